This is an optimization exercise on Yosys and OpenROAD, whose aim is small area, not a production implementation. Where RTL was checked, it was by simulation tests only, not by an equivalence proof against the original. Runs are listed by start time; runs that overlapped did not see each other's results, and the first one shown may already differ from the original design. Not every run is shown, and edits may drop behaviour that the tests do not exercise. The RTL of runs 1 and 3 to 7 was laid out without a check of its function. Power figures rest on the tool's default switching activity, not on a simulated workload.

==> flow/design.v <==
`default_nettype none
package skfd_pkg;
    localparam int FIFO_DEPTH = 32;
    localparam int CNT_W      = $clog2(FIFO_DEPTH + 1);
    localparam int COUNT_W    = 6;
    localparam logic [7:0] SC_EXT       = 8'hE0;
    localparam logic [7:0] SC_LSHIFT    = 8'h2A;
    localparam logic [7:0] SC_RSHIFT    = 8'h36;
    localparam logic [7:0] SC_LSHIFT_BR = 8'hAA;
    localparam logic [7:0] SC_RSHIFT_BR = 8'hB6;
    localparam logic [7:0] SC_CAPS      = 8'h3A;
    localparam logic [7:0] SC_TAB       = 8'h0F;
    localparam logic [7:0] SC_UP        = 8'h48;
    localparam logic [7:0] SC_DOWN      = 8'h50;
    localparam logic [7:0] SC_LEFT      = 8'h4B;
    localparam logic [7:0] SC_RIGHT     = 8'h4D;
    localparam logic [7:0] TOK_UP    = 8'hF1;
    localparam logic [7:0] TOK_DOWN  = 8'hF2;
    localparam logic [7:0] TOK_LEFT  = 8'hF3;
    localparam logic [7:0] TOK_RIGHT = 8'hF4;
    typedef enum logic [1:0] {
        MODE_SCAN     = 2'd0,
        MODE_POP      = 2'd1,
        MODE_CLEAR    = 2'd2,
        MODE_FLAG_CLR = 2'd3
    } mode_t;
    typedef struct packed {
        mode_t      mode;
        logic [7:0] scan_byte;
        logic       snapshot_enable;
    } cmd_t;
    typedef struct packed {
        logic               key_valid;
        logic [7:0]         key_char;
        logic [7:0]         key_scan;
        logic               key_pressed;
        logic [COUNT_W-1:0] fifo_count;
        logic               snapshot_saved;
        logic               snapshot_request;
    } evt_t;
    typedef struct packed {
        logic [7:0] ch;
        logic [7:0] scan;
        logic       pressed;
    } entry_t;
    localparam int ENTRY_W = 17;    
    typedef struct packed {
        logic   push;
        entry_t entry;
        logic   snap_req;
        logic   saved;
    } dec_t;
    typedef struct packed {
        logic shift;
        logic load;
    } cell_ctrl_t;
    function automatic logic [7:0] lower_char(input logic [6:0] code);
        logic [7:0] ch;
        case (code)
            7'h01: ch = 8'h1B;
            7'h02: ch = 8'h31;
            7'h03: ch = 8'h32;
            7'h04: ch = 8'h33;
            7'h05: ch = 8'h34;
            7'h06: ch = 8'h35;
            7'h07: ch = 8'h36;
            7'h08: ch = 8'h37;
            7'h09: ch = 8'h38;
            7'h0A: ch = 8'h39;
            7'h0B: ch = 8'h30;
            7'h0C: ch = 8'h2D;
            7'h0D: ch = 8'h3D;
            7'h0E: ch = 8'h08;
            7'h0F: ch = 8'h09;
            7'h10: ch = 8'h71;
            7'h11: ch = 8'h77;
            7'h12: ch = 8'h65;
            7'h13: ch = 8'h72;
            7'h14: ch = 8'h74;
            7'h15: ch = 8'h79;
            7'h16: ch = 8'h75;
            7'h17: ch = 8'h69;
            7'h18: ch = 8'h6F;
            7'h19: ch = 8'h70;
            7'h1A: ch = 8'h5B;
            7'h1B: ch = 8'h5D;
            7'h1C: ch = 8'h0A;
            7'h1E: ch = 8'h61;
            7'h1F: ch = 8'h73;
            7'h20: ch = 8'h64;
            7'h21: ch = 8'h66;
            7'h22: ch = 8'h67;
            7'h23: ch = 8'h68;
            7'h24: ch = 8'h6A;
            7'h25: ch = 8'h6B;
            7'h26: ch = 8'h6C;
            7'h27: ch = 8'h3B;
            7'h28: ch = 8'h27;
            7'h29: ch = 8'h60;
            7'h2B: ch = 8'h5C;
            7'h2C: ch = 8'h7A;
            7'h2D: ch = 8'h78;
            7'h2E: ch = 8'h63;
            7'h2F: ch = 8'h76;
            7'h30: ch = 8'h62;
            7'h31: ch = 8'h6E;
            7'h32: ch = 8'h6D;
            7'h33: ch = 8'h2C;
            7'h34: ch = 8'h2E;
            7'h35: ch = 8'h2F;
            7'h37: ch = 8'h2A;
            7'h39: ch = 8'h20;
            default: ch = 8'h00;
        endcase
        lower_char = ch;
    endfunction
    function automatic logic [7:0] upper_char(input logic [6:0] code);
        logic [7:0] ch;
        case (code)
            7'h01: ch = 8'h1B;
            7'h0E: ch = 8'h08;
            7'h0F: ch = 8'h09;
            7'h10: ch = 8'h51;
            7'h11: ch = 8'h57;
            7'h12: ch = 8'h45;
            7'h13: ch = 8'h52;
            7'h14: ch = 8'h54;
            7'h15: ch = 8'h59;
            7'h16: ch = 8'h55;
            7'h17: ch = 8'h49;
            7'h18: ch = 8'h4F;
            7'h19: ch = 8'h50;
            7'h1C: ch = 8'h0A;
            7'h1E: ch = 8'h41;
            7'h1F: ch = 8'h53;
            7'h20: ch = 8'h44;
            7'h21: ch = 8'h46;
            7'h22: ch = 8'h47;
            7'h23: ch = 8'h48;
            7'h24: ch = 8'h4A;
            7'h25: ch = 8'h4B;
            7'h26: ch = 8'h4C;
            7'h2C: ch = 8'h5A;
            7'h2D: ch = 8'h58;
            7'h2E: ch = 8'h43;
            7'h2F: ch = 8'h56;
            7'h30: ch = 8'h42;
            7'h31: ch = 8'h4E;
            7'h32: ch = 8'h4D;
            7'h39: ch = 8'h20;
            default: ch = 8'h00;
        endcase
        upper_char = ch;
    endfunction
endpackage
`default_nettype wire
`default_nettype none
module skfd_cell (
    input  wire logic                 clk,
    input  skfd_pkg::cell_ctrl_t ctrl,
    input  skfd_pkg::entry_t     neighbor,
    input  skfd_pkg::entry_t     fresh,
    output skfd_pkg::entry_t          entry
);
    skfd_pkg::entry_t entry_reg, entry_next;
    always_comb
    begin
        entry_next = entry_reg;
        if (ctrl.load)
        begin
            entry_next = fresh;
        end
        else if (ctrl.shift)
        begin
            entry_next = neighbor;
        end
    end
    always_ff @(posedge clk)
    begin
        entry_reg <= entry_next;
    end
    assign entry = entry_reg;
endmodule
`default_nettype wire
`default_nettype none
module skfd_chain (
    input  wire logic                        clk,
    input  wire logic                        rst_n,
    input  wire logic                        accept,
    input  skfd_pkg::mode_t             mode,
    input  wire logic                        push,
    input  skfd_pkg::entry_t            fresh,
    output skfd_pkg::entry_t                 head,
    output logic                             pop_ok,
    output logic [skfd_pkg::CNT_W-1:0]       count_after
);
    logic [skfd_pkg::CNT_W-1:0] count_reg, count_next;
    logic             full;
    logic             do_push;
    logic             shift_all;
    logic [skfd_pkg::FIFO_DEPTH*skfd_pkg::ENTRY_W-1:0] cell_q;
    assign full    = (count_reg == skfd_pkg::CNT_W'(skfd_pkg::FIFO_DEPTH));
    assign do_push = accept && mode == skfd_pkg::MODE_SCAN && push;
    assign pop_ok  = accept && mode == skfd_pkg::MODE_POP && count_reg != '0;
    assign shift_all = pop_ok || (do_push && full);
    always_comb
    begin
        count_next = count_reg;
        if (accept)
        begin
            case (mode)
                skfd_pkg::MODE_SCAN:
                begin
                    if (do_push && !full)
                    begin
                        count_next = count_reg + skfd_pkg::CNT_W'(1);
                    end
                end
                skfd_pkg::MODE_POP:
                begin
                    if (pop_ok)
                    begin
                        count_next = count_reg - skfd_pkg::CNT_W'(1);
                    end
                end
                skfd_pkg::MODE_CLEAR:    count_next = '0;
                skfd_pkg::MODE_FLAG_CLR: count_next = count_reg;
                default:       count_next = count_reg;
            endcase
        end
    end
    always_ff @(posedge clk or negedge rst_n)
    begin
        if (!rst_n)
        begin
            count_reg <= '0;
        end
        else
        begin
            count_reg <= count_next;
        end
    end
    for (genvar i = 0; i < skfd_pkg::FIFO_DEPTH; i++)
    begin : g_cell
        localparam int EW = skfd_pkg::ENTRY_W;
        skfd_pkg::cell_ctrl_t ctrl;
        skfd_pkg::entry_t     nb;
        assign ctrl.shift = shift_all;
        assign ctrl.load  = do_push &&
                            (full ? (i == skfd_pkg::FIFO_DEPTH - 1) : (count_reg == skfd_pkg::CNT_W'(i)));
        if (i < skfd_pkg::FIFO_DEPTH - 1)
        begin : g_mid
            assign nb = cell_q[(i+1)*EW +: EW];
        end
        else
        begin : g_last
            assign nb = fresh;
        end
        skfd_cell u_cell (
            .clk      (clk),
            .ctrl     (ctrl),
            .neighbor (nb),
            .fresh    (fresh),
            .entry    (cell_q[i*EW +: EW])
        );
    end
    assign head        = cell_q[0 +: skfd_pkg::ENTRY_W];
    assign count_after = count_next;
endmodule
`default_nettype wire
`default_nettype none
module skfd_decode (
    input  wire logic            clk,
    input  wire logic            rst_n,
    input  wire logic            accept,
    input  skfd_pkg::cmd_t  cmd,
    output skfd_pkg::dec_t       dec
);
    logic prefix_reg, prefix_next;
    logic shift_reg, shift_next;
    logic caps_reg, caps_next;
    logic saved_reg, saved_next;
    logic [7:0] b;
    logic [7:0] ch;
    logic       push;
    logic       snap_req;
    assign b = cmd.scan_byte;
    always_comb
    begin
        prefix_next = prefix_reg;
        shift_next  = shift_reg;
        caps_next   = caps_reg;
        saved_next  = saved_reg;
        ch          = 8'h00;
        push        = 1'b0;
        snap_req    = 1'b0;
        if (accept && cmd.mode == skfd_pkg::MODE_SCAN)
        begin
            if (b == skfd_pkg::SC_EXT)
            begin
                prefix_next = 1'b1;
            end
            else if (prefix_reg)
            begin
                prefix_next = 1'b0;
                if (!b[7])
                begin
                    case (b)
                        skfd_pkg::SC_UP:    ch = skfd_pkg::TOK_UP;
                        skfd_pkg::SC_DOWN:  ch = skfd_pkg::TOK_DOWN;
                        skfd_pkg::SC_LEFT:  ch = skfd_pkg::TOK_LEFT;
                        skfd_pkg::SC_RIGHT: ch = skfd_pkg::TOK_RIGHT;
                        default:  ch = 8'h00;
                    endcase
                    push = (ch != 8'h00);
                end
            end
            else if (b == skfd_pkg::SC_LSHIFT || b == skfd_pkg::SC_RSHIFT)
            begin
                shift_next = 1'b1;
            end
            else if (b == skfd_pkg::SC_LSHIFT_BR || b == skfd_pkg::SC_RSHIFT_BR)
            begin
                shift_next = 1'b0;
            end
            else if (b == skfd_pkg::SC_CAPS)
            begin
                caps_next = !caps_reg;
            end
            else if (b == skfd_pkg::SC_TAB && shift_reg && cmd.snapshot_enable)
            begin
                saved_next = 1'b1;
                snap_req   = 1'b1;
            end
            else if (!b[7])
            begin
                ch   = caps_reg ? skfd_pkg::upper_char(b[6:0]) : skfd_pkg::lower_char(b[6:0]);
                push = (ch != 8'h00);
            end
        end
        if (accept && cmd.mode == skfd_pkg::MODE_FLAG_CLR)
        begin
            saved_next = 1'b0;
        end
    end
    always_comb
    begin
        dec.push          = push;
        dec.entry.ch      = ch;
        dec.entry.scan    = b;
        dec.entry.pressed = 1'b1;
        dec.snap_req      = snap_req;
        dec.saved         = saved_next;
    end
    always_ff @(posedge clk or negedge rst_n)
    begin
        if (!rst_n)
        begin
            prefix_reg <= 1'b0;
            shift_reg  <= 1'b0;
            caps_reg   <= 1'b0;
            saved_reg  <= 1'b0;
        end
        else
        begin
            prefix_reg <= prefix_next;
            shift_reg  <= shift_next;
            caps_reg   <= caps_next;
            saved_reg  <= saved_next;
        end
    end
endmodule
`default_nettype wire
`default_nettype none
module scancode_key_decoder_fifo_top (
    input  wire logic            clk,
    input  wire logic            rst_n,
    input  wire logic            cmd_valid,
    output logic                 cmd_stall,
    input  wire logic [10:0]     cmd_in,
    output logic                 evt_valid,
    input  wire logic            evt_stall,
    output logic [25:0]          evt_out
);
    skfd_pkg::cmd_t cmd;
    skfd_pkg::evt_t evt;
    assign cmd     = skfd_pkg::cmd_t'(cmd_in);
    assign evt_out = evt;
    logic             accept;
    logic             take;
    skfd_pkg::dec_t             dec;
    skfd_pkg::entry_t           head;
    logic             pop_ok;
    logic [skfd_pkg::CNT_W-1:0] count_after;
    skfd_pkg::evt_t             res;
    logic out_valid_reg, out_valid_next;
    logic skid_valid_reg, skid_valid_next;
    skfd_pkg::evt_t out_reg, out_next;
    skfd_pkg::evt_t skid_reg, skid_next;
    assign cmd_stall = skid_valid_reg;
    assign accept    = cmd_valid && !cmd_stall;
    assign take      = out_valid_reg && !evt_stall;
    skfd_decode u_decode (
        .clk   (clk),
        .rst_n (rst_n),
        .accept(accept),
        .cmd   (cmd),
        .dec   (dec)
    );
    skfd_chain u_chain (
        .clk         (clk),
        .rst_n       (rst_n),
        .accept      (accept),
        .mode        (cmd.mode),
        .push        (dec.push),
        .fresh       (dec.entry),
        .head        (head),
        .pop_ok      (pop_ok),
        .count_after (count_after)
    );
    always_comb
    begin
        res.key_valid        = pop_ok;
        res.key_char         = pop_ok ? head.ch : 8'h00;
        res.key_scan         = pop_ok ? head.scan : 8'h00;
        res.key_pressed      = pop_ok ? head.pressed : 1'b0;
        res.fifo_count       = skfd_pkg::COUNT_W'(count_after);
        res.snapshot_saved   = dec.saved;
        res.snapshot_request = dec.snap_req;
    end
    always_comb
    begin
        out_valid_next  = out_valid_reg;
        skid_valid_next = skid_valid_reg;
        out_next        = out_reg;
        skid_next       = skid_reg;
        if (take)
        begin
            if (skid_valid_reg)
            begin
                out_next        = skid_reg;
                skid_valid_next = 1'b0;
            end
            else
            begin
                out_valid_next = accept;
                out_next       = res;
            end
        end
        else if (!out_valid_reg)
        begin
            out_valid_next = accept;
            out_next       = res;
        end
        else if (accept)
        begin
            skid_valid_next = 1'b1;
            skid_next       = res;
        end
    end
    always_ff @(posedge clk or negedge rst_n)
    begin
        if (!rst_n)
        begin
            out_valid_reg  <= 1'b0;
            skid_valid_reg <= 1'b0;
        end
        else
        begin
            out_valid_reg  <= out_valid_next;
            skid_valid_reg <= skid_valid_next;
        end
    end
    always_ff @(posedge clk)
    begin
        out_reg  <= out_next;
        skid_reg <= skid_next;
    end
    assign evt_valid = out_valid_reg;
    assign evt       = out_reg;
endmodule
`default_nettype wire
==> flow/run.sh <==
#!/bin/bash
# synth_recipe.tcl (not shown) runs the flow's synth.tcl, then flattens the netlist and writes it again
# the make line also repeats each setting of config.mk as NAME=value (left out here)
make -C /OpenROAD-flow-scripts/flow DESIGN_CONFIG=/design/flow/config.mk WORK_HOME=/design/flow/orfs CLKGATE_MAP_FILE= SYNTH_SCRIPT=/design/flow/synth_recipe.tcl finish
==> flow/config.mk <==
export PLATFORM = sky130hd
export DESIGN_NAME = scancode_key_decoder_fifo_top
export DESIGN_NICKNAME = scancode_key_decoder_fifo_top
export VERILOG_FILES = /design/flow/design.v
export SDC_FILE = /design/flow/constraint.sdc
export NUM_CORES = 4
export LEC_CHECK = 0
export CAP_MARGIN = 20
export CORE_MARGIN = 2
export CORE_UTILIZATION = 40
export SLEW_MARGIN = 20
==> flow/constraint.sdc <==
create_clock -name core_clock -period 4.0 [get_ports {clk}]
set_input_delay 0.8000 -clock core_clock [delete_from_list [all_inputs] [get_ports {clk}]]
set_output_delay 0.8000 -clock core_clock [all_outputs]
set_load 0.01 [all_outputs]
==> results of run 1 <==
[placed cells by master, fill, tap and decap left out, types with 4 or more instances in the layout]
cell	instances
sky130_fd_sc_hd__dfrtp_1	12
sky130_fd_sc_hd__bufinv_16	6
sky130_fd_sc_hd__a21oi_1	23
sky130_fd_sc_hd__clkinvlp_4	8
sky130_fd_sc_hd__clkinv_1	14
sky130_fd_sc_hd__nand2_4	9
sky130_fd_sc_hd__clkbuf_1	8
sky130_fd_sc_hd__nor4_1	4
sky130_fd_sc_hd__nand4_1	6
sky130_fd_sc_hd__nor3_1	11
sky130_fd_sc_hd__a31oi_1	9
sky130_fd_sc_hd__mux2_2	398
sky130_fd_sc_hd__buf_12	62
sky130_fd_sc_hd__nor2_1	24
sky130_fd_sc_hd__nand3b_1	4
sky130_fd_sc_hd__nand3_2	13
sky130_fd_sc_hd__mux2_4	72
sky130_fd_sc_hd__a21o_1	22
sky130_fd_sc_hd__buf_2	7
sky130_fd_sc_hd__nand2_1	31
sky130_fd_sc_hd__clkbuf_16	57
sky130_fd_sc_hd__and3_1	7
sky130_fd_sc_hd__and2_1	52
sky130_fd_sc_hd__nand3_4	12
sky130_fd_sc_hd__nand3_1	23
sky130_fd_sc_hd__o21ai_0	21
sky130_fd_sc_hd__mux2i_1	11
sky130_fd_sc_hd__inv_1	13
sky130_fd_sc_hd__buf_4	119
sky130_fd_sc_hd__clkdlybuf4s50_1	35
sky130_fd_sc_hd__clkinv_2	11
sky130_fd_sc_hd__nand2b_1	10
sky130_fd_sc_hd__nor2b_1	17
sky130_fd_sc_hd__edfxtp_1	562
sky130_fd_sc_hd__nand2_2	22
sky130_fd_sc_hd__ha_1	19
sky130_fd_sc_hd__o211ai_1	7
[per-stage QoR]
step | instances | setup WS (ps)
finish | 2681 | 357
global placement | 2571 | -248
floorplan | 1611 | 18.9
detailed placement | 2571 | -219
CTS | 2677 | 407
global route | 2679 | 213
[worst min path at each step]
stage / slack (ps) / endpoint / cells past startpoint / start
6_report: 510 / u_chain.g_cell[26].u_cell.entry_reg[8] / 1 / u_chain.g_cell[27].u_cell.entry_reg[8]
5_1_grt: 540 / u_chain.g_cell[23].u_cell.entry_reg[8] / 1 / u_chain.g_cell[24].u_cell.entry_reg[8]
4_1_cts: 520 / u_chain.g_cell[26].u_cell.entry_reg[8] / 1 / u_chain.g_cell[27].u_cell.entry_reg[8]
3_5_place_dp: 500 / u_chain.g_cell[5].u_cell.entry_reg[8] / 1 / u_chain.g_cell[6].u_cell.entry_reg[8]
3_3_place_gp: 490 / out_reg[1] / 2 / skid_reg[1]
2_1_floorplan: 480 / out_reg[1] / 2 / skid_reg[1]
[layer usage]
layer | track usage (%) | up-vias | share of wire, %
li1 | - | 6529 | -
met1 | 24.3 | 7125 | 48
met2 | 26.7 | 303 | 46
met3 | 2.48 | 62 | 4.2
met4 | 3.76 | 0 | 1.6
met5 | 0 | - | 0
[worst max-delay path: cells and delay by family]
family / cells / cell delay [ps]
buf+inv: 7 / 1200
simple gates: 3 / 720
fa+ha+maj: 1 / 400
compound gates: 5 / 800
[cell type report]
cell class | count | area (sq um) | area share [%]
flip-flops and latches | 574 | 17200 | 54.7
multi-input cells | 895 | 8650 | 27.6
repair buffers | 225 | 2570 | 8.20
clock buffers | 65 | 1460 | 4.64
well taps | 864 | 1080 | 3.44
clock inverters | 41 | 387 | 1.23
inverters | 15 | 58.8 | 0.187
diodes | 2 | 5.00 | 0.0159
[logic make-up after synthesis]
group / count (synthesis) / share of synthesized area [%]
adders and majority gates: 19 / 0.904
AOI/OAI and AO/OA: 134 / 3.64
and+or+nand+nor: 258 / 5.84
xor gates and xnor gates: 3 / 0.0999
DFF: 574 / 65.3
muxes: 481 / 21.6
buffers and inverters: 142 / 2.63
[power by group]
part	internal, mW	leakage, nW	switching (mW)	total (mW)
Clock	3.00	0.879	2.25	5.25
Sequential	7.25	5.31	0.220	7.47
Combinational	0.867	5.17	1.15	2.02
Total	11.1	11.4	3.63	14.7
==> impl_results.md, run 1 <==
* Status: finished clean
* TritonCTS buffer count at 57
* Yosys cell types at 67
* Fillcell total at 5512
* Total number of placement rows at 94
* Pin count of the biggest net entering global routing at 33
* Full die area at 0.0678 sq mm
* Total number of clock tree sinks at 574
* Worst min path class: register to register
* Overall die width at 260 um
* Count of final hold-check violations at 0
* Worst vdd ir at 432 uV
* IO Port Bufs at 42
* Max_slew headroom at 33.3%
* Buffer depth of the longest clock path at 3
* Combined area of all synthesized cells at 0.0263 sq mm
* Initial DRT Pass Iterations at 6
* Share of the synthesized area in the top cell type at 64.2%
* Clock Pin Slew Worst Setup and Hold Paths at 60 ps
* Most common library cells after synthesis: sky130_fd_sc_hd__edfxtp_1, sky130_fd_sc_hd__mux2_2, sky130_fd_sc_hd__clkbuf_1, sky130_fd_sc_hd__mux2_4, sky130_fd_sc_hd__nand2_1
* Cell taking the most area after synthesis: sky130_fd_sc_hd__edfxtp_1
* WHS at 514 ps
* Global-route total usage across every layer at 16.8%
* Final core area utilization at 48.0%
* Detail Placement HPWL at 35900 um
* Average via count per standard cell at 5.23
* Synth area leaders: sky130_fd_sc_hd__edfxtp_1, sky130_fd_sc_hd__mux2_2, sky130_fd_sc_hd__mux2_4
* Latest clock arrival within the worst-skew pair at 620 ps
* Residual DRC at 0
* Placer Congestion at 0.888
* Number of antenna violations at the first check in global routing at 0
* Slowest cell on the critical path: sky130_fd_sc_hd__or4_1
* # hold bufs at CTS at 0
* Synth Warn # at 4
* Total I/O pin count at 43
* WL final at 56400 um
* Number of post-CTS setup repair buffers at 0
* Primary FF master, synth: sky130_fd_sc_hd__edfxtp_1
* Top achievable clock speed at 275 MHz
* H-tree depth at 2
* Final Total Pwr at 14.7 mW
* TritonCTS clock tree: built
* R2R setup slack at 520 ps
* Antenna violation net count after detailed routing at 0
* CP endpoint kind: register
* Post-synthesis area per instance at 16.3 sq um
* Element type at the critical path start: primary input
* Slew at the pin closest to its max-slew limit at 1000 ps
* Worst Setup EP: u_chain.g_cell[14].u_cell.entry_reg[1]
* Cells on worst reg2reg path at 12
* Sequential area share after synthesis at 65.3%
* Clk Tree Root Cell: sky130_fd_sc_hd__clkbuf_16
* Required time at the worst-slack endpoint at 4300 ps
* Beginning of the critical path: cmd_in[1]
* Most common cell in the synthesized netlist: sky130_fd_sc_hd__edfxtp_1
* Growth of design area from synthesis to finish at 19.4%
* First-pass GRT wire length at 87600 um
* Via count of the first global-routing pass at 14.3k
* Core area at 0.0654 sq mm
* Post-synthesis register bit count at 574
* Cell count after synthesis at 1611
* Nets@finish at 1802
* Height of the die at 260 um
* Share of synthesized registers carrying an async set or reset at 2.09%
* Clock period minus final worst setup slack at 3640 ps
* Final std cell area, no fill at 0.0314 sq mm
* Max Fanout on Critical Path at 17
* Setup repair after global routing missed its margin: no
* Share of the cycle needed by the critical path after routing at 91.1%
* Startpoint of the lowest-slack register-to-register path: u_decode.caps_reg
* Number of DRC violations after detailed-routing iteration 0 at 1083
* Fin. max-slew vios at 0
* Leakage power at 11.4 nW
* Final number of setup-violating endpoints at 0
* Vias after detailed routing at 14.0k
* Total power per unit cell area at 470 mW/mm^2
* Flip-flop count of the largest register after layout at 512
* Max-cap check violation count at 0
* Post-route clock skew at 32.5 ps
* Number of flops mapped to enable cells by yosys at 562
* Sum of negative setup slack at 0 ps
* R2R Path End: u_chain.g_cell[14].u_cell.entry_reg[1]
* Crit-path most repeated cell: sky130_fd_sc_hd__buf_4
* Arrival time at the worst endpoint at 3940 ps
* Area post-placement at 0.0295 sq mm
* Share of layout cells above drive strength 1 at 45.3%
* CP max stage delay at 510 ps
* Starting Density at 40.2%
* Worst path cell trace: buf_2, inv_2, ha_1, buf_4, a21oi_1, or4_1, o22a_1, a21oi_2, o41ai_4, buf_4, a21boi_2, buf_12, nand3_1, buf_12, nand2_2, buf_4
* GR Overflow Total at 0
* WL per Instance at 21.0 um
* Post-cts gate resize count at 0
* Critical setup path kind: primary input to register
==> run 2, diff against run 1 <==
==> flow/design.v (replaced) <==
`default_nettype none
package skfd_pkg;
    localparam int FIFO_DEPTH = 32;
    localparam int CNT_W      = $clog2(FIFO_DEPTH + 1);
    localparam int COUNT_W    = 6;
    localparam logic [7:0] SC_EXT       = 8'hE0;
    localparam logic [7:0] SC_LSHIFT    = 8'h2A;
    localparam logic [7:0] SC_RSHIFT    = 8'h36;
    localparam logic [7:0] SC_LSHIFT_BR = 8'hAA;
    localparam logic [7:0] SC_RSHIFT_BR = 8'hB6;
    localparam logic [7:0] SC_CAPS      = 8'h3A;
    localparam logic [7:0] SC_TAB       = 8'h0F;
    localparam logic [7:0] SC_UP        = 8'h48;
    localparam logic [7:0] SC_DOWN      = 8'h50;
    localparam logic [7:0] SC_LEFT      = 8'h4B;
    localparam logic [7:0] SC_RIGHT     = 8'h4D;
    localparam logic [7:0] TOK_UP    = 8'hF1;
    localparam logic [7:0] TOK_DOWN  = 8'hF2;
    localparam logic [7:0] TOK_LEFT  = 8'hF3;
    localparam logic [7:0] TOK_RIGHT = 8'hF4;
    typedef enum logic [1:0] {
        MODE_SCAN     = 2'd0,
        MODE_POP      = 2'd1,
        MODE_CLEAR    = 2'd2,
        MODE_FLAG_CLR = 2'd3
    } mode_t;
    typedef struct packed {
        mode_t      mode;
        logic [7:0] scan_byte;
        logic       snapshot_enable;
    } cmd_t;
    typedef struct packed {
        logic               key_valid;
        logic [7:0]         key_char;
        logic [7:0]         key_scan;
        logic               key_pressed;
        logic [COUNT_W-1:0] fifo_count;
        logic               snapshot_saved;
        logic               snapshot_request;
    } evt_t;
    typedef struct packed {
        logic [7:0] ch;
        logic [7:0] scan;
        logic       pressed;
    } entry_t;
    localparam int ENTRY_W = 17;    
    typedef struct packed {
        logic   push;
        entry_t entry;
        logic   snap_req;
        logic   saved;
    } dec_t;
    typedef struct packed {
        logic shift;
        logic load;
    } cell_ctrl_t;
    function automatic logic [7:0] lower_char(input logic [6:0] code);
        logic [7:0] ch;
        case (code)
            7'h01: ch = 8'h1B;
            7'h02: ch = 8'h31;
            7'h03: ch = 8'h32;
            7'h04: ch = 8'h33;
            7'h05: ch = 8'h34;
            7'h06: ch = 8'h35;
            7'h07: ch = 8'h36;
            7'h08: ch = 8'h37;
            7'h09: ch = 8'h38;
            7'h0A: ch = 8'h39;
            7'h0B: ch = 8'h30;
            7'h0C: ch = 8'h2D;
            7'h0D: ch = 8'h3D;
            7'h0E: ch = 8'h08;
            7'h0F: ch = 8'h09;
            7'h10: ch = 8'h71;
            7'h11: ch = 8'h77;
            7'h12: ch = 8'h65;
            7'h13: ch = 8'h72;
            7'h14: ch = 8'h74;
            7'h15: ch = 8'h79;
            7'h16: ch = 8'h75;
            7'h17: ch = 8'h69;
            7'h18: ch = 8'h6F;
            7'h19: ch = 8'h70;
            7'h1A: ch = 8'h5B;
            7'h1B: ch = 8'h5D;
            7'h1C: ch = 8'h0A;
            7'h1E: ch = 8'h61;
            7'h1F: ch = 8'h73;
            7'h20: ch = 8'h64;
            7'h21: ch = 8'h66;
            7'h22: ch = 8'h67;
            7'h23: ch = 8'h68;
            7'h24: ch = 8'h6A;
            7'h25: ch = 8'h6B;
            7'h26: ch = 8'h6C;
            7'h27: ch = 8'h3B;
            7'h28: ch = 8'h27;
            7'h29: ch = 8'h60;
            7'h2B: ch = 8'h5C;
            7'h2C: ch = 8'h7A;
            7'h2D: ch = 8'h78;
            7'h2E: ch = 8'h63;
            7'h2F: ch = 8'h76;
            7'h30: ch = 8'h62;
            7'h31: ch = 8'h6E;
            7'h32: ch = 8'h6D;
            7'h33: ch = 8'h2C;
            7'h34: ch = 8'h2E;
            7'h35: ch = 8'h2F;
            7'h37: ch = 8'h2A;
            7'h39: ch = 8'h20;
            default: ch = 8'h00;
        endcase
        lower_char = ch;
    endfunction
    function automatic logic [7:0] upper_char(input logic [6:0] code);
        logic [7:0] ch;
        case (code)
            7'h01: ch = 8'h1B;
            7'h0E: ch = 8'h08;
            7'h0F: ch = 8'h09;
            7'h10: ch = 8'h51;
            7'h11: ch = 8'h57;
            7'h12: ch = 8'h45;
            7'h13: ch = 8'h52;
            7'h14: ch = 8'h54;
            7'h15: ch = 8'h59;
            7'h16: ch = 8'h55;
            7'h17: ch = 8'h49;
            7'h18: ch = 8'h4F;
            7'h19: ch = 8'h50;
            7'h1C: ch = 8'h0A;
            7'h1E: ch = 8'h41;
            7'h1F: ch = 8'h53;
            7'h20: ch = 8'h44;
            7'h21: ch = 8'h46;
            7'h22: ch = 8'h47;
            7'h23: ch = 8'h48;
            7'h24: ch = 8'h4A;
            7'h25: ch = 8'h4B;
            7'h26: ch = 8'h4C;
            7'h2C: ch = 8'h5A;
            7'h2D: ch = 8'h58;
            7'h2E: ch = 8'h43;
            7'h2F: ch = 8'h56;
            7'h30: ch = 8'h42;
            7'h31: ch = 8'h4E;
            7'h32: ch = 8'h4D;
            7'h39: ch = 8'h20;
            default: ch = 8'h00;
        endcase
        upper_char = ch;
    endfunction
    localparam logic [6:0] OP_NONE  = 7'h00;
    localparam logic [6:0] OP_POP   = 7'h7C;
    localparam logic [6:0] OP_CLEAR = 7'h7D;
    localparam logic [6:0] OP_SNAP  = 7'h7E;
    localparam logic [6:0] OP_FCLR  = 7'h7F;
    localparam logic [6:0] KC_UP    = 7'h48;
    localparam logic [6:0] KC_DOWN  = 7'h40;
    localparam logic [6:0] KC_LEFT  = 7'h4B;
    localparam logic [6:0] KC_RIGHT = 7'h4D;
    function automatic logic [7:0] code_char(input logic [6:0] c);
        logic [7:0] ch;
        if (!c[6])
            ch = lower_char(c);
        else
        begin
            case (c)
                KC_UP:    ch = TOK_UP;
                KC_DOWN:  ch = TOK_DOWN;
                KC_LEFT:  ch = TOK_LEFT;
                KC_RIGHT: ch = TOK_RIGHT;
                default:  ch = upper_char({1'b0, c[5:0]});
            endcase
        end
        code_char = ch;
    endfunction
    function automatic logic [7:0] code_scan(input logic [6:0] c);
        logic [7:0] sc;
        if (!c[6])
            sc = {1'b0, c};
        else
        begin
            case (c)
                KC_UP:    sc = SC_UP;
                KC_DOWN:  sc = SC_DOWN;
                KC_LEFT:  sc = SC_LEFT;
                KC_RIGHT: sc = SC_RIGHT;
                default:  sc = {2'b00, c[5:0]};
            endcase
        end
        code_scan = sc;
    endfunction
endpackage
`default_nettype wire
`default_nettype none
module scancode_key_decoder_fifo_top (
    input  wire logic            clk,
    input  wire logic            rst_n,
    input  wire logic            cmd_valid,
    output logic                 cmd_stall,
    input  wire logic [10:0]     cmd_in,
    output logic                 evt_valid,
    input  wire logic            evt_stall,
    output logic [25:0]          evt_out
);
    localparam int DEPTH = skfd_pkg::FIFO_DEPTH;
    logic [1:0] mode;
    logic [7:0] b;
    logic       en;
    assign mode = cmd_in[10:9];
    assign b    = cmd_in[8:1];
    assign en   = cmd_in[0];
    logic       prefix_reg, shift_reg, caps_reg, saved_reg;
    logic [5:0] count_reg;
    logic       out_valid_reg, skid_valid_reg;
    logic       out_pop_reg, out_req_reg;
    logic [6:0] skid_op;
    logic [6:0] q [DEPTH];
    logic accept, take, exec;
    assign cmd_stall = skid_valid_reg;
    assign accept    = cmd_valid && !skid_valid_reg;
    assign take      = out_valid_reg && !evt_stall;
    assign exec      = skid_valid_reg ? take : (accept && (take || !out_valid_reg));
    logic [6:0] fresh_op;
    logic       prefix_next, shift_next, caps_next;
    logic [7:0] lo, up;
    assign lo = skfd_pkg::lower_char(b[6:0]);
    assign up = skfd_pkg::upper_char(b[6:0]);
    always_comb
    begin
        prefix_next = prefix_reg;
        shift_next  = shift_reg;
        caps_next   = caps_reg;
        fresh_op    = skfd_pkg::OP_NONE;
        case (mode)
            skfd_pkg::MODE_SCAN:
            begin
                if (b == skfd_pkg::SC_EXT)
                    prefix_next = 1'b1;
                else if (prefix_reg)
                begin
                    prefix_next = 1'b0;
                    case (b)
                        skfd_pkg::SC_UP:    fresh_op = skfd_pkg::KC_UP;
                        skfd_pkg::SC_DOWN:  fresh_op = skfd_pkg::KC_DOWN;
                        skfd_pkg::SC_LEFT:  fresh_op = skfd_pkg::KC_LEFT;
                        skfd_pkg::SC_RIGHT: fresh_op = skfd_pkg::KC_RIGHT;
                        default:            fresh_op = skfd_pkg::OP_NONE;
                    endcase
                end
                else if (b == skfd_pkg::SC_LSHIFT || b == skfd_pkg::SC_RSHIFT)
                    shift_next = 1'b1;
                else if (b == skfd_pkg::SC_LSHIFT_BR || b == skfd_pkg::SC_RSHIFT_BR)
                    shift_next = 1'b0;
                else if (b == skfd_pkg::SC_CAPS)
                    caps_next = !caps_reg;
                else if (b == skfd_pkg::SC_TAB && shift_reg && en)
                    fresh_op = skfd_pkg::OP_SNAP;
                else if (!b[7])
                begin
                    if (caps_reg ? (up != 8'h00) : (lo != 8'h00))
                        fresh_op = (caps_reg && up[6]) ? {1'b1, b[5:0]} : b[6:0];
                end
            end
            skfd_pkg::MODE_POP:   fresh_op = skfd_pkg::OP_POP;
            skfd_pkg::MODE_CLEAR: fresh_op = skfd_pkg::OP_CLEAR;
            default:              fresh_op = skfd_pkg::OP_FCLR;
        endcase
    end
    always_ff @(posedge clk or negedge rst_n)
    begin
        if (!rst_n)
        begin
            prefix_reg <= 1'b0;
            shift_reg  <= 1'b0;
            caps_reg   <= 1'b0;
        end
        else if (accept)
        begin
            prefix_reg <= prefix_next;
            shift_reg  <= shift_next;
            caps_reg   <= caps_next;
        end
    end
    logic [6:0] op;
    logic       is_key, is_pop, is_clr, is_snap, is_fclr;
    logic       full, nonempty, push;
    assign op       = skid_valid_reg ? skid_op : fresh_op;
    assign is_key   = (op != skfd_pkg::OP_NONE) && (op[6:2] != 5'b11111);
    assign is_pop   = (op == skfd_pkg::OP_POP);
    assign is_clr   = (op == skfd_pkg::OP_CLEAR);
    assign is_snap  = (op == skfd_pkg::OP_SNAP);
    assign is_fclr  = (op == skfd_pkg::OP_FCLR);
    assign full     = count_reg[5];
    assign nonempty = (count_reg != 6'd0);
    assign push     = exec && is_key;
    always_ff @(posedge clk or negedge rst_n)
    begin
        if (!rst_n)
        begin
            count_reg <= '0;
            saved_reg <= 1'b0;
        end
        else if (exec)
        begin
            if (is_key && !full)
                count_reg <= count_reg + 6'd1;
            else if (is_pop && nonempty)
                count_reg <= count_reg - 6'd1;
            else if (is_clr)
                count_reg <= '0;
            if (is_snap)
                saved_reg <= 1'b1;
            else if (is_fclr)
                saved_reg <= 1'b0;
        end
    end
    always_ff @(posedge clk)
    begin
        if (push)
        begin
            q[0] <= op;
            for (int i = 1; i < DEPTH; i++)
                q[i] <= q[i-1];
        end
    end
    always_ff @(posedge clk or negedge rst_n)
    begin
        if (!rst_n)
        begin
            out_valid_reg  <= 1'b0;
            skid_valid_reg <= 1'b0;
        end
        else
        begin
            if (take || !out_valid_reg)
                out_valid_reg <= skid_valid_reg || accept;
            if (take)
                skid_valid_reg <= 1'b0;
            else if (out_valid_reg && accept)
                skid_valid_reg <= 1'b1;
        end
    end
    always_ff @(posedge clk)
    begin
        if (!skid_valid_reg)
            skid_op <= fresh_op;
        if (exec)
        begin
            out_pop_reg <= is_pop && nonempty;
            out_req_reg <= is_snap;
        end
    end
    logic [6:0] shown;
    logic [7:0] key_char, key_scan;
    assign shown    = q[count_reg[4:0]];
    assign key_char = out_pop_reg ? skfd_pkg::code_char(shown) : 8'h00;
    assign key_scan = out_pop_reg ? skfd_pkg::code_scan(shown) : 8'h00;
    assign evt_valid = out_valid_reg;
    assign evt_out   = {out_pop_reg, key_char, key_scan, out_pop_reg,
                        count_reg, saved_reg, out_req_reg};
endmodule
`default_nettype wire
==> impl_results.md, run 2 <==
* Status: failed layout checks
* Reasons for failing layout checks: negative setup slack
* Worst Setup Slack post-DPL at -1040 ps
* Max-cap check violation count at 0
* Share of synthesized registers carrying an async set or reset at 4.90%
* Met2 demand-to-capacity share in global routing at 39.0%
* Detail Placement HPWL at 30500 um
* Max Fanout on Critical Path at 5
* Most common library cells after synthesis: sky130_fd_sc_hd__edfxtp_1, sky130_fd_sc_hd__a21oi_1, sky130_fd_sc_hd__nand2_1, sky130_fd_sc_hd__o21ai_0, sky130_fd_sc_hd__nor2_1
* Startpoint of the lowest-slack register-to-register path: skid_valid_reg
* Number of antenna violations at the first check in global routing at 0
* Most common cell after layout, fill and taps aside: sky130_fd_sc_hd__buf_4
* GR Overflow Total at 0
* R2R setup slack at 1000 ps
* Hold Path End: q[25][6]
* Sequential area share after synthesis at 53.9%
* Nets@finish at 1501
* Crit-path most repeated cell: sky130_fd_sc_hd__ha_4
* H-tree depth at 1
* Grt met1 use at 31.0%
* Slowest cell on the critical path: sky130_fd_sc_hd__or4_4
* Synth Warn # at 2
* Total I/O pin count at 43
* Met3 Usage GRT at 3.40%
* Placer Congestion at 0.959
* TritonCTS buffer count at 26
* Share of the cycle needed by the critical path after routing at 129%
* Vias after detailed routing at 11.2k
* Clock period minus final worst setup slack at 5160 ps
* Post-route clock skew at 25.1 ps
* Antenna diodes at 0
* Worst path cell trace: ha_4, and3_4, ha_4, a222oi_1, o311a_1, nand4_1, mux2i_4, buf_6, buf_6, ha_4, a22o_1, nor2_1, a211o_1, or4_4, o211ai_2, buf_2
* CP endpoint kind: primary output
* Most common cell in the synthesized netlist: sky130_fd_sc_hd__edfxtp_1
* Number of DRC violations after detailed-routing iteration 0 at 1061
* Total number of clock tree sinks at 245
* Pin count of the biggest net entering global routing at 23
* Fillcell total at 2840
* Element type at the critical path start: register
* Primary FF master, synth: sky130_fd_sc_hd__edfxtp_1
* Growth of design area from synthesis to finish at 36.8%
* Grt peak-use layer: met2
* Number of flops mapped to enable cells by yosys at 226
* Via count of the first global-routing pass at 11.3k
* Critical setup path kind: register to primary output
* Total number of placement rows at 67
* Full die area at 0.0350 sq mm
* IO Port Bufs at 41
* Fin. max-slew vios at 0
* Arrival time at the worst endpoint at 4360 ps
* Combined area of all synthesized cells at 0.0134 sq mm
* Starting Density at 40.3%
* Slew at the pin closest to its max-slew limit at 1040 ps
* Post-synthesis register bit count at 245
* Yosys cell types at 120
* # hold bufs at CTS at 0
* Top achievable clock speed at 194 MHz
* Global-route total usage across every layer at 23.2%
* WL per Instance at 21.7 um
* TritonCTS clock tree: built
* Worst min path class: register to register
* Required time at the worst-slack endpoint at 3200 ps
* Latest clock arrival within the worst-skew pair at 540 ps
* Hold Path Origin: q[24][6]
* Max_slew headroom at 29.7%
* Cell count after synthesis at 1106
* Cells on worst reg2reg path at 11
* Residual DRC at 0
* Share of layout cells above drive strength 1 at 39.1%
* Average via count per standard cell at 5.84
* Cell taking the most area after synthesis: sky130_fd_sc_hd__edfxtp_1
* Initial DRT Pass Iterations at 5
* First-pass GRT wire length at 64500 um
* Buffer depth of the longest clock path at 3
* Final number of setup-violating endpoints at 15
* Flip-flop count of the largest register after layout at 224
* Worst path setup slack after routing at -1160 ps
* Count of final hold-check violations at 0
* R2R Path End: count_reg[5]
* Antenna violation net count after detailed routing at 0
* Setup repair after global routing missed its margin: yes
* Clk Tree Root Cell: sky130_fd_sc_hd__clkbuf_16
* Overall die width at 187 um
* CP max stage delay at 540 ps
* Synth area leaders: sky130_fd_sc_hd__edfxtp_1, sky130_fd_sc_hd__ha_1, sky130_fd_sc_hd__a21oi_1
* Height of the die at 187 um
* WL final at 41600 um
* Clock Pin Slew Worst Setup and Hold Paths at 60 ps
* Post-synthesis area per instance at 12.1 sq um
* Core area at 0.0333 sq mm
* Highest-count cells in the layout ignoring fill and taps: sky130_fd_sc_hd__buf_4, sky130_fd_sc_hd__edfxtp_1, sky130_fd_sc_hd__a21oi_1
* Instance count along the most critical hold path at 0
* Share of the synthesized area in the top cell type at 50.6%
[run 2: changes by cell type after synthesis, sizes merged, moves of 29 or more]
| cell | previous run | this run |
|---|---|---|
| mux2 | 470 | 16 |
| edfxtp | 562 | 226 |
| clkbuf | 72 | 21 |
| a21oi | 25 | 71 |
| and2 | 52 | 14 |
| o21ai | 26 | 58 |
| a22oi | 3 | 32 |
[run 2: what timing repair did]
item / 4_1_cts / 5_1_grt
gates resized for setup: 147 / 34
setup endpoints to repair: 15 / 16
cloned: 1 / 0
pin swaps: 43 / 34
setup buffers: 35 / 11
[run 2: cells by family after synthesis]
logic type | synth area share [%]
buffers and inverters | 5.18
other | 0.0280
and+or+nand+nor | 13.3
AOI/OAI and AO/OA | 19.9
xor gates and xnor gates | 0.196
DFF | 53.9
adders and majority gates | 3.45
muxes | 4.00
[run 2: worst max path at each step]
stage                 startpoint  depth (start not counted)          end  slack [ps]
finish              count_reg[1]                         16  evt_out[20]       -1160
global route        count_reg[0]                         16  evt_out[20]       -1230
CTS                 count_reg[0]                         16  evt_out[20]       -1100
detailed placement  count_reg[0]                         15  evt_out[20]       -1040
global placement    count_reg[0]                         15  evt_out[20]       -1000
floorplan              cmd_in[2]                         12      q[0][0]       -2400
[run 2: routing by layer]
layer / part of all wire (%) / routed length, um
met2: 48 / 19800
met1: 43 / 17800
met5: 0 / 0
met3: 6.1 / 2520
met4: 3.4 / 1430
[run 2: through the flow]
stage | area [sq um] | TNS [ps] | hold slack [ps] | util [%] | std cells
after floorplan | 13800 | -545460 | 417 | - | 1106
after global placement | 16700 | -78630 | 423 | 50.2 | 1826
after detailed placement | 16700 | -83260 | 427 | 50.2 | 1826
after CTS | 18100 | -11710 | 434 | 54.5 | 1907
after global routing | 18300 | -13710 | 449 | 55.1 | 1915
final | 18300 | -12340 | 432 | 55.1 | 1915
[run 2: final cells by class]
class,count,area (sq um),area share [%]
clock inverter,12,155,0.846
timing repair buffer,401,3450,18.8
clock buffer,34,691,3.77
multi-input combinational,741,6080,33.2
inverter,34,168,0.914
sequential,245,7230,39.4
tap,448,561,3.06
[run 2: worst max-delay path: cells and delay by family, from the launching register on]
kind | cells | cell delay, ps
buf+inv | 3 | 390
simple gates | 4 | 1050
mux | 1 | 350
compound gates | 5 | 1040
fa+ha+maj | 3 | 490
flops | 1 | 460
Power of run 2 is not shown: the default activity estimate is doubtful for this run.
==> run 3, diff against run 2 <==
--- a/flow/design.v
+++ b/flow/design.v
@@ -219,2 +219,3 @@
     logic       out_pop_reg, out_req_reg;
+    logic [6:0] out_key;
     logic [6:0] skid_op;
@@ -346,2 +347,4 @@
     end
+    logic [6:0] head;
+    assign head = q[count_reg[4:0] - 5'd1];
     always_ff @(posedge clk)
@@ -350,3 +353,3 @@
             skid_op <= fresh_op;
-        if (exec)
+        if (take || !out_valid_reg)
         begin
@@ -354,9 +357,8 @@
             out_req_reg <= is_snap;
+            out_key     <= head;
         end
     end
-    logic [6:0] shown;
     logic [7:0] key_char, key_scan;
-    assign shown    = q[count_reg[4:0]];
-    assign key_char = out_pop_reg ? skfd_pkg::code_char(shown) : 8'h00;
-    assign key_scan = out_pop_reg ? skfd_pkg::code_scan(shown) : 8'h00;
+    assign key_char = out_pop_reg ? skfd_pkg::code_char(out_key) : 8'h00;
+    assign key_scan = out_pop_reg ? skfd_pkg::code_scan(out_key) : 8'h00;
     assign evt_valid = out_valid_reg;
--- a/flow/config.mk
+++ b/flow/config.mk
@@ -7,2 +7,3 @@
 export LEC_CHECK = 0
+export ABC_AREA = 1
 export CAP_MARGIN = 20
==> impl_results.md, run 3 <==
* Top achievable clock speed at 265 MHz
* Height of the die at 186 um
* Synth Warn # at 2
* First-pass GRT wire length at 56400 um
* WL per Instance at 17.0 um
* Growth of design area from synthesis to finish at 23.1%
* Via count of the first global-routing pass at 10.4k
* WL final at 35400 um
* TritonCTS buffer count at 29
* Highest-count cells in the layout ignoring fill and taps: sky130_fd_sc_hd__nand2_1, sky130_fd_sc_hd__edfxtp_1, sky130_fd_sc_hd__buf_4
* Buffer depth of the longest clock path at 3
* Total I/O pin count at 43
* Area post-placement at 0.0153 sq mm
* Multi-input gate area in the final layout at 0.00504 sq mm
* Post-placement cell count at 2015
* Beginning of the critical path: out_key[6]
* Starting Density at 40.8%
* Most common library cells after synthesis: sky130_fd_sc_hd__nand2_1, sky130_fd_sc_hd__edfxtp_1, sky130_fd_sc_hd__nand3_1, sky130_fd_sc_hd__nor2_1, sky130_fd_sc_hd__inv_1
* Startpoint of the lowest-slack register-to-register path: count_reg[1]
* Max-cap check violation count at 0
* Slowest cell on the critical path: sky130_fd_sc_hd__clkdlybuf4s50_1
* Worst Setup Slack post-DPL at -261 ps
* Yosys cell types at 50
* Post-synthesis register bit count at 266
* Initial DRT Pass Iterations at 7
* Non-filler instance count after layout at 2078
* Seq. cell area at 0.00772 sq mm
* Total number of placement rows at 66
* Clock period minus final worst setup slack at 3770 ps
* Flip-flop count of the largest register after layout at 224
* CP endpoint kind: primary output
* Most common cell in the synthesized netlist: sky130_fd_sc_hd__nand2_1
* IO Port Bufs at 41
* Share of layout cells above drive strength 1 at 17.5%
* Synth area leaders: sky130_fd_sc_hd__edfxtp_1, sky130_fd_sc_hd__nand2_1, sky130_fd_sc_hd__nand3_1
* Status: finished clean
* Cell count after synthesis at 1427
* Global-route total usage across every layer at 20.1%
* Vias after detailed routing at 10.5k
* Worst path setup slack after routing at 226 ps
* Clock Pin Slew Worst Setup and Hold Paths at 60 ps
* Antenna violation net count after detailed routing at 0
* Cells on worst reg2reg path at 25
* Detail Placement HPWL at 25900 um
* Cell taking the most area after synthesis: sky130_fd_sc_hd__edfxtp_1
* Number of antenna violations at the first check in global routing at 0
* Most common cell after layout, fill and taps aside: sky130_fd_sc_hd__nand2_1
* Latest clock arrival within the worst-skew pair at 560 ps
* Post-route clock skew at 14.6 ps
* Cell count along the critical path at 10
* Slew at the pin closest to its max-slew limit at 700 ps
* Number of DRC violations after detailed-routing iteration 0 at 770
* Combined area of all synthesized cells at 0.0133 sq mm
* Worst min path class: register to register
* Primary FF master, synth: sky130_fd_sc_hd__edfxtp_1
* Critical setup path kind: register to primary output
* TritonCTS clock tree: built
* Number of flops mapped to enable cells by yosys at 233
* Final std cell area, no fill at 0.0164 sq mm
* Average via count per standard cell at 5.06
* Fillcell total at 3026
* Max Fanout on Critical Path at 7
* Placer Congestion at 0.903
* Max_slew headroom at 52.9%
* Kind of cell adding the most delay to the critical path: buffers and inverters
* Fin. max-slew vios at 0
* Share of the cycle needed by the critical path after routing at 94.3%
* Overall die width at 186 um
* Pin count of the biggest net entering global routing at 34
* # hold bufs at CTS at 0
* GR Overflow Total at 0
* Worst Setup EP: evt_out[20]
* Instance count along the most critical hold path at 0
* Final number of setup-violating endpoints at 0
* Element type at the critical path start: register
* Antenna diodes at 0
* Share of synthesized registers carrying an async set or reset at 4.51%
* Crit-path most repeated cell: sky130_fd_sc_hd__inv_1
* Sequential area share after synthesis at 58.0%
* Arrival time at the worst endpoint at 2970 ps
* Core area at 0.0326 sq mm
* H-tree depth at 1
* Sum of negative setup slack at 0 ps
* Share of the synthesized area in the top cell type at 52.6%
* Required time at the worst-slack endpoint at 3200 ps
* Total number of clock tree sinks at 266
* Post-synthesis area per instance at 9.33 sq um
* CP max stage delay at 600 ps
* Clk Tree Root Cell: sky130_fd_sc_hd__clkbuf_16
* Nets@finish at 1662
* Worst path cell trace: inv_1, nor3_1, inv_1, nor4_2, a41oi_2, nand2_1, nor2_2, nand3_1, a21oi_1, clkdlybuf4s50_1
* Residual DRC at 0
* Buffer and inverter count on the worst path at 3
* R2R setup slack at 340 ps
* Count of final hold-check violations at 0
* Full die area at 0.0347 sq mm
-- run 3: final cells by class --
type,instances,area share (%)
well taps,442,3.37
clock inverters,16,0.611
multi-input cells,1006,30.8
repair buffers,186,10.4
inverters,124,2.91
flip-flops and latches,266,47.1
clock buffers,38,4.82
-- run 3: kinds of logic (layout without fill, tap and decap cells) --
family          count (synthesis)  in the layout  synth area share (%)
xor+xnor                        6              6                 0.536
compound gates                 91             91                  4.00
other cells                     1              1                0.0282
fa+ha+maj                      34             34                  3.20
buf+inv                       155            364                  5.20
simple gates                  874            874                  29.1
flops                         266            266                  58.0
-- run 3: metrics by stage --
stage | hold WS (ps) | utilization [%]
floorplan | 426 | -
global placement | 429 | 46.9
detailed placement | 433 | 46.9
CTS | 444 | 49.6
global route | 451 | 50.2
finish | 441 | 50.2
-- run 3: worst min path at each step --
stage | startpoint | end
2_1_floorplan | q[0][0] | q[1][0]
3_3_place_gp | q[18][0] | q[19][0]
3_5_place_dp | q[10][5] | q[11][5]
4_1_cts | q[6][5] | q[7][5]
5_1_grt | q[12][3] | q[13][3]
6_report | q[14][2] | q[15][2]
-- run 3: timing repair --
item                       in CTS  in global routing
setup endpoints to repair       3                153
pin swaps                       0                  3
gates resized for setup         3                 21
setup buffers                   0                  7
gates cloned                    0                  2
-- run 3: per-layer routing --
metal / share of wire (%) / vias to the layer above / GRT usage (%)
met5: 0 / - / 0
met4: 2.1 / 0 / 4.74
met3: 5.0 / 41 / 2.28
met2: 48 / 306 / 34.0
met1: 45 / 4984 / 27.9
li1: - / 5187 / -
Power of run 3 is not shown: the default activity estimate is doubtful for this run.
==> run 4, diff against run 3 <==
--- a/flow/config.mk
+++ b/flow/config.mk
@@ -7,3 +7,2 @@
 export LEC_CHECK = 0
-export ABC_AREA = 1
 export CAP_MARGIN = 20
==> impl_results.md, run 4 <==
* Share of the cycle needed by the critical path after routing at 102%
* Slew at the pin closest to its max-slew limit at 735 ps
* Height of the die at 191 um
* Share of layout cells above drive strength 1 at 33.5%
* Antenna diodes at 0
* Total number of placement rows at 68
* First-pass GRT wire length at 64800 um
* Most common cell in the synthesized netlist: sky130_fd_sc_hd__edfxtp_1
* Full die area at 0.0364 sq mm
* TritonCTS clock tree: built
* # hold bufs at CTS at 0
* Yosys cell types at 104
* Max_slew headroom at 50.7%
* Reasons for failing layout checks: negative setup slack
* Final number of setup-violating endpoints at 7
* Average via count per standard cell at 5.84
* Arrival time at the worst endpoint at 4520 ps
* Area post-placement at 0.0170 sq mm
* Overall die width at 191 um
* WL per Instance at 21.2 um
* WL final at 42100 um
* Growth of design area from synthesis to finish at 35.4%
* Antenna violation net count after detailed routing at 0
* Highest-count cells in the layout ignoring fill and taps: sky130_fd_sc_hd__buf_4, sky130_fd_sc_hd__edfxtp_1, sky130_fd_sc_hd__nand2_1
* Post-placement cell count at 1904
* Number of DRC violations after detailed-routing iteration 0 at 1150
* Nets@finish at 1554
* Buffer and inverter count on the worst path at 7
* Number of antenna violations at the first check in global routing at 0
* Number of flops mapped to enable cells by yosys at 233
* Cell count after synthesis at 1215
* Non-filler instance count after layout at 1982
* Fin. max-slew vios at 0
* Element type at the critical path start: register
* Core area at 0.0345 sq mm
* Flip-flop count of the largest register after layout at 224
* CP endpoint kind: register
* Most common cell after layout, fill and taps aside: sky130_fd_sc_hd__buf_4
* CP max stage delay at 480 ps
* Max Fanout on Critical Path at 8
* Detail Placement HPWL at 29300 um
* Clock Pin Slew Worst Setup and Hold Paths at 60 ps
* Kind of cell adding the most delay to the critical path: compound AO/OA/AOI/OAI gates
* Most common library cells after synthesis: sky130_fd_sc_hd__edfxtp_1, sky130_fd_sc_hd__nand2_1, sky130_fd_sc_hd__nor2_1, sky130_fd_sc_hd__a21oi_1, sky130_fd_sc_hd__nand3_1
* Vias after detailed routing at 11.6k
* WHS at 430 ps
* Top achievable clock speed at 246 MHz
* Crit-path most repeated cell: sky130_fd_sc_hd__buf_6
* Initial DRT Pass Iterations at 6
* Final core area utilization at 54.8%
* IO Port Bufs at 41
* Synth Warn # at 2
* Post-route clock skew at 14.7 ps
* Pin count of the biggest net entering global routing at 65
* Worst path cell trace: inv_6, ha_4, nor3b_4, buf_6, xnor2_4, buf_6, a21oi_4, a211o_1, or3_4, nand4_1, a22oi_2, buf_6, inv_4, buf_4, ha_4, nor2_1, a2111o_1, a21oi_2, a211oi_2, buf_4
* Latest clock arrival within the worst-skew pair at 570 ps
* Total number of clock tree sinks at 266
* Combined area of all synthesized cells at 0.0139 sq mm
* Max-cap check violation count at 0
* Primary FF master, synth: sky130_fd_sc_hd__edfxtp_1
* Critical setup path kind: register to register
* Via count of the first global-routing pass at 11.3k
* Global-route total usage across every layer at 22.7%
* Required time at the worst-slack endpoint at 4450 ps
* Starting Density at 40.5%
* Share of the synthesized area in the top cell type at 50.2%
* Post-synthesis register bit count at 266
* Clk Tree Root Cell: sky130_fd_sc_hd__clkbuf_16
* Total I/O pin count at 43
* TritonCTS buffer count at 29
* Share of synthesized registers carrying an async set or reset at 4.51%
* Synth area leaders: sky130_fd_sc_hd__edfxtp_1, sky130_fd_sc_hd__ha_1, sky130_fd_sc_hd__dfxtp_1
* Setup repair after global routing missed its margin: yes
* Slowest cell on the critical path: sky130_fd_sc_hd__or3_4
* Worst path setup slack after routing at -64.6 ps
* Status: failed layout checks
* Sequential area share after synthesis at 55.3%
* Cell taking the most area after synthesis: sky130_fd_sc_hd__edfxtp_1
* Residual DRC at 0
* Post-synthesis area per instance at 11.5 sq um
* H-tree depth at 1
* Count of final hold-check violations at 0
* Final std cell area, no fill at 0.0189 sq mm
* Placer Congestion at 0.902
* GR Overflow Total at 0
* Buffer depth of the longest clock path at 3
* Worst min path class: register to register
* Clock period minus final worst setup slack at 4060 ps
run 4: cell types whose count changed after synthesis, moves of 19 or more:
cell	change
sky130_fd_sc_hd__nand2_1	-423
sky130_fd_sc_hd__inv_1	-70
sky130_fd_sc_hd__nand3_1	-63
sky130_fd_sc_hd__clkbuf_1	+41
sky130_fd_sc_hd__nand4_1	-40
sky130_fd_sc_hd__nor2_1	-32
sky130_fd_sc_hd__a21oi_1	+28
sky130_fd_sc_hd__mux2i_1	+26
sky130_fd_sc_hd__o21ai_0	+21
sky130_fd_sc_hd__a211oi_1	+19
sky130_fd_sc_hd__a22oi_1	+19
run 4: cell families (layout without fill, tap and decap cells):
kind of cell,Yosys count,after routing,synth area share [%]
other,1,1,0.0269
AND/OR/NAND/NOR,362,362,13.2
AO/OA/AOI/OAI,362,362,19.4
flip-flops,266,266,55.3
multiplexers,44,44,3.54
buffers and inverters,137,449,4.76
adder cells (fa/ha/maj),34,34,3.05
XOR/XNOR,9,9,0.619
run 4: worst paths after layout:
check | from | endpoint | slack (ps) | depth (start not counted)
max | count_reg[1] | register | -60 | 20
min | q[27][3] | q[28][3] | 430 | 0
max reg2reg | count_reg[1] | register | -60 | 20
min reg2reg | q[27][3] | q[28][3] | 430 | 0
max in group asynchronous | rst_n | count_reg[0] | 2870 | 1
min in group asynchronous | rst_n | shift_reg | 660 | 1
run 4: metrics by stage:
stage / TNS [ps] / setup WS, ps
after detailed placement: -141900 / -707
after global placement: -139630 / -657
after CTS: -311 / -76.4
final: -348 / -64.6
after floorplan: -582150 / -2600
after global routing: -1840 / -209
run 4: worst reg2reg max path: cells and delay by family (launching register included):
kind | cells | cell delay (ps)
AOI/OAI and AO/OA | 6 | 1000
buffers and inverters | 7 | 940
and+or+nand+nor | 4 | 910
DFF | 1 | 410
adders and majority gates | 2 | 350
xor gates and xnor gates | 1 | 340
run 4: per-layer routing:
metal	global-route usage [%]	wire length (um)	vias to the layer above
met3	2.28	2610	72
met5	0	0	-
li1	-	-	5316
met1	31.7	18500	5708
met2	37.7	20000	485
met4	5.93	997	0
run 4: layout make-up:
cell class	count	area, sq um
multi-input combinational	812	6230
clock inverter	22	294
fill	2963	15600
inverter	41	184
clock buffer	31	733
tap	455	569
sequential	266	7720
timing repair buffer	355	3160
run 4: what timing repair did:
| item | 4_1_cts | 5_1_grt |
|---|---|---|
| setup buffers | 26 | 2 |
| cloned | 1 | 0 |
| pin swaps | 46 | 23 |
| gates resized for setup | 95 | 47 |
| endpoints found under the setup margin | 197 | 244 |
Power of run 4 is not shown: the default activity estimate is doubtful for this run.
==> run 5, diff against run 4 <==
--- a/flow/design.v
+++ b/flow/design.v
@@ -155,23 +155,22 @@
     localparam logic [6:0] OP_NONE  = 7'h00;
-    localparam logic [6:0] OP_POP   = 7'h7C;
-    localparam logic [6:0] OP_CLEAR = 7'h7D;
-    localparam logic [6:0] OP_SNAP  = 7'h7E;
-    localparam logic [6:0] OP_FCLR  = 7'h7F;
-    localparam logic [6:0] KC_UP    = 7'h48;
-    localparam logic [6:0] KC_DOWN  = 7'h40;
-    localparam logic [6:0] KC_LEFT  = 7'h4B;
-    localparam logic [6:0] KC_RIGHT = 7'h4D;
+    localparam logic [6:0] OP_POP   = 7'h3C;
+    localparam logic [6:0] OP_CLEAR = 7'h3D;
+    localparam logic [6:0] OP_SNAP  = 7'h3E;
+    localparam logic [6:0] OP_FCLR  = 7'h3F;
+    localparam logic [6:0] KC_UP    = 7'h7C;
+    localparam logic [6:0] KC_DOWN  = 7'h7D;
+    localparam logic [6:0] KC_LEFT  = 7'h7E;
+    localparam logic [6:0] KC_RIGHT = 7'h7F;
+    function automatic logic is_key_code(input logic [6:0] c);
+        is_key_code = (c != OP_NONE) && (c[6] || c[5:2] != 4'b1111);
+    endfunction
     function automatic logic [7:0] code_char(input logic [6:0] c);
         logic [7:0] ch;
-        if (!c[6])
-            ch = lower_char(c);
+        if (c[6] && c[5:2] == 4'b1111)
+            ch = {6'b111100, c[1:0]} + 8'd1;
         else
         begin
-            case (c)
-                KC_UP:    ch = TOK_UP;
-                KC_DOWN:  ch = TOK_DOWN;
-                KC_LEFT:  ch = TOK_LEFT;
-                KC_RIGHT: ch = TOK_RIGHT;
-                default:  ch = upper_char({1'b0, c[5:0]});
-            endcase
+            ch = lower_char({1'b0, c[5:0]});
+            if (c[6])
+                ch[5] = 1'b0;
         end
@@ -181,14 +180,9 @@
         logic [7:0] sc;
-        if (!c[6])
-            sc = {1'b0, c};
-        else
-        begin
-            case (c)
-                KC_UP:    sc = SC_UP;
-                KC_DOWN:  sc = SC_DOWN;
-                KC_LEFT:  sc = SC_LEFT;
-                KC_RIGHT: sc = SC_RIGHT;
-                default:  sc = {2'b00, c[5:0]};
-            endcase
-        end
+        case (c)
+            KC_UP:    sc = SC_UP;
+            KC_DOWN:  sc = SC_DOWN;
+            KC_LEFT:  sc = SC_LEFT;
+            KC_RIGHT: sc = SC_RIGHT;
+            default:  sc = {2'b00, c[5:0]};
+        endcase
         code_scan = sc;
@@ -265,3 +259,3 @@
                     if (caps_reg ? (up != 8'h00) : (lo != 8'h00))
-                        fresh_op = (caps_reg && up[6]) ? {1'b1, b[5:0]} : b[6:0];
+                        fresh_op = {caps_reg && up[6], b[5:0]};
                 end
@@ -292,3 +286,3 @@
     assign op       = skid_valid_reg ? skid_op : fresh_op;
-    assign is_key   = (op != skfd_pkg::OP_NONE) && (op[6:2] != 5'b11111);
+    assign is_key   = skfd_pkg::is_key_code(op);
     assign is_pop   = (op == skfd_pkg::OP_POP);
@@ -347,4 +341,9 @@
     end
+    logic [6:0] qr [DEPTH];
     logic [6:0] head;
-    assign head = q[count_reg[4:0] - 5'd1];
+    for (genvar j = 0; j < DEPTH; j++)
+    begin : g_qr
+        assign qr[j] = q[(j + DEPTH - 1) % DEPTH];
+    end
+    assign head = qr[count_reg[4:0]];
     always_ff @(posedge clk)
--- a/flow/config.mk
+++ b/flow/config.mk
@@ -7,2 +7,3 @@
 export LEC_CHECK = 0
+export ABC_AREA = 1
 export CAP_MARGIN = 20
==> impl_results.md, run 5 <==
* Share of layout cells above drive strength 1 at 16.8%
* GR Overflow Total at 0
* Starting Density at 40.3%
* Sw Share at 38.4%
* Max Fanout on Critical Path at 8
* Slowest cell on the critical path: sky130_fd_sc_hd__nor3_2
* Hold Path Origin: q[5][2]
* Area fraction in compound gates after synthesis at 8.63%
* Worst path setup slack after routing at 347 ps
* Post-route clock skew at 19.1 ps
* Initial DRT Pass Iterations at 5
* Number of post-CTS setup repair buffers at 0
* Number of DRC violations after detailed-routing iteration 0 at 738
* Worst Setup Slack post-DPL at -199 ps
* Status: finished clean
* Latest clock arrival within the worst-skew pair at 560 ps
* Height of the die at 182 um
* Global-route total usage across every layer at 20.0%
* Cell count after synthesis at 1237
* First-pass GRT wire length at 51900 um
* Beginning of the critical path: count_reg[0]
* TritonCTS clock tree: built
* Antenna diodes at 0
* Post-synthesis register bit count at 259
* Most common library cells after synthesis: sky130_fd_sc_hd__nand2_1, sky130_fd_sc_hd__edfxtp_1, sky130_fd_sc_hd__inv_1, sky130_fd_sc_hd__nor2_1, sky130_fd_sc_hd__nand3_1
* Arrival time at the worst endpoint at 4080 ps
* Final number of setup-violating endpoints at 0
* Worst min path class: register to register
* Internal power component at 6.32 mW
* CP endpoint kind: register
* Sequential area share after synthesis at 60.0%
* Xor and xnor area share after synthesis at 0.277%
* Area post-placement at 0.0143 sq mm
* Final Total Pwr at 10.3 mW
* Critical setup path kind: register to register
* Combinational power share at 39.0%
* Nets@finish at 1439
* Share of the cycle needed by the critical path after routing at 91.3%
* Number of antenna violations at the first check in global routing at 0
* Total number of placement rows at 65
* Total number of clock tree sinks at 259
* Average via count per standard cell at 5.29
* Placer Congestion at 0.933
* Synth area leaders: sky130_fd_sc_hd__edfxtp_1, sky130_fd_sc_hd__nand2_1, sky130_fd_sc_hd__ha_1
* Final std cell area, no fill at 0.0152 sq mm
* Slew at the pin closest to its max-slew limit at 699 ps
* Clk pwr share at 23.6%
* R2R setup slack at 350 ps
* Cells on worst reg2reg path at 20
* Pin count of the biggest net entering global routing at 29
* Top achievable clock speed at 274 MHz
* Fillcell total at 2871
* Cell count along the critical path at 20
* Instance count along the most critical hold path at 0
* Worst path cell trace: inv_1, ha_1, inv_1, nor3_2, nor2_1, nand3_1, nor3_2, nand2_4, inv_2, nand2_1, nand3_1, nand2_1, o21ai_0, buf_4, ha_1, or2_1, o211ai_2, o21ai_1, o21ai_1, nand4_1
* Residual DRC at 0
* Sum of negative setup slack at 0 ps
* Overall die width at 182 um
* Fin. max-slew vios at 0
* Post-synthesis area per instance at 10.2 sq um
* Power share of the sequential group at 37.4%
* Combinational family with the most area after synthesis: simple AND/OR/NAND/NOR gates
* Max-cap check violation count at 0
* Required time at the worst-slack endpoint at 4430 ps
* Flip-flop count of the largest register after layout at 224
* Simple logic cell fraction of the synthesized area at 21.7%
* Vias after detailed routing at 9579
* Buffer depth of the longest clock path at 3
* Mux contribution to synthesized area at 0%
* Hold Path End: q[6][2]
* Max_slew headroom at 53.2%
* Via count of the first global-routing pass at 9514
* Synthesized-area fraction occupied by adder cells at 3.67%
* Total power per unit cell area at 674 mW/mm^2
* Kind of cell adding the most delay to the critical path: simple AND/OR/NAND/NOR gates
* Core area at 0.0313 sq mm
* IO Port Bufs at 41
* Share of synthesized registers carrying an async set or reset at 4.63%
* Startpoint of the lowest-slack register-to-register path: count_reg[0]
* Detail Placement HPWL at 24100 um
* TritonCTS buffer count at 28
* Net switching power figure at 3.94 mW
* Combined area of all synthesized cells at 0.0126 sq mm
* Synth Warn # at 3
* Most common cell after layout, fill and taps aside: sky130_fd_sc_hd__nand2_1
* WL final at 33000 um
* H-tree depth at 1
* Count of final hold-check violations at 0
* Number of flops mapped to enable cells by yosys at 233
* Cell taking the most area after synthesis: sky130_fd_sc_hd__edfxtp_1
* Element type at the critical path start: register
* Worst vdd ir at 340 uV
* Most common cell in the synthesized netlist: sky130_fd_sc_hd__nand2_1
* Growth of design area from synthesis to finish at 20.6%
* Highest-count cells in the layout ignoring fill and taps: sky130_fd_sc_hd__nand2_1, sky130_fd_sc_hd__edfxtp_1, sky130_fd_sc_hd__inv_1
* Clock period minus final worst setup slack at 3650 ps
* Primary FF master, synth: sky130_fd_sc_hd__edfxtp_1
* Leakage power at 6.21 nW
* Clock Pin Slew Worst Setup and Hold Paths at 60 ps
* Clk Tree Root Cell: sky130_fd_sc_hd__clkbuf_16
* Antenna violation net count after detailed routing at 0
* WL per Instance at 18.2 um
* Full die area at 0.0330 sq mm
* Total I/O pin count at 43
* CP max stage delay at 480 ps
* Yosys cell types at 55
* Share of the synthesized area in the top cell type at 55.4%
* Buffer and inverter count on the worst path at 4
==> run 5: worst max-delay path by stage <==
stage,to
2_1_floorplan,q[0][0]
3_3_place_gp,q[30][5]
3_5_place_dp,q[1][5]
4_1_cts,register
5_1_grt,register
6_report,register
==> run 5: area by class of cell <==
cell class | instances | area [sq um] | share of cell area (%)
Sequential cell | 259 | 7580 | 49.8
Multi-Input combinational cell | 817 | 4400 | 28.9
Timing Repair Buffer | 150 | 1380 | 9.05
Clock buffer | 37 | 734 | 4.82
Inverter | 131 | 504 | 3.31
Tap cell | 402 | 503 | 3.30
Clock inverter | 15 | 128 | 0.838
==> run 5: through the flow <==
step | hold slack [ps] | cells | util (%)
after floorplan | 422 | 1237 | -
after global placement | 428 | 1759 | 45.8
after detailed placement | 433 | 1759 | 45.8
after CTS | 435 | 1811 | 48.6
after global routing | 450 | 1811 | 48.6
final | 429 | 1811 | 48.6
==> run 5: kinds of logic after synthesis <==
group,Yosys count
xor+xnor,4
compound gates,161
buf+inv,161
simple gates,614
fa+ha+maj,37
other cells,1
flops,259
==> run 5: what timing repair did <==
action | 4_1_cts | 5_1_grt
endpoints found under the setup margin | 0 | 6
hold buffers | 0 | 0
resized for setup | 0 | 7
==> run 5: layer usage <==
| metal | routed length (um) | track usage (%) | vias to the layer above | part of all wire (%) |
|---|---|---|---|---|
| met2 | 15700 | 33.5 | 286 | 47 |
| li1 | - | - | 4603 | - |
| met4 | 813 | 6.18 | 0 | 2.5 |
| met1 | 14600 | 26.7 | 4633 | 44 |
| met5 | 0 | 0 | - | 0 |
| met3 | 1910 | 3.11 | 57 | 5.8 |
==> run 5: power by group through the flow <==
stage               logic (mW)  clock network [mW]  registers, mW
floorplan                 2.57                   0           3.82
global placement          3.91                   0           3.88
detailed placement        3.89                   0           3.88
CTS                       3.91                2.48           3.83
global route              4.47                2.58           3.88
finish                    4.00                2.43           3.84
==> run 6, diff against run 5 <==
--- a/flow/config.mk
+++ b/flow/config.mk
@@ -10,3 +10,5 @@
 export CORE_MARGIN = 2
-export CORE_UTILIZATION = 40
+export CORE_UTILIZATION = 60
+export CTS_BUF_LIST = sky130_fd_sc_hd__clkbuf_4 sky130_fd_sc_hd__clkbuf_8
+export GPL_TIMING_DRIVEN = 0
 export SLEW_MARGIN = 20
==> impl_results.md, run 6 <==
* Total number of clock tree sinks at 259
* Final number of setup-violating endpoints at 0
* Clock Pin Slew Worst Setup and Hold Paths at 60 ps
* Slew at the pin closest to its max-slew limit at 1070 ps
* Startpoint of the lowest-slack register-to-register path: count_reg[1]
* Critical setup path kind: register to register
* Antenna violation net count after detailed routing at 0
* # hold bufs at CTS at 0
* R2R setup slack at 170 ps
* GR Overflow Total at 0
* Total power per unit cell area at 689 mW/mm^2
* Required time at the worst-slack endpoint at 4430 ps
* Element type at the critical path start: register
* Worst vdd ir at 409 uV
* Net switching power figure at 4.00 mW
* Status: finished clean
* Post-placement cell count at 1560
* Clock period minus final worst setup slack at 3830 ps
* WL final at 32200 um
* TritonCTS clock tree: built
* Share of the synthesized area in the top cell type at 55.4%
* Core area at 0.0208 sq mm
* Non-filler instance count after layout at 1652
* Max_slew headroom at 28.6%
* Flip-flop count of the largest register after layout at 224
* Nets@finish at 1397
* Global-route total usage across every layer at 29.1%
* Buffer and inverter count on the worst path at 6
* Most common library cells after synthesis: sky130_fd_sc_hd__nand2_1, sky130_fd_sc_hd__edfxtp_1, sky130_fd_sc_hd__inv_1, sky130_fd_sc_hd__nor2_1, sky130_fd_sc_hd__nand3_1
* CP max stage delay at 420 ps
* Clk Tree Root Cell: sky130_fd_sc_hd__clkbuf_8
* Initial DRT Pass Iterations at 5
* Arrival time at the worst endpoint at 4260 ps
* Primary FF master, synth: sky130_fd_sc_hd__edfxtp_1
* Area post-placement at 0.0136 sq mm
* Kind of cell adding the most delay to the critical path: simple AND/OR/NAND/NOR gates
* Cell count after synthesis at 1237
* Most common cell after layout, fill and taps aside: sky130_fd_sc_hd__nand2_1
* Worst path setup slack after routing at 170 ps
* Combined area of all synthesized cells at 0.0126 sq mm
* Combinational power share at 39.3%
* Synth area leaders: sky130_fd_sc_hd__edfxtp_1, sky130_fd_sc_hd__nand2_1, sky130_fd_sc_hd__ha_1
* Placer Congestion at 0.937
* Antenna diodes at 0
* Internal power component at 6.13 mW
* Average via count per standard cell at 5.91
* Total number of placement rows at 53
* Full die area at 0.0222 sq mm
* First-pass GRT wire length at 49600 um
* Number of DRC violations after detailed-routing iteration 0 at 1143
* Final core area utilization at 70.6%
* Sequential area share after synthesis at 60.0%
* Max Fanout on Critical Path at 7
* Pin count of the biggest net entering global routing at 31
* Starting Density at 60.6%
* Total I/O pin count at 43
* Worst min path class: register to register
* Most common cell in the synthesized netlist: sky130_fd_sc_hd__nand2_1
* Number of flops mapped to enable cells by yosys at 233
* Synth Warn # at 3
* H-tree depth at 2
* Latest clock arrival within the worst-skew pair at 560 ps
* Final std cell area, no fill at 0.0147 sq mm
* TritonCTS buffer count at 43
* Yosys cell types at 55
* Post-synthesis register bit count at 259
* Residual DRC at 0
* Cell taking the most area after synthesis: sky130_fd_sc_hd__edfxtp_1
* Vias after detailed routing at 9756
* Highest-count cells in the layout ignoring fill and taps: sky130_fd_sc_hd__nand2_1, sky130_fd_sc_hd__edfxtp_1, sky130_fd_sc_hd__inv_1
* Share of layout cells above drive strength 1 at 17.0%
* Beginning of the critical path: count_reg[1]
* Leakage power at 5.99 nW
* Post-route clock skew at 21.2 ps
* WHS at 430 ps
* Count of final hold-check violations at 0
* Worst path cell trace: inv_1, ha_1, inv_1, nor2_1, nand2_1, clkinvlp_4, nor4_1, nor3b_2, nand2_4, inv_2, nand2_1, nand3_1, nand2_1, o21ai_4, inv_2, ha_1, inv_1, nor2_1, nand2_1, o21ai_0, nand2_1, nand3_1, nand3_1
* Sw Share at 39.5%
* Max-cap check violation count at 0
* Buffer depth of the longest clock path at 3
* Overall die width at 149 um
* Detail Placement HPWL at 22200 um
* IO Port Bufs at 40
* Power share of the sequential group at 38.0%
* Share of the cycle needed by the critical path after routing at 95.7%
* Share of synthesized registers carrying an async set or reset at 4.63%
* Hold Path Origin: q[5][3]
* Slowest cell on the critical path: sky130_fd_sc_hd__dfrtp_2
* Number of antenna violations at the first check in global routing at 2
* Growth of design area from synthesis to finish at 16.5%
* Top achievable clock speed at 261 MHz
* Crit-path most repeated cell: sky130_fd_sc_hd__nand2_1
* Via count of the first global-routing pass at 9074
* Clk pwr share at 22.7%
* Post-synthesis area per instance at 10.2 sq um
* CP endpoint kind: register
* Worst Setup Slack post-DPL at -1490 ps
* Fin. max-slew vios at 0
* WL per Instance at 19.5 um
* Height of the die at 149 um
run 6: area by class of cell:
class | instances | area (sq um)
flip-flops and latches | 259 | 7580
fillers | 1587 | 6110
multi-input cells | 817 | 4480
clock buffers | 62 | 753
repair buffers | 65 | 733
inverters | 131 | 514
well taps | 275 | 344
plain buffers | 28 | 216
clock inverters | 15 | 90.1
run 6: per-stage QoR:
stage	setup TNS (ps)	total power, mW
2_1_floorplan	-508530	6.39
3_3_place_gp	-1154430	7.58
3_5_place_dp	-290890	7.61
4_1_cts	0	9.99
5_1_grt	-173	10.7
6_report	0	10.1
run 6: worst register-to-register path: stages, from the launching register on:
cell and delay, ps:
sky130_fd_sc_hd__dfrtp_2 420, sky130_fd_sc_hd__inv_1 80, sky130_fd_sc_hd__ha_1 250, sky130_fd_sc_hd__inv_1 180
sky130_fd_sc_hd__nor2_1 60, sky130_fd_sc_hd__nand2_1 130, sky130_fd_sc_hd__clkinvlp_4 140, sky130_fd_sc_hd__nor4_1 290
sky130_fd_sc_hd__nor3b_2 320, sky130_fd_sc_hd__nand2_4 120, sky130_fd_sc_hd__inv_2 100, sky130_fd_sc_hd__nand2_1 50
sky130_fd_sc_hd__nand3_1 150, sky130_fd_sc_hd__nand2_1 140, sky130_fd_sc_hd__o21ai_4 170, sky130_fd_sc_hd__inv_2 90
sky130_fd_sc_hd__ha_1 360, sky130_fd_sc_hd__inv_1 60, sky130_fd_sc_hd__nor2_1 160, sky130_fd_sc_hd__nand2_1 90
sky130_fd_sc_hd__o21ai_0 100, sky130_fd_sc_hd__nand2_1 70, sky130_fd_sc_hd__nand3_1 110, sky130_fd_sc_hd__nand3_1 80
run 6: power by group through the flow:
stage / clock [mW] / combinational [mW] / sequential, mW
floorplan: 0 / 2.57 / 3.82
global placement: 0 / 3.67 / 3.92
detailed placement: 0 / 3.73 / 3.88
CTS: 2.32 / 3.84 / 3.83
global route: 2.45 / 4.37 / 3.90
finish: 2.30 / 3.98 / 3.85
run 6: cells by family after synthesis:
family / share of synthesized area, %
buffers and inverters: 5.67
adder cells (fa/ha/maj): 3.67
XOR/XNOR: 0.277
flip-flops: 60.0
AND/OR/NAND/NOR: 21.7
other: 0.0297
AO/OA/AOI/OAI: 8.63
run 6: worst paths after layout:
| kind | cells after the start | end |
|---|---|---|
| worst max-delay path | 23 | register |
| worst min-delay path | 0 | q[6][3] |
| worst max register to register | 23 | register |
| worst min register to register | 0 | q[6][3] |
| max in group asynchronous | 1 | count_reg[0] |
| min in group asynchronous | 1 | count_reg[2] |
run 6: what timing repair did:
action | in CTS | in global routing
endpoints found under the hold margin | 0 | 0
gates resized for setup | 14 | 36
setup buffers | 9 | 7
pin swaps | 2 | 1
cloned | 1 | 1
endpoints found under the setup margin | 240 | 214
run 6: metal layers:
metal / share of wire, % / wire length (um) / up-vias / GRT usage, %
met5: 0.072 / 23 / - / 0
met4: 2.2 / 712 / 4 / 7.95
met3: 9.4 / 3030 / 63 / 4.77
met2: 46 / 14800 / 502 / 46.0
met1: 42 / 13600 / 4638 / 42.5
li1: - / - / 4549 / -
==> run 7, diff against run 6 <==
--- a/flow/config.mk
+++ b/flow/config.mk
@@ -10,4 +10,3 @@
 export CORE_MARGIN = 2
-export CORE_UTILIZATION = 60
-export CTS_BUF_LIST = sky130_fd_sc_hd__clkbuf_4 sky130_fd_sc_hd__clkbuf_8
+export CORE_UTILIZATION = 40
 export GPL_TIMING_DRIVEN = 0
==> impl_results.md, run 7 <==
* Status: finished clean
* Max Fanout on Critical Path at 10
* Combined area of all synthesized cells at 0.0126 sq mm
* Latest clock arrival within the worst-skew pair at 550 ps
* Top achievable clock speed at 267 MHz
* Growth of design area from synthesis to finish at 18.9%
* Primary FF master, synth: sky130_fd_sc_hd__edfxtp_1
* Fin. max-slew vios at 0
* Startpoint of the lowest-slack register-to-register path: count_reg[0]
* Area post-placement at 0.0138 sq mm
* Antenna violation net count after detailed routing at 0
* Average via count per standard cell at 5.34
* R2R setup slack at 260 ps
* Max-cap check violation count at 0
* Nets@finish at 1385
* Final std cell area, no fill at 0.0150 sq mm
* CP endpoint kind: register
* Total number of clock tree sinks at 259
* Starting Density at 40.3%
* Most common cell in the synthesized netlist: sky130_fd_sc_hd__nand2_1
* # hold bufs at CTS at 0
* Vias after detailed routing at 9373
* Worst Setup Slack post-DPL at -1640 ps
* IO Port Bufs at 40
* Number of flops mapped to enable cells by yosys at 233
* Total power per unit cell area at 699 mW/mm^2
* Cell count after synthesis at 1237
* Yosys cell types at 55
* Most common cell after layout, fill and taps aside: sky130_fd_sc_hd__nand2_1
* Height of the die at 182 um
* Worst path setup slack after routing at 257 ps
* Required time at the worst-slack endpoint at 4430 ps
* Synth area leaders: sky130_fd_sc_hd__edfxtp_1, sky130_fd_sc_hd__nand2_1, sky130_fd_sc_hd__ha_1
* Total I/O pin count at 43
* TritonCTS buffer count at 27
* H-tree depth at 1
* Final core area utilization at 48.0%
* WL final at 33000 um
* Internal power component at 6.46 mW
* Buffer depth of the longest clock path at 3
* Count of final hold-check violations at 0
* Fillcell total at 2807
* Share of the synthesized area in the top cell type at 55.4%
* Worst min path class: register to register
* TritonCTS clock tree: built
* Kind of cell adding the most delay to the critical path: simple AND/OR/NAND/NOR gates
* Element type at the critical path start: register
* Slew at the pin closest to its max-slew limit at 1080 ps
* Arrival time at the worst endpoint at 4170 ps
* Beginning of the critical path: count_reg[0]
* Slowest cell on the critical path: sky130_fd_sc_hd__dfrtp_2
* Global-route total usage across every layer at 20.0%
* Share of the cycle needed by the critical path after routing at 93.6%
* Cell taking the most area after synthesis: sky130_fd_sc_hd__edfxtp_1
* Max_slew headroom at 28.2%
* Overall die width at 182 um
* Hold Path Origin: q[6][1]
* Share of layout cells above drive strength 1 at 15.4%
* Detail Placement HPWL at 23000 um
* Flip-flop count of the largest register after layout at 224
* Post-route clock skew at 12.2 ps
* First-pass GRT wire length at 52300 um
* Pin count of the biggest net entering global routing at 29
* Clock Pin Slew Worst Setup and Hold Paths at 60 ps
* Worst vdd ir at 289 uV
* Critical setup path kind: register to register
* Worst path cell trace: inv_1, ha_2, inv_1, nor2_4, clkbuf_4, a32o_1, a221oi_2, nand4_1, nor2_4, nand3_1, nand2_1, o21ai_4, buf_4, ha_1, or2_1, o211ai_2, o21ai_1, o21ai_1, nand4_1
* Most common library cells after synthesis: sky130_fd_sc_hd__nand2_1, sky130_fd_sc_hd__edfxtp_1, sky130_fd_sc_hd__inv_1, sky130_fd_sc_hd__nor2_1, sky130_fd_sc_hd__nand3_1
* Full die area at 0.0330 sq mm
* Final number of setup-violating endpoints at 0
* Initial DRT Pass Iterations at 5
* Sw Share at 38.5%
* WHS at 446 ps
* Power share of the sequential group at 36.7%
* Core area at 0.0313 sq mm
* Placer Congestion at 0.921
* Share of synthesized registers carrying an async set or reset at 4.63%
* Highest-count cells in the layout ignoring fill and taps: sky130_fd_sc_hd__nand2_1, sky130_fd_sc_hd__edfxtp_1, sky130_fd_sc_hd__inv_1
* Leakage power at 6.02 nW
* Clock period minus final worst setup slack at 3740 ps
* Synth Warn # at 3
* Clk pwr share at 24.8%
* GR Overflow Total at 0
* Post-placement cell count at 1688
* Non-filler instance count after layout at 1756
* Total number of placement rows at 65
* Number of antenna violations at the first check in global routing at 0
* Net switching power figure at 4.04 mW
* Antenna diodes at 0
* Clk Tree Root Cell: sky130_fd_sc_hd__clkbuf_16
* Via count of the first global-routing pass at 9204
* Residual DRC at 0
* WL per Instance at 18.8 um
* Combinational power share at 38.6%
* Post-synthesis register bit count at 259
* Number of DRC violations after detailed-routing iteration 0 at 869
* CP max stage delay at 420 ps
* Post-synthesis area per instance at 10.2 sq um
* Sequential area share after synthesis at 60.0%
* Buffer and inverter count on the worst path at 4
[run 7: changes by cell type in the layout (fill, tap and decap cells not counted), sizes merged]
cell          before  now
clkbuf            68   40
buf               48   52
dlygate4sd2        0    1
bufinv             0    4
dlymetal6s2s       2    1
clkinv            12   10
clkinvlp           5    3
bufbuf             1    2
[run 7: path summary, 6_finish.rpt]
kind,to,cells after the start
setup / recovery,register,19
hold reg to reg,q[7][1],0
min in group asynchronous,saved_reg,1
max in group asynchronous,count_reg[1],1
hold / removal,q[7][1],0
setup reg to reg,register,19
[run 7: stage by stage]
step | setup TNS, ps | power [mW]
5_1_grt | -16.6 | 11.1
3_5_place_dp | -323680 | 7.67
4_1_cts | 0 | 10.4
2_1_floorplan | -508530 | 6.39
6_report | 0 | 10.5
3_3_place_gp | -1204560 | 7.65
[run 7: worst reg2reg max path: stages, from the launching register on]
cell and delay, ps:
sky130_fd_sc_hd__dfrtp_2 420, sky130_fd_sc_hd__inv_1 120, sky130_fd_sc_hd__ha_2 250, sky130_fd_sc_hd__inv_1 180
sky130_fd_sc_hd__nor2_4 90, sky130_fd_sc_hd__clkbuf_4 240, sky130_fd_sc_hd__a32o_1 280, sky130_fd_sc_hd__a221oi_2 210
sky130_fd_sc_hd__nand4_1 180, sky130_fd_sc_hd__nor2_4 180, sky130_fd_sc_hd__nand3_1 180, sky130_fd_sc_hd__nand2_1 150
sky130_fd_sc_hd__o21ai_4 100, sky130_fd_sc_hd__buf_4 210, sky130_fd_sc_hd__ha_1 200, sky130_fd_sc_hd__or2_1 260
sky130_fd_sc_hd__o211ai_2 70, sky130_fd_sc_hd__o21ai_1 90, sky130_fd_sc_hd__o21ai_1 140, sky130_fd_sc_hd__nand4_1 80
[run 7: cells by family (layout without fill, tap and decap cells)]
family | count (synthesis) | count (layout) | share of synthesized area, %
xor gates and xnor gates | 4 | 4 | 0.277
buffers and inverters | 161 | 278 | 5.67
other | 1 | 1 | 0.0297
and+or+nand+nor | 614 | 614 | 21.7
DFF | 259 | 259 | 60.0
AOI/OAI and AO/OA | 161 | 161 | 8.63
adders and majority gates | 37 | 37 | 3.67
[run 7: area by class of cell]
| cell class | instances | area, sq um | area share, % |
|---|---|---|---|
| inverter | 131 | 512 | 3.41 |
| timing repair buffer | 69 | 811 | 5.40 |
| sequential | 259 | 7580 | 50.5 |
| multi-input combinational | 817 | 4480 | 29.9 |
| clock buffer | 35 | 716 | 4.77 |
| tap | 402 | 503 | 3.35 |
| buffer | 28 | 216 | 1.44 |
| clock inverter | 15 | 195 | 1.30 |
[run 7: power by group through the flow]
stage | Clock, mW | Combinational (mW) | Sequential [mW]
6_report | 2.60 | 4.05 | 3.85
5_1_grt | 2.74 | 4.49 | 3.90
4_1_cts | 2.64 | 3.89 | 3.83
3_5_place_dp | 0 | 3.79 | 3.88
3_3_place_gp | 0 | 3.73 | 3.92
2_1_floorplan | 0 | 2.57 | 3.82
[run 7: what timing repair did]
action / 4_1_cts / 5_1_grt
setup buffers: 12 / 7
pin swaps: 1 / 3
setup endpoints to repair: 240 / 208
cloned: 2 / 1
gates resized for setup: 19 / 36
[run 7: layer usage]
metal,GRT usage [%],wire [um],up-vias
li1,-,-,4509
met1,27.4,14600,4497
met2,33.3,15600,305
met3,2.63,1880,62
met4,6.18,835,0
met5,0,0,-
==> run 8, diff against run 7 <==
--- a/flow/design.v
+++ b/flow/design.v
@@ -212,3 +212,3 @@
     logic       out_valid_reg, skid_valid_reg;
-    logic       out_pop_reg, out_req_reg;
+    logic       out_req_reg;
     logic [6:0] out_key;
@@ -354,5 +354,4 @@
         begin
-            out_pop_reg <= is_pop && nonempty;
             out_req_reg <= is_snap;
-            out_key     <= head;
+            out_key     <= (is_pop && nonempty) ? head : skfd_pkg::OP_NONE;
         end
@@ -360,6 +359,8 @@
     logic [7:0] key_char, key_scan;
-    assign key_char = out_pop_reg ? skfd_pkg::code_char(out_key) : 8'h00;
-    assign key_scan = out_pop_reg ? skfd_pkg::code_scan(out_key) : 8'h00;
+    assign key_char = skfd_pkg::code_char(out_key);
+    assign key_scan = skfd_pkg::code_scan(out_key);
     assign evt_valid = out_valid_reg;
-    assign evt_out   = {out_pop_reg, key_char, key_scan, out_pop_reg,
+    logic key_valid;
+    assign key_valid = (out_key != skfd_pkg::OP_NONE);
+    assign evt_out   = {key_valid, key_char, key_scan, key_valid,
                         count_reg, saved_reg, out_req_reg};
--- a/flow/config.mk
+++ b/flow/config.mk
@@ -10,3 +10,4 @@
 export CORE_MARGIN = 2
-export CORE_UTILIZATION = 40
+export CORE_UTILIZATION = 60
+export CTS_BUF_LIST = sky130_fd_sc_hd__clkbuf_4 sky130_fd_sc_hd__clkbuf_8
 export GPL_TIMING_DRIVEN = 0
==> impl_results.md, run 8 <==
* Seq. cell area at 0.00755 sq mm
* Worst min path class: register to register
* Primary FF master, synth: sky130_fd_sc_hd__edfxtp_1
* CP endpoint kind: register
* Non-filler instance count after layout at 1663
* Share of synthesized registers carrying an async set or reset at 4.65%
* Required time at the worst-slack endpoint at 4480 ps
* Combined area of all synthesized cells at 0.0124 sq mm
* TritonCTS clock tree: built
* WL final at 31100 um
* Number of flops mapped to enable cells by yosys at 232
* Worst vdd ir at 402 uV
* Critical setup path kind: register to register
* Element type at the critical path start: register
* Number of DRC violations after detailed-routing iteration 0 at 998
* Average via count per standard cell at 5.87
* Pin count of the biggest net entering global routing at 19
* Top achievable clock speed at 259 MHz
* Final Total Pwr at 8.36 mW
* Cell count after synthesis at 1234
* First-pass GRT wire length at 48700 um
* Most common library cells after synthesis: sky130_fd_sc_hd__nand2_1, sky130_fd_sc_hd__edfxtp_1, sky130_fd_sc_hd__nor2_1, sky130_fd_sc_hd__inv_1, sky130_fd_sc_hd__nand3_1
* Share of the synthesized area in the top cell type at 56.0%
* Growth of design area from synthesis to finish at 19.3%
* Overall die width at 148 um
* Clock Pin Slew Worst Setup and Hold Paths at 60 ps
* Share of the cycle needed by the critical path after routing at 96.4%
* Sum of negative setup slack at 0 ps
* Placer Congestion at 0.936
* Setup repair after global routing missed its margin: yes
* WL per Instance at 18.7 um
* Total number of clock tree sinks at 258
* H-tree depth at 2
* Post-synthesis area per instance at 10.1 sq um
* Cell taking the most area after synthesis: sky130_fd_sc_hd__edfxtp_1
* Max Fanout on Critical Path at 10
* Most common cell after layout, fill and taps aside: sky130_fd_sc_hd__nand2_1
* GR Overflow Total at 0
* Total power per unit cell area at 563 mW/mm^2
* Total number of placement rows at 52
* Sequential area share after synthesis at 60.6%
* Flip-flop count of the largest register after layout at 224
* Yosys cell types at 53
* Full die area at 0.0219 sq mm
* Total I/O pin count at 43
* Antenna diodes at 0
* Global-route total usage across every layer at 28.4%
* Starting Density at 61.3%
* Synth area leaders: sky130_fd_sc_hd__edfxtp_1, sky130_fd_sc_hd__nand2_1, sky130_fd_sc_hd__nand3_1
* Vias after detailed routing at 9766
* Highest-count cells in the layout ignoring fill and taps: sky130_fd_sc_hd__nand2_1, sky130_fd_sc_hd__edfxtp_1, sky130_fd_sc_hd__nor2_1, sky130_fd_sc_hd__inv_1, sky130_fd_sc_hd__nand3_1
* Number of antenna violations at the first check in global routing at 0
* Final number of setup-violating endpoints at 0
* Cells on worst reg2reg path at 22
* Share of layout cells above drive strength 1 at 17.4%
* Max-cap check violation count at 0
* Latest clock arrival within the worst-skew pair at 540 ps
* Residual DRC at 0
* Multi-input gate area in the final layout at 0.00453 sq mm
* Synth Warn # at 3
* Detail Placement HPWL at 21800 um
* Leakage power at 6.01 nW
* Antenna violation net count after detailed routing at 0
* Clk Tree Root Cell: sky130_fd_sc_hd__clkbuf_8
* Via count of the first global-routing pass at 9093
* Max_slew headroom at 35.9%
* Nets@finish at 1412
* Fillcell total at 1439
* IO Port Bufs at 39
* Buffer depth of the longest clock path at 3
* Post-synthesis register bit count at 258
* Fin. max-slew vios at 0
* Status: finished clean
* Core area at 0.0203 sq mm
* Post-route clock skew at 37.5 ps
* Slew at the pin closest to its max-slew limit at 962 ps
* Most common cell in the synthesized netlist: sky130_fd_sc_hd__nand2_1
* Clock period minus final worst setup slack at 3850 ps
* Final core area utilization at 73.2%
* WHS at 424 ps
* TritonCTS buffer count at 41
* Count of final hold-check violations at 0
* Arrival time at the worst endpoint at 4340 ps
* Post-placement cell count at 1557
* Instance count along the most critical hold path at 0
* Initial DRT Pass Iterations at 6
* Height of the die at 148 um
-- run 8: kinds of logic (layout without fill, tap and decap cells) --
group / Yosys count / count (layout) / synth area share [%]
other: 1 / 1 / 0.0301
buffers and inverters: 154 / 313 / 5.25
and+or+nand+nor: 625 / 625 / 21.6
AOI/OAI and AO/OA: 160 / 160 / 8.99
DFF: 258 / 258 / 60.6
xor gates and xnor gates: 4 / 4 / 0.281
adders and majority gates: 32 / 32 / 3.22
-- run 8: path summary, 6_finish.rpt --
kind / from / end / slack [ps]
min in group asynchronous: rst_n / shift_reg / 640
max in group asynchronous: rst_n / count_reg[4] / 2910
worst min-delay path: q[18][6] / q[19][6] / 420
worst max register to register: count_reg[1] / register / 150
worst max-delay path: count_reg[1] / register / 150
worst min register to register: q[18][6] / q[19][6] / 420
-- run 8: cell type report --
class                   instances  area share (%)
flip-flops and latches        258            50.8
plain buffers                  30            1.58
repair buffers                 91            6.37
well taps                     270            2.27
clock inverters                17           0.750
clock buffers                  54            4.54
multi-input cells             822            30.5
inverters                     121            3.18
-- run 8: what timing repair did --
action / in CTS / in global routing
endpoints found under the setup margin: 246 / 158
hold endpoints to repair: 0 / 0
pin swaps: 7 / 13
resized for setup: 36 / 71
cloned: 0 / 1
setup buffers: 15 / 24
hold buffers: 0 / 0
-- run 8: critical path, stage by stage (launching register included) --
cell	delay [ps]
sky130_fd_sc_hd__dfrtp_1	490
sky130_fd_sc_hd__inv_1	120
sky130_fd_sc_hd__ha_1	230
sky130_fd_sc_hd__inv_1	240
sky130_fd_sc_hd__nor2_2	160
sky130_fd_sc_hd__nand2_1	90
sky130_fd_sc_hd__inv_1	190
sky130_fd_sc_hd__nor4_2	370
sky130_fd_sc_hd__nand4_1	260
sky130_fd_sc_hd__clkbuf_8	260
sky130_fd_sc_hd__nor2_1	130
sky130_fd_sc_hd__a31oi_2	70
sky130_fd_sc_hd__nand3_2	120
sky130_fd_sc_hd__nand2_2	70
sky130_fd_sc_hd__nand2_4	160
sky130_fd_sc_hd__buf_4	120
sky130_fd_sc_hd__ha_2	190
sky130_fd_sc_hd__nand2_1	80
sky130_fd_sc_hd__a21oi_1	170
sky130_fd_sc_hd__nand2_1	70
sky130_fd_sc_hd__nand3_1	80
sky130_fd_sc_hd__nand2_1	60
sky130_fd_sc_hd__inv_1	60
-- run 8: layer usage --
layer  track usage (%)  vias up  wire length (um)
li1                  -     4610                 -
met1              41.9     4619             13600
met2              43.8      460             14200
met3              4.60       77              2520
met4              8.57        0               849
met5                 0        -                 0
-- run 8: through the flow --
step / cell area (sq um) / setup slack, ps
after detailed placement: 13500 / -2160
after global placement: 13200 / -7830
final: 14900 / 146
after global routing: 14900 / -53.6
after CTS: 14400 / -12.5
after floorplan: 12500 / -4410
-- run 8: power breakdown --
group	switching (mW)	internal [mW]	leakage (nW)
registers	0.236	3.44	2.47
clock network	1.02	1.17	0.407
logic	1.59	0.906	3.13
==> run 9, diff against run 8 <==
==> flow/flow/run.sh (new file) <==
#!/bin/bash
# Own layout flow: the standard flow (standard.sh, all ORFS steps unchanged) with
#  - synthesis as synth_recipe.tcl makes it, except that ABC maps the logic with an
#    area-only script (flow/heavy.abc) in place of ORFS's abc_area.script;
#  - a clock tree of clkbuf_4/clkbuf_8 without dummy loads;
#  - buf_1 cells as the port buffers.
# Each tool's full output: ORFS's logs under orfs/logs, make's output in flow_make.log.
set -euo pipefail
W=$(pwd)
F=$W/flow

cat > "$W/own_synth.tcl" <<TCL
# synth_recipe.tcl with ABC's script replaced
proc abc {args} {
  set i [lsearch -exact \$args -script]
  if { \$i >= 0 } { lset args [expr { \$i + 1 }] {$F/heavy.abc} }
  yosys abc {*}\$args
}
source {$W/synth_recipe.tcl}
TCL

cat > "$W/own_config.mk" <<MK
include $W/config.mk
export CTS_ARGS = -sink_clustering_enable -repair_clock_nets -buf_list {sky130_fd_sc_hd__clkbuf_4 sky130_fd_sc_hd__clkbuf_8} -dont_use_dummy_load
export BUFFER_PORTS_ARGS = -buffer_cell sky130_fd_sc_hd__buf_1
MK

bash "$W/standard.sh" DESIGN_CONFIG="$W/own_config.mk" SYNTH_SCRIPT="$W/own_synth.tcl" finish > "$W/flow_make.log" 2>&1
==> flow/flow/heavy.abc (new file) <==
strash
dch -f
map -a
strash
dch -f
map -a
strash
dch -f
map -a
topo
stime -c
buffer -c
upsize -c
dnsize -c
==> flow/standard.sh (new file) <==
#!/bin/bash
# synth_recipe.tcl (not shown) runs the flow's synth.tcl, then flattens the netlist and writes it again
# the make line also repeats each setting of config.mk as NAME=value (left out here)
make -C /OpenROAD-flow-scripts/flow DESIGN_CONFIG=/design/flow/config.mk WORK_HOME=/design/flow/orfs CLKGATE_MAP_FILE= SYNTH_SCRIPT=/design/flow/synth_recipe.tcl "${@:-finish}"
removed: flow/run.sh
==> impl_results.md, run 9 <==
* Sum of negative setup slack at -3530 ps
* # hold bufs at CTS at 0
* Non-filler instance count after layout at 1383
* Antenna violation net count after detailed routing at 0
* Status: failed layout checks
* Reasons for failing layout checks: negative setup slack
* Placer Congestion at 0.907
* Yosys cell types at 62
* Element type at the critical path start: primary input
* Clk Tree Root Cell: sky130_fd_sc_hd__clkbuf_8
* Detail Placement HPWL at 20700 um
* Residual DRC at 0
* Required time at the worst-slack endpoint at 4410 ps
* Latest clock arrival within the worst-skew pair at 560 ps
* Via count of the first global-routing pass at 8321
* Total number of clock tree sinks at 258
* Post-synthesis register bit count at 258
* Cells on worst reg2reg path at 18
* Most common cell in the synthesized netlist: sky130_fd_sc_hd__edfxtp_1
* Core area at 0.0193 sq mm
* Simple logic cell fraction of the synthesized area at 11.8%
* Fin. max-slew vios at 0
* Top achievable clock speed at 233 MHz
* WL per Instance at 22.7 um
* Share of the cycle needed by the critical path after routing at 107%
* Highest-count cells in the layout ignoring fill and taps: sky130_fd_sc_hd__edfxtp_1, sky130_fd_sc_hd__nand2_1, sky130_fd_sc_hd__nor2_1
* Most common library cells after synthesis: sky130_fd_sc_hd__edfxtp_1, sky130_fd_sc_hd__nor2_1, sky130_fd_sc_hd__nand2_1, sky130_fd_sc_hd__a22oi_1, sky130_fd_sc_hd__inv_1
* Cell taking the most area after synthesis: sky130_fd_sc_hd__edfxtp_1
* Primary FF master, synth: sky130_fd_sc_hd__edfxtp_1
* Cell count after synthesis at 986
* WL final at 31400 um
* Average via count per standard cell at 6.34
* Share of synthesized registers carrying an async set or reset at 4.65%
* Total power per unit cell area at 550 mW/mm^2
* Antenna diodes at 0
* GR Overflow Total at 0
* Total number of placement rows at 51
* Post-route clock skew at 88.4 ps
* Post-synthesis area per instance at 11.9 sq um
* Total I/O pin count at 43
* Most common cell after layout, fill and taps aside: sky130_fd_sc_hd__edfxtp_1
* Final number of setup-violating endpoints at 34
* Height of the die at 144 um
* Slowest cell on the critical path: sky130_fd_sc_hd__a32o_1
* Nets@finish at 1167
* Worst min path class: primary input to async pin
* Number of flops mapped to enable cells by yosys at 232
* H-tree depth at 2
* R2R setup slack at -260 ps
* Critical setup path kind: primary input to register
* Startpoint of the lowest-slack register-to-register path: count_reg[4]
* Clock Pin Slew Worst Setup and Hold Paths at 60 ps
* CP max stage delay at 290 ps
* Count of final hold-check violations at 0
* Pin count of the biggest net entering global routing at 31
* Synthesized-area fraction occupied by adder cells at 3.42%
* Starting Density at 60.7%
* Worst Setup Slack post-DPL at -1950 ps
* Share of the synthesized area in the top cell type at 59.6%
* Combined area of all synthesized cells at 0.0117 sq mm
* Fillcell total at 1372
* Sequential area share after synthesis at 64.5%
* Number of DRC violations after detailed-routing iteration 0 at 1075
* Global-route total usage across every layer at 30.7%
* Initial DRT Pass Iterations at 6
* Area fraction in compound gates after synthesis at 15.6%
* Post-placement cell count at 1302
* First-pass GRT wire length at 47000 um
* Setup repair after global routing missed its margin: yes
* Combinational family with the most area after synthesis: compound AO/OA/AOI/OAI gates
* Synth Warn # at 3
* Max-cap check violation count at 0
* Clock period minus final worst setup slack at 4300 ps
* Growth of design area from synthesis to finish at 17.8%
* Synth area leaders: sky130_fd_sc_hd__edfxtp_1, sky130_fd_sc_hd__a22oi_1, sky130_fd_sc_hd__nor2_1
* IO Port Bufs at 41
* Leakage power at 4.89 nW
* CP endpoint kind: register
* Max_slew headroom at 26.3%
* Final Total Pwr at 7.58 mW
* Mux contribution to synthesized area at 0%
* Vias after detailed routing at 8767
* Buffer depth of the longest clock path at 3
* TritonCTS buffer count at 42
* Max Fanout on Critical Path at 9
* Worst vdd ir at 420 uV
* Overall die width at 144 um
* Worst path setup slack after routing at -295 ps
* Full die area at 0.0206 sq mm
* Share of layout cells above drive strength 1 at 20.9%
* Flip-flop count of the largest register after layout at 224
* Arrival time at the worst endpoint at 4700 ps
* Slew at the pin closest to its max-slew limit at 1100 ps
* Number of antenna violations at the first check in global routing at 0
* TritonCTS clock tree: built
* Xor and xnor area share after synthesis at 0.225%
[run 9: cell count changes in the layout (fill, tap and decap cells not counted), moves of 34 or more]
cell	delta
sky130_fd_sc_hd__inv_1	-36
sky130_fd_sc_hd__a22oi_1	+61
sky130_fd_sc_hd__nand3_1	-56
sky130_fd_sc_hd__clkdlybuf4s50_1	-34
sky130_fd_sc_hd__nand2_1	-216
sky130_fd_sc_hd__buf_1	+38
[run 9: timing repair]
item / CTS / global route
endpoints found under the setup margin: 242 / 152
hold endpoints to repair: 0 / 0
gates resized for setup: 69 / 34
pin swaps: 29 / 13
setup buffers: 36 / 3
[run 9: worst max-delay path by stage]
stage              start  endpoint  depth (start not counted)  slack (ps)
3_3_place_gp   cmd_in[2]  q[13][1]                         16       -4940
2_1_floorplan  cmd_in[2]   q[0][0]                         18       -2560
3_5_place_dp   cmd_in[2]  register                         26       -1950
4_1_cts        cmd_in[3]  register                         32        -190
5_1_grt        cmd_in[3]  register                         31        -530
6_report       cmd_in[3]  register                         30        -300
[run 9: logic make-up (layout without fill, tap and decap cells)]
logic type / count (synthesis) / in the layout
xor+xnor: 3 / 3
buf+inv: 118 / 250
compound gates: 262 / 262
flops: 258 / 258
fa+ha+maj: 32 / 32
other cells: 1 / 1
simple gates: 312 / 312
[run 9: metrics by stage]
| step | hold slack, ps | utilization (%) | area [sq um] |
|---|---|---|---|
| floorplan | 426 | - | 11900 |
| global placement | 429 | 64.0 | 12300 |
| detailed placement | 434 | 65.2 | 12600 |
| CTS | 263 | 70.9 | 13700 |
| global route | 320 | 71.5 | 13800 |
| finish | 263 | 71.5 | 13800 |
[run 9: area by class of cell]
type	count	area (sq um)	area share (%)
buffer	26	203	1.47
multi-input combinational	610	4030	29.2
tap	265	332	2.41
timing repair buffer	90	723	5.25
clock buffer	42	578	4.19
sequential	258	7550	54.8
inverter	92	370	2.69
[run 9: power breakdown]
group          switching, mW  internal [mW]
sequential             0.261           3.48
clock                  0.905          0.925
combinational           1.35          0.662
[run 9: routing by layer]
layer | share of wire, % | vias to the layer above | routed length, um | track usage, %
met1 | 41 | 4208 | 12800 | 43.1
met3 | 11 | 78 | 3370 | 8.56
met5 | 0 | - | 0 | 0
met2 | 46 | 526 | 14400 | 46.6
met4 | 2.5 | 0 | 792 | 10.7
li1 | - | 3955 | - | -
[run 9: critical path, delay by kind of cell]
family | cells | cell delay (ps)
AOI/OAI and AO/OA | 10 | 1440
buffers and inverters | 10 | 1100
and+or+nand+nor | 10 | 1330
==> run 10, diff against run 9 <==
==> flow/flow/run.sh (replaced) <==
#!/bin/bash
# Own layout flow: the standard flow (standard.sh, all ORFS steps unchanged) with
#  - synthesis exactly as synth_recipe.tcl makes it;
#  - a clock tree of clkbuf_4/clkbuf_8 without dummy loads;
#  - buf_1 cells as the port buffers.
# Each tool's full output: ORFS's logs under orfs/logs, make's output in flow_make.log.
set -euo pipefail
W=$(pwd)
F=$W/flow

cat > "$W/own_config.mk" <<MK
include $W/config.mk
export CTS_ARGS = -sink_clustering_enable -repair_clock_nets -buf_list {sky130_fd_sc_hd__clkbuf_4 sky130_fd_sc_hd__clkbuf_8} -dont_use_dummy_load
export BUFFER_PORTS_ARGS = -buffer_cell sky130_fd_sc_hd__buf_1
MK

bash "$W/standard.sh" DESIGN_CONFIG="$W/own_config.mk" finish > "$W/flow_make.log" 2>&1
removed: flow/flow/heavy.abc
==> impl_results.md, run 10 <==
* Status: finished clean
* TritonCTS buffer count at 42
* Beginning of the critical path: cmd_in[2]
* Core area at 0.0203 sq mm
* Height of the die at 148 um
* IO Port Bufs at 39
* Slew at the pin closest to its max-slew limit at 1010 ps
* Clk Tree Root Cell: sky130_fd_sc_hd__clkbuf_8
* Initial DRT Pass Iterations at 5
* Final number of setup-violating endpoints at 0
* Max Fanout on Critical Path at 8
* Total I/O pin count at 43
* Final std cell area, no fill at 0.0145 sq mm
* Combined area of all synthesized cells at 0.0124 sq mm
* Share of synthesized registers carrying an async set or reset at 4.65%
* Number of DRC violations after detailed-routing iteration 0 at 849
* Via count of the first global-routing pass at 8917
* TritonCTS clock tree: built
* Combinational power share at 30.5%
* Post-route clock skew at 45.9 ps
* Number of antenna violations at the first check in global routing at 0
* Setup repair after global routing missed its margin: yes
* Final Total Pwr at 7.91 mW
* Slowest cell on the critical path: sky130_fd_sc_hd__or2_2
* Overall die width at 148 um
* WHS at 317 ps
* Post-synthesis area per instance at 10.1 sq um
* Most common library cells after synthesis: sky130_fd_sc_hd__nand2_1, sky130_fd_sc_hd__edfxtp_1, sky130_fd_sc_hd__nor2_1, sky130_fd_sc_hd__inv_1, sky130_fd_sc_hd__nand3_1
* Grt met1 use at 41.3%
* Kind of cell adding the most delay to the critical path: simple AND/OR/NAND/NOR gates
* Crit-path most repeated cell: sky130_fd_sc_hd__nand2_1
* Power share of the sequential group at 46.5%
* Antenna violation net count after detailed routing at 0
* Flip-flop count of the largest register after layout at 224
* Latest clock arrival within the worst-skew pair at 530 ps
* Count of final hold-check violations at 0
* Share of the synthesized area in the top cell type at 56.0%
* Pin count of the biggest net entering global routing at 21
* Cell taking the most area after synthesis: sky130_fd_sc_hd__edfxtp_1
* Clock Pin Slew Worst Setup and Hold Paths at 60 ps
* Share of layout cells above drive strength 1 at 17.7%
* Max_slew headroom at 33.0%
* First-pass GRT wire length at 47800 um
* H-tree depth at 2
* Internal power component at 5.19 mW
* Starting Density at 61.3%
* Full die area at 0.0219 sq mm
* Startpoint of the lowest-slack register-to-register path: count_reg[1]
* Fin. max-slew vios at 0
* Number of flops mapped to enable cells by yosys at 232
* Arrival time at the worst endpoint at 4270 ps
* Max-cap check violation count at 0
* # hold bufs at CTS at 0
* Leakage power at 5.81 nW
* Most common cell after layout, fill and taps aside: sky130_fd_sc_hd__nand2_1
* Total number of clock tree sinks at 258
* Post-synthesis register bit count at 258
* Critical setup path kind: primary input to register
* Average via count per standard cell at 5.94
* CP max stage delay at 280 ps
* Cell count after synthesis at 1234
* Most common cell in the synthesized netlist: sky130_fd_sc_hd__nand2_1
* Antenna diodes at 0
* Placer Congestion at 0.951
* Worst path setup slack after routing at 125 ps
* Total number of placement rows at 52
* Residual DRC at 0
* Clk pwr share at 23.0%
* Total power per unit cell area at 545 mW/mm^2
* Grt peak-use layer: met2
* Sw Share at 34.4%
* Net switching power figure at 2.72 mW
* Top achievable clock speed at 258 MHz
* Area post-placement at 0.0132 sq mm
* Met2 demand-to-capacity share in global routing at 42.9%
* Global-route total usage across every layer at 27.8%
* Fillcell total at 1558
* Highest-count cells in the layout ignoring fill and taps: sky130_fd_sc_hd__nand2_1, sky130_fd_sc_hd__edfxtp_1, sky130_fd_sc_hd__nor2_1, sky130_fd_sc_hd__inv_1, sky130_fd_sc_hd__nand3_1
* Worst Setup Slack post-DPL at -1810 ps
* Worst min path class: primary input to async pin
* Met3 Usage GRT at 4.81%
* WL per Instance at 19.1 um
* Worst vdd ir at 381 uV
* Element type at the critical path start: primary input
* Buffer and inverter count on the worst path at 6
* Sequential area share after synthesis at 60.6%
* Nets@finish at 1417
* GR Overflow Total at 0
* Final core area utilization at 71.4%
* Clock period minus final worst setup slack at 3880 ps
* Vias after detailed routing at 9732
* Required time at the worst-slack endpoint at 4390 ps
* Growth of design area from synthesis to finish at 16.5%
* Primary FF master, synth: sky130_fd_sc_hd__edfxtp_1
* Yosys cell types at 53
* Detail Placement HPWL at 21700 um
* Synth Warn # at 3
* CP endpoint kind: register
* Synth area leaders: sky130_fd_sc_hd__edfxtp_1, sky130_fd_sc_hd__nand2_1, sky130_fd_sc_hd__nand3_1
* WL final at 31200 um
* Buffer depth of the longest clock path at 3
* Share of the cycle needed by the critical path after routing at 96.9%
## run 10: path summary, 6_finish.rpt
check	to	slack, ps	cells after the start
min in group core_clock	q[12][6]	430	0
hold / removal	shift_reg	320	1
setup / recovery	register	120	33
hold reg to reg	q[12][6]	430	0
setup reg to reg	register	160	20
max in group asynchronous	count_reg[4]	3170	1
## run 10: through the flow
step | TNS, ps | cells
6_report | 0 | 1638
5_1_grt | -781 | 1638
4_1_cts | -22.8 | 1609
3_5_place_dp | -350340 | 1559
3_3_place_gp | -1768180 | 1543
2_1_floorplan | -988780 | 1234
## run 10: repair_timing
action	CTS	global route
gates cloned	0	1
endpoints found under the setup margin	246	178
setup buffers	8	32
gates resized for setup	24	105
pin swaps	3	34
## run 10: cells by family (layout without fill, tap and decap cells)
| logic type | Yosys count | count (layout) | synth area share, % |
|---|---|---|---|
| flip-flops | 258 | 258 | 60.6 |
| XOR/XNOR | 4 | 4 | 0.281 |
| other | 1 | 1 | 0.0301 |
| AO/OA/AOI/OAI | 160 | 160 | 8.99 |
| AND/OR/NAND/NOR | 625 | 625 | 21.6 |
| adder cells (fa/ha/maj) | 32 | 32 | 3.22 |
| buffers and inverters | 154 | 288 | 5.25 |
## run 10: routing by layer
layer / wire length (um) / vias up
met5: 0 / -
li1: - / 4589
met1: 13700 / 4621
met4: 558 / 0
met2: 14500 / 474
met3: 2520 / 48
## run 10: cell type report
type                       instances  area [sq um]  share of cell area (%)
sequential                       258          7550                    52.1
tap                              270           338                    2.33
buffer                            31           229                    1.58
inverter                         121           474                    3.27
timing repair buffer              94           727                    5.01
clock buffer                      42           578                    3.99
multi-input combinational        822          4600                    31.8
## run 10: worst reg2reg max path: stages, from the launching register on
cell	delay, ps
sky130_fd_sc_hd__dfrtp_1	440
sky130_fd_sc_hd__inv_1	110
sky130_fd_sc_hd__ha_1	210
sky130_fd_sc_hd__inv_1	230
sky130_fd_sc_hd__nor2_1	120
sky130_fd_sc_hd__inv_1	90
sky130_fd_sc_hd__nor2_1	150
sky130_fd_sc_hd__nand2_1	130
sky130_fd_sc_hd__nand2_1	60
sky130_fd_sc_hd__nor2_1	160
sky130_fd_sc_hd__nand4_1	140
sky130_fd_sc_hd__a2111oi_1	740
sky130_fd_sc_hd__o211ai_1	170
sky130_fd_sc_hd__nand2_1	150
sky130_fd_sc_hd__nand2_1	100
sky130_fd_sc_hd__o21ai_4	230
sky130_fd_sc_hd__inv_2	150
sky130_fd_sc_hd__a21oi_1	160
sky130_fd_sc_hd__nand3_1	90
sky130_fd_sc_hd__nand2_1	80
sky130_fd_sc_hd__inv_1	40
## run 10: power groups by stage
| stage | Combinational [mW] | Sequential, mW | Clock [mW] |
|---|---|---|---|
| floorplan | 1.36 | 3.69 | 0 |
| global placement | 1.98 | 3.77 | 0 |
| detailed placement | 2.08 | 3.71 | 0 |
| CTS | 2.16 | 3.66 | 1.86 |
| global route | 2.65 | 3.72 | 1.96 |
| finish | 2.41 | 3.68 | 1.82 |
==> run 11, diff against run 10 <==
--- a/flow/design.v
+++ b/flow/design.v
@@ -166,2 +166,6 @@
     endfunction
+    localparam logic [511:0] LOWER_TAB = 512'h00000000000020002A002F2E2C6D6E627663787A5C0060273B6C6B6A686766647361000A5D5B706F697579747265777109083D2D303938373635343332311B00;
+    localparam logic [63:0] IN_LOWER  = 64'h02BFFBFFDFFFFFFE;
+    localparam logic [63:0] IN_CAPS   = 64'h0207F07FD3FFC002;
+    localparam logic [63:0] IS_LETTER = 64'h0007F07FC3FF0000;
     function automatic logic [7:0] code_char(input logic [6:0] c);
@@ -172,3 +176,3 @@
         begin
-            ch = lower_char({1'b0, c[5:0]});
+            ch = LOWER_TAB[8*c[5:0] +: 8];
             if (c[6])
@@ -223,5 +227,2 @@
     logic       prefix_next, shift_next, caps_next;
-    logic [7:0] lo, up;
-    assign lo = skfd_pkg::lower_char(b[6:0]);
-    assign up = skfd_pkg::upper_char(b[6:0]);
     always_comb
@@ -258,4 +259,4 @@
                 begin
-                    if (caps_reg ? (up != 8'h00) : (lo != 8'h00))
-                        fresh_op = {caps_reg && up[6], b[5:0]};
+                    if (!b[6] && (caps_reg ? skfd_pkg::IN_CAPS[b[5:0]] : skfd_pkg::IN_LOWER[b[5:0]]))
+                        fresh_op = {caps_reg && skfd_pkg::IS_LETTER[b[5:0]], b[5:0]};
                 end
==> flow/run.sh (new file) <==
#!/bin/bash
# synth_recipe.tcl (not shown) runs the flow's synth.tcl, then flattens the netlist and writes it again
# the make line also repeats each setting of config.mk as NAME=value (left out here)
make -C /OpenROAD-flow-scripts/flow DESIGN_CONFIG=/design/flow/config.mk WORK_HOME=/design/flow/orfs CLKGATE_MAP_FILE= SYNTH_SCRIPT=/design/flow/synth_recipe.tcl finish
removed: flow/flow/run.sh
removed: flow/standard.sh
==> impl_results.md, run 11 <==
* Share of the synthesized area in the top cell type at 62.4%
* Cell count after synthesis at 992
* Element type at the critical path start: register
* Internal power component at 5.08 mW
* Full die area at 0.0197 sq mm
* Sw Share at 31.5%
* Number of antenna violations at the first check in global routing at 1
* Total number of placement rows at 49
* Overall die width at 140 um
* Fin. max-slew vios at 0
* Number of flops mapped to enable cells by yosys at 232
* Average via count per standard cell at 5.91
* Height of the die at 140 um
* Clk Tree Root Cell: sky130_fd_sc_hd__clkbuf_8
* Top achievable clock speed at 263 MHz
* Max_slew headroom at 34.8%
* Post-route clock skew at 15.8 ps
* Critical setup path kind: register to primary output
* Vias after detailed routing at 7939
* Combinational power share at 23.0%
* Synth area leaders: sky130_fd_sc_hd__edfxtp_1, sky130_fd_sc_hd__nand2_1, sky130_fd_sc_hd__nor2_1
* First-pass GRT wire length at 40200 um
* Leakage power at 4.90 nW
* Clock Pin Slew Worst Setup and Hold Paths at 60 ps
* WL final at 25700 um
* R2R setup slack at 740 ps
* Total power per unit cell area at 579 mW/mm^2
* R2R Path End: out_key[5]
* Routed met1 length at 10900 um
* GR Overflow Total at 0
* Detail Placement HPWL at 17500 um
* Placer Congestion at 0.931
* Share of layout cells above drive strength 1 at 11.9%
* Arrival time at the worst endpoint at 3000 ps
* Antenna violation net count after detailed routing at 0
* Net switching power figure at 2.34 mW
* Initial DRT Pass Iterations at 5
* Most common cell after layout, fill and taps aside: sky130_fd_sc_hd__nand2_1
* Total number of clock tree sinks at 251
* Status: finished clean
* Combinational family with the most area after synthesis: simple AND/OR/NAND/NOR gates
* CP endpoint kind: primary output
* Residual DRC at 0
* Antenna diodes at 0
* Non-filler instance count after layout at 1343
* Final number of setup-violating endpoints at 0
* Max Fanout on Critical Path at 11
* Area fraction in compound gates after synthesis at 7.65%
* Via count of the first global-routing pass at 7522
* H-tree depth at 2
* Pin count of the biggest net entering global routing at 61
* Nets@finish at 1116
* Hold Path End: q[1][0]
* Setup repair after global routing missed its margin: no
* Sum of negative setup slack at 0 ps
* Routed met3 length at 1840 um
* Simple logic cell fraction of the synthesized area at 19.5%
* Synth Warn # at 3
* WL per Instance at 19.1 um
* Most common cell in the synthesized netlist: sky130_fd_sc_hd__nand2_1
* Final Total Pwr at 7.42 mW
* Xor and xnor area share after synthesis at 0.314%
* Power share of the sequential group at 48.1%
* Instance count along the most critical hold path at 0
* Post-placement cell count at 1264
* Flip-flop count of the largest register after layout at 224
* Post-synthesis register bit count at 251
* IO Port Bufs at 39
* Max-cap check violation count at 0
* Buffer depth of the longest clock path at 3
* Core area at 0.0181 sq mm
* Sequential area share after synthesis at 66.4%
* TritonCTS buffer count at 41
* Cells on worst reg2reg path at 11
* Slew at the pin closest to its max-slew limit at 974 ps
* Final core area utilization at 70.8%
* Global-route total usage across every layer at 26.4%
* Required time at the worst-slack endpoint at 3200 ps
* Count of final hold-check violations at 0
* Synthesized-area fraction occupied by adder cells at 2.02%
* WHS at 444 ps
* Highest-count cells in the layout ignoring fill and taps: sky130_fd_sc_hd__nand2_1, sky130_fd_sc_hd__edfxtp_1, sky130_fd_sc_hd__nor2_1
* # hold bufs at CTS at 0
* Clk pwr share at 28.9%
* Total I/O pin count at 43
* Cell taking the most area after synthesis: sky130_fd_sc_hd__edfxtp_1
* TritonCTS clock tree: built
* Hold Path Origin: q[0][0]
* Starting Density at 61.7%
* Mux contribution to synthesized area at 0%
* Share of the cycle needed by the critical path after routing at 95.1%
* Growth of design area from synthesis to finish at 14.8%
* Worst vdd ir at 439 uV
* Startpoint of the lowest-slack register-to-register path: count_reg[0]
* Number of DRC violations after detailed-routing iteration 0 at 775
* Met2 routed WL at 12100 um
* Max layer used: met5
* Most common library cells after synthesis: sky130_fd_sc_hd__nand2_1, sky130_fd_sc_hd__edfxtp_1, sky130_fd_sc_hd__nor2_1, sky130_fd_sc_hd__inv_1, sky130_fd_sc_hd__nand3_1
* Share of synthesized registers carrying an async set or reset at 4.78%
* Latest clock arrival within the worst-skew pair at 540 ps
* Combined area of all synthesized cells at 0.0112 sq mm
* Post-synthesis area per instance at 11.2 sq um
* Primary FF master, synth: sky130_fd_sc_hd__edfxtp_1
* Clock period minus final worst setup slack at 3800 ps
* Yosys cell types at 53
* Worst min path class: register to register
-- run 11: changes by cell type after synthesis, sizes merged, moves of 5 or more --
cell,change
nand3,-50
ha,-14
dfxtp,-7
inv,-31
nor4,+5
a22o,-10
nor2,-23
a21oi,-13
nand2,-53
a22oi,-6
o21ai,-14
buf,-12
nor3,-8
-- run 11: kinds of logic after synthesis --
group,Yosys count
buffers and inverters,109
adders and majority gates,18
AOI/OAI and AO/OA,118
and+or+nand+nor,491
other,1
xor gates and xnor gates,4
DFF,251
-- run 11: layout make-up --
class                      count  area (sq um)
buffer                        21           140
tap                          229           287
clock buffer                  62           728
inverter                      88           344
clock inverter                12          57.6
sequential                   251          7410
multi-input combinational    632          3310
timing repair buffer          48           531
fill                        1307          5280
-- run 11: power by group through the flow --
stage	sequential (mW)	clock, mW	combinational, mW
floorplan	3.57	0	1.03
global placement	3.63	0	1.61
detailed placement	3.62	0	1.66
CTS	3.57	2.19	1.67
global route	3.61	2.30	1.85
finish	3.57	2.14	1.70
-- run 11: worst max path at each step --
stage	start	to	slack (ps)	cells after the start
after floorplan	cmd_in[4]	q[0][0]	-30	13
after global placement	cmd_in[2]	q[14][5]	-1400	14
after detailed placement	cmd_in[2]	q[14][5]	-290	16
after CTS	out_key[2]	evt_out[9]	10	6
after global routing	cmd_in[2]	q[15][5]	20	16
final	out_key[2]	evt_out[22]	200	9
-- run 11: routing by layer --
layer	up-vias	global-route usage, %
li1	3738	-
met1	3785	36.5
met2	342	41.3
met3	72	5.26
met4	2	11.7
met5	-	0
-- run 11: worst max-delay path: stages (launching register included) --
cell                              delay [ps]
sky130_fd_sc_hd__edfxtp_1                380
sky130_fd_sc_hd__clkbuf_1                320
sky130_fd_sc_hd__clkinv_1                390
sky130_fd_sc_hd__ha_1                    390
sky130_fd_sc_hd__nand2_1                  60
sky130_fd_sc_hd__nand2_1                  60
sky130_fd_sc_hd__nand3_1                 120
sky130_fd_sc_hd__a31oi_1                  50
sky130_fd_sc_hd__o21ai_0                 150
sky130_fd_sc_hd__clkdlybuf4s50_1         560
-- run 11: metrics by stage --
stage               worst slack (ps)  instance area (sq um)
floorplan                      -29.8                  11200
global placement               -1400                  11900
detailed placement              -291                  12000
CTS                             13.5                  12800
global route                    20.7                  12800
finish                           196                  12800
-- run 11: repair_timing --
item / in CTS / in global routing
gates resized for setup: 0 / 1
setup buffers: 0 / 5
setup endpoints to repair: 0 / 12
==> run 12, diff against run 11 <==
==> flow/flow/run.sh (new file) <==
#!/bin/bash
# Own layout flow: the standard flow (standard.sh, all ORFS steps unchanged) with
#  - synthesis as synth_recipe.tcl makes it, except that ABC maps the logic with an
#    area-oriented script (flow/heavy.abc) in place of ORFS's abc_area.script;
#  - a clock tree of clkbuf_4/clkbuf_8 without dummy loads;
#  - buf_1 cells as the port buffers.
# Each tool's full output: ORFS's logs under orfs/logs, make's output in flow_make.log.
set -euo pipefail
W=$(pwd)
F=$W/flow

cat > "$W/own_synth.tcl" <<TCL
# synth_recipe.tcl with ABC's script replaced
proc abc {args} {
  set i [lsearch -exact \$args -script]
  if { \$i >= 0 } { lset args [expr { \$i + 1 }] {$F/heavy.abc} }
  yosys abc {*}\$args
}
source {$W/synth_recipe.tcl}
TCL

cat > "$W/own_config.mk" <<MK
include $W/config.mk
export CTS_ARGS = -sink_clustering_enable -repair_clock_nets -buf_list {sky130_fd_sc_hd__clkbuf_4 sky130_fd_sc_hd__clkbuf_8} -dont_use_dummy_load -sink_clustering_size 18 -sink_clustering_max_diameter 80
export BUFFER_PORTS_ARGS = -buffer_cell sky130_fd_sc_hd__buf_1
MK

bash "$W/standard.sh" DESIGN_CONFIG="$W/own_config.mk" SYNTH_SCRIPT="$W/own_synth.tcl" finish > "$W/flow_make.log" 2>&1
==> flow/flow/heavy.abc (new file) <==
strash
dch -f
map -a
strash
dch -f
map -a
strash
dch -f
map
topo
stime -c
buffer -c
upsize -c
dnsize -c
==> flow/standard.sh (new file) <==
#!/bin/bash
# synth_recipe.tcl (not shown) runs the flow's synth.tcl, then flattens the netlist and writes it again
# the make line also repeats each setting of config.mk as NAME=value (left out here)
make -C /OpenROAD-flow-scripts/flow DESIGN_CONFIG=/design/flow/config.mk WORK_HOME=/design/flow/orfs CLKGATE_MAP_FILE= SYNTH_SCRIPT=/design/flow/synth_recipe.tcl "${@:-finish}"
removed: flow/run.sh
==> impl_results.md, run 12 <==
* Primary FF master, synth: sky130_fd_sc_hd__edfxtp_1
* Net switching power figure at 2.10 mW
* Clock Pin Slew Worst Setup and Hold Paths at 110 ps
* Highest-count cells in the layout ignoring fill and taps: sky130_fd_sc_hd__edfxtp_1, sky130_fd_sc_hd__nand2_1, sky130_fd_sc_hd__inv_1
* R2R setup slack at 490 ps
* Cell count after synthesis at 885
* Total I/O pin count at 43
* Total power per unit cell area at 529 mW/mm^2
* Share of layout cells above drive strength 1 at 7.05%
* Share of the synthesized area in the top cell type at 63.3%
* Number of DRC violations after detailed-routing iteration 0 at 1042
* Most common library cells after synthesis: sky130_fd_sc_hd__edfxtp_1, sky130_fd_sc_hd__nand2_1, sky130_fd_sc_hd__inv_1, sky130_fd_sc_hd__nor2_1, sky130_fd_sc_hd__a22oi_1
* Routed met1 length at 11400 um
* Core area at 0.0180 sq mm
* Vias after detailed routing at 7998
* Antenna violation net count after detailed routing at 0
* Combinational power share at 24.8%
* Overall die width at 139 um
* Setup repair after global routing missed its margin: no
* Sw Share at 33.2%
* Global-route total usage across every layer at 28.5%
* Final number of setup-violating endpoints at 0
* Final std cell area, no fill at 0.0120 sq mm
* TritonCTS clock tree: built
* Final Total Pwr at 6.32 mW
* Area post-placement at 0.0117 sq mm
* GR Overflow Total at 0
* Beginning of the critical path: out_key[2]
* Via count of the first global-routing pass at 7562
* Met2 routed WL at 13100 um
* Yosys cell types at 57
* Placer Congestion at 0.957
* Synth area leaders: sky130_fd_sc_hd__edfxtp_1, sky130_fd_sc_hd__nand2_1, sky130_fd_sc_hd__a22oi_1
* Power share of the sequential group at 56.7%
* Most common cell in the synthesized netlist: sky130_fd_sc_hd__edfxtp_1
* Worst vdd ir at 407 uV
* H-tree depth at 1
* Post-synthesis register bit count at 251
* Flip-flop count of the largest register after layout at 224
* Combined area of all synthesized cells at 0.0110 sq mm
* Synth Warn # at 3
* Number of flops mapped to enable cells by yosys at 232
* Post-synthesis area per instance at 12.4 sq um
* WL final at 28200 um
* Count of final hold-check violations at 0
* Max Fanout on Critical Path at 11
* Full die area at 0.0194 sq mm
* Arrival time at the worst endpoint at 2930 ps
* WL per Instance at 23.9 um
* Cells on worst reg2reg path at 14
* Share of the cycle needed by the critical path after routing at 93.3%
* Total number of placement rows at 49
* Worst min path class: primary input to async pin
* First-pass GRT wire length at 43000 um
* Growth of design area from synthesis to finish at 8.59%
* Critical setup path kind: register to primary output
* Internal power component at 4.22 mW
* Status: finished clean
* CP endpoint kind: primary output
* Required time at the worst-slack endpoint at 3200 ps
* Residual DRC at 0
* Max-cap check violation count at 0
* Height of the die at 139 um
* Average via count per standard cell at 6.78
* Most common cell after layout, fill and taps aside: sky130_fd_sc_hd__edfxtp_1
* Initial DRT Pass Iterations at 8
* Buffer depth of the longest clock path at 3
* Cell taking the most area after synthesis: sky130_fd_sc_hd__edfxtp_1
* Nets@finish at 985
* Post-route clock skew at 92.0 ps
* Latest clock arrival within the worst-skew pair at 550 ps
* TritonCTS buffer count at 18
* Routed met3 length at 2830 um
* Clock period minus final worst setup slack at 3730 ps
* Detail Placement HPWL at 19500 um
* Clk Tree Root Cell: sky130_fd_sc_hd__clkbuf_8
* Clk pwr share at 18.5%
* Slew at the pin closest to its max-slew limit at 1050 ps
* Element type at the critical path start: register
* Total number of clock tree sinks at 251
* Leakage power at 4.30 nW
* Top achievable clock speed at 268 MHz
* Max layer used: met4
* R2R Path End: out_key[1]
* Share of synthesized registers carrying an async set or reset at 4.78%
* IO Port Bufs at 38
* Sequential area share after synthesis at 67.3%
* Number of antenna violations at the first check in global routing at 0
* Non-filler instance count after layout at 1179
* Pin count of the biggest net entering global routing at 33
* Max_slew headroom at 29.4%
* Startpoint of the lowest-slack register-to-register path: count_reg[0]
* Post-placement cell count at 1160
* Starting Density at 61.3%
* Fin. max-slew vios at 0
* Antenna diodes at 0
* # hold bufs at CTS at 0
-- run 12: per-layer routing --
layer / track usage, % / up-vias
li1: - / 3501
met1: 41.9 / 3935
met2: 45.3 / 497
met3: 3.65 / 65
met4: 8.77 / 0
met5: 0 / -
-- run 12: what timing repair did --
item	CTS	global route
endpoints found under the setup margin	3	90
resized for setup	1	1
pin swaps	0	1
setup buffers	0	1
-- run 12: worst max-delay path by stage --
stage / to / slack (ps) / cells past startpoint
final: evt_out[17] / 270 / 9
after global routing: evt_out[17] / 70 / 9
after CTS: q[5][5] / 210 / 14
after detailed placement: q[12][1] / -350 / 14
after global placement: q[23][4] / -3310 / 10
after floorplan: q[0][0] / -1930 / 10
-- run 12: logic make-up after synthesis --
family | synth area share (%)
AND/OR/NAND/NOR | 11.9
flip-flops | 67.3
AO/OA/AOI/OAI | 14.3
buffers and inverters | 4.10
adder cells (fa/ha/maj) | 2.05
XOR/XNOR | 0.318
other | 0.0341
-- run 12: critical path, stage by stage, from the launching register on --
cell and delay (ps):
sky130_fd_sc_hd__edfxtp_1 410, sky130_fd_sc_hd__clkbuf_1 340, sky130_fd_sc_hd__inv_1 160, sky130_fd_sc_hd__clkbuf_1 310
sky130_fd_sc_hd__nor2_1 280, sky130_fd_sc_hd__inv_1 90, sky130_fd_sc_hd__a31o_2 230, sky130_fd_sc_hd__a221oi_1 280
sky130_fd_sc_hd__nand3_1 120, sky130_fd_sc_hd__buf_1 150
-- run 12: area by class of cell --
type                    instances  area (sq um)
fillers                      1352          6010
well taps                     229           287
inverters                      86           325
plain buffers                  23           136
multi-input cells             525          3220
flip-flops and latches        251          7410
clock buffers                  18           248
repair buffers                 47           333
-- run 12: through the flow --
step / utilization (%) / worst slack, ps / hold WS, ps / TNS [ps]
2_1_floorplan: - / -1930 / 418 / -432550
3_3_place_gp: 64.0 / -3310 / 429 / -737850
3_5_place_dp: 65.0 / -349 / 434 / -39540
4_1_cts: 66.4 / 205 / 309 / 0
5_1_grt: 66.5 / 65.8 / 348 / 0
6_report: 66.5 / 267 / 307 / 0
-- run 12: power by group through the flow --
stage	registers (mW)	logic, mW	clock network [mW]
global route	3.62	1.69	1.27
CTS	3.58	1.53	1.19
finish	3.59	1.56	1.17
global placement	3.66	1.41	0
floorplan	3.58	0.956	0
detailed placement	3.63	1.52	0
==> run 13, diff against run 12 <==
==> flow/flow/run.sh (replaced) <==
#!/bin/bash
# Own layout flow: the standard flow (standard.sh, all ORFS steps unchanged) with
#  - synthesis exactly as synth_recipe.tcl makes it;
#  - a clock tree of clkbuf_4/clkbuf_8 without dummy loads;
#  - buf_1 cells as the port buffers.
# Each tool's full output: ORFS's logs under orfs/logs, make's output in flow_make.log.
set -euo pipefail
W=$(pwd)
F=$W/flow

cat > "$W/own_config.mk" <<MK
include $W/config.mk
export CTS_ARGS = -sink_clustering_enable -repair_clock_nets -buf_list {sky130_fd_sc_hd__clkbuf_4 sky130_fd_sc_hd__clkbuf_8} -dont_use_dummy_load -sink_clustering_size 18 -sink_clustering_max_diameter 80
export BUFFER_PORTS_ARGS = -buffer_cell sky130_fd_sc_hd__buf_1
MK

bash "$W/standard.sh" DESIGN_CONFIG="$W/own_config.mk" finish > "$W/flow_make.log" 2>&1
removed: flow/flow/heavy.abc
==> impl_results.md, run 13 <==
* Status: finished clean
* Full die area at 0.0197 sq mm
* Number of antenna violations at the first check in global routing at 2
* Top achievable clock speed at 275 MHz
* Setup repair after global routing missed its margin: no
* Count of final hold-check violations at 0
* Share of the cycle needed by the critical path after routing at 90.8%
* Share of synthesized registers carrying an async set or reset at 4.78%
* Synth Warn # at 3
* CP endpoint kind: primary output
* Number of flops mapped to enable cells by yosys at 232
* Core area at 0.0181 sq mm
* Worst vdd ir at 444 uV
* WL final at 25100 um
* R2R setup slack at 620 ps
* Antenna diodes at 0
* Primary FF master, synth: sky130_fd_sc_hd__edfxtp_1
* Fillcell total at 1383
* Most common cell after layout, fill and taps aside: sky130_fd_sc_hd__nand2_1
* Critical setup path kind: register to primary output
* Sequential area share after synthesis at 66.4%
* Cell count after synthesis at 992
* Fin. max-slew vios at 0
* Final number of setup-violating endpoints at 0
* Number of post-CTS setup repair buffers at 0
* Yosys cell types at 53
* Slew at the pin closest to its max-slew limit at 1000 ps
* Leakage power at 4.47 nW
* # hold bufs at CTS at 0
* Global-route total usage across every layer at 25.4%
* Growth of design area from synthesis to finish at 7.23%
* Synth area leaders: sky130_fd_sc_hd__edfxtp_1, sky130_fd_sc_hd__nand2_1, sky130_fd_sc_hd__nor2_1
* Number of DRC violations after detailed-routing iteration 0 at 653
* Max_slew headroom at 33.1%
* TritonCTS buffer count at 18
* First-pass GRT wire length at 39000 um
* Combined area of all synthesized cells at 0.0112 sq mm
* GR Overflow Total at 0
* IO Port Bufs at 39
* Initial DRT Pass Iterations at 5
* Final core area utilization at 66.1%
* Post-synthesis area per instance at 11.2 sq um
* Buffer depth of the longest clock path at 3
* Post-cts gate resize count at 0
* Max-cap check violation count at 0
* Height of the die at 140 um
* Cells on worst reg2reg path at 14
* Nets@finish at 1088
* Latest clock arrival within the worst-skew pair at 550 ps
* Cell taking the most area after synthesis: sky130_fd_sc_hd__edfxtp_1
* H-tree depth at 1
* Overall die width at 140 um
* Worst min path class: primary input to async pin
* Non-filler instance count after layout at 1282
* Most common library cells after synthesis: sky130_fd_sc_hd__nand2_1, sky130_fd_sc_hd__edfxtp_1, sky130_fd_sc_hd__nor2_1, sky130_fd_sc_hd__inv_1, sky130_fd_sc_hd__nand3_1
* Startpoint of the lowest-slack register-to-register path: caps_reg
* Pin count of the biggest net entering global routing at 55
* Clock period minus final worst setup slack at 3630 ps
* Required time at the worst-slack endpoint at 3200 ps
* Post-route clock skew at 60.6 ps
* WHS at 292 ps
* Highest-count cells in the layout ignoring fill and taps: sky130_fd_sc_hd__nand2_1, sky130_fd_sc_hd__edfxtp_1, sky130_fd_sc_hd__nor2_1
* Max Fanout on Critical Path at 8
* Total I/O pin count at 43
* Most common cell in the synthesized netlist: sky130_fd_sc_hd__nand2_1
* Placer Congestion at 0.901
* Via count of the first global-routing pass at 7231
* Average via count per standard cell at 6.01
* Arrival time at the worst endpoint at 2830 ps
* Flip-flop count of the largest register after layout at 224
* Clk Tree Root Cell: sky130_fd_sc_hd__clkbuf_8
* R2R Path End: q[18][4]
* Starting Density at 61.7%
* Total number of placement rows at 49
* Detail Placement HPWL at 17500 um
* Element type at the critical path start: register
* Clock Pin Slew Worst Setup and Hold Paths at 110 ps
* Share of layout cells above drive strength 1 at 7.31%
* Residual DRC at 0
* Share of the synthesized area in the top cell type at 62.4%
* Sum of negative setup slack at 0 ps
* Antenna violation net count after detailed routing at 0
* Total number of clock tree sinks at 251
* TritonCTS clock tree: built
* Post-synthesis register bit count at 251
* Vias after detailed routing at 7708
* Post-placement cell count at 1264
* Total power per unit cell area at 529 mW/mm^2
* WL per Instance at 19.6 um
==> run 13: area by class of cell <==
type	count	area, sq um	share of cell area (%)
Clock buffer	18	248	2.07
Timing Repair Buffer	43	234	1.96
Buffer	21	140	1.17
Multi-Input combinational cell	632	3300	27.6
Sequential cell	251	7410	61.9
Inverter	88	344	2.88
Tap cell	229	287	2.40
==> run 13: power by group <==
group / switching (mW) / total, mW / internal [mW]
sequential: 0.211 / 3.57 / 3.36
combinational: 1.14 / 1.59 / 0.454
clock: 0.762 / 1.17 / 0.407
total: 2.11 / 6.33 / 4.22
==> run 13: how the worst max path moves through the flow <==
stage / depth (start not counted) / to / start / slack (ps)
6_report: 7 / evt_out[9] / out_key[4] / 370
5_1_grt: 10 / evt_out[21] / out_key[1] / 230
4_1_cts: 10 / evt_out[21] / out_key[1] / 420
3_5_place_dp: 16 / q[23][4] / cmd_in[2] / -20
3_3_place_gp: 14 / q[22][4] / cmd_in[2] / -1070
2_1_floorplan: 13 / q[0][0] / cmd_in[4] / -30
==> run 13: logic make-up after synthesis <==
group | Yosys count | synth area share (%)
DFF | 251 | 66.4
and+or+nand+nor | 491 | 19.5
xor gates and xnor gates | 4 | 0.314
other | 1 | 0.0336
adders and majority gates | 18 | 2.02
AOI/OAI and AO/OA | 118 | 7.65
buffers and inverters | 109 | 4.09
==> run 13: routing by layer <==
layer | wire, um | global-route usage, % | vias up | share of wire (%)
met1 | 10900 | 35.5 | 3712 | 43
met5 | 25 | 0 | - | 0.099
li1 | - | - | 3655 | -
met3 | 1570 | 3.62 | 49 | 6.2
met2 | 11900 | 42.0 | 288 | 47
met4 | 714 | 7.39 | 4 | 2.8
==> run 13: through the flow <==
step	total power, mW	setup WS, ps	instance area [sq um]
after CTS	6.34	424	12000
after global routing	6.62	227	12000
after floorplan	4.60	-29.8	11200
after global placement	5.16	-1070	11600
after detailed placement	5.19	-24.5	11700
final	6.33	368	12000
==> run 13: critical path, stage by stage (launching register included) <==
cell	delay, ps
sky130_fd_sc_hd__edfxtp_1	350
sky130_fd_sc_hd__clkbuf_1	390
sky130_fd_sc_hd__nand2_1	130
sky130_fd_sc_hd__nor3_1	710
sky130_fd_sc_hd__o31ai_1	230
sky130_fd_sc_hd__nand2_1	220
sky130_fd_sc_hd__o221ai_1	130
sky130_fd_sc_hd__buf_1	150
==> run 14, diff against run 13 <==
--- a/flow/design.v
+++ b/flow/design.v
@@ -154,7 +154,3 @@
     endfunction
-    localparam logic [6:0] OP_NONE  = 7'h00;
-    localparam logic [6:0] OP_POP   = 7'h3C;
-    localparam logic [6:0] OP_CLEAR = 7'h3D;
-    localparam logic [6:0] OP_SNAP  = 7'h3E;
-    localparam logic [6:0] OP_FCLR  = 7'h3F;
+    localparam logic [6:0] KEY_NONE = 7'h00;
     localparam logic [6:0] KC_UP    = 7'h7C;
@@ -163,5 +159,8 @@
     localparam logic [6:0] KC_RIGHT = 7'h7F;
-    function automatic logic is_key_code(input logic [6:0] c);
-        is_key_code = (c != OP_NONE) && (c[6] || c[5:2] != 4'b1111);
-    endfunction
+    localparam logic [2:0] OP_NONE  = 3'd0;
+    localparam logic [2:0] OP_PUSH  = 3'd1;
+    localparam logic [2:0] OP_POP   = 3'd2;
+    localparam logic [2:0] OP_CLEAR = 3'd3;
+    localparam logic [2:0] OP_SNAP  = 3'd4;
+    localparam logic [2:0] OP_FCLR  = 3'd5;
     localparam logic [511:0] LOWER_TAB = 512'h00000000000020002A002F2E2C6D6E627663787A5C0060273B6C6B6A686766647361000A5D5B706F697579747265777109083D2D303938373635343332311B00;
@@ -218,3 +217,3 @@
     logic [6:0] out_key;
-    logic [6:0] skid_op;
+    logic [2:0] skid_op;
     logic [6:0] q [DEPTH];
@@ -225,3 +224,4 @@
     assign exec      = skid_valid_reg ? take : (accept && (take || !out_valid_reg));
-    logic [6:0] fresh_op;
+    logic [2:0] fresh_op;
+    logic [6:0] fresh_key;
     logic       prefix_next, shift_next, caps_next;
@@ -233,2 +233,3 @@
         fresh_op    = skfd_pkg::OP_NONE;
+        fresh_key   = {caps_reg && skfd_pkg::IS_LETTER[b[5:0]], b[5:0]};
         case (mode)
@@ -241,8 +242,9 @@
                     prefix_next = 1'b0;
+                    fresh_op    = skfd_pkg::OP_PUSH;
                     case (b)
-                        skfd_pkg::SC_UP:    fresh_op = skfd_pkg::KC_UP;
-                        skfd_pkg::SC_DOWN:  fresh_op = skfd_pkg::KC_DOWN;
-                        skfd_pkg::SC_LEFT:  fresh_op = skfd_pkg::KC_LEFT;
-                        skfd_pkg::SC_RIGHT: fresh_op = skfd_pkg::KC_RIGHT;
-                        default:            fresh_op = skfd_pkg::OP_NONE;
+                        skfd_pkg::SC_UP:    fresh_key = skfd_pkg::KC_UP;
+                        skfd_pkg::SC_DOWN:  fresh_key = skfd_pkg::KC_DOWN;
+                        skfd_pkg::SC_LEFT:  fresh_key = skfd_pkg::KC_LEFT;
+                        skfd_pkg::SC_RIGHT: fresh_key = skfd_pkg::KC_RIGHT;
+                        default:            fresh_op  = skfd_pkg::OP_NONE;
                     endcase
@@ -257,7 +259,5 @@
                     fresh_op = skfd_pkg::OP_SNAP;
-                else if (!b[7])
-                begin
-                    if (!b[6] && (caps_reg ? skfd_pkg::IN_CAPS[b[5:0]] : skfd_pkg::IN_LOWER[b[5:0]]))
-                        fresh_op = {caps_reg && skfd_pkg::IS_LETTER[b[5:0]], b[5:0]};
-                end
+                else if (!b[7] && !b[6] &&
+                         (caps_reg ? skfd_pkg::IN_CAPS[b[5:0]] : skfd_pkg::IN_LOWER[b[5:0]]))
+                    fresh_op = skfd_pkg::OP_PUSH;
             end
@@ -283,3 +283,3 @@
     end
-    logic [6:0] op;
+    logic [2:0] op;
     logic       is_key, is_pop, is_clr, is_snap, is_fclr;
@@ -287,3 +287,3 @@
     assign op       = skid_valid_reg ? skid_op : fresh_op;
-    assign is_key   = skfd_pkg::is_key_code(op);
+    assign is_key   = (op == skfd_pkg::OP_PUSH);
     assign is_pop   = (op == skfd_pkg::OP_POP);
@@ -294,3 +294,3 @@
     assign nonempty = (count_reg != 6'd0);
-    assign push     = exec && is_key;
+    assign push     = accept && (fresh_op == skfd_pkg::OP_PUSH);
     always_ff @(posedge clk or negedge rst_n)
@@ -320,3 +320,3 @@
         begin
-            q[0] <= op;
+            q[0] <= fresh_key;
             for (int i = 1; i < DEPTH; i++)
@@ -356,3 +356,3 @@
             out_req_reg <= is_snap;
-            out_key     <= (is_pop && nonempty) ? head : skfd_pkg::OP_NONE;
+            out_key     <= (is_pop && nonempty) ? head : skfd_pkg::KEY_NONE;
         end
@@ -364,3 +364,3 @@
     logic key_valid;
-    assign key_valid = (out_key != skfd_pkg::OP_NONE);
+    assign key_valid = (out_key != skfd_pkg::KEY_NONE);
     assign evt_out   = {key_valid, key_char, key_scan, key_valid,
==> impl_results.md, run 14 <==
* Post-synthesis register bit count at 247
* Final number of setup-violating endpoints at 0
* Clk pwr share at 19.4%
* Slew at the pin closest to its max-slew limit at 864 ps
* Status: finished clean
* Number of antenna violations at the first check in global routing at 0
* Residual DRC at 0
* Most common cell in the synthesized netlist: sky130_fd_sc_hd__nand2_1
* Share of synthesized registers carrying an async set or reset at 4.86%
* Internal power component at 3.80 mW
* Via count of the first global-routing pass at 7084
* Share of layout cells above drive strength 1 at 7.47%
* Buffer depth of the longest clock path at 3
* Highest-count cells in the layout ignoring fill and taps: sky130_fd_sc_hd__nand2_1, sky130_fd_sc_hd__edfxtp_1, sky130_fd_sc_hd__inv_1
* Global-route total usage across every layer at 23.7%
* Post-route clock skew at 73.3 ps
* Max_slew headroom at 41.9%
* IO Port Bufs at 39
* CP max stage delay at 600 ps
* Detail Placement HPWL at 17200 um
* Setup repair after global routing missed its margin: no
* Max-cap check violation count at 0
* Most common library cells after synthesis: sky130_fd_sc_hd__nand2_1, sky130_fd_sc_hd__edfxtp_1, sky130_fd_sc_hd__inv_1, sky130_fd_sc_hd__nor2_1, sky130_fd_sc_hd__nand3_1
* Leakage power at 4.61 nW
* Most common cell after layout, fill and taps aside: sky130_fd_sc_hd__nand2_1
* Arrival time at the worst endpoint at 2980 ps
* Vias after detailed routing at 7474
* Placer Congestion at 0.884
* Max Fanout on Critical Path at 10
* Number of flops mapped to enable cells by yosys at 232
* Sum of negative setup slack at 0 ps
* Antenna diodes at 0
* Non-filler instance count after layout at 1287
* Worst Setup Slack post-DPL at 406 ps
* TritonCTS clock tree: built
* R2R setup slack at 1100 ps
* Total I/O pin count at 43
* Synth Warn # at 3
* Latest clock arrival within the worst-skew pair at 550 ps
* Final std cell area, no fill at 0.0119 sq mm
* Count of final hold-check violations at 0
* Worst path cell trace: inv_1, ha_1, inv_1, nor2_1, nand2_1, or4_1, buf_4, buf_1
* TritonCTS buffer count at 18
* WL final at 23200 um
* Primary FF master, synth: sky130_fd_sc_hd__edfxtp_1
* Cell taking the most area after synthesis: sky130_fd_sc_hd__edfxtp_1
* Area post-placement at 0.0117 sq mm
* WL per Instance at 18.0 um
* # hold bufs at CTS at 0
* Post-synthesis area per instance at 11.2 sq um
* R2R Path End: out_key[3]
* Average via count per standard cell at 5.81
* Nets@finish at 1093
* Flip-flop count of the largest register after layout at 224
* Post-placement cell count at 1269
* Core area at 0.0180 sq mm
* Post-cts gate resize count at 0
* Net switching power figure at 1.96 mW
* Crit-path most repeated cell: sky130_fd_sc_hd__inv_1
* Initial DRT Pass Iterations at 5
* Antenna violation net count after detailed routing at 0
* Total number of clock tree sinks at 247
* Clk Tree Root Cell: sky130_fd_sc_hd__clkbuf_8
* Element type at the critical path start: register
* Slowest cell on the critical path: sky130_fd_sc_hd__edfxtp_1
* Cell count after synthesis at 984
* Worst vdd ir at 347 uV
* Startpoint of the lowest-slack register-to-register path: count_reg[4]
* Fin. max-slew vios at 0
* GR Overflow Total at 0
* Cells on worst reg2reg path at 9
* Overall die width at 139 um
* Total number of placement rows at 49
* Yosys cell types at 56
* Worst min path class: primary input to async pin
* Kind of cell adding the most delay to the critical path: simple AND/OR/NAND/NOR gates
* Height of the die at 139 um
* Clock Pin Slew Worst Setup and Hold Paths at 110 ps
* Worst path setup slack after routing at 215 ps
* H-tree depth at 1
* Total power per unit cell area at 483 mW/mm^2
* Power share of the sequential group at 51.6%
* Pin count of the biggest net entering global routing at 19
* Sequential area share after synthesis at 66.6%
* Growth of design area from synthesis to finish at 8.58%
* Buffer and inverter count on the worst path at 4
* Top achievable clock speed at 264 MHz
* WHS at 314 ps
* CP endpoint kind: primary output
* Share of the synthesized area in the top cell type at 63.3%
* Share of the cycle needed by the critical path after routing at 94.6%
* Number of post-CTS setup repair buffers at 0
* First-pass GRT wire length at 36900 um
* Starting Density at 61.2%
* Combinational power share at 29.0%
* Synth area leaders: sky130_fd_sc_hd__edfxtp_1, sky130_fd_sc_hd__nand2_1, sky130_fd_sc_hd__inv_1
* Required time at the worst-slack endpoint at 3200 ps
* Number of DRC violations after detailed-routing iteration 0 at 629
* Critical setup path kind: register to primary output
* Clock period minus final worst setup slack at 3780 ps
* Combined area of all synthesized cells at 0.0110 sq mm
* Full die area at 0.0194 sq mm
* Sw Share at 34.1%
## run 14: cell type report
class / instances / area [sq um]
flip-flops and latches: 247 / 7330
repair buffers: 56 / 364
clock buffers: 18 / 248
multi-input cells: 622 / 3230
fillers: 1394 / 6020
inverters: 93 / 349
well taps: 229 / 287
plain buffers: 22 / 133
## run 14: worst max path at each step
stage | end | slack (ps) | from | depth (start not counted)
global placement | q[26][5] | -5770 | cmd_in[5] | 6
CTS | evt_out[25] | 250 | out_key[1] | 8
global route | evt_out[25] | 30 | out_key[1] | 8
floorplan | q[0][0] | -3650 | cmd_in[3] | 6
finish | evt_out[25] | 220 | out_key[1] | 8
detailed placement | q[24][5] | 410 | cmd_in[1] | 18
## run 14: kinds of logic (layout without fill, tap and decap cells)
logic type | Yosys count | in the layout | synth area share, %
xor+xnor | 5 | 5 | 0.398
other cells | 1 | 1 | 0.0341
compound gates | 120 | 120 | 7.65
buf+inv | 115 | 189 | 4.31
simple gates | 478 | 478 | 18.9
flops | 247 | 247 | 66.6
fa+ha+maj | 18 | 18 | 2.05
## run 14: power by group through the flow
stage               Clock, mW  Sequential (mW)  Combinational [mW]
CTS                      1.15             2.97                1.65
floorplan                   0             3.02                1.11
global placement            0             3.04                1.63
global route             1.23             2.98                1.84
detailed placement          0             3.03                1.64
finish                   1.12             2.97                1.67
## run 14: metal layers
layer	GRT usage [%]	routed length (um)
met5	0	0
met4	5.74	446
met3	2.82	1240
met2	38.8	11000
met1	34.4	10500
## run 14: per-stage QoR
| stage | power (mW) | util (%) |
|---|---|---|
| floorplan | 4.13 | - |
| global placement | 4.67 | 63.9 |
| detailed placement | 4.68 | 65.1 |
| CTS | 5.77 | 66.5 |
| global route | 6.05 | 66.5 |
| finish | 5.76 | 66.5 |
==> run 15, diff against run 14 <==
--- a/flow/config.mk
+++ b/flow/config.mk
@@ -8,3 +8,3 @@
 export ABC_AREA = 1
-export CAP_MARGIN = 20
+export CAP_MARGIN = 0
 export CORE_MARGIN = 2
@@ -13,2 +13,2 @@
 export GPL_TIMING_DRIVEN = 0
-export SLEW_MARGIN = 20
+export SLEW_MARGIN = 0
==> impl_results.md, run 15 <==
* Clk Tree Root Cell: sky130_fd_sc_hd__clkbuf_8
* Share of the cycle needed by the critical path after routing at 94.7%
* Share of the synthesized area in the top cell type at 63.3%
* Pin count of the biggest net entering global routing at 24
* Growth of design area from synthesis to finish at 8.83%
* Count of final hold-check violations at 0
* GR Overflow Total at 0
* Combined area of all synthesized cells at 0.0110 sq mm
* Max_slew headroom at 39.3%
* Height of the die at 139 um
* Cell count after synthesis at 984
* Most common cell after layout, fill and taps aside: sky130_fd_sc_hd__nand2_1
* Vias after detailed routing at 7480
* Clock period minus final worst setup slack at 3790 ps
* WHS at 291 ps
* Antenna violation net count after detailed routing at 0
* Average via count per standard cell at 5.83
* Seq. cell area at 0.00733 sq mm
* Starting Density at 61.2%
* Max-cap check violation count at 0
* Post-synthesis register bit count at 247
* Final core area utilization at 66.6%
* Via count of the first global-routing pass at 7059
* CP endpoint kind: primary output
* Initial DRT Pass Iterations at 7
* Most common library cells after synthesis: sky130_fd_sc_hd__nand2_1, sky130_fd_sc_hd__edfxtp_1, sky130_fd_sc_hd__inv_1, sky130_fd_sc_hd__nor2_1, sky130_fd_sc_hd__nand3_1
* Cells on worst reg2reg path at 15
* Synth area leaders: sky130_fd_sc_hd__edfxtp_1, sky130_fd_sc_hd__nand2_1, sky130_fd_sc_hd__inv_1
* Total number of placement rows at 49
* Sequential area share after synthesis at 66.6%
* Share of layout cells above drive strength 1 at 7.12%
* Number of flops mapped to enable cells by yosys at 232
* Most common cell in the synthesized netlist: sky130_fd_sc_hd__nand2_1
* First-pass GRT wire length at 37100 um
* Number of DRC violations after detailed-routing iteration 0 at 774
* TritonCTS clock tree: built
* Critical setup path kind: register to primary output
* Sum of negative setup slack at 0 ps
* Buffer depth of the longest clock path at 3
* Slew at the pin closest to its max-slew limit at 911 ps
* Post-synthesis area per instance at 11.2 sq um
* Status: finished clean
* Post-cts gate resize count at 0
* Post-route clock skew at 66.0 ps
* Full die area at 0.0194 sq mm
* H-tree depth at 1
* Leakage power at 4.61 nW
* Element type at the critical path start: register
* Number of antenna violations at the first check in global routing at 0
* Cell taking the most area after synthesis: sky130_fd_sc_hd__edfxtp_1
* Worst Setup Slack post-DPL at 134 ps
* TritonCTS buffer count at 18
* Detail Placement HPWL at 17200 um
* Clock Pin Slew Worst Setup and Hold Paths at 110 ps
* Overall die width at 139 um
* Yosys cell types at 56
* Total number of clock tree sinks at 247
* Fin. max-slew vios at 0
* Worst path setup slack after routing at 213 ps
* Antenna diodes at 0
* Max Fanout on Critical Path at 10
* Total I/O pin count at 43
* Latest clock arrival within the worst-skew pair at 520 ps
* Core area at 0.0180 sq mm
* Share of synthesized registers carrying an async set or reset at 4.86%
* # hold bufs at CTS at 0
* Setup repair after global routing missed its margin: no
* IO Port Bufs at 39
* WL final at 23400 um
* WL per Instance at 18.2 um
* Top achievable clock speed at 264 MHz
* Fillcell total at 1380
* Arrival time at the worst endpoint at 2990 ps
* Required time at the worst-slack endpoint at 3200 ps
* Nets@finish at 1089
* Primary FF master, synth: sky130_fd_sc_hd__edfxtp_1
* Synth Warn # at 3
* Residual DRC at 0
* Worst min path class: primary input to async pin
* Multi-input gate area in the final layout at 0.00323 sq mm
* Final number of setup-violating endpoints at 0
* Placer Congestion at 0.884
* Flip-flop count of the largest register after layout at 224
* Global-route total usage across every layer at 23.9%
* Number of post-CTS setup repair buffers at 0
* Highest-count cells in the layout ignoring fill and taps: sky130_fd_sc_hd__nand2_1, sky130_fd_sc_hd__edfxtp_1, sky130_fd_sc_hd__inv_1
* Worst vdd ir at 359 uV
* Total power per unit cell area at 483 mW/mm^2
* Final Total Pwr at 5.78 mW
-- run 15: cell types whose count changed in the layout (fill, tap and decap cells not counted), sizes merged --
| cell | before | now |
|---|---|---|
| buf | 71 | 67 |
-- run 15: where the power goes --
group | switching, mW | internal, mW | leakage (nW)
Clock | 0.732 | 0.406 | 0.129
Combinational | 1.16 | 0.509 | 2.20
Sequential | 0.0853 | 2.89 | 2.28
Total | 1.97 | 3.80 | 4.61
-- run 15: final cells by class --
type,count,share of cell area [%]
Timing Repair Buffer,52,3.27
Sequential cell,247,61.2
Clock buffer,18,2.07
Buffer,22,1.11
Tap cell,229,2.39
Inverter,93,2.92
Multi-Input combinational cell,622,27.0
-- run 15: per-stage QoR --
| stage | cells | instance area (sq um) |
|---|---|---|
| after floorplan | 984 | 11000 |
| after global placement | 1252 | 11500 |
| after detailed placement | 1265 | 11700 |
| after CTS | 1283 | 12000 |
| after global routing | 1283 | 12000 |
| final | 1283 | 12000 |
-- run 15: metal layers --
metal	vias up	global-route usage, %	wire length, um
met2	254	38.9	11000
met4	0	5.53	359
met1	3575	34.8	10500
li1	3620	-	-
met5	-	0	0
met3	31	3.37	1470
-- run 15: worst max-delay path, cell delays in order, from the launching register on --
cell                       delay (ps)
sky130_fd_sc_hd__edfxtp_1         580
sky130_fd_sc_hd__inv_1            320
sky130_fd_sc_hd__ha_1             230
sky130_fd_sc_hd__inv_1             80
sky130_fd_sc_hd__nor2_1           380
sky130_fd_sc_hd__nand2_1          160
sky130_fd_sc_hd__or4_1            450
sky130_fd_sc_hd__buf_4            150
sky130_fd_sc_hd__buf_1            110
-- run 15: worst paths after layout --
path,start,end,slack [ps]
setup / recovery,out_key[1],evt_out[25],210
hold / removal,rst_n,skid_valid_reg,290
setup reg to reg,caps_reg,q[13][3],1000
hold reg to reg,q[4][3],q[5][3],430
max in group asynchronous,rst_n,out_valid_reg,3180
min in group core_clock,q[4][3],q[5][3],430
-- run 15: kinds of logic (layout without fill, tap and decap cells) --
group / after synthesis / after routing / share of synthesized area, %
adders and majority gates: 18 / 18 / 2.05
buffers and inverters: 115 / 185 / 4.31
other: 1 / 1 / 0.0341
xor gates and xnor gates: 5 / 5 / 0.398
AOI/OAI and AO/OA: 120 / 120 / 7.65
DFF: 247 / 247 / 66.6
and+or+nand+nor: 478 / 478 / 18.9
==> run 16, diff against run 15 <==
--- a/flow/flow/run.sh
+++ b/flow/flow/run.sh
@@ -2,3 +2,4 @@
 # Own layout flow: the standard flow (standard.sh, all ORFS steps unchanged) with
-#  - synthesis exactly as synth_recipe.tcl makes it;
+#  - synthesis as synth_recipe.tcl makes it, except that ABC maps the logic with an
+#    area-oriented script (flow/heavy.abc) in place of ORFS's abc_area.script;
 #  - a clock tree of clkbuf_4/clkbuf_8 without dummy loads;
@@ -10,2 +11,12 @@
 
+cat > "$W/own_synth.tcl" <<TCL
+# synth_recipe.tcl with ABC's script replaced
+proc abc {args} {
+  set i [lsearch -exact \$args -script]
+  if { \$i >= 0 } { lset args [expr { \$i + 1 }] {$F/heavy.abc} }
+  yosys abc {*}\$args
+}
+source {$W/synth_recipe.tcl}
+TCL
+
 cat > "$W/own_config.mk" <<MK
@@ -16,2 +27,2 @@
 
-bash "$W/standard.sh" DESIGN_CONFIG="$W/own_config.mk" finish > "$W/flow_make.log" 2>&1
+bash "$W/standard.sh" DESIGN_CONFIG="$W/own_config.mk" SYNTH_SCRIPT="$W/own_synth.tcl" finish > "$W/flow_make.log" 2>&1
==> flow/flow/heavy.abc (new file) <==
strash
dch -f
map -a
strash
dch -f
map -a
strash
dch -f
map -a
topo
--- a/flow/config.mk
+++ b/flow/config.mk
@@ -8,3 +8,3 @@
 export ABC_AREA = 1
-export CAP_MARGIN = 0
+export CAP_MARGIN = 20
 export CORE_MARGIN = 2
@@ -13,2 +13,2 @@
 export GPL_TIMING_DRIVEN = 0
-export SLEW_MARGIN = 0
+export SLEW_MARGIN = 20
==> impl_results.md, run 16 <==
* Status: finished clean
* Beginning of the critical path: out_key[0]
* TritonCTS buffer count at 17
* Full die area at 0.0184 sq mm
* Critical setup path kind: register to primary output
* Number of flops mapped to enable cells by yosys at 232
* Synthesized-area fraction occupied by adder cells at 2.17%
* Vias after detailed routing at 7386
* Arrival time at the worst endpoint at 3000 ps
* R2R setup slack at 270 ps
* H-tree depth at 1
* Post-route clock skew at 47.5 ps
* Kind of cell adding the most delay to the critical path: compound AO/OA/AOI/OAI gates
* Nets@finish at 907
* Worst vdd ir at 350 uV
* Number of antenna violations at the first check in global routing at 0
* Total number of clock tree sinks at 247
* Antenna violation net count after detailed routing at 0
* Post-placement cell count at 1076
* Height of the die at 136 um
* TritonCTS clock tree: built
* Synth area leaders: sky130_fd_sc_hd__edfxtp_1, sky130_fd_sc_hd__a22oi_1, sky130_fd_sc_hd__nor2_1
* Via count of the first global-routing pass at 7016
* Share of layout cells above drive strength 1 at 9.86%
* Core area at 0.0171 sq mm
* IO Port Bufs at 41
* Most common library cells after synthesis: sky130_fd_sc_hd__edfxtp_1, sky130_fd_sc_hd__nor2_1, sky130_fd_sc_hd__nand2_1, sky130_fd_sc_hd__clkinv_1, sky130_fd_sc_hd__a22oi_1
* Max-cap check violation count at 0
* Antenna diodes at 0
* Placer Congestion at 0.912
* Xor and xnor area share after synthesis at 0.338%
* Flip-flop count of the largest register after layout at 224
* Count of final hold-check violations at 0
* Yosys cell types at 40
* Leakage power at 3.69 nW
* Seq. cell area at 0.00733 sq mm
* Post-synthesis register bit count at 247
* Combined area of all synthesized cells at 0.0104 sq mm
* Clock period minus final worst setup slack at 3800 ps
* GR Overflow Total at 0
* Number of DRC violations after detailed-routing iteration 0 at 1266
* Area fraction in compound gates after synthesis at 13.8%
* # hold bufs at CTS at 0
* Worst min path class: primary input to async pin
* Max_slew headroom at 23.8%
* Simple logic cell fraction of the synthesized area at 9.92%
* Total power per unit cell area at 504 mW/mm^2
* Share of the cycle needed by the critical path after routing at 95.0%
* Pin count of the biggest net entering global routing at 21
* Non-filler instance count after layout at 1097
* WL per Instance at 25.0 um
* Fillcell total at 1243
* Worst path cell trace: clkinvlp_4, ha_1, o21ai_0, a21oi_1, o311ai_0, o221ai_1, buf_1
* Multi-input gate area in the final layout at 0.00283 sq mm
* Slowest cell on the critical path: sky130_fd_sc_hd__edfxtp_1
* Total I/O pin count at 43
* Final number of setup-violating endpoints at 0
* Detail Placement HPWL at 19400 um
* Buffer depth of the longest clock path at 3
* Total number of placement rows at 48
* Slew at the pin closest to its max-slew limit at 1140 ps
* Element type at the critical path start: register
* Share of the synthesized area in the top cell type at 67.1%
* Mux contribution to synthesized area at 0%
* Synth Warn # at 3
* Startpoint of the lowest-slack register-to-register path: count_reg[2]
* Top achievable clock speed at 263 MHz
* Overall die width at 136 um
* Sequential area share after synthesis at 70.6%
* Cell taking the most area after synthesis: sky130_fd_sc_hd__edfxtp_1
* Max Fanout on Critical Path at 8
* First-pass GRT wire length at 40800 um
* Post-synthesis area per instance at 13.2 sq um
* WL final at 27400 um
* Average via count per standard cell at 6.73
* Buffer and inverter count on the worst path at 2
* Clock Pin Slew Worst Setup and Hold Paths at 120 ps
* Cell count along the critical path at 7
* Initial DRT Pass Iterations at 8
* Share of synthesized registers carrying an async set or reset at 4.86%
* Required time at the worst-slack endpoint at 3200 ps
* Highest-count cells in the layout ignoring fill and taps: sky130_fd_sc_hd__edfxtp_1, sky130_fd_sc_hd__nor2_1, sky130_fd_sc_hd__nand2_1
* Global-route total usage across every layer at 30.0%
* Cell count after synthesis at 789
* Starting Density at 60.6%
* Primary FF master, synth: sky130_fd_sc_hd__edfxtp_1
* Cells on worst reg2reg path at 10
* Most common cell after layout, fill and taps aside: sky130_fd_sc_hd__edfxtp_1
* Final Total Pwr at 5.77 mW
* CP endpoint kind: primary output
* Clk Tree Root Cell: sky130_fd_sc_hd__clkbuf_8
* Most common cell in the synthesized netlist: sky130_fd_sc_hd__edfxtp_1
* Growth of design area from synthesis to finish at 10.4%
* Residual DRC at 0
* Fin. max-slew vios at 0
* Latest clock arrival within the worst-skew pair at 540 ps
* CP max stage delay at 580 ps
* Combinational family with the most area after synthesis: compound AO/OA/AOI/OAI gates
[run 16: changes by cell type after synthesis, sizes merged, moves of 5 or more]
cell,change
o211ai,-7
nand4,-10
a21oi,+10
buf,-9
nand3,-36
nand2,-199
clkbuf,-7
clkinv,+71
inv,-90
a22oi,+55
o21ai,+7
and3,+6
a32o,+5
[run 16: repair_timing]
action / in CTS / in global routing
endpoints found under the setup margin: 0 / 54
setup buffers: 0 / 6
hold endpoints to repair: 0 / 0
resized for setup: 0 / 12
[run 16: cells by family (layout without fill, tap and decap cells)]
group                    count (synthesis)  in the layout
flip-flops                             247            247
AND/OR/NAND/NOR                        237            237
AO/OA/AOI/OAI                          202            202
buffers and inverters                   80            163
adder cells (fa/ha/maj)                 18             18
XOR/XNOR                                 4              4
other                                    1              1
[run 16: stage by stage]
step / utilization [%] / TNS (ps) / instance area (sq um) / setup WS [ps] / hold slack [ps]
2_1_floorplan: - / -1226060 / 10500 / -5470 / 418
3_3_place_gp: 63.7 / -1780300 / 10900 / -7900 / 426
3_5_place_dp: 65.2 / -19270 / 11200 / -507 / 434
4_1_cts: 66.5 / 0 / 11400 / 34.5 / 358
5_1_grt: 66.9 / -3.34 / 11500 / -3.34 / 371
6_report: 66.9 / 0 / 11500 / 202 / 329
[run 16: power breakdown]
group | internal [mW] | leakage (nW) | switching (mW)
logic | 0.487 | 1.28 | 1.08
registers | 2.94 | 2.29 | 0.147
clock network | 0.386 | 0.122 | 0.734
[run 16: area by class of cell]
cell class / instances / area share, %
sequential: 247 / 64.0
inverter: 74 / 2.89
clock buffer: 17 / 2.04
timing repair buffer: 66 / 3.57
buffer: 6 / 0.393
tap: 225 / 2.46
multi-input combinational: 462 / 24.7
[run 16: final timing paths]
path	end
setup / recovery	evt_out[17]
hold / removal	count_reg[1]
setup reg to reg	out_key[6]
hold reg to reg	q[2][5]
max in group asynchronous	out_valid_reg
min in group core_clock	q[2][5]
[run 16: routing by layer]
layer / vias to the layer above / routed length, um / global-route usage (%)
met4: 0 / 880 / 9.38
met1: 3607 / 10600 / 41.5
met3: 94 / 3060 / 6.73
met2: 481 / 12900 / 48.1
li1: 3204 / - / -
met5: - / 0 / 0
==> run 17, diff against run 16 <==
--- a/flow/design.v
+++ b/flow/design.v
@@ -156,5 +156,5 @@
     localparam logic [6:0] KC_UP    = 7'h7C;
-    localparam logic [6:0] KC_DOWN  = 7'h7D;
-    localparam logic [6:0] KC_LEFT  = 7'h7E;
-    localparam logic [6:0] KC_RIGHT = 7'h7F;
+    localparam logic [6:0] KC_DOWN  = 7'h7E;
+    localparam logic [6:0] KC_LEFT  = 7'h7F;
+    localparam logic [6:0] KC_RIGHT = 7'h7D;
     localparam logic [2:0] OP_NONE  = 3'd0;
@@ -172,3 +172,10 @@
         if (c[6] && c[5:2] == 4'b1111)
-            ch = {6'b111100, c[1:0]} + 8'd1;
+        begin
+            case (c[1:0])
+                2'b00:   ch = TOK_UP;
+                2'b10:   ch = TOK_DOWN;
+                2'b11:   ch = TOK_LEFT;
+                default: ch = TOK_RIGHT;
+            endcase
+        end
         else
@@ -224,2 +231,4 @@
     assign exec      = skid_valid_reg ? take : (accept && (take || !out_valid_reg));
+    logic       is_scan, is_ext, is_arrow, in_table, snap_key;
+    logic       fresh_push, fresh_snap;
     logic [2:0] fresh_op;
@@ -227,2 +236,23 @@
     logic       prefix_next, shift_next, caps_next;
+    assign is_scan  = (mode == skfd_pkg::MODE_SCAN);
+    assign is_ext   = (b == skfd_pkg::SC_EXT);
+    assign is_arrow = (b == skfd_pkg::SC_UP) || (b == skfd_pkg::SC_DOWN) ||
+                      (b == skfd_pkg::SC_LEFT) || (b == skfd_pkg::SC_RIGHT);
+    assign in_table = !b[7] && !b[6] &&
+                      (caps_reg ? skfd_pkg::IN_CAPS[b[5:0]] : skfd_pkg::IN_LOWER[b[5:0]]);
+    assign snap_key = (b == skfd_pkg::SC_TAB) && shift_reg && en;
+    assign fresh_push = is_scan && (prefix_reg ? is_arrow : (in_table && !snap_key));
+    assign fresh_snap = is_scan && !prefix_reg && snap_key;
+    assign fresh_key  = prefix_reg ? {5'b11111, b[4] | b[1], b[0]}
+                                   : {caps_reg && skfd_pkg::IS_LETTER[b[5:0]], b[5:0]};
+    always_comb
+    begin
+        case (mode)
+            skfd_pkg::MODE_SCAN:  fresh_op = fresh_push ? skfd_pkg::OP_PUSH :
+                                             fresh_snap ? skfd_pkg::OP_SNAP : skfd_pkg::OP_NONE;
+            skfd_pkg::MODE_POP:   fresh_op = skfd_pkg::OP_POP;
+            skfd_pkg::MODE_CLEAR: fresh_op = skfd_pkg::OP_CLEAR;
+            default:              fresh_op = skfd_pkg::OP_FCLR;
+        endcase
+    end
     always_comb
@@ -232,37 +262,15 @@
         caps_next   = caps_reg;
-        fresh_op    = skfd_pkg::OP_NONE;
-        fresh_key   = {caps_reg && skfd_pkg::IS_LETTER[b[5:0]], b[5:0]};
-        case (mode)
-            skfd_pkg::MODE_SCAN:
+        if (is_scan)
+        begin
+            prefix_next = is_ext;
+            if (!is_ext && !prefix_reg)
             begin
-                if (b == skfd_pkg::SC_EXT)
-                    prefix_next = 1'b1;
-                else if (prefix_reg)
-                begin
-                    prefix_next = 1'b0;
-                    fresh_op    = skfd_pkg::OP_PUSH;
-                    case (b)
-                        skfd_pkg::SC_UP:    fresh_key = skfd_pkg::KC_UP;
-                        skfd_pkg::SC_DOWN:  fresh_key = skfd_pkg::KC_DOWN;
-                        skfd_pkg::SC_LEFT:  fresh_key = skfd_pkg::KC_LEFT;
-                        skfd_pkg::SC_RIGHT: fresh_key = skfd_pkg::KC_RIGHT;
-                        default:            fresh_op  = skfd_pkg::OP_NONE;
-                    endcase
-                end
-                else if (b == skfd_pkg::SC_LSHIFT || b == skfd_pkg::SC_RSHIFT)
+                if (b == skfd_pkg::SC_LSHIFT || b == skfd_pkg::SC_RSHIFT)
                     shift_next = 1'b1;
-                else if (b == skfd_pkg::SC_LSHIFT_BR || b == skfd_pkg::SC_RSHIFT_BR)
+                if (b == skfd_pkg::SC_LSHIFT_BR || b == skfd_pkg::SC_RSHIFT_BR)
                     shift_next = 1'b0;
-                else if (b == skfd_pkg::SC_CAPS)
+                if (b == skfd_pkg::SC_CAPS)
                     caps_next = !caps_reg;
-                else if (b == skfd_pkg::SC_TAB && shift_reg && en)
-                    fresh_op = skfd_pkg::OP_SNAP;
-                else if (!b[7] && !b[6] &&
-                         (caps_reg ? skfd_pkg::IN_CAPS[b[5:0]] : skfd_pkg::IN_LOWER[b[5:0]]))
-                    fresh_op = skfd_pkg::OP_PUSH;
             end
-            skfd_pkg::MODE_POP:   fresh_op = skfd_pkg::OP_POP;
-            skfd_pkg::MODE_CLEAR: fresh_op = skfd_pkg::OP_CLEAR;
-            default:              fresh_op = skfd_pkg::OP_FCLR;
-        endcase
+        end
     end
@@ -294,3 +302,3 @@
     assign nonempty = (count_reg != 6'd0);
-    assign push     = accept && (fresh_op == skfd_pkg::OP_PUSH);
+    assign push     = accept && fresh_push;
     always_ff @(posedge clk or negedge rst_n)
--- a/flow/flow/run.sh
+++ b/flow/flow/run.sh
@@ -23,3 +23,3 @@
 include $W/config.mk
-export CTS_ARGS = -sink_clustering_enable -repair_clock_nets -buf_list {sky130_fd_sc_hd__clkbuf_4 sky130_fd_sc_hd__clkbuf_8} -dont_use_dummy_load -sink_clustering_size 18 -sink_clustering_max_diameter 80
+export CTS_ARGS = -sink_clustering_enable -repair_clock_nets -buf_list {sky130_fd_sc_hd__clkbuf_4 sky130_fd_sc_hd__clkbuf_8} -dont_use_dummy_load -sink_clustering_size 16 -sink_clustering_max_diameter 70
 export BUFFER_PORTS_ARGS = -buffer_cell sky130_fd_sc_hd__buf_1
==> impl_results.md, run 17 <==
* Latest clock arrival within the worst-skew pair at 530 ps
* First-pass GRT wire length at 38500 um
* Most common library cells after synthesis: sky130_fd_sc_hd__edfxtp_1, sky130_fd_sc_hd__nor2_1, sky130_fd_sc_hd__clkinv_1, sky130_fd_sc_hd__nand2_1, sky130_fd_sc_hd__a22oi_1
* Count of final hold-check violations at 0
* Final number of setup-violating endpoints at 0
* Worst vdd ir at 346 uV
* Share of synthesized registers carrying an async set or reset at 4.86%
* Fin. max-slew vios at 0
* Max Fanout on Critical Path at 10
* Slew at the pin closest to its max-slew limit at 1110 ps
* Most common cell after layout, fill and taps aside: sky130_fd_sc_hd__edfxtp_1
* Sum of negative setup slack at 0 ps
* Buffer depth of the longest clock path at 3
* Height of the die at 135 um
* Area post-placement at 0.0109 sq mm
* Detail Placement HPWL at 17200 um
* Global-route total usage across every layer at 28.3%
* Share of layout cells above drive strength 1 at 5.17%
* Post-route clock skew at 29.5 ps
* Antenna diodes at 0
* Post-synthesis register bit count at 247
* Total number of clock tree sinks at 247
* Via count of the first global-routing pass at 6603
* Clock Pin Slew Worst Setup and Hold Paths at 110 ps
* Growth of design area from synthesis to finish at 8.35%
* CP endpoint kind: primary output
* Worst min path class: primary input to async pin
* TritonCTS clock tree: built
* Primary FF master, synth: sky130_fd_sc_hd__edfxtp_1
* Total power per unit cell area at 503 mW/mm^2
* Nets@finish at 886
* Setup repair after global routing missed its margin: no
* Average via count per standard cell at 6.64
* Combined area of all synthesized cells at 0.0103 sq mm
* Cell taking the most area after synthesis: sky130_fd_sc_hd__edfxtp_1
* Initial DRT Pass Iterations at 6
* Max_slew headroom at 25.6%
* TritonCTS buffer count at 19
* Leakage power at 3.53 nW
* Share of the cycle needed by the critical path after routing at 95.5%
* Total I/O pin count at 43
* Total number of placement rows at 47
* Starting Density at 61.7%
* WL final at 25500 um
* Required time at the worst-slack endpoint at 3200 ps
* Highest-count cells in the layout ignoring fill and taps: sky130_fd_sc_hd__edfxtp_1, sky130_fd_sc_hd__nor2_1, sky130_fd_sc_hd__clkinv_1
* Number of flops mapped to enable cells by yosys at 232
* Sequential area share after synthesis at 71.1%
* Cell count after synthesis at 785
* H-tree depth at 1
* Max-cap check violation count at 0
* Element type at the critical path start: register
* Vias after detailed routing at 7108
* Placer Congestion at 0.895
* Number of DRC violations after detailed-routing iteration 0 at 1086
* Pin count of the biggest net entering global routing at 65
* Antenna violation net count after detailed routing at 0
* Top achievable clock speed at 262 MHz
* # hold bufs at CTS at 0
* Post-synthesis area per instance at 13.1 sq um
* Overall die width at 135 um
* Residual DRC at 0
* Status: finished clean
* Full die area at 0.0182 sq mm
* IO Port Bufs at 41
* Flip-flop count of the largest register after layout at 224
* WL per Instance at 23.9 um
* Arrival time at the worst endpoint at 3020 ps
* Final std cell area, no fill at 0.0112 sq mm
* Critical setup path kind: register to primary output
* Fillcell total at 1226
* Share of the synthesized area in the top cell type at 67.6%
* Synth area leaders: sky130_fd_sc_hd__edfxtp_1, sky130_fd_sc_hd__a22oi_1, sky130_fd_sc_hd__nor2_1
* GR Overflow Total at 0
* Synth Warn # at 3
* Clock period minus final worst setup slack at 3820 ps
* Clk Tree Root Cell: sky130_fd_sc_hd__clkbuf_8
* Most common cell in the synthesized netlist: sky130_fd_sc_hd__edfxtp_1
* Number of antenna violations at the first check in global routing at 0
* Core area at 0.0167 sq mm
* Yosys cell types at 38
run 17: power breakdown:
group | leakage, nW | switching, mW | internal [mW]
clock network | 0.137 | 0.748 | 0.429
registers | 2.27 | 0.105 | 2.87
logic | 1.13 | 1.00 | 0.457
run 17: logic make-up (layout without fill, tap and decap cells):
group	count (synthesis)	after routing	synth area share [%]
xor+xnor	5	5	0.425
other cells	1	1	0.0364
buf+inv	90	156	3.50
compound gates	205	205	13.8
simple gates	219	219	8.96
flops	247	247	71.1
fa+ha+maj	18	18	2.19
run 17: routing by layer:
layer	global-route usage, %	share of wire [%]
met5	0	0
met4	7.18	2.4
met3	3.83	10
met2	45.4	47
met1	41.7	40
run 17: layout make-up:
type                            count  area [sq um]  area share, %
Clock buffer                       19           262           2.34
Sequential cell                   247          7330           65.6
Timing Repair Buffer               47           259           2.32
Tap cell                          220           275           2.46
Inverter                           84           318           2.85
Buffer                              6          45.0          0.403
Multi-Input combinational cell    448          2680           24.0
run 17: repair_timing:
item | 4_1_cts | 5_1_grt
gates cloned | 0 | 0
setup buffers | 2 | 0
resized for setup | 4 | 6
hold endpoints to repair | 0 | 0
setup endpoints to repair | 17 | 72
run 17: path summary, 6_finish.rpt:
check | start | end | slack (ps) | cells after the start
setup / recovery | out_key[0] | evt_out[18] | 180 | 9
hold / removal | rst_n | count_reg[2] | 280 | 1
setup reg to reg | count_reg[2] | out_key[6] | 460 | 10
hold reg to reg | q[16][6] | q[17][6] | 450 | 0
max in group asynchronous | rst_n | shift_reg | 3270 | 1
min in group core_clock | q[16][6] | q[17][6] | 450 | 0
run 17: per-stage QoR:
step / utilization [%] / hold WS, ps / power [mW] / setup WS [ps] / instances
after floorplan: - / 426 / 3.94 / 219 / 785
after global placement: 64.3 / 430 / 4.40 / -831 / 1046
after detailed placement: 65.0 / 434 / 4.44 / -640 / 1050
after CTS: 66.7 / 289 / 5.59 / 105 / 1071
after global routing: 66.9 / 323 / 5.85 / 13.1 / 1071
final: 66.9 / 281 / 5.61 / 178 / 1071
run 17: worst max-delay path, stage by stage (launching register included):
cell,delay [ps]
sky130_fd_sc_hd__edfxtp_1,590
sky130_fd_sc_hd__clkinv_1,150
sky130_fd_sc_hd__ha_1,180
sky130_fd_sc_hd__clkinv_1,200
sky130_fd_sc_hd__nor2_1,320
sky130_fd_sc_hd__clkinv_1,190
sky130_fd_sc_hd__a221oi_1,320
sky130_fd_sc_hd__a2bb2oi_1,240
sky130_fd_sc_hd__o311ai_0,150
sky130_fd_sc_hd__buf_1,150
==> run 18, diff against run 17 <==
==> flow/flow/heavy.abc (replaced) <==
strash
&get -n
&deepsyn -J 100
&put
dch -f
map -a
strash
dch -f
map -a
strash
dch -f
map -a
topo
==> impl_results.md, run 18 <==
* Antenna violation net count after detailed routing at 0
* Max_slew headroom at 16.8%
* Share of layout cells above drive strength 1 at 8.25%
* Fin. max-slew vios at 0
* Number of DRC violations after detailed-routing iteration 0 at 1134
* Fillcell total at 1183
* Final core area utilization at 67.4%
* Post-synthesis register bit count at 247
* First-pass GRT wire length at 39700 um
* Synth area leaders: sky130_fd_sc_hd__edfxtp_1, sky130_fd_sc_hd__a22oi_1, sky130_fd_sc_hd__nor2_1
* Detail Placement HPWL at 18800 um
* Cell count after synthesis at 767
* Pin count of the biggest net entering global routing at 17
* Worst path setup slack after routing at 161 ps
* Number of antenna violations at the first check in global routing at 0
* Primary FF master, synth: sky130_fd_sc_hd__edfxtp_1
* Clock Pin Slew Worst Setup and Hold Paths at 90 ps
* Cells on worst reg2reg path at 12
* Max-cap check violation count at 0
* Max Fanout on Critical Path at 7
* # hold bufs at CTS at 0
* Vias after detailed routing at 7185
* Total number of clock tree sinks at 247
* Worst vdd ir at 311 uV
* CP endpoint kind: register
* Sum of negative setup slack at 0 ps
* Worst min path class: primary input to async pin
* WL final at 26900 um
* Worst path cell trace: clkinv_1, ha_1, clkinv_1, nor2_1, clkinv_1, nor2_1, a22oi_1, nand3_1, a221oi_1, nand4_1, nor2_1, a311oi_1
* IO Port Bufs at 41
* TritonCTS clock tree: built
* Final number of setup-violating endpoints at 0
* Status: finished clean
* Antenna diodes at 0
* Element type at the critical path start: register
* CP max stage delay at 830 ps
* WL per Instance at 25.2 um
* Total number of placement rows at 47
* Number of flops mapped to enable cells by yosys at 232
* Initial DRT Pass Iterations at 6
* Placer Congestion at 0.899
* Clk Tree Root Cell: sky130_fd_sc_hd__clkbuf_8
* Most common cell after layout, fill and taps aside: sky130_fd_sc_hd__edfxtp_1
* Via count of the first global-routing pass at 6782
* Total power per unit cell area at 521 mW/mm^2
* Overall die width at 134 um
* Full die area at 0.0181 sq mm
* Worst Setup Slack post-DPL at -399 ps
* Share of the cycle needed by the critical path after routing at 96.0%
* TritonCTS buffer count at 19
* Most common cell in the synthesized netlist: sky130_fd_sc_hd__edfxtp_1
* Share of synthesized registers carrying an async set or reset at 4.86%
* Post-synthesis area per instance at 13.3 sq um
* Flip-flop count of the largest register after layout at 224
* Yosys cell types at 40
* H-tree depth at 1
* Required time at the worst-slack endpoint at 4310 ps
* Share of the synthesized area in the top cell type at 68.2%
* Arrival time at the worst endpoint at 4150 ps
* Leakage power at 3.62 nW
* Critical setup path kind: register to register
* Average via count per standard cell at 6.73
* Clock period minus final worst setup slack at 3840 ps
* Final Total Pwr at 5.85 mW
* Latest clock arrival within the worst-skew pair at 530 ps
* Synth Warn # at 3
* Post-route clock skew at 59.6 ps
* Core area at 0.0166 sq mm
* Global-route total usage across every layer at 29.7%
* Cell taking the most area after synthesis: sky130_fd_sc_hd__edfxtp_1
* Combined area of all synthesized cells at 0.0102 sq mm
* Nets@finish at 883
* Setup repair after global routing missed its margin: no
* Slowest cell on the critical path: sky130_fd_sc_hd__nor2_1
* GR Overflow Total at 0
* Buffer depth of the longest clock path at 3
* Top achievable clock speed at 261 MHz
* Count of final hold-check violations at 0
* Height of the die at 134 um
* Highest-count cells in the layout ignoring fill and taps: sky130_fd_sc_hd__edfxtp_1, sky130_fd_sc_hd__nor2_1, sky130_fd_sc_hd__nand2_1
* Growth of design area from synthesis to finish at 9.87%
* Post-placement cell count at 1048
* Most common library cells after synthesis: sky130_fd_sc_hd__edfxtp_1, sky130_fd_sc_hd__nor2_1, sky130_fd_sc_hd__nand2_1, sky130_fd_sc_hd__clkinv_1, sky130_fd_sc_hd__a22oi_1
* Residual DRC at 0
* Slew at the pin closest to its max-slew limit at 1240 ps
* Total I/O pin count at 43
* Starting Density at 61.4%
* Non-filler instance count after layout at 1068
* Sequential area share after synthesis at 71.7%
run 18: final cells by class:
type / count / area [sq um] / area share [%]
clock buffer: 19 / 262 / 2.33
inverter: 66 / 298 / 2.65
buffer: 6 / 45.0 / 0.401
timing repair buffer: 62 / 373 / 3.32
tap: 220 / 275 / 2.45
multi-input combinational: 448 / 2640 / 23.6
sequential: 247 / 7330 / 65.3
run 18: kinds of logic after synthesis:
family                   synth area share [%]
flip-flops                               71.7
AND/OR/NAND/NOR                          10.0
adder cells (fa/ha/maj)                  2.20
multiplexers                            0.110
AO/OA/AOI/OAI                            13.0
buffers and inverters                    2.87
other                                  0.0367
XOR/XNOR                               0.0858
run 18: path summary, 6_finish.rpt:
check	startpoint	slack, ps	to
hold reg to reg	q[22][5]	440	q[23][5]
setup / recovery	count_reg[0]	160	out_key[1]
setup reg to reg	count_reg[0]	160	out_key[1]
max in group asynchronous	rst_n	3210	count_reg[0]
hold / removal	rst_n	290	count_reg[3]
min in group core_clock	q[22][5]	440	q[23][5]
run 18: what timing repair did:
action                     in CTS  in global routing
setup endpoints to repair       0                 13
resized for setup               0                  8
setup buffers                   0                  1
run 18: layer usage:
| metal | wire length (um) | global-route usage [%] | up-vias | part of all wire, % |
|---|---|---|---|---|
| li1 | - | - | 3112 | - |
| met1 | 10300 | 41.2 | 3482 | 38 |
| met2 | 12300 | 47.1 | 509 | 46 |
| met3 | 3140 | 6.79 | 82 | 12 |
| met4 | 1130 | 10.1 | 0 | 4.2 |
| met5 | 0 | 0 | - | 0 |
run 18: worst max-delay path, delay by kind of cell, from the launching register on:
kind,cells,cell delay [ps]
compound gates,3,530
fa+ha+maj,1,230
buf+inv,3,680
flops,1,460
simple gates,5,1760
run 18: through the flow:
| stage | hold WS, ps | cell area [sq um] |
|---|---|---|
| final | 290 | 11200 |
| after global routing | 334 | 11200 |
| after CTS | 304 | 11200 |
| after detailed placement | 434 | 10900 |
| after global placement | 429 | 10700 |
| after floorplan | 418 | 10300 |
run 18: power breakdown:
part	switching, mW	internal, mW	total [mW]
combinational	1.18	0.507	1.69
sequential	0.119	2.88	3.00
clock	0.732	0.429	1.16
total	2.03	3.82	5.85
==> run 19, diff against run 18 <==
==> flow/flow/heavy.abc (replaced) <==
strash
dch -f
map -a
strash
dch -f
map -a
strash
dch -f
map -a
topo
--- a/flow/config.mk
+++ b/flow/config.mk
@@ -13,2 +13,3 @@
 export GPL_TIMING_DRIVEN = 0
+export PLACE_DENSITY = 0.8
 export SLEW_MARGIN = 20
==> impl_results.md, run 19 <==
* Final std cell area, no fill at 0.0112 sq mm
* Clk Tree Root Cell: sky130_fd_sc_hd__clkbuf_8
* H-tree depth at 1
* First-pass GRT wire length at 38500 um
* Total power per unit cell area at 502 mW/mm^2
* WHS at 280 ps
* Full die area at 0.0182 sq mm
* Starting Density at 61.7%
* Nets@finish at 888
* Most common cell after layout, fill and taps aside: sky130_fd_sc_hd__edfxtp_1
* Cell taking the most area after synthesis: sky130_fd_sc_hd__edfxtp_1
* Combined area of all synthesized cells at 0.0103 sq mm
* Share of the synthesized area in the top cell type at 67.6%
* Final number of setup-violating endpoints at 0
* Pin count of the biggest net entering global routing at 61
* Growth of design area from synthesis to finish at 8.41%
* Total I/O pin count at 43
* Sequential area share after synthesis at 71.1%
* Worst vdd ir at 282 uV
* Sum of negative setup slack at 0 ps
* Share of the cycle needed by the critical path after routing at 94.9%
* Antenna diodes at 0
* Total number of clock tree sinks at 247
* Post-synthesis register bit count at 247
* Critical setup path kind: register to primary output
* Number of antenna violations at the first check in global routing at 0
* Multi-input gate area in the final layout at 0.00267 sq mm
* Element type at the critical path start: register
* Buffer depth of the longest clock path at 3
* Number of flops mapped to enable cells by yosys at 232
* Residual DRC at 0
* Synth Warn # at 3
* Crit-path most repeated cell: sky130_fd_sc_hd__clkinv_1
* Yosys cell types at 38
* Initial DRT Pass Iterations at 6
* Final core area utilization at 66.9%
* Overall die width at 135 um
* Vias after detailed routing at 7269
* Seq. cell area at 0.00733 sq mm
* Total number of placement rows at 47
* Buffer and inverter count on the worst path at 4
* Worst min path class: primary input to async pin
* Fin. max-slew vios at 0
* Count of final hold-check violations at 0
* Primary FF master, synth: sky130_fd_sc_hd__edfxtp_1
* Post-synthesis area per instance at 13.1 sq um
* Net switching power figure at 1.84 mW
* Leakage power at 3.54 nW
* Slew at the pin closest to its max-slew limit at 1210 ps
* Area post-placement at 0.0109 sq mm
* Arrival time at the worst endpoint at 3000 ps
* Status: finished clean
* Share of synthesized registers carrying an async set or reset at 4.86%
* TritonCTS buffer count at 19
* Number of DRC violations after detailed-routing iteration 0 at 1123
* Worst path cell trace: clkinv_1, ha_1, clkinv_1, nor2_1, clkinv_1, a221oi_1, a2bb2oi_1, o311ai_0, buf_1
* Clk pwr share at 20.9%
* Max Fanout on Critical Path at 10
* IO Port Bufs at 41
* Via count of the first global-routing pass at 6819
* Max-cap check violation count at 0
* Height of the die at 135 um
* Flip-flop count of the largest register after layout at 224
* Combinational power share at 25.9%
* GR Overflow Total at 0
* Slowest cell on the critical path: sky130_fd_sc_hd__edfxtp_1
* Share of layout cells above drive strength 1 at 5.04%
* Fillcell total at 1193
* Core area at 0.0167 sq mm
* Top achievable clock speed at 263 MHz
* Most common cell in the synthesized netlist: sky130_fd_sc_hd__edfxtp_1
* CP max stage delay at 590 ps
* Highest-count cells in the layout ignoring fill and taps: sky130_fd_sc_hd__edfxtp_1, sky130_fd_sc_hd__nor2_1, sky130_fd_sc_hd__clkinv_1
* Detail Placement HPWL at 17200 um
* CP endpoint kind: primary output
* Post-route clock skew at 35.6 ps
* WL final at 25500 um
* Required time at the worst-slack endpoint at 3200 ps
* Kind of cell adding the most delay to the critical path: buffers and inverters
* Power share of the sequential group at 53.2%
* Clock Pin Slew Worst Setup and Hold Paths at 100 ps
* Placer Congestion at 0.911
* Latest clock arrival within the worst-skew pair at 530 ps
* Synth area leaders: sky130_fd_sc_hd__edfxtp_1, sky130_fd_sc_hd__a22oi_1, sky130_fd_sc_hd__nor2_1
* Global-route total usage across every layer at 28.0%
* Sw Share at 32.8%
* Antenna violation net count after detailed routing at 0
* Max_slew headroom at 18.4%
* Average via count per standard cell at 6.77
* WL per Instance at 23.8 um
* Clock period minus final worst setup slack at 3800 ps
* Internal power component at 3.76 mW
* Cell count after synthesis at 785
* TritonCTS clock tree: built
* Most common library cells after synthesis: sky130_fd_sc_hd__edfxtp_1, sky130_fd_sc_hd__nor2_1, sky130_fd_sc_hd__clkinv_1, sky130_fd_sc_hd__nand2_1, sky130_fd_sc_hd__a22oi_1
-- run 19: changes by cell type after synthesis, moves of 7 or more --
cell                       change
sky130_fd_sc_hd__a221oi_1      +7
sky130_fd_sc_hd__nand2_1      -12
sky130_fd_sc_hd__clkinv_1     +18
sky130_fd_sc_hd__a22oi_1      +10
sky130_fd_sc_hd__a31oi_1       +7
sky130_fd_sc_hd__a21oi_1       +7
-- run 19: power by group through the flow --
stage	sequential, mW	clock, mW	combinational, mW
finish	2.98	1.17	1.45
global route	3.00	1.27	1.57
CTS	2.99	1.18	1.40
detailed placement	3.05	0	1.37
global placement	3.05	0	1.33
floorplan	3.03	0	0.915
-- run 19: per-layer routing --
layer	GRT usage [%]	share of wire, %	up-vias	wire length (um)
li1	-	-	3136	-
met1	39.2	39	3488	9900
met2	44.9	47	541	12000
met3	4.17	10	104	2580
met4	11.5	4.1	0	1050
met5	0	0	-	0
-- run 19: cell type report --
| type | count | share of cell area, % |
|---|---|---|
| Clock buffer | 19 | 2.34 |
| Timing Repair Buffer | 49 | 2.47 |
| Inverter | 84 | 2.84 |
| Tap cell | 220 | 2.46 |
| Buffer | 6 | 0.403 |
| Multi-Input combinational cell | 448 | 23.9 |
| Sequential cell | 247 | 65.6 |
-- run 19: through the flow --
stage	setup WS, ps	power [mW]	cells
floorplan	219	3.94	785
global placement	-697	4.38	1046
detailed placement	-520	4.43	1051
CTS	27.1	5.57	1071
global route	-20.7	5.84	1073
finish	202	5.61	1073
-- run 19: cell families after synthesis --
logic type	share of synthesized area, %
adder cells (fa/ha/maj)	2.19
AO/OA/AOI/OAI	13.8
AND/OR/NAND/NOR	8.96
flip-flops	71.1
XOR/XNOR	0.425
other	0.0364
buffers and inverters	3.50
-- run 19: worst register-to-register path: stages, from the launching register on --
cell and delay (ps):
sky130_fd_sc_hd__dfrtp_1 540, sky130_fd_sc_hd__clkinv_1 290, sky130_fd_sc_hd__nor2_1 280, sky130_fd_sc_hd__clkinv_1 130, sky130_fd_sc_hd__nor2_1 180, sky130_fd_sc_hd__ha_1 530, sky130_fd_sc_hd__nor4_1 160, sky130_fd_sc_hd__o221ai_1 400
sky130_fd_sc_hd__o21ai_0 170, sky130_fd_sc_hd__nor4_1 420, sky130_fd_sc_hd__a31oi_1 140
-- run 19: repair_timing --
action                     CTS  global route
resized for setup            4             3
setup buffers                1             2
hold buffers                 0             0
setup endpoints to repair   11            15
-- run 19: worst paths after layout --
path	start	endpoint	slack, ps	cells past startpoint
worst max-delay path	out_key[0]	evt_out[18]	200	9
worst min-delay path	rst_n	skid_valid_reg	280	1
worst max register to register	count_reg[2]	out_key[6]	480	10
worst min register to register	q[5][2]	q[6][2]	440	0
max in group asynchronous	rst_n	count_reg[4]	3290	1
min in group core_clock	q[5][2]	q[6][2]	440	0
==> run 20, diff against run 19 <==
==> flow/flow/heavy.abc (replaced) <==
strash
dch -f
map -a
strash
dch -f
map -a
strash
dch -f
map -a
strash
dch -f
map -a
strash
dch -f
map -a
topo
--- a/flow/config.mk
+++ b/flow/config.mk
@@ -13,3 +13,2 @@
 export GPL_TIMING_DRIVEN = 0
-export PLACE_DENSITY = 0.8
 export SLEW_MARGIN = 20
==> impl_results.md, run 20 <==
* Initial DRT Pass Iterations at 5
* Slew at the pin closest to its max-slew limit at 1130 ps
* Total power per unit cell area at 518 mW/mm^2
* Height of the die at 135 um
* Beginning of the critical path: count_reg[1]
* Most common cell after layout, fill and taps aside: sky130_fd_sc_hd__edfxtp_1
* Max Fanout on Critical Path at 7
* Count of final hold-check violations at 0
* Yosys cell types at 38
* Clk Tree Root Cell: sky130_fd_sc_hd__clkbuf_8
* Final core area utilization at 66.7%
* Highest-count cells in the layout ignoring fill and taps: sky130_fd_sc_hd__edfxtp_1, sky130_fd_sc_hd__nor2_1, sky130_fd_sc_hd__nand2_1
* Leakage power at 3.51 nW
* CP endpoint kind: register
* H-tree depth at 1
* Synth area leaders: sky130_fd_sc_hd__edfxtp_1, sky130_fd_sc_hd__a22oi_1, sky130_fd_sc_hd__nor2_1
* Via count of the first global-routing pass at 6628
* Max-cap check violation count at 0
* Sum of negative setup slack at 0 ps
* Post-synthesis area per instance at 13.2 sq um
* Pin count of the biggest net entering global routing at 60
* Share of layout cells above drive strength 1 at 5.56%
* # hold bufs at CTS at 0
* Clock Pin Slew Worst Setup and Hold Paths at 100 ps
* Starting Density at 61.7%
* Share of the synthesized area in the top cell type at 67.9%
* Total number of clock tree sinks at 247
* Flip-flop count of the largest register after layout at 224
* Share of the cycle needed by the critical path after routing at 95.6%
* Non-filler instance count after layout at 1066
* TritonCTS clock tree: built
* Post-synthesis register bit count at 247
* Most common library cells after synthesis: sky130_fd_sc_hd__edfxtp_1, sky130_fd_sc_hd__nor2_1, sky130_fd_sc_hd__nand2_1, sky130_fd_sc_hd__clkinv_1, sky130_fd_sc_hd__a22oi_1
* Max_slew headroom at 24.2%
* Element type at the critical path start: register
* Seq. cell area at 0.00733 sq mm
* Final std cell area, no fill at 0.0111 sq mm
* Global-route total usage across every layer at 28.6%
* Number of antenna violations at the first check in global routing at 0
* Worst vdd ir at 313 uV
* Final number of setup-violating endpoints at 0
* Nets@finish at 881
* Core area at 0.0166 sq mm
* Total number of placement rows at 47
* Fin. max-slew vios at 0
* Sequential area share after synthesis at 71.4%
* Worst path cell trace: clkinv_1, ha_1, clkinv_1, nor2_1, clkinv_1, nor2_1, a22oi_1, nand4_1, a221oi_1, nand4_1, a21oi_1, a41oi_1
* Post-placement cell count at 1043
* Number of DRC violations after detailed-routing iteration 0 at 842
* WL final at 25800 um
* Combined area of all synthesized cells at 0.0103 sq mm
* Growth of design area from synthesis to finish at 8.13%
* Number of flops mapped to enable cells by yosys at 232
* WHS at 278 ps
* Total I/O pin count at 43
* Antenna diodes at 0
* Status: finished clean
* Area post-placement at 0.0108 sq mm
* Average via count per standard cell at 6.54
* IO Port Bufs at 41
* Latest clock arrival within the worst-skew pair at 530 ps
* Cell count after synthesis at 779
* Kind of cell adding the most delay to the critical path: simple AND/OR/NAND/NOR gates
* Final Total Pwr at 5.75 mW
* Startpoint of the lowest-slack register-to-register path: count_reg[1]
* Worst Setup Slack post-DPL at -330 ps
* Detail Placement HPWL at 17600 um
* Overall die width at 135 um
* Top achievable clock speed at 262 MHz
* Post-route clock skew at 43.8 ps
* Antenna violation net count after detailed routing at 0
* Crit-path most repeated cell: sky130_fd_sc_hd__clkinv_1
* TritonCTS buffer count at 19
* Fillcell total at 1201
* CP max stage delay at 880 ps
* Arrival time at the worst endpoint at 4120 ps
* Full die area at 0.0182 sq mm
* WL per Instance at 24.2 um
* Clock period minus final worst setup slack at 3820 ps
* Vias after detailed routing at 6967
* GR Overflow Total at 0
* R2R Path End: out_key[5]
* Required time at the worst-slack endpoint at 4300 ps
* First-pass GRT wire length at 38600 um
* Placer Congestion at 0.884
* Setup repair after global routing missed its margin: no
* Buffer depth of the longest clock path at 3
* Primary FF master, synth: sky130_fd_sc_hd__edfxtp_1
* Worst min path class: primary input to async pin
* Buffer and inverter count on the worst path at 3
* Worst Setup EP: out_key[5]
* Critical setup path kind: register to register
* Slowest cell on the critical path: sky130_fd_sc_hd__nor2_1
* Most common cell in the synthesized netlist: sky130_fd_sc_hd__edfxtp_1
* R2R setup slack at 180 ps
* Residual DRC at 0
* Share of synthesized registers carrying an async set or reset at 4.86%
* Synth Warn # at 3
* Cell count along the critical path at 12
* Multi-input gate area in the final layout at 0.00266 sq mm
* Cell taking the most area after synthesis: sky130_fd_sc_hd__edfxtp_1
* Worst path setup slack after routing at 177 ps
* Cells on worst reg2reg path at 12
run 20: cell count changes after synthesis, sizes merged, moves of 5 or more:
cell    delta
clkinv    -16
a21oi      +8
nand3      +8
a31oi      -7
a22oi      -6
a221oi     -5
run 20: cells by family after synthesis:
family          after synthesis  share of synthesized area [%]
fa+ha+maj                    18                           2.19
xor+xnor                      3                          0.256
simple gates                238                           9.96
flops                       247                           71.4
other cells                   1                         0.0365
buf+inv                      74                           2.92
compound gates              198                           13.3
run 20: worst min-delay path by stage:
stage | from | to | cells after the start
detailed placement | q[28][5] | q[29][5] | 0
global route | rst_n | count_reg[2] | 1
CTS | rst_n | count_reg[2] | 1
floorplan | q[9][3] | q[10][3] | 0
global placement | q[22][2] | q[23][2] | 0
finish | rst_n | count_reg[2] | 1
run 20: cell type report:
class / count / share of cell area, %
buffer: 6 / 0.406
clock buffer: 19 / 2.36
inverter: 68 / 2.39
multi-input combinational: 458 / 24.0
sequential: 247 / 66.0
tap: 220 / 2.48
timing repair buffer: 48 / 2.38
run 20: layer usage:
layer	share of wire, %	wire, um	vias up	GRT usage [%]
met2	46	11800	443	44.9
met3	11	2750	66	7.02
met4	3.8	981	0	9.53
met5	0	0	-	0
li1	-	-	3120	-
met1	40	10200	3338	39.7
run 20: where the power goes:
part	internal, mW	switching, mW	leakage, nW
Combinational	0.497	1.07	1.10
Clock	0.429	0.744	0.137
Sequential	2.88	0.123	2.27
Total	3.81	1.94	3.51
run 20: timing repair:
action / 4_1_cts / 5_1_grt
setup buffers: 2 / 2
endpoints found under the setup margin: 11 / 46
pin swaps: 0 / 1
endpoints found under the hold margin: 0 / 0
resized for setup: 3 / 5
run 20: worst reg2reg max path: cells and delay by family, from the launching register on:
kind	cells	cell delay [ps]
buffers and inverters	3	530
adder cells (fa/ha/maj)	1	350
AO/OA/AOI/OAI	4	780
flip-flops	1	490
AND/OR/NAND/NOR	4	1440
==> run 21, diff against run 20 <==
--- a/flow/flow/heavy.abc
+++ b/flow/flow/heavy.abc
@@ -1 +1,10 @@
+strash
+dch -f
+map -a
+strash
+dch -f
+map -a
+strash
+dch -f
+map -a
 strash
==> impl_results.md, run 21 <==
* WL final at 25400 um
* Count of final hold-check violations at 0
* Most common cell after layout, fill and taps aside: sky130_fd_sc_hd__edfxtp_1
* Critical setup path kind: register to primary output
* Global-route total usage across every layer at 28.0%
* Synth Warn # at 3
* Via count of the first global-routing pass at 6536
* Post-route clock skew at 43.4 ps
* Combined area of all synthesized cells at 0.0102 sq mm
* Total number of placement rows at 47
* R2R setup slack at 230 ps
* Nets@finish at 874
* Max_slew headroom at 32.7%
* Setup repair after global routing missed its margin: no
* Sum of negative setup slack at 0 ps
* Most common library cells after synthesis: sky130_fd_sc_hd__edfxtp_1, sky130_fd_sc_hd__nor2_1, sky130_fd_sc_hd__clkinv_1, sky130_fd_sc_hd__a22oi_1, sky130_fd_sc_hd__nand2_1
* CP endpoint kind: primary output
* Slowest cell on the critical path: sky130_fd_sc_hd__edfxtp_1
* Detail Placement HPWL at 17500 um
* Primary FF master, synth: sky130_fd_sc_hd__edfxtp_1
* Antenna violation net count after detailed routing at 0
* Residual DRC at 0
* Non-filler instance count after layout at 1059
* Antenna diodes at 0
* Growth of design area from synthesis to finish at 10.1%
* # hold bufs at CTS at 0
* Starting Density at 61.5%
* H-tree depth at 1
* Cell count along the critical path at 8
* Required time at the worst-slack endpoint at 3200 ps
* Pin count of the biggest net entering global routing at 32
* Vias after detailed routing at 6961
* Worst Setup Slack post-DPL at -139 ps
* IO Port Bufs at 41
* Status: finished clean
* Final number of setup-violating endpoints at 0
* Number of antenna violations at the first check in global routing at 0
* Highest-count cells in the layout ignoring fill and taps: sky130_fd_sc_hd__edfxtp_1, sky130_fd_sc_hd__nor2_1, sky130_fd_sc_hd__a22oi_1
* Most common cell in the synthesized netlist: sky130_fd_sc_hd__edfxtp_1
* Kind of cell adding the most delay to the critical path: buffers and inverters
* Full die area at 0.0181 sq mm
* Height of the die at 135 um
* Total I/O pin count at 43
* WL per Instance at 24.0 um
* Share of layout cells above drive strength 1 at 7.39%
* Leakage power at 3.54 nW
* Yosys cell types at 36
* Number of flops mapped to enable cells by yosys at 232
* Latest clock arrival within the worst-skew pair at 540 ps
* Cells on worst reg2reg path at 16
* Synth area leaders: sky130_fd_sc_hd__edfxtp_1, sky130_fd_sc_hd__a22oi_1, sky130_fd_sc_hd__nor2_1
* Top achievable clock speed at 264 MHz
* Worst Setup EP: evt_out[19]
* R2R Path End: out_key[5]
* Post-synthesis area per instance at 13.3 sq um
* GR Overflow Total at 0
* Number of post-CTS setup repair buffers at 0
* Worst path cell trace: clkinvlp_4, nor2_1, clkinv_1, nor2_2, a21oi_1, a31oi_1, o2111ai_1, buf_1
* Final core area utilization at 67.7%
* Share of synthesized registers carrying an async set or reset at 4.86%
* Arrival time at the worst endpoint at 2990 ps
* Cell taking the most area after synthesis: sky130_fd_sc_hd__edfxtp_1
* Initial DRT Pass Iterations at 6
* Total power per unit cell area at 504 mW/mm^2
* Flip-flop count of the largest register after layout at 224
* CP max stage delay at 780 ps
* Clock period minus final worst setup slack at 3790 ps
* Max Fanout on Critical Path at 18
* Max-cap check violation count at 0
* Sequential area share after synthesis at 71.6%
* Buffer and inverter count on the worst path at 3
* Buffer depth of the longest clock path at 3
* Area post-placement at 0.0109 sq mm
* Clk Tree Root Cell: sky130_fd_sc_hd__clkbuf_8
* Final std cell area, no fill at 0.0113 sq mm
* First-pass GRT wire length at 38100 um
* Clock Pin Slew Worst Setup and Hold Paths at 100 ps
* Fin. max-slew vios at 0
* Total number of clock tree sinks at 247
* TritonCTS clock tree: built
* Worst path setup slack after routing at 214 ps
* Share of the cycle needed by the critical path after routing at 94.6%
* Startpoint of the lowest-slack register-to-register path: count_reg[0]
* Beginning of the critical path: out_key[2]
* Element type at the critical path start: register
* Average via count per standard cell at 6.57
* Post-synthesis register bit count at 247
* Slew at the pin closest to its max-slew limit at 1010 ps
* Share of the synthesized area in the top cell type at 68.1%
* Overall die width at 135 um
* TritonCTS buffer count at 19
* Worst vdd ir at 275 uV
* Cell count after synthesis at 770
* Worst min path class: primary input to async pin
* Number of DRC violations after detailed-routing iteration 0 at 954
* Core area at 0.0166 sq mm
* Placer Congestion at 0.881
* Post-placement cell count at 1040
==> run 21: cell count changes after synthesis, sizes merged, moves of 6 or more <==
| cell | previous run | this run |
|---|---|---|
| nand2 | 74 | 68 |
| a21oi | 42 | 29 |
| clkinv | 68 | 76 |
| a221oi | 20 | 26 |
| nor2 | 92 | 85 |
==> run 21: what timing repair did <==
| action | 4_1_cts | 5_1_grt |
|---|---|---|
| resized for setup | 3 | 10 |
| hold endpoints to repair | 0 | 0 |
| setup endpoints to repair | 1 | 14 |
==> run 21: per-layer routing <==
layer	part of all wire, %	wire [um]	vias up	track usage, %
li1	-	-	3110	-
met1	41	10300	3389	40.4
met2	47	11900	420	43.9
met3	11	2720	42	7.13
met4	1.9	476	0	5.91
met5	0	0	-	0
==> run 21: cell families (layout without fill, tap and decap cells) <==
logic type,after synthesis,count (layout),synth area share (%)
buffers and inverters,82,151,3.23
DFF,247,247,71.6
and+or+nand+nor,218,218,9.06
AOI/OAI and AO/OA,201,201,13.6
xor gates and xnor gates,3,3,0.257
adders and majority gates,18,18,2.20
other,1,1,0.0367
==> run 21: how the worst min path moves through the flow <==
stage                       start              to  slack [ps]  cells past startpoint
final                       rst_n  skid_valid_reg         270                      1
after CTS                   rst_n       saved_reg         270                      1
after floorplan           q[8][2]         q[9][2]         420                      0
after global placement    q[6][1]         q[7][1]         430                      0
after global routing        rst_n    count_reg[2]         320                      1
after detailed placement  q[1][4]         q[2][4]         430                      0
==> run 21: stage by stage <==
step	hold slack [ps]	total power, mW
finish	266	5.68
global route	323	5.91
CTS	273	5.63
detailed placement	434	4.49
global placement	428	4.47
floorplan	419	3.97
==> run 21: final cells by class <==
cell class / count / area, sq um
Sequential cell: 247 / 7330
Fill cell: 1195 / 5380
Multi-Input combinational cell: 441 / 2660
Timing Repair Buffer: 50 / 352
Inverter: 76 / 345
Tap cell: 220 / 275
Clock buffer: 19 / 262
Buffer: 6 / 45.0
==> run 21: power by group <==
part / switching, mW / internal [mW]
sequential: 0.129 / 2.87
combinational: 1.03 / 0.479
clock: 0.737 / 0.429
total: 1.90 / 3.78
==> run 21: worst register-to-register path, stage by stage, from the launching register on <==
cell and delay, ps:
sky130_fd_sc_hd__dfrtp_1 480, sky130_fd_sc_hd__clkinv_1 220, sky130_fd_sc_hd__ha_1 290, sky130_fd_sc_hd__nand3_1 100
sky130_fd_sc_hd__clkinv_1 310, sky130_fd_sc_hd__a22oi_1 300, sky130_fd_sc_hd__nand3_1 100, sky130_fd_sc_hd__a221oi_1 300
sky130_fd_sc_hd__nand4_1 130, sky130_fd_sc_hd__a221oi_1 250, sky130_fd_sc_hd__nand2_1 80, sky130_fd_sc_hd__a21oi_1 120
sky130_fd_sc_hd__nand3_1 100, sky130_fd_sc_hd__nor2_1 120, sky130_fd_sc_hd__nand4_1 120, sky130_fd_sc_hd__a221oi_1 280
sky130_fd_sc_hd__a31oi_1 160
==> run 22, diff against run 21 <==
--- a/flow/flow/heavy.abc
+++ b/flow/flow/heavy.abc
@@ -24,2 +24,7 @@
 map -a
+strash
+dch -f
+&get -n
+&nf -a
+&put
 topo
==> impl_results.md, run 22 <==
* Most common cell in the synthesized netlist: sky130_fd_sc_hd__edfxtp_1
* Post-route clock skew at 50.2 ps
* R2R Path End: out_key[4]
* Fin. max-slew vios at 0
* Fillcell total at 1173
* WL per Instance at 26.2 um
* WL final at 26400 um
* CP max stage delay at 860 ps
* Critical setup path kind: register to primary output
* IO Port Bufs at 41
* Combined area of all synthesized cells at 0.0102 sq mm
* Buffer depth of the longest clock path at 3
* Total number of clock tree sinks at 247
* Initial DRT Pass Iterations at 7
* Worst vdd ir at 289 uV
* Highest-count cells in the layout ignoring fill and taps: sky130_fd_sc_hd__edfxtp_1, sky130_fd_sc_hd__a22oi_1, sky130_fd_sc_hd__nand2_1
* Power share of the sequential group at 52.9%
* Number of flops mapped to enable cells by yosys at 232
* R2R setup slack at 470 ps
* Detail Placement HPWL at 17800 um
* Sw Share at 33.5%
* Total power per unit cell area at 516 mW/mm^2
* Most common cell after layout, fill and taps aside: sky130_fd_sc_hd__edfxtp_1
* Share of synthesized registers carrying an async set or reset at 4.86%
* Element type at the critical path start: register
* Clock Pin Slew Worst Setup and Hold Paths at 90 ps
* Full die area at 0.0181 sq mm
* Max-cap check violation count at 0
* Crit-path most repeated cell: sky130_fd_sc_hd__a21oi_1
* Share of the cycle needed by the critical path after routing at 95.9%
* Latest clock arrival within the worst-skew pair at 540 ps
* Most common library cells after synthesis: sky130_fd_sc_hd__edfxtp_1, sky130_fd_sc_hd__a22oi_1, sky130_fd_sc_hd__nand2_1, sky130_fd_sc_hd__nor2_1, sky130_fd_sc_hd__a21oi_1
* Cell taking the most area after synthesis: sky130_fd_sc_hd__edfxtp_1
* Share of layout cells above drive strength 1 at 6.71%
* Core area at 0.0166 sq mm
* Antenna diodes at 0
* Height of the die at 135 um
* Final number of setup-violating endpoints at 0
* Net switching power figure at 1.95 mW
* Synth Warn # at 3
* First-pass GRT wire length at 39300 um
* GR Overflow Total at 0
* Pin count of the biggest net entering global routing at 28
* Via count of the first global-routing pass at 6670
* Count of final hold-check violations at 0
* Number of DRC violations after detailed-routing iteration 0 at 1083
* Kind of cell adding the most delay to the critical path: flip-flops
* # hold bufs at CTS at 0
* Setup repair after global routing missed its margin: no
* Worst path cell trace: clkinv_1, ha_1, a21oi_1, a311oi_1, a21oi_1, or2_0, buf_1
* Clk Tree Root Cell: sky130_fd_sc_hd__clkbuf_8
* Yosys cell types at 53
* Post-synthesis register bit count at 247
* Status: finished clean
* Cell count after synthesis at 712
* Total number of placement rows at 47
* Number of antenna violations at the first check in global routing at 0
* Slowest cell on the critical path: sky130_fd_sc_hd__edfxtp_1
* Slew at the pin closest to its max-slew limit at 1190 ps
* Nets@finish at 825
* Clk pwr share at 20.1%
* Internal power component at 3.88 mW
* Share of the synthesized area in the top cell type at 68.1%
* Max_slew headroom at 20.1%
* Flip-flop count of the largest register after layout at 224
* Synth area leaders: sky130_fd_sc_hd__edfxtp_1, sky130_fd_sc_hd__a22oi_1, sky130_fd_sc_hd__dfrtp_1
* Combinational power share at 27.0%
* Top achievable clock speed at 261 MHz
* Buffer and inverter count on the worst path at 2
* TritonCTS clock tree: built
* Arrival time at the worst endpoint at 3040 ps
* Startpoint of the lowest-slack register-to-register path: count_reg[4]
* Global-route total usage across every layer at 29.3%
* Post-synthesis area per instance at 14.4 sq um
* H-tree depth at 1
* CP endpoint kind: primary output
* Residual DRC at 0
* Primary FF master, synth: sky130_fd_sc_hd__edfxtp_1
* Max Fanout on Critical Path at 25
* Leakage power at 3.61 nW
* Starting Density at 61.4%
* Growth of design area from synthesis to finish at 10.5%
* Overall die width at 135 um
* TritonCTS buffer count at 19
* Worst path setup slack after routing at 164 ps
* Final Total Pwr at 5.83 mW
* Cells on worst reg2reg path at 7
* Average via count per standard cell at 6.99
* Vias after detailed routing at 7061
* Worst min path class: primary input to async pin
* Sequential area share after synthesis at 71.7%
* Placer Congestion at 0.938
* Antenna violation net count after detailed routing at 0
* Required time at the worst-slack endpoint at 3200 ps
* Clock period minus final worst setup slack at 3840 ps
* Total I/O pin count at 43
* Worst Setup Slack post-DPL at 113 ps
[run 22: cell types whose count changed in the layout (fill, tap and decap cells not counted), moves of 5 or more]
cell / previous run / this run
sky130_fd_sc_hd__clkinv_1: 65 / 19
sky130_fd_sc_hd__nor2_1: 79 / 45
sky130_fd_sc_hd__a222oi_1: 0 / 21
sky130_fd_sc_hd__a221oi_1: 25 / 7
sky130_fd_sc_hd__nand2_1: 67 / 52
sky130_fd_sc_hd__a21oi_1: 29 / 43
sky130_fd_sc_hd__o21ai_0: 33 / 20
sky130_fd_sc_hd__nand2b_1: 0 / 11
sky130_fd_sc_hd__and3_1: 0 / 8
sky130_fd_sc_hd__a22o_1: 0 / 6
sky130_fd_sc_hd__and2_0: 0 / 6
sky130_fd_sc_hd__a32o_1: 5 / 0
sky130_fd_sc_hd__clkinv_2: 5 / 0
sky130_fd_sc_hd__or2_0: 0 / 5
[run 22: power groups by stage]
stage	Sequential [mW]	Clock, mW	Combinational, mW
after floorplan	3.08	0	0.963
after global placement	3.13	0	1.44
after detailed placement	3.14	0	1.52
after CTS	3.08	1.18	1.53
after global routing	3.10	1.26	1.69
final	3.09	1.17	1.57
[run 22: layout make-up]
class	count	area, sq um	area share [%]
buffer	6	45.0	0.399
clock buffer	19	262	2.32
inverter	20	78.8	0.698
multi-input combinational	439	2830	25.0
sequential	247	7330	64.9
tap	220	275	2.44
timing repair buffer	59	479	4.24
[run 22: metrics by stage]
step                      hold WS, ps  TNS [ps]  util, %  std cells  cell area, sq um
after floorplan                   425   -370180        -        712             10200
final                             266         0     67.9       1010             11300
after CTS                         284         0     67.8       1009             11300
after global placement            429   -704080     64.1        973             10700
after detailed placement          433         0     66.2        990             11000
after global routing              352         0     67.9       1010             11300
[run 22: worst max-delay path by stage]
stage	from	endpoint	slack, ps	depth (start not counted)
detailed placement	cmd_in[3]	count_reg[3]	110	12
global placement	cmd_in[3]	q[19][4]	-3160	7
global route	out_key[2]	evt_out[22]	2	7
finish	out_key[2]	evt_out[22]	160	7
CTS	out_key[2]	evt_out[22]	180	7
floorplan	cmd_in[8]	q[0][0]	-1650	4
[run 22: what timing repair did]
item,4_1_cts,5_1_grt
gates resized for setup,0,1
setup buffers,0,0
hold endpoints to repair,0,0
setup endpoints to repair,0,2
[run 22: kinds of logic (layout without fill, tap and decap cells)]
family	after synthesis	after routing	synth area share, %
other	1	1	0.0367
buffers and inverters	26	104	1.17
xor gates and xnor gates	4	4	0.343
adders and majority gates	18	18	2.20
and+or+nand+nor	205	205	9.69
AOI/OAI and AO/OA	207	207	14.5
muxes	4	4	0.404
DFF	247	247	71.7
[run 22: worst register-to-register path, delay by kind of cell, from the launching register on]
| family | cells | cell delay (ps) |
|---|---|---|
| buffers and inverters | 2 | 620 |
| adders and majority gates | 1 | 530 |
| AOI/OAI and AO/OA | 3 | 840 |
| DFF | 1 | 690 |
| and+or+nand+nor | 1 | 610 |
[run 22: layer usage]
layer / up-vias / part of all wire (%) / global-route usage (%)
met5: - / 0 / 0
met4: 0 / 3.4 / 10.0
met3: 68 / 11 / 6.38
met2: 476 / 45 / 44.4
met1: 3464 / 41 / 42.8
li1: 3053 / - / -
==> run 23, diff against run 22 <==
--- a/flow/flow/heavy.abc
+++ b/flow/flow/heavy.abc
@@ -27,3 +27,3 @@
 &get -n
-&nf -a
+&nf -p -R 20
 &put
==> impl_results.md, run 23 <==
* First-pass GRT wire length at 38700 um
* Max_slew headroom at 27.1%
* # hold bufs at CTS at 0
* Total number of clock tree sinks at 247
* Clock period minus final worst setup slack at 3650 ps
* Seq. cell area at 0.00733 sq mm
* Cell taking the most area after synthesis: sky130_fd_sc_hd__edfxtp_1
* Total power per unit cell area at 504 mW/mm^2
* Sum of negative setup slack at 0 ps
* Share of synthesized registers carrying an async set or reset at 4.86%
* Final Total Pwr at 5.63 mW
* Worst Setup Slack post-DPL at 93.5 ps
* Full die area at 0.0180 sq mm
* Leakage power at 3.56 nW
* Final core area utilization at 67.4%
* Worst vdd ir at 301 uV
* Primary FF master, synth: sky130_fd_sc_hd__edfxtp_1
* CP endpoint kind: primary output
* Total I/O pin count at 43
* Share of the synthesized area in the top cell type at 68.7%
* Buffer and inverter count on the worst path at 2
* Worst path setup slack after routing at 346 ps
* Number of flops mapped to enable cells by yosys at 232
* Element type at the critical path start: register
* Worst min path class: primary input to async pin
* Overall die width at 134 um
* Placer Congestion at 0.887
* Required time at the worst-slack endpoint at 3200 ps
* H-tree depth at 1
* Post-synthesis area per instance at 14.6 sq um
* WL per Instance at 25.6 um
* Fillcell total at 1230
* Slew at the pin closest to its max-slew limit at 1090 ps
* Latest clock arrival within the worst-skew pair at 530 ps
* Yosys cell types at 56
* Pin count of the biggest net entering global routing at 29
* Share of the cycle needed by the critical path after routing at 91.3%
* Height of the die at 134 um
* WL final at 25300 um
* Most common cell after layout, fill and taps aside: sky130_fd_sc_hd__edfxtp_1
* Share of layout cells above drive strength 1 at 6.75%
* Worst path cell trace: clkinv_1, ha_1, a21oi_1, nor4_1, o21ai_0, buf_1
* Most common library cells after synthesis: sky130_fd_sc_hd__edfxtp_1, sky130_fd_sc_hd__a22oi_1, sky130_fd_sc_hd__nand2_1, sky130_fd_sc_hd__nor2_1, sky130_fd_sc_hd__a21oi_1
* Vias after detailed routing at 6866
* Critical setup path kind: register to primary output
* Post-route clock skew at 40.1 ps
* Core area at 0.0166 sq mm
* Beginning of the critical path: out_key[2]
* Post-placement cell count at 967
* Detail Placement HPWL at 17300 um
* CP max stage delay at 850 ps
* Startpoint of the lowest-slack register-to-register path: count_reg[4]
* Top achievable clock speed at 274 MHz
* Initial DRT Pass Iterations at 7
* Cell count after synthesis at 693
* Most common cell in the synthesized netlist: sky130_fd_sc_hd__edfxtp_1
* Final number of setup-violating endpoints at 0
* Clock Pin Slew Worst Setup and Hold Paths at 100 ps
* Max-cap check violation count at 0
* Total number of placement rows at 47
* Sequential area share after synthesis at 72.2%
* Growth of design area from synthesis to finish at 10.1%
* Post-synthesis register bit count at 247
* Residual DRC at 0
* Clk Tree Root Cell: sky130_fd_sc_hd__clkbuf_8
* Antenna violation net count after detailed routing at 0
* Arrival time at the worst endpoint at 2850 ps
* Status: finished clean
* IO Port Bufs at 41
* Fin. max-slew vios at 0
* Starting Density at 61.2%
* Buffer depth of the longest clock path at 3
* Nets@finish at 805
* Average via count per standard cell at 6.94
* Number of antenna violations at the first check in global routing at 0
* Slowest cell on the critical path: sky130_fd_sc_hd__edfxtp_1
* Multi-input gate area in the final layout at 0.00274 sq mm
* Kind of cell adding the most delay to the critical path: flip-flops
* Synth area leaders: sky130_fd_sc_hd__edfxtp_1, sky130_fd_sc_hd__a22oi_1, sky130_fd_sc_hd__dfrtp_1
* Setup repair after global routing missed its margin: no
* TritonCTS buffer count at 19
* Antenna diodes at 0
* Count of final hold-check violations at 0
* Number of DRC violations after detailed-routing iteration 0 at 1084
* Flip-flop count of the largest register after layout at 224
* Via count of the first global-routing pass at 6550
* Max Fanout on Critical Path at 23
* Global-route total usage across every layer at 28.6%
* Combined area of all synthesized cells at 0.0101 sq mm
* Highest-count cells in the layout ignoring fill and taps: sky130_fd_sc_hd__edfxtp_1, sky130_fd_sc_hd__a22oi_1, sky130_fd_sc_hd__nand2_1
* Synth Warn # at 3
* Non-filler instance count after layout at 990
* GR Overflow Total at 0
* TritonCTS clock tree: built
## run 23: changes by cell type in the layout (fill, tap and decap cells not counted), moves of 3 or more
| cell | before | now |
|---|---|---|
| sky130_fd_sc_hd__buf_12 | 0 | 3 |
| sky130_fd_sc_hd__nand4_1 | 13 | 10 |
| sky130_fd_sc_hd__buf_4 | 11 | 14 |
| sky130_fd_sc_hd__nand2b_1 | 11 | 4 |
| sky130_fd_sc_hd__a21oi_1 | 43 | 39 |
| sky130_fd_sc_hd__buf_8 | 3 | 0 |
| sky130_fd_sc_hd__nand4b_1 | 1 | 4 |
| sky130_fd_sc_hd__a211oi_1 | 5 | 2 |
| sky130_fd_sc_hd__and2_0 | 6 | 1 |
| sky130_fd_sc_hd__and3_1 | 8 | 2 |
## run 23: routing by layer
layer / wire length, um / global-route usage (%) / vias up / share of wire (%)
met5: 0 / 0 / - / 0
met1: 10500 / 42.8 / 3402 / 41
li1: - / - / 2972 / -
met4: 678 / 7.49 / 0 / 2.7
met2: 11200 / 42.5 / 427 / 44
met3: 2910 / 7.48 / 65 / 11
## run 23: path summary, 6_finish.rpt
check	endpoint	slack, ps	depth (start not counted)
min	count_reg[0]	270	1
min in group core_clock	q[12][0]	440	0
max	evt_out[22]	350	6
min reg2reg	q[12][0]	440	0
max reg2reg	out_key[3]	600	7
max in group asynchronous	count_reg[2]	3300	1
## run 23: repair_timing
action,4_1_cts,5_1_grt
endpoints found under the setup margin,0,3
setup buffers,0,4
gates resized for setup,0,1
## run 23: kinds of logic after synthesis
| kind of cell | synth area share [%] |
|---|---|
| and+or+nand+nor | 9.34 |
| buffers and inverters | 1.22 |
| adders and majority gates | 2.22 |
| DFF | 72.2 |
| AOI/OAI and AO/OA | 13.8 |
| xor gates and xnor gates | 0.259 |
| muxes | 0.950 |
| other | 0.0370 |
## run 23: stage by stage
stage                     cell area [sq um]  hold slack (ps)
after floorplan                       10200              425
final                                 11200              271
after CTS                             11100              290
after detailed placement              10900              433
after global routing                  11200              310
after global placement                10600              429
## run 23: power by group
part	internal, mW	switching [mW]
logic	0.517	0.903
registers	2.88	0.167
clock network	0.429	0.740
## run 23: final cells by class
| cell class | count | share of cell area [%] |
|---|---|---|
| inverters | 21 | 0.739 |
| well taps | 220 | 2.46 |
| repair buffers | 58 | 3.93 |
| multi-input cells | 419 | 24.5 |
| plain buffers | 6 | 0.403 |
| clock buffers | 19 | 2.34 |
| flip-flops and latches | 247 | 65.6 |
==> run 24, diff against run 23 <==
--- a/flow/flow/heavy.abc
+++ b/flow/flow/heavy.abc
@@ -27,3 +27,3 @@
 &get -n
-&nf -p -R 20
+&nf -a -p -R 50
 &put
==> impl_results.md, run 24 <==
* Primary FF master, synth: sky130_fd_sc_hd__edfxtp_1
* Share of the cycle needed by the critical path after routing at 96.8%
* Global-route total usage across every layer at 28.7%
* Max-cap check violation count at 0
* Flip-flop count of the largest register after layout at 224
* Full die area at 0.0179 sq mm
* Worst path setup slack after routing at 128 ps
* Overall die width at 134 um
* Worst vdd ir at 336 uV
* Worst min path class: primary input to async pin
* Non-filler instance count after layout at 977
* Grt met1 use at 42.0%
* WL per Instance at 26.1 um
* Initial DRT Pass Iterations at 6
* Latest clock arrival within the worst-skew pair at 520 ps
* Pin count of the biggest net entering global routing at 29
* Growth of design area from synthesis to finish at 10.3%
* Top achievable clock speed at 258 MHz
* Share of synthesized registers carrying an async set or reset at 4.86%
* Post-placement cell count at 958
* Vias after detailed routing at 6791
* Leakage power at 3.56 nW
* Count of final hold-check violations at 0
* Met3 Usage GRT at 6.92%
* Critical setup path kind: register to primary output
* Average via count per standard cell at 6.95
* Highest-count cells in the layout ignoring fill and taps: sky130_fd_sc_hd__edfxtp_1, sky130_fd_sc_hd__a22oi_1, sky130_fd_sc_hd__nor2_1
* Post-route clock skew at 20.9 ps
* Total power per unit cell area at 505 mW/mm^2
* Starting Density at 61.3%
* Post-synthesis register bit count at 247
* Buffer depth of the longest clock path at 3
* Via count of the first global-routing pass at 6360
* WL final at 25500 um
* H-tree depth at 1
* Multi-input gate area in the final layout at 0.00277 sq mm
* Residual DRC at 0
* Height of the die at 134 um
* IO Port Bufs at 41
* Power share of the sequential group at 54.1%
* Number of antenna violations at the first check in global routing at 0
* Antenna violation net count after detailed routing at 0
* Total I/O pin count at 43
* Total number of placement rows at 47
* Status: finished clean
* Number of flops mapped to enable cells by yosys at 232
* Placer Congestion at 0.910
* Seq. cell area at 0.00733 sq mm
* Clock Pin Slew Worst Setup and Hold Paths at 100 ps
* Final number of setup-violating endpoints at 0
* Number of DRC violations after detailed-routing iteration 0 at 1007
* Clock period minus final worst setup slack at 3870 ps
* Sequential area share after synthesis at 72.3%
* Combinational power share at 25.0%
* Post-cts gate resize count at 0
* Post-synthesis area per instance at 14.8 sq um
* Combined area of all synthesized cells at 0.0101 sq mm
* CP endpoint kind: primary output
* Fin. max-slew vios at 0
* GR Overflow Total at 0
* Slew at the pin closest to its max-slew limit at 1140 ps
* Antenna diodes at 0
* Sw Share at 32.3%
* Arrival time at the worst endpoint at 3070 ps
* # hold bufs at CTS at 0
* Most common cell in the synthesized netlist: sky130_fd_sc_hd__edfxtp_1
* Cells on worst reg2reg path at 7
* Clk pwr share at 20.9%
* Synth Warn # at 3
* Net switching power figure at 1.83 mW
* Max_slew headroom at 23.8%
* Core area at 0.0165 sq mm
* First-pass GRT wire length at 38400 um
* Worst Setup Slack post-DPL at -114 ps
* Number of post-CTS setup repair buffers at 0
* Setup repair after global routing missed its margin: no
* Yosys cell types at 56
* Element type at the critical path start: register
* WHS at 288 ps
* Share of the synthesized area in the top cell type at 68.7%
* Clk Tree Root Cell: sky130_fd_sc_hd__clkbuf_8
* Internal power component at 3.82 mW
* Share of layout cells above drive strength 1 at 7.00%
* Most common library cells after synthesis: sky130_fd_sc_hd__edfxtp_1, sky130_fd_sc_hd__a22oi_1, sky130_fd_sc_hd__nor2_1, sky130_fd_sc_hd__nand2_1, sky130_fd_sc_hd__a21oi_1
* Max Fanout on Critical Path at 11
* Synth area leaders: sky130_fd_sc_hd__edfxtp_1, sky130_fd_sc_hd__a22oi_1, sky130_fd_sc_hd__dfrtp_1
* Grt peak-use layer: met2
* Required time at the worst-slack endpoint at 3200 ps
* Nets@finish at 792
* Most common cell after layout, fill and taps aside: sky130_fd_sc_hd__edfxtp_1
* TritonCTS buffer count at 19
* Met2 demand-to-capacity share in global routing at 44.4%
* Cell count after synthesis at 683
* Total number of clock tree sinks at 247
* Detail Placement HPWL at 17000 um
* Fillcell total at 1185
* Cell taking the most area after synthesis: sky130_fd_sc_hd__edfxtp_1
* TritonCTS clock tree: built
* Final Total Pwr at 5.65 mW
-- run 24: cell count changes after synthesis, sizes merged, moves of 3 or more --
cell | before | now
nand2 | 52 | 42
and2 | 1 | 4
nor3 | 20 | 17
o21ai | 18 | 14
clkinv | 21 | 17
nand2b | 4 | 8
-- run 24: cells by family after synthesis --
group / count (synthesis) / synth area share, %
buf+inv: 23 / 1.07
compound gates: 194 / 13.9
flops: 247 / 72.3
other cells: 1 / 0.0370
mux: 10 / 1.16
simple gates: 187 / 9.01
xor+xnor: 3 / 0.259
fa+ha+maj: 18 / 2.22
-- run 24: worst max-delay path, cell delays in order (launching register included) --
cell,delay [ps]
sky130_fd_sc_hd__edfxtp_1,680
sky130_fd_sc_hd__clkinvlp_4,360
sky130_fd_sc_hd__ha_1,430
sky130_fd_sc_hd__nor2_1,90
sky130_fd_sc_hd__nor2_1,180
sky130_fd_sc_hd__o31a_1,190
sky130_fd_sc_hd__a31oi_1,50
sky130_fd_sc_hd__o311ai_0,370
sky130_fd_sc_hd__buf_1,200
-- run 24: final timing paths --
| kind | start | end | slack (ps) |
|---|---|---|---|
| worst min register to register | q[11][3] | q[12][3] | 460 |
| min in group core_clock | q[11][3] | q[12][3] | 460 |
| worst max register to register | count_reg[4] | out_key[4] | 540 |
| max in group asynchronous | rst_n | prefix_reg | 3250 |
| worst min-delay path | rst_n | count_reg[3] | 290 |
| worst max-delay path | out_key[1] | evt_out[17] | 130 |
-- run 24: final cells by class --
type                    instances  share of cell area, %
clock buffers                  19                   2.34
flip-flops and latches        247                   65.6
plain buffers                   6                  0.403
multi-input cells             413                   24.8
inverters                      17                  0.605
well taps                     220                   2.46
repair buffers                 55                   3.80
-- run 24: stage by stage --
stage                     area [sq um]  TNS [ps]  util (%)
final                            11200         0      67.6
after global routing             11200         0      67.6
after CTS                        11200         0      67.6
after detailed placement         10900      -229      66.0
after global placement           10600   -616880      64.1
after floorplan                  10200   -308550         -
-- run 24: layer usage --
| metal | routed length [um] | vias up |
|---|---|---|
| met1 | 10000 | 3357 |
| met2 | 12000 | 437 |
| met4 | 620 | 0 |
| met3 | 2860 | 53 |
| li1 | - | 2944 |
| met5 | 0 | - |
-- run 24: power by group through the flow --
stage | Clock (mW) | Sequential [mW] | Combinational [mW]
2_1_floorplan | 0 | 3.06 | 0.869
3_3_place_gp | 0 | 3.10 | 1.30
3_5_place_dp | 0 | 3.11 | 1.37
4_1_cts | 1.19 | 3.05 | 1.38
5_1_grt | 1.27 | 3.07 | 1.51
6_report | 1.18 | 3.05 | 1.41
==> run 25, diff against run 24 <==
--- a/flow/flow/run.sh
+++ b/flow/flow/run.sh
@@ -5,3 +5,4 @@
 #  - a clock tree of clkbuf_4/clkbuf_8 without dummy loads;
-#  - buf_1 cells as the port buffers.
+#  - buf_1 cells as the port buffers;
+#  - no timing repair at floorplan (REMOVE_ABC_BUFFERS), only the later, placed repairs.
 # Each tool's full output: ORFS's logs under orfs/logs, make's output in flow_make.log.
@@ -25,2 +26,3 @@
 export BUFFER_PORTS_ARGS = -buffer_cell sky130_fd_sc_hd__buf_1
+export REMOVE_ABC_BUFFERS = 1
 MK
==> flow/flow/heavy.abc (replaced) <==
strash
dch -f
map -a
strash
dch -f
map -a
strash
dch -f
map -a
strash
dch -f
map -a
strash
dch -f
map -a
topo
==> impl_results.md, run 25 <==
* Status: finished clean
* Slew at the pin closest to its max-slew limit at 1080 ps
* Detail Placement HPWL at 17500 um
* Vias after detailed routing at 7071
* First-pass GRT wire length at 38400 um
* TritonCTS clock tree: built
* GR Overflow Total at 0
* Share of layout cells above drive strength 1 at 4.88%
* Clock Pin Slew Worst Setup and Hold Paths at 100 ps
* Cell taking the most area after synthesis: sky130_fd_sc_hd__edfxtp_1
* H-tree depth at 1
* Global-route total usage across every layer at 28.3%
* TritonCTS buffer count at 19
* Flip-flop count of the largest register after layout at 224
* Post-route clock skew at 45.0 ps
* Number of DRC violations after detailed-routing iteration 0 at 963
* Highest-count cells in the layout ignoring fill and taps: sky130_fd_sc_hd__edfxtp_1, sky130_fd_sc_hd__nor2_1, sky130_fd_sc_hd__nand2_1
* Arrival time at the worst endpoint at 4130 ps
* CP endpoint kind: register
* Latest clock arrival within the worst-skew pair at 540 ps
* Synth area leaders: sky130_fd_sc_hd__edfxtp_1, sky130_fd_sc_hd__a22oi_1, sky130_fd_sc_hd__nor2_1
* IO Port Bufs at 41
* Required time at the worst-slack endpoint at 4270 ps
* Max-cap check violation count at 0
* Total power per unit cell area at 519 mW/mm^2
* Most common cell after layout, fill and taps aside: sky130_fd_sc_hd__edfxtp_1
* Nets@finish at 876
* Area post-placement at 0.0107 sq mm
* Height of the die at 135 um
* Sequential area share after synthesis at 71.4%
* Clk Tree Root Cell: sky130_fd_sc_hd__clkbuf_8
* Share of synthesized registers carrying an async set or reset at 4.86%
* Share of the synthesized area in the top cell type at 67.9%
* Starting Density at 61.7%
* Final number of setup-violating endpoints at 0
* Pin count of the biggest net entering global routing at 62
* WL per Instance at 24.2 um
* Placer Congestion at 0.888
* Antenna diodes at 0
* Fin. max-slew vios at 0
* Seq. cell area at 0.00733 sq mm
* Element type at the critical path start: register
* Total number of clock tree sinks at 247
* WL final at 25600 um
* Fillcell total at 1213
* Most common library cells after synthesis: sky130_fd_sc_hd__edfxtp_1, sky130_fd_sc_hd__nor2_1, sky130_fd_sc_hd__nand2_1, sky130_fd_sc_hd__clkinv_1, sky130_fd_sc_hd__a22oi_1
* Top achievable clock speed at 259 MHz
* Number of antenna violations at the first check in global routing at 1
* Sum of negative setup slack at 0 ps
* Overall die width at 135 um
* Max Fanout on Critical Path at 7
* Combined area of all synthesized cells at 0.0103 sq mm
* Count of final hold-check violations at 0
* Post-synthesis register bit count at 247
* Worst min path class: primary input to async pin
* Buffer depth of the longest clock path at 3
* Via count of the first global-routing pass at 6597
* Final std cell area, no fill at 0.0111 sq mm
* Multi-input gate area in the final layout at 0.00266 sq mm
* Most common cell in the synthesized netlist: sky130_fd_sc_hd__edfxtp_1
* Critical setup path kind: register to register
* Setup repair after global routing missed its margin: no
* Post-synthesis area per instance at 13.2 sq um
* Clock period minus final worst setup slack at 3860 ps
* Primary FF master, synth: sky130_fd_sc_hd__edfxtp_1
* Worst vdd ir at 301 uV
* Cell count after synthesis at 779
* Leakage power at 3.48 nW
* Average via count per standard cell at 6.66
* Antenna violation net count after detailed routing at 0
* Max_slew headroom at 27.5%
* Residual DRC at 0
* Synth Warn # at 3
* Core area at 0.0166 sq mm
* Full die area at 0.0182 sq mm
* Share of the cycle needed by the critical path after routing at 96.6%
* Initial DRT Pass Iterations at 5
* Total number of placement rows at 47
* Total I/O pin count at 43
* Growth of design area from synthesis to finish at 7.75%
* Yosys cell types at 38
* Number of flops mapped to enable cells by yosys at 232
-- run 25: what timing repair did --
| action | 4_1_cts | 5_1_grt |
|---|---|---|
| hold endpoints to repair | 0 | 0 |
| pin swaps | 0 | 0 |
| resized for setup | 4 | 3 |
| setup buffers | 2 | 2 |
| setup endpoints to repair | 11 | 10 |
| hold buffers | 0 | 0 |
-- run 25: worst paths after layout --
path / slack [ps] / cells after the start / end / from
min: 280 / 1 / count_reg[3] / rst_n
min in group core_clock: 410 / 0 / q[9][5] / q[8][5]
min reg2reg: 410 / 0 / q[9][5] / q[8][5]
max: 140 / 14 / out_key[5] / count_reg[0]
max reg2reg: 140 / 14 / out_key[5] / count_reg[0]
max in group asynchronous: 3310 / 1 / shift_reg / rst_n
-- run 25: cell families (layout without fill, tap and decap cells) --
| logic type | Yosys count | in the layout | share of synthesized area (%) |
|---|---|---|---|
| flops | 247 | 247 | 71.4 |
| xor+xnor | 3 | 3 | 0.256 |
| buf+inv | 74 | 136 | 2.92 |
| fa+ha+maj | 18 | 18 | 2.19 |
| simple gates | 238 | 238 | 9.96 |
| other cells | 1 | 1 | 0.0365 |
| compound gates | 198 | 198 | 13.3 |
-- run 25: where the power goes --
part	internal [mW]	switching, mW	leakage [nW]
logic	0.483	1.08	1.07
registers	2.88	0.120	2.27
clock network	0.429	0.749	0.137
total	3.80	1.95	3.48
-- run 25: metal layers --
layer | global-route usage, % | routed length (um) | up-vias
li1 | - | - | 3122
met1 | 40.3 | 10100 | 3407
met2 | 43.0 | 11500 | 465
met3 | 7.17 | 2960 | 73
met4 | 9.18 | 896 | 4
met5 | 3.61 | 103 | -
-- run 25: final cells by class --
| cell class | instances | area share, % |
|---|---|---|
| clock buffers | 19 | 2.36 |
| inverters | 68 | 2.36 |
| multi-input cells | 458 | 24.0 |
| flip-flops and latches | 247 | 66.2 |
| well taps | 220 | 2.49 |
| repair buffers | 49 | 2.52 |
-- run 25: metrics by stage --
step | setup WS (ps) | utilization [%] | instances | hold slack, ps | power (mW)
after floorplan | -882 | - | 773 | 419 | 4.01
after global placement | -1890 | 64.0 | 1034 | 429 | 4.53
final | 137 | 66.5 | 1061 | 279 | 5.74
after global routing | 2.87 | 66.5 | 1061 | 338 | 5.99
after CTS | 69.6 | 66.3 | 1059 | 289 | 5.71
after detailed placement | -113 | 64.6 | 1038 | 433 | 4.55
-- run 25: critical path, cell delays in order, from the launching register on --
cell and delay, ps:
sky130_fd_sc_hd__dfrtp_1 480, sky130_fd_sc_hd__clkinv_1 130, sky130_fd_sc_hd__ha_1 360, sky130_fd_sc_hd__clkinv_1 250, sky130_fd_sc_hd__nor2_1 250, sky130_fd_sc_hd__clkinv_1 140, sky130_fd_sc_hd__nor2_1 810, sky130_fd_sc_hd__a22oi_1 170
sky130_fd_sc_hd__nand4_1 150, sky130_fd_sc_hd__a221oi_1 70, sky130_fd_sc_hd__nand4_1 110, sky130_fd_sc_hd__a221oi_1 60, sky130_fd_sc_hd__nand4_1 140, sky130_fd_sc_hd__a21oi_1 60, sky130_fd_sc_hd__a41oi_1 420
==> run 26, diff against run 25 <==
--- a/flow/flow/run.sh
+++ b/flow/flow/run.sh
@@ -5,4 +5,3 @@
 #  - a clock tree of clkbuf_4/clkbuf_8 without dummy loads;
-#  - buf_1 cells as the port buffers;
-#  - no timing repair at floorplan (REMOVE_ABC_BUFFERS), only the later, placed repairs.
+#  - buf_1 cells as the port buffers.
 # Each tool's full output: ORFS's logs under orfs/logs, make's output in flow_make.log.
@@ -26,3 +25,2 @@
 export BUFFER_PORTS_ARGS = -buffer_cell sky130_fd_sc_hd__buf_1
-export REMOVE_ABC_BUFFERS = 1
 MK
--- a/flow/config.mk
+++ b/flow/config.mk
@@ -8,3 +8,3 @@
 export ABC_AREA = 1
-export CAP_MARGIN = 20
+export CAP_MARGIN = 0
 export CORE_MARGIN = 2
@@ -13,2 +13,2 @@
 export GPL_TIMING_DRIVEN = 0
-export SLEW_MARGIN = 20
+export SLEW_MARGIN = 0
==> impl_results.md, run 26 <==
* Final Total Pwr at 5.76 mW
* Pin count of the biggest net entering global routing at 82
* Vias after detailed routing at 7057
* Most common cell in the synthesized netlist: sky130_fd_sc_hd__edfxtp_1
* Highest-count cells in the layout ignoring fill and taps: sky130_fd_sc_hd__edfxtp_1, sky130_fd_sc_hd__nor2_1, sky130_fd_sc_hd__nand2_1
* Share of the cycle needed by the critical path after routing at 94.5%
* Growth of design area from synthesis to finish at 8.01%
* Synth area leaders: sky130_fd_sc_hd__edfxtp_1, sky130_fd_sc_hd__a22oi_1, sky130_fd_sc_hd__nor2_1
* GR Overflow Total at 0
* WHS at 280 ps
* Nets@finish at 883
* Critical setup path kind: register to register
* Cell taking the most area after synthesis: sky130_fd_sc_hd__edfxtp_1
* Share of the synthesized area in the top cell type at 67.9%
* WL final at 26000 um
* Cells on worst reg2reg path at 14
* TritonCTS clock tree: built
* Combinational power share at 27.4%
* Combined area of all synthesized cells at 0.0103 sq mm
* Beginning of the critical path: count_reg[0]
* R2R setup slack at 220 ps
* Sum of negative setup slack at 0 ps
* Yosys cell types at 38
* Post-synthesis area per instance at 13.2 sq um
* Slew at the pin closest to its max-slew limit at 1120 ps
* Total number of placement rows at 47
* Detail Placement HPWL at 17500 um
* Number of DRC violations after detailed-routing iteration 0 at 963
* Max Fanout on Critical Path at 7
* Overall die width at 135 um
* Setup repair after global routing missed its margin: no
* R2R Path End: out_key[5]
* Net switching power figure at 1.95 mW
* Count of final hold-check violations at 0
* H-tree depth at 1
* Clk Tree Root Cell: sky130_fd_sc_hd__clkbuf_8
* Latest clock arrival within the worst-skew pair at 550 ps
* Post-route clock skew at 47.3 ps
* # hold bufs at CTS at 0
* Fin. max-slew vios at 0
* Global-route total usage across every layer at 28.8%
* Status: finished clean
* Number of antenna violations at the first check in global routing at 0
* Arrival time at the worst endpoint at 4080 ps
* WL per Instance at 24.3 um
* Final number of setup-violating endpoints at 0
* CP endpoint kind: register
* Average via count per standard cell at 6.61
* Worst min path class: primary input to async pin
* Synth Warn # at 3
* Total number of clock tree sinks at 247
* Residual DRC at 0
* Worst Setup EP: out_key[5]
* Total I/O pin count at 43
* Most common cell after layout, fill and taps aside: sky130_fd_sc_hd__edfxtp_1
* Final std cell area, no fill at 0.0111 sq mm
* Required time at the worst-slack endpoint at 4300 ps
* Share of layout cells above drive strength 1 at 5.66%
* Starting Density at 61.7%
* Worst vdd ir at 301 uV
* Area post-placement at 0.0108 sq mm
* Element type at the critical path start: register
* Height of the die at 135 um
* Primary FF master, synth: sky130_fd_sc_hd__edfxtp_1
* Leakage power at 3.51 nW
* Clk pwr share at 20.5%
* Placer Congestion at 0.884
* Startpoint of the lowest-slack register-to-register path: count_reg[0]
* Flip-flop count of the largest register after layout at 224
* Max_slew headroom at 25.1%
* Number of flops mapped to enable cells by yosys at 232
* Fillcell total at 1182
* Core area at 0.0166 sq mm
* Antenna diodes at 0
* Internal power component at 3.81 mW
* Antenna violation net count after detailed routing at 0
* Post-synthesis register bit count at 247
* Sw Share at 33.8%
* IO Port Bufs at 41
* Cell count after synthesis at 779
* TritonCTS buffer count at 19
* Full die area at 0.0182 sq mm
* Max-cap check violation count at 0
* Share of synthesized registers carrying an async set or reset at 4.86%
* Buffer depth of the longest clock path at 3
* Total power per unit cell area at 519 mW/mm^2
* Sequential area share after synthesis at 71.4%
* Most common library cells after synthesis: sky130_fd_sc_hd__edfxtp_1, sky130_fd_sc_hd__nor2_1, sky130_fd_sc_hd__nand2_1, sky130_fd_sc_hd__clkinv_1, sky130_fd_sc_hd__a22oi_1
* Via count of the first global-routing pass at 6656
* Top achievable clock speed at 265 MHz
* Initial DRT Pass Iterations at 5
* Clock period minus final worst setup slack at 3780 ps
* Clock Pin Slew Worst Setup and Hold Paths at 100 ps
* First-pass GRT wire length at 38800 um
* Post-placement cell count at 1043
* Power share of the sequential group at 52.1%
* Non-filler instance count after layout at 1068
run 26: repair_timing:
item	in CTS	in global routing
setup buffers	2	4
pin swaps	0	0
hold endpoints to repair	0	0
resized for setup	3	3
gates cloned	0	0
endpoints found under the setup margin	11	13
run 26: power by group through the flow:
stage / Clock, mW / Combinational [mW] / Sequential, mW
2_1_floorplan: 0 / 0.978 / 3.05
4_1_cts: 1.20 / 1.52 / 3.00
3_3_place_gp: 0 / 1.46 / 3.07
3_5_place_dp: 0 / 1.49 / 3.08
6_report: 1.18 / 1.58 / 3.00
5_1_grt: 1.27 / 1.72 / 3.01
run 26: cell families after synthesis:
group,count (synthesis),synth area share (%)
compound gates,198,13.3
other cells,1,0.0365
xor+xnor,3,0.256
fa+ha+maj,18,2.19
buf+inv,74,2.92
flops,247,71.4
simple gates,238,9.96
run 26: per-layer routing:
layer  part of all wire, %  track usage [%]  wire length [um]
met1                    40             39.6             10400
met2                    46             44.9             12000
met3                    10             7.73              2710
met4                   3.6             10.4               930
met5                     0                0                 0
run 26: area by class of cell:
cell class,count,area [sq um],share of cell area [%]
inverter,68,262,2.36
tap,220,275,2.48
timing repair buffer,50,264,2.38
multi-input combinational,458,2660,23.9
sequential,247,7330,66.1
clock buffer,19,262,2.36
buffer,6,45.0,0.406
run 26: how the worst min path moves through the flow:
stage,startpoint,endpoint,slack [ps],cells after the start
after floorplan,q[9][3],q[10][3],420,0
after global placement,q[22][2],q[23][2],430,0
after detailed placement,q[2][6],q[3][6],430,0
after CTS,rst_n,out_valid_reg,280,1
after global routing,rst_n,skid_valid_reg,320,1
final,rst_n,count_reg[0],280,1
run 26: per-stage QoR:
stage | worst slack [ps] | util (%)
floorplan | 276 | -
global placement | -451 | 64.3
detailed placement | -312 | 64.7
CTS | 163 | 66.4
global route | 27.4 | 66.6
finish | 222 | 66.6
run 26: worst max-delay path, cell delays in order, from the launching register on:
cell and delay [ps]:
sky130_fd_sc_hd__dfrtp_1 480, sky130_fd_sc_hd__clkinv_1 140, sky130_fd_sc_hd__ha_1 320, sky130_fd_sc_hd__clkinv_1 220, sky130_fd_sc_hd__nor2_1 250, sky130_fd_sc_hd__clkinv_1 150
sky130_fd_sc_hd__nor2_1 770, sky130_fd_sc_hd__a22oi_1 190, sky130_fd_sc_hd__nand4_1 160, sky130_fd_sc_hd__a221oi_1 70, sky130_fd_sc_hd__nand4_1 110, sky130_fd_sc_hd__a221oi_1 60
sky130_fd_sc_hd__nand4_1 110, sky130_fd_sc_hd__a21oi_1 60, sky130_fd_sc_hd__a41oi_1 420
==> run 27, diff against run 26 <==
--- a/flow/flow/run.sh
+++ b/flow/flow/run.sh
@@ -5,3 +5,4 @@
 #  - a clock tree of clkbuf_4/clkbuf_8 without dummy loads;
-#  - buf_1 cells as the port buffers.
+#  - buf_1 cells as the port buffers;
+#  - no timing repair at floorplan (REMOVE_ABC_BUFFERS), only the later, placed repairs.
 # Each tool's full output: ORFS's logs under orfs/logs, make's output in flow_make.log.
@@ -25,2 +26,3 @@
 export BUFFER_PORTS_ARGS = -buffer_cell sky130_fd_sc_hd__buf_1
+export REMOVE_ABC_BUFFERS = 1
 MK
==> impl_results.md, run 27 <==
* Post-synthesis area per instance at 13.2 sq um
* Antenna violation net count after detailed routing at 0
* Post-route clock skew at 51.4 ps
* Slew at the pin closest to its max-slew limit at 1070 ps
* Required time at the worst-slack endpoint at 4270 ps
* Post-synthesis register bit count at 247
* Slowest cell on the critical path: sky130_fd_sc_hd__nor2_1
* Latest clock arrival within the worst-skew pair at 540 ps
* Cell count along the critical path at 14
* Share of synthesized registers carrying an async set or reset at 4.86%
* Share of the cycle needed by the critical path after routing at 94.9%
* Core area at 0.0166 sq mm
* Synth area leaders: sky130_fd_sc_hd__edfxtp_1, sky130_fd_sc_hd__a22oi_1, sky130_fd_sc_hd__nor2_1
* Max Fanout on Critical Path at 7
* Number of DRC violations after detailed-routing iteration 0 at 840
* Height of the die at 135 um
* Growth of design area from synthesis to finish at 7.36%
* Fin. max-slew vios at 0
* Total number of clock tree sinks at 247
* Total power per unit cell area at 522 mW/mm^2
* Buffer depth of the longest clock path at 3
* H-tree depth at 1
* WL final at 25700 um
* Top achievable clock speed at 263 MHz
* WL per Instance at 24.2 um
* Most common library cells after synthesis: sky130_fd_sc_hd__edfxtp_1, sky130_fd_sc_hd__nor2_1, sky130_fd_sc_hd__nand2_1, sky130_fd_sc_hd__clkinv_1, sky130_fd_sc_hd__a22oi_1
* Setup repair after global routing missed its margin: no
* Clock period minus final worst setup slack at 3800 ps
* Status: finished clean
* Combined area of all synthesized cells at 0.0103 sq mm
* Arrival time at the worst endpoint at 4070 ps
* Kind of cell adding the most delay to the critical path: simple AND/OR/NAND/NOR gates
* Max-cap check violation count at 0
* Leakage power at 3.47 nW
* Vias after detailed routing at 7028
* Flip-flop count of the largest register after layout at 224
* Cell count after synthesis at 779
* Clock Pin Slew Worst Setup and Hold Paths at 100 ps
* First-pass GRT wire length at 38300 um
* Initial DRT Pass Iterations at 5
* Worst min path class: primary input to async pin
* Highest-count cells in the layout ignoring fill and taps: sky130_fd_sc_hd__edfxtp_1, sky130_fd_sc_hd__nor2_1, sky130_fd_sc_hd__nand2_1
* Overall die width at 135 um
* Critical setup path kind: register to register
* Total I/O pin count at 43
* Residual DRC at 0
* Element type at the critical path start: register
* Worst Setup Slack post-DPL at -88.3 ps
* Max_slew headroom at 28.5%
* Worst vdd ir at 317 uV
* Share of layout cells above drive strength 1 at 4.65%
* Sequential area share after synthesis at 71.4%
* GR Overflow Total at 0
* Cells on worst reg2reg path at 14
* CP max stage delay at 780 ps
* Detail Placement HPWL at 17500 um
* Nets@finish at 874
* CP endpoint kind: register
* Primary FF master, synth: sky130_fd_sc_hd__edfxtp_1
* Fillcell total at 1252
* Starting Density at 61.7%
* Count of final hold-check violations at 0
* Full die area at 0.0182 sq mm
* IO Port Bufs at 41
* Total number of placement rows at 47
* Synth Warn # at 3
* TritonCTS buffer count at 19
* Number of flops mapped to enable cells by yosys at 232
* Cell taking the most area after synthesis: sky130_fd_sc_hd__edfxtp_1
* Seq. cell area at 0.00733 sq mm
* Most common cell after layout, fill and taps aside: sky130_fd_sc_hd__edfxtp_1
* Global-route total usage across every layer at 28.2%
* Average via count per standard cell at 6.64
* Multi-input gate area in the final layout at 0.00266 sq mm
* Worst path cell trace: clkinv_1, ha_1, clkinv_1, nor2_1, clkinv_1, nor2_1, a22oi_1, nand4_1, a221oi_1, nand4_1, a221oi_1, nand4_1, a21oi_1, a41oi_1
* Final Total Pwr at 5.75 mW
* R2R setup slack at 200 ps
* Antenna diodes at 0
* Clk Tree Root Cell: sky130_fd_sc_hd__clkbuf_8
* TritonCTS clock tree: built
* Share of the synthesized area in the top cell type at 67.9%
* Number of antenna violations at the first check in global routing at 0
* Buffer and inverter count on the worst path at 3
* Pin count of the biggest net entering global routing at 82
* Most common cell in the synthesized netlist: sky130_fd_sc_hd__edfxtp_1
* Yosys cell types at 38
* Final number of setup-violating endpoints at 0
* Via count of the first global-routing pass at 6537
* Placer Congestion at 0.888
* WHS at 264 ps
* Worst path setup slack after routing at 204 ps
==> run 27: what timing repair did <==
item	4_1_cts	5_1_grt
gates resized for setup	4	3
setup buffers	2	2
hold buffers	0	0
cloned	0	0
setup endpoints to repair	11	8
==> run 27: path summary, 6_finish.rpt <==
kind                               from      endpoint
max in group asynchronous         rst_n     saved_reg
min                               rst_n  count_reg[4]
max reg2reg                count_reg[0]    out_key[5]
min reg2reg                    q[15][1]      q[16][1]
min in group core_clock        q[15][1]      q[16][1]
max                        count_reg[0]    out_key[5]
==> run 27: layer usage <==
layer / track usage [%] / vias up / part of all wire, %
met5: 0 / - / 0
met4: 7.66 / 0 / 2.4
met3: 6.23 / 53 / 10
met2: 43.7 / 410 / 46
met1: 41.0 / 3448 / 41
li1: - / 3117 / -
==> run 27: cell families (layout without fill, tap and decap cells) <==
group / Yosys count / after routing / share of synthesized area, %
AOI/OAI and AO/OA: 198 / 198 / 13.3
xor gates and xnor gates: 3 / 3 / 0.256
adders and majority gates: 18 / 18 / 2.19
buffers and inverters: 74 / 134 / 2.92
DFF: 247 / 247 / 71.4
other: 1 / 1 / 0.0365
and+or+nand+nor: 238 / 238 / 9.96
==> run 27: worst register-to-register path, cell delays in order (launching register included) <==
cell and delay [ps]:
sky130_fd_sc_hd__dfrtp_1 480, sky130_fd_sc_hd__clkinv_1 130, sky130_fd_sc_hd__ha_1 340, sky130_fd_sc_hd__clkinv_1 260, sky130_fd_sc_hd__nor2_1 250, sky130_fd_sc_hd__clkinv_1 140
sky130_fd_sc_hd__nor2_1 780, sky130_fd_sc_hd__a22oi_1 170, sky130_fd_sc_hd__nand4_1 170, sky130_fd_sc_hd__a221oi_1 70, sky130_fd_sc_hd__nand4_1 120, sky130_fd_sc_hd__a221oi_1 70
sky130_fd_sc_hd__nand4_1 140, sky130_fd_sc_hd__a21oi_1 70, sky130_fd_sc_hd__a41oi_1 350
==> run 27: layout make-up <==
type / count / area share [%]
Multi-Input combinational cell: 458 / 24.1
Inverter: 68 / 2.37
Tap cell: 220 / 2.50
Sequential cell: 247 / 66.5
Clock buffer: 19 / 2.37
Timing Repair Buffer: 47 / 2.17
==> run 27: power breakdown <==
part | switching [mW] | leakage (nW) | total [mW] | internal [mW]
logic | 1.08 | 1.06 | 1.57 | 0.482
clock network | 0.749 | 0.137 | 1.18 | 0.429
registers | 0.122 | 2.27 | 3.01 | 2.88
==> run 27: through the flow <==
stage	util, %	instances	cell area, sq um	setup TNS (ps)
floorplan	-	773	10200	-197460
global placement	64.0	1034	10700	-420300
detailed placement	64.3	1036	10700	-331
CTS	66.1	1057	11000	0
global route	66.2	1059	11000	0
finish	66.2	1059	11000	0

==> re-timing with driven ports <==
In the flow no input, the clock included, has a driving cell. The finished layouts below were timed again as built, in two steps.
Step 1 sets driving cells, clkbuf_16 on the clock port and buf_2 on the other inputs (assumed; they add their load-dependent delay and slew).
Step 2 moves the port delays by t, midway between the first and last clock arrival at a register: inputs arrive t later, outputs are due t later. That takes back most of the time a late clock gives input paths.
Three values: ideal, step 1, step 2; two values: the first two.
run	shift t [ns]	setup slack, ns	hold WS [ns]	worst setup path at the end	worst slew at a driven data input, ns
run 1	0.665	0.357 / 0.400 / -0.265	0.514 / 0.514 / 0.514	input to register	0.04
run 2	0.579	-1.162 / -1.211 / -0.631	0.432 / 0.432 / 0.432	register to output	0.03
run 3	0.602	0.226 / 0.176 / -0.260	0.441 / 0.441 / 0.441	input to register	0.04
run 4	0.604	-0.065 / -0.065 / -0.482	0.430 / 0.430 / 0.430	input to register	0.03
run 5	0.596	0.347 / 0.347 / -0.219	0.429 / 0.429 / 0.429	input to register	0.03
run 6	0.595	0.170 / 0.170 / -0.380	0.430 / 0.430 / 0.430	input to register	0.03
run 7	0.594	0.257 / 0.257 / -0.250	0.446 / 0.446 / 0.446	input to register	0.04
run 8	0.568	0.146 / 0.146 / -0.393	0.424 / 0.424 / 0.424	input to register	0.07
run 9	0.560	-0.295 / -0.312 / -0.872	0.263 / 0.241 / 0.396	input to register	0.07
run 10	0.553	0.125 / 0.101 / -0.453	0.317 / 0.299 / 0.428	input to register	0.07
run 11	0.578	0.196 / 0.152 / -0.284	0.444 / 0.444 / 0.444	input to register	0.06
run 12	0.551	0.267 / 0.224 / 0.023	0.307 / 0.291 / 0.400	input to register	0.04
run 13	0.565	0.368 / 0.325 / -0.004	0.292 / 0.275 / 0.421	input to register	0.06
run 14	0.532	0.215 / 0.172 / 0.467	0.314 / 0.295 / 0.403	input to register	0.05
run 15	0.539	0.213 / 0.175 / 0.175	0.291 / 0.278 / 0.425	input to register	0.05
run 16	0.556	0.202 / 0.158 / -0.259	0.329 / 0.311 / 0.425	input to register	0.03
run 17	0.557	0.178 / 0.138 / -0.218	0.281 / 0.270 / 0.446	input to register	0.03
run 18	0.547	0.161 / 0.117 / -0.227	0.290 / 0.274 / 0.440	input to register	0.04
run 19	0.549	0.202 / 0.161 / -0.223	0.280 / 0.264 / 0.438	input to register	0.03
run 20	0.555	0.177 / 0.177 / -0.206	0.278 / 0.263 / 0.429	input to register	0.03
run 21	0.552	0.214 / 0.176 / -0.072	0.266 / 0.258 / 0.433	input to register	0.03
run 22	0.558	0.164 / 0.121 / -0.032	0.266 / 0.249 / 0.430	input to register	0.04
run 23	0.552	0.346 / 0.305 / 0.074	0.271 / 0.254 / 0.440	input to register	0.03
run 24	0.550	0.128 / 0.086 / -0.192	0.288 / 0.276 / 0.456	input to register	0.03
run 25	0.560	0.137 / 0.137 / 0.016	0.279 / 0.260 / 0.415	input to register	0.03
run 26	0.570	0.222 / 0.211 / -0.103	0.280 / 0.265 / 0.428	input to register	0.03
run 27	0.554	0.204 / 0.204 / 0.027	0.264 / 0.246 / 0.447	input to register	0.03
With both steps, setup timing fails in 18 of these runs, where it was met with ideal ports. For run 1, which loses most, drivers alone change the setup slack by +0.043 ns; drivers and shift together by -0.622 ns.
